This is an optimization exercise on Yosys and OpenROAD, whose aim is small area, not a production implementation.
At most, simulation tests tie the RTL to the original design; equivalence was not proved.
Order is by start time. A run may have started before the one above it ended, and the first run may already hold edits.
Some runs may be left out. An edit can pass the tests and still lose a function that they never use.
No functional check of the RTL was part of run 16.
The flow treats the clock pin as an ideal source, which a real chip does not have.
Power is estimated from default activity; no workload was simulated.

**flow/run.sh**
```bash
#!/bin/bash
# synth_recipe.tcl (not shown) runs the flow's synth.tcl, then flattens the netlist and writes it again
# the make line also repeats each setting of config.mk as NAME=value (left out here)
make -C /OpenROAD-flow-scripts/flow DESIGN_CONFIG=/design/flow/config.mk WORK_HOME=/design/flow/orfs CLKGATE_MAP_FILE= SYNTH_SCRIPT=/design/flow/synth_recipe.tcl finish
```
**flow/config.mk**
```make
export PLATFORM = sky130hd
export DESIGN_NAME = grid_line_path_walker
export DESIGN_NICKNAME = grid_line_path_walker
export VERILOG_FILES = /design/flow/design.v
export SDC_FILE = /design/flow/constraint.sdc
export NUM_CORES = 4
export LEC_CHECK = 0
export CAP_MARGIN = 20
export CORE_MARGIN = 2
export CORE_UTILIZATION = 40
export SLEW_MARGIN = 20
```
**flow/constraint.sdc**
```tcl
create_clock -name core_clock -period 10.5 [get_ports {clock}]
set_input_delay 2.1000 -clock core_clock [delete_from_list [all_inputs] [get_ports {clock}]]
set_output_delay 2.1000 -clock core_clock [all_outputs]
set_load 0.01 [all_outputs]
```
**flow/design.v**
```verilog
`timescale 1ns / 1ps
package glpw_pkg;
   typedef enum logic {
      CMD_START    = 1'b0,
      CMD_CONTINUE = 1'b1
   } command_type;
   typedef enum logic [1:0] {
      AXIS_VERTICAL   = 2'd0,
      AXIS_HORIZONTAL = 2'd1,
      AXIS_DIAGONAL   = 2'd2
   } axis_mode_type;
   typedef struct packed {
      logic stop_at_occupant;
      logic info_mode;
      logic pass_through;
   } walk_flags_type;
   typedef struct packed {
      logic projectable;
      logic believed_wall;
      logic occupied;
   } cell_status_type;
   localparam int LEN_W = 8;
   localparam int             CSR_DATA_W          = 32;
   localparam int             CSR_ADDR_W          = 3;
   localparam logic           CSR_IDX_RANGE_LIMIT = 1'b0;
   localparam logic [LEN_W-1:0] RANGE_LIMIT_RESET = 8'd20;
   function automatic int entry_width(input int coord_bits);
      entry_width = 12 + 8 * coord_bits;
   endfunction
endpackage
`timescale 1ns / 1ps
module grid_line_path_walker #(
   parameter int COORD_BITS = 8
) (
   input  logic                  clock,
   input  logic                  reset,
   input  logic                  req_valid,
   output logic                  req_stall,
   input  logic                  req_command,
   input  logic [COORD_BITS-1:0] req_start_y,
   input  logic [COORD_BITS-1:0] req_start_x,
   input  logic [COORD_BITS-1:0] req_end_y,
   input  logic [COORD_BITS-1:0] req_end_x,
   input  logic                  req_pass_through,
   input  logic                  req_info_mode,
   input  logic                  req_stop_at_occupant,
   input  logic                  req_cell_projectable,
   input  logic                  req_cell_believed_wall,
   input  logic                  req_cell_occupied,
   output logic                  rsp_valid,
   input  logic                  rsp_stall,
   output logic [COORD_BITS-1:0] rsp_grid_y,
   output logic [COORD_BITS-1:0] rsp_grid_x,
   output logic                  rsp_grid_valid,
   output logic                  rsp_path_done,
   output logic [glpw_pkg::LEN_W-1:0] rsp_path_length,
   input  logic                  csr_psel,
   input  logic                  csr_penable,
   input  logic                  csr_pwrite,
   input  logic [glpw_pkg::CSR_ADDR_W-1:0] csr_paddr,
   input  logic [glpw_pkg::CSR_DATA_W-1:0] csr_pwdata,
   output logic [glpw_pkg::CSR_DATA_W-1:0] csr_prdata,
   output logic                  csr_pready
);
   localparam int CB = COORD_BITS;
   localparam int LW = glpw_pkg::LEN_W;
   localparam logic [2:0] ST_IDLE = 3'd0;
   localparam logic [2:0] ST_CLR  = 3'd1;
   localparam logic [2:0] ST_S1   = 3'd2;
   localparam logic [2:0] ST_S2   = 3'd3;
   localparam logic [2:0] ST_S3   = 3'd4;
   localparam logic [2:0] ST_C1   = 3'd5;
   localparam logic [2:0] ST_C2   = 3'd6;
   localparam logic [2:0] ST_Z    = 3'd7;
   logic [LW-1:0] rl_ff;
   logic [CB-1:0] y_ff, x_ff;
   logic [LW-1:0] cl_ff;
   logic          vld_ff, gv_ff, dn_ff;
   logic [CB-1:0] a_ff, m_ff, r_ff;
   logic [LW-1:0] s_ff;
   logic [2:0]    ph_ff, st_ff;
   logic          hm_ff, yd_ff, xd_ff, pt_ff, im_ff, so_ff, pk_ff;
   logic          mn_ff, acc_ff, cb_ff, rc_ff, yc_ff, xc_ff, cs_ff;
   assign csr_pready = 1'b1;
   assign csr_prdata = {{(32-LW){1'b0}}, csr_paddr[2] ? {LW{1'b0}} : rl_ff};
   always_ff @(posedge clock) begin
      if (reset) begin
         rl_ff <= glpw_pkg::RANGE_LIMIT_RESET;
      end else if (csr_psel && csr_penable && csr_pwrite && !csr_paddr[2]) begin
         rl_ff <= csr_pwdata[LW-1:0];
      end
   end
   logic first, last, idle, walking, stop, open_slot, accept;
   assign first     = (ph_ff == 3'd0);
   assign last      = (ph_ff == 3'd7);
   assign idle      = (st_ff == ST_IDLE);
   assign walking   = gv_ff && !dn_ff;
   assign stop      = (im_ff ? req_cell_believed_wall : !req_cell_projectable)
                      || (so_ff && req_cell_occupied);
   assign open_slot = idle && !vld_ff && last;
   assign accept    = open_slot && req_valid;
   assign req_stall       = !open_slot;
   assign rsp_valid       = vld_ff;
   assign rsp_grid_y      = y_ff;
   assign rsp_grid_x      = x_ff;
   assign rsp_grid_valid  = gv_ff;
   assign rsp_path_done   = dn_ff;
   assign rsp_path_length = cl_ff;
   logic A, M, R, S, Y, X, C, L, A1, M1;
   assign A  = a_ff[0];
   assign M  = m_ff[0];
   assign R  = r_ff[0];
   assign S  = s_ff[0];
   assign Y  = y_ff[0];
   assign X  = x_ff[0];
   assign C  = cl_ff[0];
   assign L  = rl_ff[ph_ff];
   assign A1 = !last && a_ff[1];
   assign M1 = !last && m_ff[1];
   logic ser_a, ser_m, ser_r, ser_s, ser_y, ser_x, ser_c;
   logic n_mn, n_acc, n_cb, n_rc, n_yc, n_xc, n_cs;
   logic n_hm, n_yd, n_xd, n_pk, n_gv, n_dn, n_vld;
   logic [2:0] n_st;
   logic da, dm, bin_y, bin_x, na, nm, sa_in, sm_in, same, diag;
   logic rin, yin, xin, cin, sin, bin, T, I, SN;
   always_comb begin
      ser_a = A;
      ser_m = M;
      ser_r = R;
      ser_s = S;
      ser_y = Y;
      ser_x = X;
      ser_c = C;
      n_mn  = mn_ff;
      n_acc = acc_ff;
      n_cb  = cb_ff;
      n_rc  = rc_ff;
      n_yc  = yc_ff;
      n_xc  = xc_ff;
      n_cs  = cs_ff;
      n_hm  = hm_ff;
      n_yd  = yd_ff;
      n_xd  = xd_ff;
      n_pk  = pk_ff;
      n_gv  = gv_ff;
      n_dn  = dn_ff;
      n_vld = vld_ff && rsp_stall;
      n_st  = st_ff;
      same = !acc_ff;
      diag = !mn_ff;
      da = 1'b0; dm = 1'b0; bin_y = 1'b0; bin_x = 1'b0; na = 1'b0; nm = 1'b0;
      sa_in = 1'b0; sm_in = 1'b0; rin = 1'b0; yin = 1'b0; xin = 1'b0;
      cin = 1'b0; sin = 1'b0; bin = 1'b0; T = 1'b0; I = 1'b0; SN = 1'b0;
      case (st_ff)
         ST_IDLE: begin
            if (accept) begin
               if (req_command == glpw_pkg::CMD_START) begin
                  n_st = ST_S1;
               end else if (walking && !stop) begin
                  n_st = ST_C1;
               end else begin
                  n_st = ST_Z;
               end
            end
         end
         ST_CLR: begin
            ser_c = 1'b0;
            if (last) n_st = ST_IDLE;
         end
         ST_S1: begin
            bin_y = !first && yd_ff;
            da    = A ^ R ^ bin_y;
            n_yd  = (!A && R) || (!(A ^ R) && bin_y);
            bin_x = !first && xd_ff;
            dm    = M ^ S ^ bin_x;
            n_xd  = (!M && S) || (!(M ^ S) && bin_x);
            ser_a = da;
            ser_m = dm;
            ser_y = R;
            ser_x = S;
            n_acc = (!first && acc_ff) || da || dm;
            if (last) n_st = ST_S2;
         end
         ST_S2: begin
            sa_in = !first && yc_ff;
            na    = A ^ (yd_ff && sa_in);
            n_yc  = sa_in || A;
            sm_in = !first && xc_ff;
            nm    = M ^ (xd_ff && sm_in);
            n_xc  = sm_in || M;
            n_hm  = (!na && nm) || (!(na ^ nm) && !first && hm_ff);
            n_mn  = (!first && mn_ff) || (na ^ nm);
            n_cb  = (!first && cb_ff) || (!first && (na || nm));
            ser_a = na;
            ser_m = nm;
            if (last) n_st = ST_S3;
         end
         ST_S3: begin
            ser_a = hm_ff ? M : A;
            ser_m = hm_ff ? A : M;
            rin   = first ? (A && M) : rc_ff;
            ser_r = A1 ^ M1 ^ rin;
            n_rc  = (A1 && M1) || (rin && (A1 ^ M1));
            yin   = first ? !hm_ff : yc_ff;
            ser_y = !same && (Y ^ yin);
            n_yc  = yin && (Y ^ yd_ff);
            xin   = first ? (hm_ff || diag) : xc_ff;
            ser_x = !same && (X ^ xin);
            n_xc  = xin && (X ^ xd_ff);
            ser_c = first && !same;
            ser_s = first;
            if (last) begin
               n_pk  = diag;
               n_gv  = !same;
               n_dn  = same || (rl_ff[LW-1:1] == '0) || (!pt_ff && !cb_ff);
               n_vld = 1'b1;
               n_st  = ST_IDLE;
            end
         end
         ST_C1: begin
            rin   = !first && rc_ff;
            T     = R ^ M ^ rin;
            n_rc  = (R && M) || (rin && (R ^ M));
            ser_r = T;
            bin   = !first && cb_ff;
            n_cb  = (!T && A) || (!(T ^ A) && bin);
            cin   = first || cs_ff;
            ser_c = C ^ cin;
            n_cs  = cin && C;
            yin   = first ? !hm_ff : yc_ff;
            ser_y = Y ^ yin;
            n_yc  = yin && (Y ^ yd_ff);
            xin   = first ? hm_ff : xc_ff;
            ser_x = X ^ xin;
            n_xc  = xin && (X ^ xd_ff);
            if (last) begin
               n_mn = n_rc || !n_cb;
               n_st = ST_C2;
            end
         end
         ST_C2: begin
            rin   = !first && rc_ff;
            ser_r = mn_ff ? (R ^ A ^ rin) : R;
            n_rc  = (!R && A) || (!(R ^ A) && rin);
            yin   = first ? (hm_ff && mn_ff) : yc_ff;
            ser_y = Y ^ yin;
            n_yc  = yin && (Y ^ yd_ff);
            xin   = first ? (!hm_ff && mn_ff) : xc_ff;
            ser_x = X ^ xin;
            n_xc  = xin && (X ^ xd_ff);
            I     = first ? !(mn_ff && pk_ff) : ((ph_ff == 3'd1) && mn_ff && pk_ff);
            sin   = !first && cs_ff;
            SN    = S ^ I ^ sin;
            n_cs  = (S && I) || (sin && (S ^ I));
            ser_s = SN;
            bin   = !first && cb_ff;
            n_cb  = (!SN && L) || (!(SN ^ L) && bin);
            n_acc = (first || acc_ff) && !(C ^ A);
            if (last) begin
               n_pk  = pk_ff ^ mn_ff;
               n_gv  = 1'b1;
               n_dn  = n_cs || !n_cb || (!pt_ff && n_acc);
               n_vld = 1'b1;
               n_st  = ST_IDLE;
            end
         end
         default: begin  
            ser_y = 1'b0;
            ser_x = 1'b0;
            if (last) begin
               n_gv  = 1'b0;
               n_dn  = 1'b1;
               n_vld = 1'b1;
               n_st  = ST_IDLE;
            end
         end
      endcase
   end
   always_ff @(posedge clock) begin
      if (reset) begin
         ph_ff  <= '0;
         st_ff  <= ST_CLR;
         vld_ff <= 1'b0;
         gv_ff  <= 1'b0;
      end else begin
         ph_ff  <= ph_ff + 3'd1;
         st_ff  <= n_st;
         vld_ff <= n_vld;
         gv_ff  <= n_gv;
      end
   end
   always_ff @(posedge clock) begin
      dn_ff  <= n_dn;
      hm_ff  <= n_hm;
      yd_ff  <= n_yd;
      xd_ff  <= n_xd;
      pk_ff  <= n_pk;
      mn_ff  <= n_mn;
      acc_ff <= n_acc;
      cb_ff  <= n_cb;
      rc_ff  <= n_rc;
      yc_ff  <= n_yc;
      xc_ff  <= n_xc;
      cs_ff  <= n_cs;
      if (accept && req_command == glpw_pkg::CMD_START) begin
         pt_ff <= req_pass_through;
         im_ff <= req_info_mode;
         so_ff <= req_stop_at_occupant;
         a_ff  <= req_end_y;
         m_ff  <= req_end_x;
         r_ff  <= req_start_y;
         s_ff  <= req_start_x;
      end else begin
         a_ff  <= {ser_a, a_ff[CB-1:1]};
         m_ff  <= {ser_m, m_ff[CB-1:1]};
         r_ff  <= {ser_r, r_ff[CB-1:1]};
         s_ff  <= {ser_s, s_ff[LW-1:1]};
      end
      if (!idle) begin
         y_ff  <= {ser_y, y_ff[CB-1:1]};
         x_ff  <= {ser_x, x_ff[CB-1:1]};
         cl_ff <= {ser_c, cl_ff[LW-1:1]};
      end
   end
endmodule
```
==> run_results.csv, run 1 <==
group,metric,value,unit
cts,ctsHtreeMaxLevel,3,
yosys,seq_area_frac_synth,0.4895,
job,cap_viol_max_count,0,
cts,clkSlewWorstSetupHoldPaths,0.09,ns
yosys,synth_fa_ha_area_frac,0.05631,
layout,drive_gt1_frac,0.1068,
layout,fin_nets,579,
global_routing,grt_pass1_vias,3127,
floorplanning,start_util,0.4053,
worst_setup_path,crit_arrival,3.39,ns
sta,fin_setup_tns,0,ns
placed_design,dp_hpwl,6719,um
cts,clock_latency,0.35,ns
route,drtAntennaViolNets,0,
yosys,yosys.area_share.simple,0.1445,
route,drt_iter0_drc,198,
power_and_ir_drop,pwr_density_cell,152.5,nW/um^2
global_routing,antenna_found_initial,0,
global_routing,grt_usage,0.1659,
power_and_ir_drop,leakage,2.140,nW
sta,layout_min_cycle_time,5.493,ns
worst_setup_path,critical_path_class,"in2out",
yosys,async_flop_share,0,
worst_setup_path,cp-end-kind,"output port",
worst_setup_path,cp.required,8.40,ns
power_and_ir_drop,ir_worst_vdd,0.09555,mV
cts,cts_resized,0,
route,finalWirelength,9162,um
layout,seq_area,2132,sq um
placed_design,dp_slack,4.995,ns
sta,slew_violations,0,
route,viasPerCell,5.016,
worst_setup_path,path_max_fanout,10,
route,drc,0,
global_routing,globalRouteOverflowTotal,0,
outcome,status,"no timing/DRC/antenna violations",
route,routed-via-count,3145,
floorplanning,die_area,11740,sq um
sta,grt_setup_unrepaired,"no",
layout,fill_cells,1023,
sta,worstMarginPinSlew,0.8850,ns
layout,synthToLayoutAreaGrowth,24.99,%
yosys,synth_xor_area_frac,0.006033,
floorplanning,core,10750,sq um
sta,fin_crit_sh,0.5231,
worst_setup_path,worstRegToRegCells,10,
floorplanning,ios,142,
worst_hold_path,holdPathStages,1,
yosys,ys_ff_latch,87,
yosys,synth_ff_type,"dfxtp_1",
yosys,synth_mux_area_frac,0.09997,
worst_hold_path,min_path_type,"reg2reg",
cts,cts_buffers,9,
yosys,synth_comb_area_leader,"simple AND/OR/NAND/NOR gates",
yosys,synth_warnings,1,
global_routing,grt_max_degree,40,
worst_hold_path,holdPathEnd,"a_ff[6]",
sta,timing.slew.headroom,0.4088,
cts,cts_buffer_depth,2,
sta,hold_viol,0,
sta,setup_viol,0,
worst_setup_path,r2r-end,"cb_ff",
yosys,synth_compound_area_frac,0.1161,
floorplanning,die_h,108.4,um
cts,postCtsSetupRepairBufs,0,
yosys,synth_edf_count,39,
worst_setup_path,startpoint_type,"input pin",
sta,fmax,182.1,MHz
placed_design,port_buffers,90,
sta,fin_worst_skew,0.007075,ns
yosys,syn_area,4355,sq um
layout,multi_input_area,1936,sq um
worst_setup_path,r2r_setup_slack,7.38,ns
global_routing,grt_pass1_wl,15240,um
cts,cts_hold_buf,0,
worst_setup_path,worstReg2RegStart,"ph_ff[0]",
placed_design,gp_congestion,0.8654,
yosys,post_synth_num_cell_types,60,
cts,clk_root_buffer_cell,"clkbuf_8",
sta,setup_ws,5.007,ns
layout,diodes,0,
route,dr.pass1.iters,4,
cts,cts_tree,"built",
floorplanning,die_x,108.4,um
floorplanning,rows,38,
yosys,synth_cells,402,
sta,hold_slack,0.4429,ns
route,wl_per_cell,14.61,um
yosys,syn_area_per_cell,10.83,sq um
cts,numClockSinks,87,
worst_hold_path,min_from,"a_ff[7]",
## through the flow
stage / std cells / instance area, sq um / power (mW) / util
2_1_floorplan: 425 / 4442 / 0.5109 / -
3_3_place_gp: 611 / 5226 / 0.5899 / 0.4864
3_5_place_dp: 611 / 5226 / 0.5940 / 0.4864
4_1_cts: 627 / 5444 / 0.8428 / 0.5066
5_1_grt: 627 / 5444 / 0.8748 / 0.5066
6_report: 627 / 5444 / 0.8299 / 0.5066
## flip-flops by register name, indices dropped and copies added (netlist names), 8 cells and up
signal	count
x_ff	8
r_ff	8
s_ff	8
cl_ff	8
y_ff	8
a_ff	8
m_ff	8
rl_ff	8
## critical path, cell delays in order
cell and delay [ns]:
clkdlybuf4s50_1 0.57, nor2b_1 0.18, clkdlybuf4s50_1 0.54
## metal layers
| metal | part of all wire | GRT usage | routed length (um) | vias up |
|---|---|---|---|---|
| met3 | 0.064 | 0.04702 | 582 | 11 |
| met2 | 0.47 | 0.2749 | 4320 | 107 |
| met4 | 0.010 | 0.04945 | 95 | 0 |
| met1 | 0.45 | 0.2113 | 4164 | 1488 |
| met5 | 0 | 0 | 0 | - |
| li1 | - | - | - | 1539 |
## worst max path at each step
| stage | startpoint | to | slack [ns] |
|---|---|---|---|
| 5_1_grt | csr_paddr[2] | csr_prdata[5] | 4.92 |
| 3_5_place_dp | csr_paddr[2] | csr_prdata[5] | 5.00 |
| 4_1_cts | csr_paddr[2] | csr_prdata[5] | 4.98 |
| 2_1_floorplan | csr_paddr[2] | csr_prdata[0] | 6.12 |
| 6_report | csr_paddr[2] | csr_prdata[5] | 5.01 |
| 3_3_place_gp | csr_paddr[2] | csr_prdata[5] | 5.02 |
## cells in the final DEF, fill, tap and decap left out, drive strengths merged, types with 2 or more instances in the layout
cell type / count
a211o: 3
a211oi: 3
a21oi: 17
a221o: 3
a22oi: 5
a31oi: 7
and2: 3
and4b: 2
clkbuf: 12
clkdlybuf4s50: 90
clkinv: 3
conb: 25
dfxtp: 48
edfxtp: 39
fa: 6
ha: 10
inv: 20
mux2: 32
mux2i: 3
mux4: 2
nand2: 44
nand2b: 7
nand3: 2
nand3b: 3
nor2: 13
nor2b: 19
nor3: 6
nor3b: 2
nor4: 3
nor4bb: 3
o211ai: 4
o21ai: 17
o22ai: 3
or3: 4
xor2: 2
## cells in the mapped netlist, types with 4 or more instances
master,count,area (sq um)
mux2_2,31,349.1
dfxtp_1,48,960.9
edfxtp_1,39,1171
nand2_1,44,165.2
inv_1,20,75.07
o211ai_1,4,30.03
a31oi_1,7,43.79
buf_4,28,210.2
o21ai_0,17,85.08
fa_1,6,120.1
nor2b_1,19,118.9
a22oi_1,5,37.54
a21oi_1,17,85.08
nor3_1,6,30.03
nor2_1,13,48.80
nand2b_1,7,43.79
ha_1,10,125.1
clkbuf_1,11,41.29
## final cells by class
type                    instances  share of cell area
clock buffers                  12             0.03057
clock inverters                 4            0.009423
inverters                      20             0.01379
multi-input cells             273              0.3556
flip-flops and latches         87              0.3916
well taps                     140             0.03218
repair buffers                 91              0.1669
## power breakdown
part / leakage, nW / internal (mW) / switching (mW)
clock: 0.109 / 0.131 / 0.114
combinational: 1.23 / 0.0944 / 0.0649
sequential: 0.802 / 0.399 / 0.0261
## cells by family after synthesis
family | after synthesis
adder cells (fa/ha/maj) | 16
AND/OR/NAND/NOR | 116
AO/OA/AOI/OAI | 76
other | 2
multiplexers | 37
buffers and inverters | 65
flip-flops | 87
XOR/XNOR | 3
==> inputs of run 2 (changes only) <==
==> flow/flow/run.sh (new file) <==
#!/bin/bash
# Standard layout, but with the smallest buffer on each port instead of the
# default port buffer cell. Every tool's output goes to flow_make.log here;
# ORFS also keeps per-step logs under orfs/logs.
set -euo pipefail
bash standard.sh "BUFFER_PORTS_ARGS=-buffer_cell sky130_fd_sc_hd__buf_1" finish > flow_make.log 2>&1
==> flow/standard.sh (new file) <==
#!/bin/bash
# synth_recipe.tcl (not shown) runs the flow's synth.tcl, then flattens the netlist and writes it again
# the make line also repeats each setting of config.mk as NAME=value (left out here)
make -C /OpenROAD-flow-scripts/flow DESIGN_CONFIG=/design/flow/config.mk WORK_HOME=/design/flow/orfs CLKGATE_MAP_FILE= SYNTH_SCRIPT=/design/flow/synth_recipe.tcl "${@:-finish}"
removed: flow/run.sh
==> run 2 against run 1 <==
  * Count of clock-buffer cells in the layout down 1
  * Setup slack improved by 0.75 ns
  * Global-route usage about the same
  * Sequential share of layout area up 4.5 points
  * Final cell count up 0.16%
  * Combinational power fell by 29%
  * Clock skew increased by 0.0060 ns
  * Hold slack better by 0.0029 ns
  * Sequential power about the same
  * Total power down 5.1%
  * Synthesized cell count stayed put
  * Largest cell class unchanged
==> run_results.csv, run 2 <==
group,metric,value,unit
sta,slew_violations,0,
sta,fin_worst_skew,0.01310,ns
route,drt_iter0_drc,232,
power_and_ir_drop,power_frac_seq,0.540,
route,wl_per_cell,14.72,um
yosys,post_synth_num_cell_types,60,
worst_setup_path,worstRegToRegCells,10,
worst_setup_path,cp-end-kind,"output port",
cts,clk_root_buffer_cell,"clkbuf_8",
sta,hold_viol,0,
global_routing,grt_usage,0.1662,
worst_setup_path,r2r_setup_slack,7.41,ns
yosys,yosysMostFrequentCell,"dfxtp_1",
floorplanning,start_util,0.4053,
power_and_ir_drop,intPower,0.5768,mW
route,viasPerCell,5.035,
yosys,synth_edf_count,39,
sta,fin_crit_sh,0.4516,
sta,worstMarginPinSlew,0.9147,ns
route,routed-via-count,3162,
cts,postCtsSetupRepairBufs,0,
cts,cts_tree,"built",
cts,numClockSinks,87,
layout,final_common_cell,"buf_1",
cts,cts_resized,0,
cts,cts_buffer_depth,2,
layout,multi_input_area,1936,sq um
yosys,synth_warnings,1,
worst_setup_path,crit_arrival,2.64,ns
layout,fill_cells,1056,
placed_design,dp_hpwl,6633,um
placed_design,gp_congestion,0.8557,
sta,grt_setup_unrepaired,"no",
sta,timing.slew.headroom,0.3890,
yosys,ys_ff_latch,87,
cts,ctsHtreeMaxLevel,3,
worst_hold_path,holdPathEnd,"a_ff[6]",
worst_setup_path,path_max_fanout,10,
sta,fin_setup_tns,0,ns
yosys,synthTopCellsByArea,"edfxtp_1 27%, dfxtp_1 22%, mux2_2 8.0%",
power_and_ir_drop,switching_power,0.2108,mW
yosys,syn_area_per_cell,10.83,sq um
cts,cts_buffers,9,
floorplanning,die_x,108.4,um
worst_setup_path,worstReg2RegStart,"ph_ff[0]",
route,drc,0,
outcome,status,"no timing/DRC/antenna violations",
sta,fmax,210.9,MHz
floorplanning,rows,38,
floorplanning,die_area,11740,sq um
placed_design,port_buffers,90,
yosys,synth_cells,402,
yosys,seq_area_frac_synth,0.4895,
global_routing,antenna_found_initial,0,
sta,layout_min_cycle_time,4.742,ns
global_routing,grt_pass1_vias,2968,
sta,hold_slack,0.4457,ns
power_and_ir_drop,pwr-share-clk,0.317,
floorplanning,die_h,108.4,um
yosys,post_synth_most_frequent_cells,"48 x dfxtp_1, 44 x nand2_1, 39 x edfxtp_1",
job,cap_viol_max_count,0,
global_routing,globalRouteOverflowTotal,0,
sta,setup_viol,0,
worst_hold_path,min_path_type,"reg2reg",
route,dr.pass1.iters,4,
route,finalWirelength,9242,um
worst_setup_path,cp.required,8.40,ns
layout,final_cell_mix,"90 x buf_1, 48 x dfxtp_1, 44 x nand2_1, 39 x edfxtp_1, 31 x mux2_2",
worst_setup_path,critical_path_class,"in2out",
yosys,syn_area,4355,sq um
layout,drive_gt1_frac,0.1086,
layout,seq_area,2132,sq um
worst_setup_path,startpoint_type,"input pin",
layout,synthToLayoutAreaGrowth,12.21,%
yosys,async_flop_share,0,
worst_hold_path,min_from,"a_ff[7]",
global_routing,grt_pass1_wl,14800,um
floorplanning,ios,142,
power_and_ir_drop,pwr_density_cell,161.2,nW/um^2
global_routing,grt_max_degree,40,
worst_hold_path,holdPathStages,1,
yosys,synth_ff_type,"dfxtp_1",
route,drtAntennaViolNets,0,
layout,diodes,0,
cts,clkSlewWorstSetupHoldPaths,0.09,ns
yosys,yosysTopAreaCell,"edfxtp_1",
power_and_ir_drop,leakage,1.904,nW
floorplanning,core,10750,sq um
power_and_ir_drop,ir_worst_vdd,0.1072,mV
power_and_ir_drop,p_comb_frac,0.144,
cts,clock_latency,0.37,ns
power_and_ir_drop,switching_share,0.2677,
cts,cts_hold_buf,0,
yosys,yosysTopAreaCellShare,0.2689,
layout,fin_nets,580,
worst_setup_path,r2r-end,"cb_ff",
run 2: per-stage QoR:
| stage | std cells | total power [mW] | cell area, sq um | worst slack (ns) | util |
|---|---|---|---|---|---|
| 2_1_floorplan | 425 | 0.5109 | 4442 | 6.122 | - |
| 3_3_place_gp | 612 | 0.5432 | 4671 | 5.793 | 0.4347 |
| 3_5_place_dp | 612 | 0.5464 | 4671 | 5.760 | 0.4347 |
| 4_1_cts | 628 | 0.8011 | 4887 | 5.757 | 0.4548 |
| 5_1_grt | 628 | 0.8341 | 4887 | 5.709 | 0.4548 |
| 6_report | 628 | 0.7876 | 4887 | 5.758 | 0.4548 |
run 2: area by class of cell:
type                       count  area share
clock buffer                  11     0.03328
tap                          140     0.03584
sequential                    87      0.4363
clock inverter                 5     0.01101
inverter                      20     0.01536
multi-input combinational    273      0.3961
timing repair buffer          92     0.07220
run 2: per-layer routing:
| metal | share of wire | GRT usage | vias to the layer above |
|---|---|---|---|
| met5 | 0 | 0 | - |
| met4 | 0.014 | 0.06044 | 0 |
| met2 | 0.46 | 0.2664 | 115 |
| met3 | 0.071 | 0.05304 | 10 |
| met1 | 0.46 | 0.2108 | 1500 |
| li1 | - | - | 1537 |
run 2: kinds of logic (layout without fill, tap and decap cells):
family / Yosys count / count (layout) / share of synthesized area
AO/OA/AOI/OAI: 76 / 76 / 0.1161
XOR/XNOR: 3 / 3 / 0.006034
adder cells (fa/ha/maj): 16 / 16 / 0.05631
buffers and inverters: 65 / 128 / 0.08589
flip-flops: 87 / 87 / 0.4895
multiplexers: 37 / 37 / 0.09997
other: 2 / 25 / 0.001724
AND/OR/NAND/NOR: 116 / 116 / 0.1445
run 2: worst max-delay path by stage:
stage	start	end	slack, ns
finish	csr_paddr[2]	csr_prdata[1]	5.76
global route	csr_paddr[2]	csr_prdata[1]	5.71
CTS	csr_paddr[2]	csr_prdata[1]	5.76
detailed placement	csr_paddr[2]	csr_prdata[1]	5.76
global placement	csr_paddr[2]	csr_prdata[2]	5.79
floorplan	csr_paddr[2]	csr_prdata[0]	6.12
run 2: power by group through the flow:
stage	Combinational [mW]	Clock [mW]	Sequential [mW]
finish	0.113	0.249	0.425
global route	0.130	0.273	0.431
CTS	0.113	0.262	0.426
detailed placement	0.113	0	0.434
global placement	0.111	0	0.432
floorplan	0.0735	0	0.437
run 2: critical path, stage by stage:
cell	delay (ns)
buf_1	0.30
nor2b_1	0.10
buf_1	0.14
==> inputs of run 3 (changes only) <==
==> flow/flow/run.sh (replaced) <==
#!/bin/bash
set -euo pipefail
bash standard.sh "BUFFER_PORTS_ARGS=-buffer_cell sky130_fd_sc_hd__buf_1" "CTS_ARGS=-sink_clustering_enable -repair_clock_nets -dont_use_dummy_load -buf_list {sky130_fd_sc_hd__clkbuf_4 sky130_fd_sc_hd__clkbuf_8} -sink_clustering_size 25" finish > flow_make.log 2>&1
==> run 3 against run 2 <==
  * Largest cell class unchanged
  * Critical path depth did not move
  * Still clean on timing, DRC and antenna
  * Combinational power about the same
  * Flip-flop and latch count unchanged
  * Routed wire length shrank 0.21%
  * Maximum frequency increased by 0.19%
  * Via count decreased by 0.38%
  * Sequential power barely moved
  * Global-route usage is essentially flat
  * Sequential share of layout area grew 0.84 points
  * Critical path type unchanged
==> run_results.csv, run 3 <==
group,metric,value,unit
cts,cts_resized,0,
yosys,synth_cells,402,
sta,layout_min_cycle_time,4.733,ns
sta,fin_worst_skew,0.02194,ns
power_and_ir_drop,leakage,1.863,nW
floorplanning,die_x,108.4,um
layout,final_cell_mix,"90 x buf_1, 48 x dfxtp_1, 44 x nand2_1, 39 x edfxtp_1, 31 x mux2_2",
sta,setup_ws,5.767,ns
sta,grt_setup_unrepaired,"no",
cts,clock_latency,0.38,ns
floorplanning,die_h,108.4,um
power_and_ir_drop,pwr_density_cell,150.4,nW/um^2
worst_setup_path,crit_arrival,2.63,ns
yosys,synth_ff_type,"dfxtp_1",
yosys,seq_area_frac_synth,0.4895,
worst_setup_path,cp.required,8.40,ns
cts,clkSlewWorstSetupHoldPaths,0.09,ns
sta,fin_setup_tns,0,ns
placed_design,place_area,4671,sq um
route,routed-via-count,3150,
floorplanning,core,10750,sq um
global_routing,grt_pass1_wl,14770,um
worst_setup_path,cp-end-kind,"output port",
route,wl_per_cell,14.85,um
global_routing,globalRouteOverflowTotal,0,
cts,clk_root_buffer_cell,"clkbuf_8",
sta,setup_viol,0,
worst_setup_path,cp_num_buf_inv,2,
cts,postCtsSetupRepairBufs,0,
route,dr.pass1.iters,4,
global_routing,grt_pass1_vias,2972,
floorplanning,rows,38,
floorplanning,start_util,0.4053,
yosys,yosysTopAreaCellShare,0.2689,
yosys,syn_area_per_cell,10.83,sq um
route,drtAntennaViolNets,0,
yosys,synthTopCellsByArea,"edfxtp_1 27%, dfxtp_1 22%, mux2_2 8.0%",
route,met3WireLength,674,um
yosys,yosysMostFrequentCell,"dfxtp_1",
sta,worstMarginPinSlew,0.9196,ns
worst_setup_path,startpoint_type,"input pin",
cts,cts_hold_buf,0,
floorplanning,die_area,11740,sq um
layout,design_area,4795,sq um
power_and_ir_drop,ir_worst_vdd,0.1026,mV
worst_setup_path,critical_path_class,"in2out",
placed_design,gp_congestion,0.8557,
yosys,ys_ff_latch,87,
yosys,post_synth_most_frequent_cells,"48 x dfxtp_1, 44 x nand2_1, 39 x edfxtp_1",
worst_setup_path,critPathMaxStageDelay,0.29,ns
yosys,synth_comb_area_leader,"simple AND/OR/NAND/NOR gates",
sta,fmax,211.3,MHz
cts,cts_tree,"built",
route,top_layer_used,"met4",
placed_design,dp_slack,5.760,ns
layout,synthToLayoutAreaGrowth,10.08,%
route,drt_iter0_drc,247,
yosys,synth_xor_area_frac,0.006033,
yosys,async_flop_share,0,
yosys,synth_mux_area_frac,0.09997,
cts,cts_buffers,9,
worst_setup_path,worst_path_max_delay_cell,"buf_1",
floorplanning,ios,142,
yosys,post_synth_num_cell_types,60,
sta,timing.slew.headroom,0.3856,
yosys,synth_fa_ha_area_frac,0.05631,
global_routing,grt_max_degree,40,
yosys,synth_compound_area_frac,0.1161,
route,finalWirelength,9223,um
worst_hold_path,min_path_type,"reg2reg",
sta,fin_crit_sh,0.4508,
sta,hold_viol,0,
layout,final_common_cell,"buf_1",
global_routing,grt_usage,0.1660,
cts,numClockSinks,87,
worst_setup_path,critical-path-top-delay-family,"buffers and inverters",
sta,hold_slack,0.4457,ns
route,viasPerCell,5.072,
yosys,synth_edf_count,39,
layout,diodes,0,
layout,drive_gt1_frac,0.09979,
worst_setup_path,path_common_cell,"buf_1",
yosys,yosys.area_share.simple,0.1445,
placed_design,port_buffers,90,
route,drt-met1-wl,4202,um
sta,slew_violations,0,
worst_setup_path,path_cells,"buf_1, nor2b_1, buf_1",
cts,ctsHtreeMaxLevel,3,
worst_setup_path,path_max_fanout,10,
outcome,status,"no timing/DRC/antenna violations",
yosys,yosysTopAreaCell,"edfxtp_1",
route,wl_met2,4210,um
job,cap_viol_max_count,0,
layout,fin_nets,580,
placed_design,dp_hpwl,6633,um
yosys,synth_warnings,1,
cts,cts_buffer_depth,2,
global_routing,antenna_found_initial,0,
route,drc,0,
yosys,syn_area,4355,sq um
==> run 3: path summary, 6_finish.rpt <==
check,startpoint,cells past startpoint,slack (ns),to
max,csr_paddr[2],3,5.77,csr_prdata[1]
min,a_ff[7],1,0.45,a_ff[6]
max reg2reg,ph_ff[0],10,7.41,cb_ff
min reg2reg,a_ff[7],1,0.45,a_ff[6]
==> run 3: stage by stage <==
stage | cells | util | total power, mW
after detailed placement | 612 | 0.4347 | 0.5464
after global routing | 621 | 0.4462 | 0.7656
after global placement | 612 | 0.4347 | 0.5432
final | 621 | 0.4462 | 0.7209
after floorplan | 425 | - | 0.5109
after CTS | 621 | 0.4462 | 0.7332
==> run 3: kinds of logic (layout without fill, tap and decap cells) <==
group / Yosys count / after routing
buf+inv: 65 / 121
other cells: 2 / 25
xor+xnor: 3 / 3
flops: 87 / 87
compound gates: 76 / 76
mux: 37 / 37
simple gates: 116 / 116
fa+ha+maj: 16 / 16
==> run 3: cell type report <==
type,instances,area (sq um)
inverter,20,75.07
sequential,87,2132
timing repair buffer,92,352.8
multi-input combinational,273,1936
tap,140,175.2
clock buffer,9,123.9
fill,1064,5951
==> run 3: report_power, final <==
| part | total, mW | switching [mW] | internal (mW) |
|---|---|---|---|
| logic | 0.113 | 0.0650 | 0.0482 |
| registers | 0.425 | 0.0261 | 0.399 |
| clock network | 0.183 | 0.106 | 0.0767 |
| total | 0.721 | 0.197 | 0.524 |
==> run 3: metal layers <==
layer | track usage | up-vias
met5 | 0 | -
met4 | 0.06044 | 0
met3 | 0.05304 | 11
met2 | 0.2668 | 109
met1 | 0.2097 | 1498
li1 | - | 1532
==> inputs of run 4 (changes only) <==
==> flow/flow/run.sh (replaced) <==
#!/bin/bash
set -euo pipefail
bash standard.sh "BUFFER_PORTS_ARGS=-buffer_cell sky130_fd_sc_hd__buf_1" "CTS_ARGS=-sink_clustering_enable -repair_clock_nets -dont_use_dummy_load" finish > flow_make.log 2>&1
==> run 4 against run 3 <==
  * Sequential share of layout area did not move
  * Critical endpoint unchanged
  * Global-route usage did not move
  * Count of clock-buffer cells in the layout did not move
  * First-iteration DRC count unchanged
  * Die area unchanged
  * Clock skew unchanged
  * Still clean on timing, DRC and antenna
==> run_results.csv, run 4 <==
group,metric,value,unit
power_and_ir_drop,ir_worst_vdd,0.1026,mV
sta,setup_ws,5.767,ns
worst_setup_path,startpoint_type,"input pin",
yosys,yosysTopAreaCellShare,0.2689,
yosys,synth_cells,402,
placed_design,gp_congestion,0.8557,
worst_setup_path,r2r-end,"cb_ff",
layout,final_cell_mix,"90 x buf_1, 48 x dfxtp_1, 44 x nand2_1, 39 x edfxtp_1, 31 x mux2_2",
placed_design,port_buffers,90,
sta,fin_crit_sh,0.4508,
layout,design_area,4795,sq um
route,top_layer_used,"met4",
floorplanning,rows,38,
route,wl_met2,4210,um
route,drc,0,
sta,fin_setup_tns,0,ns
worst_hold_path,min_from,"a_ff[7]",
global_routing,grt_pass1_vias,2972,
yosys,yosysMostFrequentCell,"dfxtp_1",
yosys,syn_area,4355,sq um
layout,fin_nets,580,
route,drt_iter0_drc,247,
sta,hold_viol,0,
yosys,syn_area_per_cell,10.83,sq um
cts,clock_latency,0.38,ns
route,met3WireLength,674,um
power_and_ir_drop,report.power.total,0.7209,mW
placed_design,dp_hpwl,6633,um
yosys,synthTopCellsByArea,"edfxtp_1 27%, dfxtp_1 22%, mux2_2 8.0%",
floorplanning,ios,142,
layout,drive_gt1_frac,0.09979,
worst_setup_path,crit_arrival,2.63,ns
route,dr.pass1.iters,4,
cts,clkSlewWorstSetupHoldPaths,0.09,ns
cts,clk_root_buffer_cell,"clkbuf_8",
worst_setup_path,worstRegToRegCells,10,
cts,cts_buffer_depth,2,
floorplanning,core,10750,sq um
layout,diodes,0,
power_and_ir_drop,pwr_density_cell,150.4,nW/um^2
global_routing,grt_max_degree,40,
placed_design,dp_slack,5.760,ns
cts,cts_resized,0,
route,wl_per_cell,14.85,um
worst_setup_path,r2r_setup_slack,7.41,ns
route,routed-via-count,3150,
placed_design,dp_cells,612,
worst_setup_path,worstReg2RegStart,"ph_ff[0]",
sta,grt_setup_unrepaired,"no",
cts,cts_hold_buf,0,
global_routing,grt_usage,0.1660,
outcome,status,"no timing/DRC/antenna violations",
layout,synthToLayoutAreaGrowth,10.08,%
floorplanning,die_x,108.4,um
layout,utilization,0.4462,
floorplanning,start_util,0.4053,
power_and_ir_drop,leakage,1.863,nW
cts,cts_tree,"built",
worst_hold_path,min_path_type,"reg2reg",
sta,hold_slack,0.4457,ns
layout,fill_cells,1064,
worst_setup_path,path_max_fanout,10,
yosys,seq_area_frac_synth,0.4895,
sta,setup_viol,0,
global_routing,antenna_found_initial,0,
yosys,ys_ff_latch,87,
yosys,synth_warnings,1,
global_routing,grt_pass1_wl,14770,um
cts,ctsHtreeMaxLevel,3,
layout,final_cells,621,
cts,cts_buffers,9,
cts,postCtsSetupRepairBufs,0,
sta,timing.slew.headroom,0.3856,
cts,numClockSinks,87,
placed_design,place_area,4671,sq um
worst_setup_path,crit_start,"csr_paddr[2]",
floorplanning,die_area,11740,sq um
worst_setup_path,critical_path_class,"in2out",
sta,worstMarginPinSlew,0.9196,ns
sta,fin_worst_skew,0.02194,ns
yosys,post_synth_most_frequent_cells,"48 x dfxtp_1, 44 x nand2_1, 39 x edfxtp_1",
yosys,synth_ff_type,"dfxtp_1",
sta,layout_min_cycle_time,4.733,ns
route,drtAntennaViolNets,0,
route,drt-met1-wl,4202,um
sta,slew_violations,0,
floorplanning,die_h,108.4,um
yosys,yosysTopAreaCell,"edfxtp_1",
global_routing,globalRouteOverflowTotal,0,
worst_hold_path,holdPathStages,1,
worst_setup_path,cp.required,8.40,ns
job,cap_viol_max_count,0,
sta,fmax,211.3,MHz
yosys,post_synth_num_cell_types,60,
route,viasPerCell,5.072,
yosys,synth_edf_count,39,
route,finalWirelength,9223,um
layout,final_common_cell,"buf_1",
worst_hold_path,holdPathEnd,"a_ff[6]",
yosys,async_flop_share,0,
worst_setup_path,cp-end-kind,"output port",
## run 4: cell counts in the layout (fill, tap and decap cells not counted)
No cell type changed its count.
## run 4: critical path: stages
cell,delay (ns)
buf_1,0.29
nor2b_1,0.10
buf_1,0.14
## run 4: power breakdown
group	leakage [nW]	internal (mW)	switching (mW)
combinational	0.996	0.0482	0.0650
clock	0.0647	0.0767	0.106
sequential	0.802	0.399	0.0261
## run 4: cell families after synthesis
logic type / after synthesis / share of synthesized area
adders and majority gates: 16 / 0.05631
DFF: 87 / 0.4895
xor gates and xnor gates: 3 / 0.006034
other: 2 / 0.001724
muxes: 37 / 0.09997
AOI/OAI and AO/OA: 76 / 0.1161
and+or+nand+nor: 116 / 0.1445
buffers and inverters: 65 / 0.08589
## run 4: final cells by class
type,count,area [sq um],area share
inverter,20,75.07,0.01566
tap,140,175.2,0.03653
multi-input combinational,273,1936,0.4037
clock buffer,9,123.9,0.02584
sequential,87,2132,0.4447
timing repair buffer,92,352.8,0.07359
## run 4: routing by layer
layer | track usage | vias up
li1 | - | 1532
met1 | 0.2097 | 1498
met2 | 0.2668 | 109
met3 | 0.05304 | 11
met4 | 0.06044 | 0
met5 | 0 | -
## run 4: how the worst max path moves through the flow
stage	to	slack, ns	cells after the start
final	csr_prdata[1]	5.77	3
after global routing	csr_prdata[1]	5.71	3
after CTS	csr_prdata[1]	5.76	3
after detailed placement	csr_prdata[1]	5.76	3
after global placement	csr_prdata[2]	5.79	3
after floorplan	csr_prdata[0]	6.12	1
==> inputs of run 5 (changes only) <==
==> flow/flow/run.sh (replaced) <==
#!/bin/bash
set -euo pipefail
bash standard.sh "BUFFER_PORTS_ARGS=-buffer_cell sky130_fd_sc_hd__buf_1" "CTS_ARGS=-sink_clustering_enable -repair_clock_nets -dont_use_dummy_load -buf_list {sky130_fd_sc_hd__clkbuf_4} -root_buf sky130_fd_sc_hd__clkbuf_8" finish > flow_make.log 2>&1
==> run 5 against run 4 <==
  * Critical path depth stayed put
  * Synthesized cell count stayed put
  * Sequential share of layout area stayed put
  * Maximum frequency stayed put
  * First-iteration DRC count stayed put
  * Via count stayed put
  * Clock power hardly changed
  * Flip-flop and latch count stayed put
  * Sequential power hardly changed
  * Still clean on timing, DRC and antenna
  * Non-clock buffer count stayed put
==> run_results.csv, run 5 <==
group,metric,value,unit
route,wl_per_cell,14.85,um
worst_setup_path,cp.required,8.40,ns
sta,hold_viol,0,
global_routing,grt_usage,0.1660,
worst_setup_path,cp-end-kind,"output port",
route,viasPerCell,5.072,
cts,numClockSinks,87,
sta,worstMarginPinSlew,0.9196,ns
global_routing,grt_pass1_wl,14770,um
yosys,synth_warnings,1,
worst_setup_path,critical_path_class,"in2out",
yosys,async_flop_share,0,
power_and_ir_drop,leakage,1.863,nW
route,drc,0,
yosys,synth_edf_count,39,
floorplanning,die_h,108.4,um
sta,hold_slack,0.4457,ns
layout,seq_area,2132,sq um
yosys,yosysMostFrequentCell,"dfxtp_1",
yosys,synth_ff_type,"dfxtp_1",
cts,postCtsSetupRepairBufs,0,
sta,fin_crit_sh,0.4508,
sta,grt_setup_unrepaired,"no",
layout,utilization,0.4462,
sta,fmax,211.3,MHz
cts,clock_latency,0.38,ns
floorplanning,core,10750,sq um
route,drt_iter0_drc,247,
yosys,post_synth_num_cell_types,60,
layout,diodes,0,
power_and_ir_drop,pwr_density_cell,150.4,nW/um^2
route,finalWirelength,9223,um
global_routing,globalRouteOverflowTotal,0,
cts,clkSlewWorstSetupHoldPaths,0.09,ns
power_and_ir_drop,report.power.total,0.7209,mW
cts,cts_hold_buf,0,
layout,final_common_cell,"buf_1",
floorplanning,rows,38,
yosys,yosysTopAreaCellShare,0.2689,
placed_design,gp_congestion,0.8557,
worst_setup_path,startpoint_type,"input pin",
placed_design,port_buffers,90,
job,cap_viol_max_count,0,
route,routed-via-count,3150,
worst_setup_path,crit_arrival,2.63,ns
yosys,syn_area_per_cell,10.83,sq um
global_routing,grt_max_degree,40,
layout,fin_nets,580,
layout,drive_gt1_frac,0.09979,
power_and_ir_drop,ir_worst_vdd,0.1026,mV
cts,clk_root_buffer_cell,"clkbuf_8",
layout,multi_input_area,1936,sq um
floorplanning,die_x,108.4,um
sta,layout_min_cycle_time,4.733,ns
cts,cts_resized,0,
sta,slew_violations,0,
route,dr.pass1.iters,4,
yosys,ys_ff_latch,87,
placed_design,dp_cells,612,
route,drtAntennaViolNets,0,
outcome,status,"no timing/DRC/antenna violations",
worst_setup_path,path_max_fanout,10,
cts,cts_buffers,9,
sta,fin_worst_skew,0.02194,ns
yosys,post_synth_most_frequent_cells,"48 x dfxtp_1, 44 x nand2_1, 39 x edfxtp_1",
yosys,seq_area_frac_synth,0.4895,
sta,fin_setup_tns,0,ns
sta,timing.slew.headroom,0.3856,
global_routing,antenna_found_initial,0,
cts,ctsHtreeMaxLevel,3,
layout,fill_cells,1064,
floorplanning,die_area,11740,sq um
cts,cts_buffer_depth,2,
yosys,syn_area,4355,sq um
floorplanning,ios,142,
yosys,synth_cells,402,
placed_design,dp_hpwl,6633,um
worst_hold_path,min_path_type,"reg2reg",
yosys,yosysTopAreaCell,"edfxtp_1",
sta,setup_viol,0,
yosys,synthTopCellsByArea,"edfxtp_1 27%, dfxtp_1 22%, mux2_2 8.0%",
layout,final_cell_mix,"90 x buf_1, 48 x dfxtp_1, 44 x nand2_1, 39 x edfxtp_1, 31 x mux2_2",
layout,synthToLayoutAreaGrowth,10.08,%
floorplanning,start_util,0.4053,
cts,cts_tree,"built",
layout,final_cells,621,
global_routing,grt_pass1_vias,2972,
==> run 5: cell counts after synthesis <==
Identical to the previous run, type by type.
==> run 5: worst paths after layout <==
path | to | slack (ns) | depth (start not counted) | start
max | csr_prdata[1] | 5.77 | 3 | csr_paddr[2]
min | a_ff[6] | 0.45 | 1 | a_ff[7]
max reg2reg | cb_ff | 7.41 | 10 | ph_ff[0]
min reg2reg | a_ff[6] | 0.45 | 1 | a_ff[7]
==> run 5: through the flow <==
stage	area, sq um	setup WS, ns
4_1_cts	4795	5.757
2_1_floorplan	4442	6.122
5_1_grt	4795	5.709
3_5_place_dp	4671	5.760
6_report	4795	5.767
3_3_place_gp	4671	5.793
==> run 5: kinds of logic (layout without fill, tap and decap cells) <==
| kind of cell | Yosys count | after routing | share of synthesized area |
|---|---|---|---|
| adders and majority gates | 16 | 16 | 0.05631 |
| buffers and inverters | 65 | 121 | 0.08589 |
| xor gates and xnor gates | 3 | 3 | 0.006034 |
| other | 2 | 25 | 0.001724 |
| and+or+nand+nor | 116 | 116 | 0.1445 |
| AOI/OAI and AO/OA | 76 | 76 | 0.1161 |
| muxes | 37 | 37 | 0.09997 |
| DFF | 87 | 87 | 0.4895 |
==> run 5: report_power, final <==
part	total (mW)	switching, mW	internal [mW]	leakage, nW
logic	0.113	0.0650	0.0482	0.996
clock network	0.183	0.106	0.0767	0.0647
registers	0.425	0.0261	0.399	0.802
total	0.721	0.197	0.524	1.86
==> run 5: critical path: stages <==
cell	delay, ns
buf_1	0.29
nor2b_1	0.10
buf_1	0.14
==> run 5: cell type report <==
cell class,instances,area share
inverters,20,0.01566
clock buffers,9,0.02584
well taps,140,0.03653
repair buffers,92,0.07359
multi-input cells,273,0.4037
flip-flops and latches,87,0.4447
==> run 5: metal layers <==
layer | GRT usage | vias up | routed length (um)
met5 | 0 | - | 0
met4 | 0.06044 | 0 | 136
met3 | 0.05304 | 11 | 674
met2 | 0.2668 | 109 | 4210
met1 | 0.2097 | 1498 | 4202
li1 | - | 1532 | -
==> inputs of run 6 (changes only) <==
--- a/flow/design.v
+++ b/flow/design.v
@@ -72,7 +72,7 @@
    localparam logic [2:0] ST_C1   = 3'd5;
    localparam logic [2:0] ST_C2   = 3'd6;
    localparam logic [2:0] ST_Z    = 3'd7;
-   logic [LW-1:0] rl_ff;
+   logic [LW-1:0] rl_ff, rln_ff;
    logic [CB-1:0] y_ff, x_ff;
    logic [LW-1:0] cl_ff;
    logic          vld_ff, gv_ff, dn_ff;
@@ -80,14 +80,15 @@
    logic [LW-1:0] s_ff;
    logic [2:0]    ph_ff, st_ff;
    logic          hm_ff, yd_ff, xd_ff, pt_ff, im_ff, so_ff, pk_ff;
-   logic          mn_ff, acc_ff, cb_ff, rc_ff, yc_ff, xc_ff, cs_ff;
+   logic          mn_ff, rc_ff, yc_ff, xc_ff, cs_ff;
    assign csr_pready = 1'b1;
-   assign csr_prdata = {{(32-LW){1'b0}}, csr_paddr[2] ? {LW{1'b0}} : rl_ff};
+   assign csr_prdata = {{(32-LW){1'b0}}, ~(rln_ff | {LW{csr_paddr[2]}})};
+   assign rl_ff      = ~rln_ff;
    always_ff @(posedge clock) begin
       if (reset) begin
-         rl_ff <= glpw_pkg::RANGE_LIMIT_RESET;
+         rln_ff <= ~glpw_pkg::RANGE_LIMIT_RESET;
       end else if (csr_psel && csr_penable && csr_pwrite && !csr_paddr[2]) begin
-         rl_ff <= csr_pwdata[LW-1:0];
+         rln_ff <= ~csr_pwdata[LW-1:0];
       end
    end
    logic first, last, idle, walking, stop, open_slot, accept;
@@ -118,39 +119,97 @@
    assign A1 = !last && a_ff[1];
    assign M1 = !last && m_ff[1];
    logic ser_a, ser_m, ser_r, ser_s, ser_y, ser_x, ser_c;
-   logic n_mn, n_acc, n_cb, n_rc, n_yc, n_xc, n_cs;
+   logic n_mn, n_rc, n_yc, n_xc, n_cs;
    logic n_hm, n_yd, n_xd, n_pk, n_gv, n_dn, n_vld;
    logic [2:0] n_st;
-   logic da, dm, bin_y, bin_x, na, nm, sa_in, sm_in, same, diag;
-   logic rin, yin, xin, cin, sin, bin, T, I, SN;
+   logic s_clr, s_s1, s_s2, s_s3, s_c1, s_c2, s_z;
+   logic same, diag;
+   logic rx1, rx2, rc0, rin;
+   logic ystep0, xstep0, yin, xin, yzero;
+   logic da, dm, bin_y, bin_x, na, nm;
+   logic cin, I, sin, SN, cx, cz, bin, n_b;
+   assign s_clr = (st_ff == ST_CLR);
+   assign s_s1  = (st_ff == ST_S1);
+   assign s_s2  = (st_ff == ST_S2);
+   assign s_s3  = (st_ff == ST_S3);
+   assign s_c1  = (st_ff == ST_C1);
+   assign s_c2  = (st_ff == ST_C2);
+   assign s_z   = (st_ff == ST_Z);
+   assign same = !gv_ff;
+   assign diag = !mn_ff;
    always_comb begin
-      ser_a = A;
-      ser_m = M;
-      ser_r = R;
-      ser_s = S;
-      ser_y = Y;
-      ser_x = X;
-      ser_c = C;
       n_mn  = mn_ff;
-      n_acc = acc_ff;
-      n_cb  = cb_ff;
-      n_rc  = rc_ff;
-      n_yc  = yc_ff;
-      n_xc  = xc_ff;
-      n_cs  = cs_ff;
       n_hm  = hm_ff;
       n_yd  = yd_ff;
       n_xd  = xd_ff;
       n_pk  = pk_ff;
       n_gv  = gv_ff;
       n_dn  = dn_ff;
+      n_cs  = cs_ff;
       n_vld = vld_ff && rsp_stall;
       n_st  = st_ff;
-      same = !acc_ff;
-      diag = !mn_ff;
-      da = 1'b0; dm = 1'b0; bin_y = 1'b0; bin_x = 1'b0; na = 1'b0; nm = 1'b0;
-      sa_in = 1'b0; sm_in = 1'b0; rin = 1'b0; yin = 1'b0; xin = 1'b0;
-      cin = 1'b0; sin = 1'b0; bin = 1'b0; T = 1'b0; I = 1'b0; SN = 1'b0;
+      rx1 = R;
+      rx2 = 1'b0;
+      rc0 = 1'b0;
+      if (s_s3) begin
+         rx1 = A1;
+         rx2 = M1;
+         rc0 = A && M;
+      end else if (s_c1) begin
+         rx2 = M;
+      end else if (s_c2) begin
+         rx2 = mn_ff && !A;
+         rc0 = mn_ff;
+      end
+      rin   = first ? rc0 : rc_ff;
+      ser_r = rx1 ^ rx2 ^ rin;
+      n_rc  = (rx1 && rx2) || (rin && (rx1 ^ rx2));
+      ystep0 = ((s_s3 || s_c1) && !hm_ff) || (s_c2 && hm_ff && mn_ff);
+      xstep0 = (s_s3 && (hm_ff || diag)) || (s_c1 && hm_ff) || (s_c2 && !hm_ff && mn_ff);
+      yin    = first ? ystep0 : yc_ff;
+      xin    = first ? xstep0 : xc_ff;
+      yzero  = s_z;
+      ser_y  = !yzero && (s_s1 ? R : (Y ^ (yin && !s_s2)));
+      ser_x  = !yzero && (s_s1 ? S : (X ^ (xin && !s_s2)));
+      n_yc   = s_s2 ? (yin || A) : (yin && (Y ^ yd_ff));
+      n_xc   = s_s2 ? (xin || M) : (xin && (X ^ xd_ff));
+      bin_y = !first && yd_ff;
+      da    = A ^ R ^ bin_y;
+      bin_x = !first && xd_ff;
+      dm    = M ^ S ^ bin_x;
+      na    = A ^ (yd_ff && yin);
+      nm    = M ^ (xd_ff && xin);
+      ser_a = A;
+      ser_m = M;
+      if (s_s1) begin
+         ser_a = da;
+         ser_m = dm;
+         n_yd  = (!A && R) || (!(A ^ R) && bin_y);
+         n_xd  = (!M && S) || (!(M ^ S) && bin_x);
+         n_gv  = (!first && gv_ff) || da || dm;
+      end else if (s_s2) begin
+         ser_a = na;
+         ser_m = nm;
+         n_hm  = (!na && nm) || (!(na ^ nm) && !first && hm_ff);
+         n_mn  = (!first && mn_ff) || (na ^ nm);
+      end else if (s_s3) begin
+         ser_a = hm_ff ? M : A;
+         ser_m = hm_ff ? A : M;
+      end
+      cin   = s_c1 && (first || cs_ff);
+      ser_c = s_clr ? 1'b0 : s_s3 ? (first && !same) : (C ^ cin);
+      I     = first ? !(mn_ff && pk_ff) : ((ph_ff == 3'd1) && mn_ff && pk_ff);
+      sin   = !first && cs_ff;
+      SN    = S ^ I ^ sin;
+      ser_s = s_s3 ? 1'b0 : s_c2 ? SN : S;
+      if (s_c1) n_cs = cin && C;
+      if (s_c2) n_cs = (S && I) || (sin && (S ^ I));
+      cx  = s_c1 ? ser_r : SN;
+      cz  = s_c1 ? A : L;
+      bin = !first && dn_ff;
+      n_b = (!cx && cz) || (!(cx ^ cz) && bin);
+      if (s_c1 || s_c2) n_dn = n_b;
+      if (s_c2) n_gv = (first || gv_ff) && !(C ^ A);
       case (st_ff)
          ST_IDLE: begin
             if (accept) begin
@@ -163,110 +222,32 @@
                end
             end
          end
-         ST_CLR: begin
-            ser_c = 1'b0;
-            if (last) n_st = ST_IDLE;
-         end
-         ST_S1: begin
-            bin_y = !first && yd_ff;
-            da    = A ^ R ^ bin_y;
-            n_yd  = (!A && R) || (!(A ^ R) && bin_y);
-            bin_x = !first && xd_ff;
-            dm    = M ^ S ^ bin_x;
-            n_xd  = (!M && S) || (!(M ^ S) && bin_x);
-            ser_a = da;
-            ser_m = dm;
-            ser_y = R;
-            ser_x = S;
-            n_acc = (!first && acc_ff) || da || dm;
-            if (last) n_st = ST_S2;
-         end
-         ST_S2: begin
-            sa_in = !first && yc_ff;
-            na    = A ^ (yd_ff && sa_in);
-            n_yc  = sa_in || A;
-            sm_in = !first && xc_ff;
-            nm    = M ^ (xd_ff && sm_in);
-            n_xc  = sm_in || M;
-            n_hm  = (!na && nm) || (!(na ^ nm) && !first && hm_ff);
-            n_mn  = (!first && mn_ff) || (na ^ nm);
-            n_cb  = (!first && cb_ff) || (!first && (na || nm));
-            ser_a = na;
-            ser_m = nm;
-            if (last) n_st = ST_S3;
-         end
+         ST_CLR: if (last) n_st = ST_IDLE;
+         ST_S1:  if (last) n_st = ST_S2;
+         ST_S2:  if (last) n_st = ST_S3;
          ST_S3: begin
-            ser_a = hm_ff ? M : A;
-            ser_m = hm_ff ? A : M;
-            rin   = first ? (A && M) : rc_ff;
-            ser_r = A1 ^ M1 ^ rin;
-            n_rc  = (A1 && M1) || (rin && (A1 ^ M1));
-            yin   = first ? !hm_ff : yc_ff;
-            ser_y = !same && (Y ^ yin);
-            n_yc  = yin && (Y ^ yd_ff);
-            xin   = first ? (hm_ff || diag) : xc_ff;
-            ser_x = !same && (X ^ xin);
-            n_xc  = xin && (X ^ xd_ff);
-            ser_c = first && !same;
-            ser_s = first;
             if (last) begin
                n_pk  = diag;
-               n_gv  = !same;
-               n_dn  = same || (rl_ff[LW-1:1] == '0) || (!pt_ff && !cb_ff);
-               n_vld = 1'b1;
-               n_st  = ST_IDLE;
+               n_mn  = 1'b0;
+               n_st  = same ? ST_Z : ST_C2;
             end
          end
          ST_C1: begin
-            rin   = !first && rc_ff;
-            T     = R ^ M ^ rin;
-            n_rc  = (R && M) || (rin && (R ^ M));
-            ser_r = T;
-            bin   = !first && cb_ff;
-            n_cb  = (!T && A) || (!(T ^ A) && bin);
-            cin   = first || cs_ff;
-            ser_c = C ^ cin;
-            n_cs  = cin && C;
-            yin   = first ? !hm_ff : yc_ff;
-            ser_y = Y ^ yin;
-            n_yc  = yin && (Y ^ yd_ff);
-            xin   = first ? hm_ff : xc_ff;
-            ser_x = X ^ xin;
-            n_xc  = xin && (X ^ xd_ff);
             if (last) begin
-               n_mn = n_rc || !n_cb;
+               n_mn = n_rc || !n_b;
                n_st = ST_C2;
             end
          end
          ST_C2: begin
-            rin   = !first && rc_ff;
-            ser_r = mn_ff ? (R ^ A ^ rin) : R;
-            n_rc  = (!R && A) || (!(R ^ A) && rin);
-            yin   = first ? (hm_ff && mn_ff) : yc_ff;
-            ser_y = Y ^ yin;
-            n_yc  = yin && (Y ^ yd_ff);
-            xin   = first ? (!hm_ff && mn_ff) : xc_ff;
-            ser_x = X ^ xin;
-            n_xc  = xin && (X ^ xd_ff);
-            I     = first ? !(mn_ff && pk_ff) : ((ph_ff == 3'd1) && mn_ff && pk_ff);
-            sin   = !first && cs_ff;
-            SN    = S ^ I ^ sin;
-            n_cs  = (S && I) || (sin && (S ^ I));
-            ser_s = SN;
-            bin   = !first && cb_ff;
-            n_cb  = (!SN && L) || (!(SN ^ L) && bin);
-            n_acc = (first || acc_ff) && !(C ^ A);
             if (last) begin
                n_pk  = pk_ff ^ mn_ff;
+               n_dn  = n_cs || !n_b || (!pt_ff && n_gv);
                n_gv  = 1'b1;
-               n_dn  = n_cs || !n_cb || (!pt_ff && n_acc);
                n_vld = 1'b1;
                n_st  = ST_IDLE;
             end
          end
          default: begin  
-            ser_y = 1'b0;
-            ser_x = 1'b0;
             if (last) begin
                n_gv  = 1'b0;
                n_dn  = 1'b1;
@@ -296,8 +277,6 @@
       xd_ff  <= n_xd;
       pk_ff  <= n_pk;
       mn_ff  <= n_mn;
-      acc_ff <= n_acc;
-      cb_ff  <= n_cb;
       rc_ff  <= n_rc;
       yc_ff  <= n_yc;
       xc_ff  <= n_xc;
==> flow/flow/run.sh (replaced) <==
#!/bin/bash
set -euo pipefail
bash standard.sh "BUFFER_PORTS_ARGS=-buffer_cell sky130_fd_sc_hd__buf_1" "CTS_ARGS=-sink_clustering_enable -dont_use_dummy_load -buf_list {sky130_fd_sc_hd__clkbuf_4} -root_buf sky130_fd_sc_hd__clkbuf_8" finish > flow_make.log 2>&1
==> run 6 against run 5 <==
  * Sequential power is 6.6% lower
  * Via count is 0.83% lower
  * Maximum frequency increased by 1.5%
  * Critical path depth did not move
  * Non-clock buffer count is 2 higher
  * Combinational power decreased by 25%
  * Setup slack gained 0.069 ns
  * First-iteration DRC count is 19% lower
  * Routed wire length is 8.1% lower
  * Cell area down 7.0%
  * Largest power group unchanged
==> run_results.csv, run 6 <==
group,metric,value,unit
outcome,status,"no timing/DRC/antenna violations",
cts,clock_latency,0.35,ns
yosys,async_flop_share,0,
cts,cts_resized,0,
yosys,post_synth_num_cell_types,55,
sta,fin_setup_tns,0,ns
cts,cts_buffer_depth,2,
route,wl_met2,3784,um
global_routing,grt_pass1_wl,13950,um
worst_hold_path,min_from,"s_ff[4]",
yosys,yosysMostFrequentCell,"nand2_1",
sta,slew_violations,0,
worst_hold_path,min_path_type,"reg2reg",
yosys,synth_ff_type,"dfxtp_1",
route,drt_iter0_drc,200,
power_and_ir_drop,switching_power,0.1697,mW
worst_setup_path,critPathMaxStageDelay,0.26,ns
worst_setup_path,worstRegToRegCells,14,
worst_setup_path,path_cells,"buf_1, nor2_1, buf_1",
yosys,yosysTopAreaCell,"dfxtp_1",
power_and_ir_drop,ir_worst_vdd,0.05347,mV
floorplanning,rows,36,
floorplanning,start_util,0.4149,
worst_setup_path,crit_arrival,2.56,ns
floorplanning,ios,142,
floorplanning,core,9864,sq um
floorplanning,die_h,105.2,um
power_and_ir_drop,power_frac_seq,0.605,
layout,diodes,0,
power_and_ir_drop,pwr-share-clk,0.266,
floorplanning,die_area,11060,sq um
placed_design,dp_hpwl,6116,um
yosys,syn_area,4093,sq um
yosys,post_synth_most_frequent_cells,"116 x nand2_1, 54 x dfxtp_1, 35 x nor2_1",
placed_design,gp_congestion,0.8848,
power_and_ir_drop,leakage,1.807,nW
sta,fin_worst_skew,0.02429,ns
sta,fmax,214.4,MHz
worst_setup_path,worstReg2RegStart,"ph_ff[0]",
worst_setup_path,cp-end-kind,"output port",
layout,fin_nets,605,
cts,clk_root_buffer_cell,"clkbuf_8",
yosys,synthTopCellsByArea,"dfxtp_1 26%, edfxtp_1 23%, nand2_1 11%",
route,dr.pass1.iters,5,
sta,grt_setup_unrepaired,"no",
worst_setup_path,worst_path_max_delay_cell,"buf_1",
worst_setup_path,path_max_fanout,9,
layout,drive_gt1_frac,0.04706,
layout,synthToLayoutAreaGrowth,8.896,%
cts,clkSlewWorstSetupHoldPaths,0.07,ns
global_routing,grt_pass1_vias,2969,
worst_setup_path,startpoint_type,"input pin",
layout,final_common_cell,"nand2_1",
sta,hold_slack,0.4234,ns
route,met3WireLength,573,um
worst_setup_path,r2r_setup_slack,6.88,ns
global_routing,antenna_found_initial,0,
placed_design,dp_slack,5.827,ns
power_and_ir_drop,report.power.total,0.6574,mW
power_and_ir_drop,switching_share,0.2582,
route,routed-via-count,3124,
global_routing,globalRouteOverflowTotal,0,
route,drc,0,
yosys,synth_edf_count,31,
worst_setup_path,critical_path_class,"in2out",
cts,ctsHtreeMaxLevel,3,
global_routing,grt_max_degree,38,
sta,layout_min_cycle_time,4.664,ns
power_and_ir_drop,pwr_density_cell,147.5,nW/um^2
worst_hold_path,holdPathEnd,"s_ff[3]",
yosys,ys_ff_latch,85,
worst_setup_path,r2r-end,"dn_ff",
worst_hold_path,holdPathStages,2,
placed_design,port_buffers,90,
yosys,syn_area_per_cell,9.452,sq um
sta,setup_viol,0,
yosys,synth_cells,433,
yosys,yosysTopAreaCellShare,0.2641,
cts,postCtsSetupRepairBufs,0,
power_and_ir_drop,p_comb_frac,0.130,
yosys,seq_area_frac_synth,0.4916,
cts,cts_tree,"built",
sta,worstMarginPinSlew,0.9493,ns
sta,setup_ws,5.836,ns
route,top_layer_used,"met4",
job,cap_viol_max_count,0,
worst_setup_path,cp.required,8.40,ns
worst_setup_path,path_common_cell,"buf_1",
sta,hold_viol,0,
route,finalWirelength,8472,um
route,wl_per_cell,13.18,um
sta,timing.slew.headroom,0.3656,
layout,fill_cells,988,
route,drtAntennaViolNets,0,
route,drt-met1-wl,3957,um
cts,numClockSinks,85,
power_and_ir_drop,intPower,0.4877,mW
global_routing,grt_usage,0.1580,
cts,cts_hold_buf,0,
layout,final_cell_mix,"116 x nand2_1, 90 x buf_1, 54 x dfxtp_1, 35 x nor2_1, 31 x edfxtp_1",
yosys,synth_warnings,1,
cts,cts_buffers,9,
route,viasPerCell,4.858,
sta,fin_crit_sh,0.4442,
floorplanning,die_x,105.2,um
==> run 6: cell types whose count changed in the layout (fill, tap and decap cells not counted), moves of 4 or more <==
cell / delta
nor2_1: +22
nor3_1: -5
xnor2_1: +4
inv_1: -6
nand2_1: +72
mux2_2: -31
nor2b_1: -13
a31oi_1: -4
edfxtp_1: -8
o22ai_1: +4
dfxtp_1: +6
==> run 6: area by class of cell <==
class | count | area, sq um | share of cell area
well taps | 133 | 166.4 | 0.03734
multi-input cells | 307 | 1723 | 0.3866
repair buffers | 94 | 367.9 | 0.08254
inverters | 15 | 63.81 | 0.01432
clock buffers | 9 | 123.9 | 0.02779
flip-flops and latches | 85 | 2012 | 0.4514
==> run 6: worst max path at each step <==
| stage | startpoint | to | slack, ns |
|---|---|---|---|
| after global placement | csr_paddr[2] | csr_prdata[2] | 5.85 |
| after global routing | csr_paddr[2] | csr_prdata[6] | 5.74 |
| after detailed placement | csr_paddr[2] | csr_prdata[2] | 5.83 |
| after floorplan | csr_paddr[2] | csr_prdata[0] | 5.96 |
| after CTS | csr_paddr[2] | csr_prdata[2] | 5.82 |
| final | csr_paddr[2] | csr_prdata[2] | 5.84 |
==> run 6: critical path: cells and delay by family <==
family / cells / cell delay (ns)
simple gates: 1 / 0.08
buf+inv: 2 / 0.39
==> run 6: per-stage QoR <==
step	util	area, sq um	instances
after floorplan	-	4179	456
after global placement	0.4392	4333	634
after detailed placement	0.4392	4333	634
after CTS	0.4518	4457	643
after global routing	0.4518	4457	643
final	0.4518	4457	643
==> run 6: kinds of logic after synthesis <==
logic type,count (synthesis),synth area share
AOI/OAI and AO/OA,73,0.1180
DFF,85,0.4916
muxes,7,0.02323
buffers and inverters,64,0.1085
adders and majority gates,12,0.04402
and+or+nand+nor,183,0.1960
other,2,0.001835
xor gates and xnor gates,7,0.01682
==> run 6: power groups by stage <==
stage	clock network (mW)	logic [mW]	registers [mW]
floorplan	0	0.0559	0.408
global placement	0	0.0843	0.404
detailed placement	0	0.0849	0.405
CTS	0.183	0.0855	0.398
global route	0.194	0.0966	0.402
finish	0.175	0.0852	0.397
==> run 6: per-layer routing <==
metal,vias to the layer above,global-route usage
li1,1556,-
met5,-,0
met2,136,0.2491
met3,17,0.04117
met1,1415,0.2057
met4,0,0.06571
==> inputs of run 7 (changes only) <==
==> flow/flow/run.sh (replaced) <==
#!/bin/bash
# Standard layout (standard.sh, standard synthesis unchanged) with two
# changes: each port gets the smallest buffer (buf_1) instead of the default
# port buffer cell, and clock tree synthesis adds no dummy loads. make's full
# output goes to flow_make.log here; ORFS keeps per-step logs in orfs/logs.
set -euo pipefail
bash standard.sh \
  "BUFFER_PORTS_ARGS=-buffer_cell sky130_fd_sc_hd__buf_1" \
  "CTS_ARGS=-sink_clustering_enable -repair_clock_nets -dont_use_dummy_load" \
  finish > flow_make.log 2>&1
==> run 7 against run 6 <==
  * First-iteration DRC count unchanged
  * Clock skew stayed put
  * Register-to-register slack about the same
  * Count of clock-buffer cells in the layout unchanged
  * Synthesized area did not move
  * Cell area is the same
  * Clock power about the same
  * Total power unchanged
  * Critical path type unchanged
  * Critical endpoint unchanged
==> run_results.csv, run 7 <==
group,metric,value,unit
outcome,status,"no timing/DRC/antenna violations",
sta,setup_viol,0,
cts,clock_latency,0.35,ns
worst_setup_path,path_common_cell,"buf_1",
layout,drive_gt1_frac,0.04706,
sta,fin_setup_tns,0,ns
worst_hold_path,holdPathStages,2,
worst_setup_path,crit_arrival,2.56,ns
layout,synthToLayoutAreaGrowth,8.896,%
worst_hold_path,min_path_type,"reg2reg",
yosys,seq_area_frac_synth,0.4916,
layout,seq_area,2012,sq um
sta,layout_min_cycle_time,4.664,ns
yosys,yosysMostFrequentCell,"nand2_1",
placed_design,gp_congestion,0.8848,
yosys,synth_ff_type,"dfxtp_1",
worst_setup_path,worst_path_max_delay_cell,"buf_1",
power_and_ir_drop,leakage,1.807,nW
cts,cts_hold_buf,0,
cts,ctsHtreeMaxLevel,3,
yosys,syn_area_per_cell,9.452,sq um
placed_design,port_buffers,90,
route,viasPerCell,4.858,
job,cap_viol_max_count,0,
global_routing,grt_usage,0.1580,
power_and_ir_drop,pwr_density_cell,147.5,nW/um^2
sta,slew_violations,0,
worst_setup_path,cp.required,8.40,ns
route,drtAntennaViolNets,0,
worst_setup_path,path_cells,"buf_1, nor2_1, buf_1",
sta,fmax,214.4,MHz
yosys,yosysTopAreaCellShare,0.2641,
yosys,yosysTopAreaCell,"dfxtp_1",
yosys,syn_area,4093,sq um
placed_design,dp_cells,634,
worst_setup_path,path_max_fanout,9,
worst_setup_path,critical_path_class,"in2out",
yosys,async_flop_share,0,
sta,fin_crit_sh,0.4442,
layout,fin_nets,605,
worst_setup_path,worstReg2RegStart,"ph_ff[0]",
global_routing,grt_pass1_wl,13950,um
layout,multi_input_area,1723,sq um
yosys,synthTopCellsByArea,"dfxtp_1 26%, edfxtp_1 23%, nand2_1 11%",
layout,final_cells,643,
route,routed-via-count,3124,
global_routing,grt_max_degree,38,
yosys,synth_edf_count,31,
sta,worstMarginPinSlew,0.9493,ns
cts,cts_buffers,9,
route,wl_per_cell,13.18,um
worst_setup_path,worstRegToRegCells,14,
layout,diodes,0,
worst_setup_path,r2r-end,"dn_ff",
cts,numClockSinks,85,
layout,fill_cells,988,
sta,grt_setup_unrepaired,"no",
route,dr.pass1.iters,5,
yosys,synth_cells,433,
sta,timing.slew.headroom,0.3656,
route,drt_iter0_drc,200,
yosys,synth_warnings,1,
cts,cts_tree,"built",
sta,hold_viol,0,
global_routing,globalRouteOverflowTotal,0,
worst_setup_path,r2r_setup_slack,6.88,ns
cts,cts_resized,0,
floorplanning,start_util,0.4149,
worst_hold_path,holdPathEnd,"s_ff[3]",
global_routing,grt_pass1_vias,2969,
placed_design,dp_hpwl,6116,um
worst_setup_path,critPathMaxStageDelay,0.26,ns
cts,clk_root_buffer_cell,"clkbuf_8",
yosys,ys_ff_latch,85,
floorplanning,ios,142,
global_routing,antenna_found_initial,0,
yosys,post_synth_num_cell_types,55,
floorplanning,rows,36,
cts,postCtsSetupRepairBufs,0,
floorplanning,die_area,11060,sq um
worst_setup_path,startpoint_type,"input pin",
yosys,post_synth_most_frequent_cells,"116 x nand2_1, 54 x dfxtp_1, 35 x nor2_1",
route,finalWirelength,8472,um
cts,clkSlewWorstSetupHoldPaths,0.07,ns
floorplanning,die_x,105.2,um
floorplanning,core,9864,sq um
sta,fin_worst_skew,0.02429,ns
worst_setup_path,cp-end-kind,"output port",
power_and_ir_drop,ir_worst_vdd,0.05347,mV
route,drc,0,
layout,final_common_cell,"nand2_1",
layout,final_cell_mix,"116 x nand2_1, 90 x buf_1, 54 x dfxtp_1, 35 x nor2_1, 31 x edfxtp_1",
floorplanning,die_h,105.2,um
cts,cts_buffer_depth,2,
worst_hold_path,min_from,"s_ff[4]",
## run 7: how the worst max path moves through the flow
| stage | cells after the start | start | slack, ns | to |
|---|---|---|---|---|
| 2_1_floorplan | 2 | csr_paddr[2] | 5.96 | csr_prdata[0] |
| 3_3_place_gp | 3 | csr_paddr[2] | 5.85 | csr_prdata[2] |
| 3_5_place_dp | 3 | csr_paddr[2] | 5.83 | csr_prdata[2] |
| 4_1_cts | 3 | csr_paddr[2] | 5.82 | csr_prdata[2] |
| 5_1_grt | 3 | csr_paddr[2] | 5.74 | csr_prdata[6] |
| 6_report | 3 | csr_paddr[2] | 5.84 | csr_prdata[2] |
## run 7: final cells by class
class | count | share of cell area
timing repair buffer | 94 | 0.08254
tap | 133 | 0.03734
inverter | 15 | 0.01432
clock buffer | 9 | 0.02779
multi-input combinational | 307 | 0.3866
sequential | 85 | 0.4514
## run 7: where the power goes
part | internal [mW] | total (mW) | switching (mW)
clock network | 0.0767 | 0.175 | 0.0981
logic | 0.0350 | 0.0852 | 0.0502
registers | 0.376 | 0.397 | 0.0215
total | 0.488 | 0.657 | 0.170
## run 7: cells by family after synthesis
kind of cell | count (synthesis) | share of synthesized area
mux | 7 | 0.02323
compound gates | 73 | 0.1180
other cells | 2 | 0.001835
simple gates | 183 | 0.1960
buf+inv | 64 | 0.1085
flops | 85 | 0.4916
fa+ha+maj | 12 | 0.04402
xor+xnor | 7 | 0.01682
## run 7: layer usage
| metal | up-vias | part of all wire | global-route usage |
|---|---|---|---|
| met2 | 136 | 0.45 | 0.2491 |
| met3 | 17 | 0.068 | 0.04117 |
| met4 | 0 | 0.019 | 0.06571 |
| li1 | 1556 | - | - |
| met1 | 1415 | 0.47 | 0.2057 |
| met5 | - | 0 | 0 |
## run 7: through the flow
stage | setup WS [ns] | util | total power, mW | cell area, sq um | hold WS, ns
3_3_place_gp | 5.854 | 0.4392 | 0.4882 | 4333 | 0.4019
2_1_floorplan | 5.964 | - | 0.4639 | 4179 | 0.3988
6_report | 5.836 | 0.4518 | 0.6574 | 4457 | 0.4234
4_1_cts | 5.824 | 0.4518 | 0.6667 | 4457 | 0.4285
3_5_place_dp | 5.827 | 0.4392 | 0.4902 | 4333 | 0.4101
5_1_grt | 5.736 | 0.4518 | 0.6930 | 4457 | 0.4437
## run 7: critical path: cells and delay by family
kind                   cells  cell delay [ns]
buffers and inverters      2             0.39
AND/OR/NAND/NOR            1             0.08
==> inputs of run 8 (changes only) <==
--- a/flow/design.v
+++ b/flow/design.v
@@ -76,8 +76,13 @@
    logic [CB-1:0] y_ff, x_ff;
    logic [LW-1:0] cl_ff;
    logic          vld_ff, gv_ff, dn_ff;
-   logic [CB-1:0] a_ff, m_ff, r_ff;
-   logic [LW-1:0] s_ff;
+   localparam logic [7:0] POL = 8'b1010_1010;
+   logic [CB-1:0] ap_ff, mp_ff, rp_ff, a_ff, m_ff, r_ff;
+   logic [LW-1:0] sp_ff, s_ff;
+   assign a_ff = ap_ff ^ POL;
+   assign m_ff = mp_ff ^ POL;
+   assign r_ff = rp_ff ^ POL;
+   assign s_ff = sp_ff ^ POL;
    logic [2:0]    ph_ff, st_ff;
    logic          hm_ff, yd_ff, xd_ff, pt_ff, im_ff, so_ff, pk_ff;
    logic          mn_ff, rc_ff, yc_ff, xc_ff, cs_ff;
@@ -285,15 +290,15 @@
          pt_ff <= req_pass_through;
          im_ff <= req_info_mode;
          so_ff <= req_stop_at_occupant;
-         a_ff  <= req_end_y;
-         m_ff  <= req_end_x;
-         r_ff  <= req_start_y;
-         s_ff  <= req_start_x;
+         ap_ff <= req_end_y ^ POL;
+         mp_ff <= req_end_x ^ POL;
+         rp_ff <= req_start_y ^ POL;
+         sp_ff <= req_start_x ^ POL;
       end else begin
-         a_ff  <= {ser_a, a_ff[CB-1:1]};
-         m_ff  <= {ser_m, m_ff[CB-1:1]};
-         r_ff  <= {ser_r, r_ff[CB-1:1]};
-         s_ff  <= {ser_s, s_ff[LW-1:1]};
+         ap_ff <= {ser_a, a_ff[CB-1:1]} ^ POL;
+         mp_ff <= {ser_m, m_ff[CB-1:1]} ^ POL;
+         rp_ff <= {ser_r, r_ff[CB-1:1]} ^ POL;
+         sp_ff <= {ser_s, s_ff[LW-1:1]} ^ POL;
       end
       if (!idle) begin
          y_ff  <= {ser_y, y_ff[CB-1:1]};
==> flow/flow/run.sh (replaced) <==
#!/bin/bash
set -euo pipefail
bash standard.sh "BUFFER_PORTS_ARGS=-buffer_cell sky130_fd_sc_hd__buf_1" "CTS_ARGS=-sink_clustering_enable -repair_clock_nets -dont_use_dummy_load" SKIP_REPAIR_TIE_FANOUT=1 finish > flow_make.log 2>&1
==> run 8 against run 7 <==
  * Global-route usage shrank 0.55 points
  * Combinational power grew 69%
  * Critical path depth is the same
  * Maximum frequency shrank 0.78%
  * Clock skew shrank 0.0046 ns
  * Synthesized cell count shrank 9.2%
  * Routed wire length shrank 4.7%
  * Sequential power grew 14%
  * First-iteration DRC count shrank 37%
  * Sequential share of layout area grew 1.2 points
  * Count of clock-buffer cells in the layout is the same
  * Highest routed layer unchanged
==> run_results.csv, run 8 <==
group,metric,value,unit
worst_setup_path,crit_start,"csr_paddr[2]",
global_routing,grt_pass1_wl,13280,um
yosys,syn_area,3999,sq um
yosys,synth_cells,393,
cts,cts_tree,"built",
global_routing,grtUsageMet3,0.03822,
floorplanning,ios,142,
cts,ctsHtreeMaxLevel,3,
worst_setup_path,startpoint_type,"input pin",
route,finalWirelength,8073,um
cts,cts_buffer_depth,2,
cts,postCtsSetupRepairBufs,0,
cts,clock_latency,0.35,ns
layout,final_common_cell,"buf_1",
global_routing,antenna_found_initial,0,
placed_design,dp_cells,570,
global_routing,gr-usage-met1,0.2044,
route,drtAntennaViolNets,0,
sta,setup_viol,0,
yosys,yosysMostFrequentCell,"nor2_1",
worst_setup_path,path_max_fanout,9,
yosys,async_flop_share,0,
sta,setup_ws,5.799,ns
layout,final_cell_mix,"90 x buf_1, 58 x nor2_1, 54 x dfxtp_1, 31 x edfxtp_1, 29 x a21oi_1",
layout,fin_nets,542,
worst_hold_path,min_path_type,"reg2reg",
sta,slew_violations,0,
placed_design,dp_slack,5.796,ns
yosys,yosysTopAreaCellShare,0.2703,
yosys,synth_warnings,1,
cts,clk_root_buffer_cell,"clkbuf_8",
cts,cts_hold_buf,0,
placed_design,gp_congestion,0.8946,
worst_setup_path,worstReg2RegStart,"st_ff[2]",
global_routing,grt_max_degree,52,
worst_setup_path,cp.required,8.40,ns
placed_design,dp_hpwl,5820,um
cts,cts_buffers,9,
global_routing,grt_usage,0.1526,
worst_hold_path,min_from,"sp_ff[5]",
sta,fmax,212.7,MHz
floorplanning,start_util,0.4110,
sta,worstMarginPinSlew,0.9846,ns
sta,fin_setup_tns,0,ns
cts,numClockSinks,85,
yosys,synthTopCellsByArea,"dfxtp_1 27%, edfxtp_1 23%, buf_4 5.6%",
sta,layout_min_cycle_time,4.701,ns
route,dr.pass1.iters,4,
job,cap_viol_max_count,0,
yosys,synth_ff_type,"dfxtp_1",
layout,drive_gt1_frac,0.05369,
sta,fin_worst_skew,0.01965,ns
layout,synthToLayoutAreaGrowth,8.573,%
power_and_ir_drop,pwr_density_cell,178.2,nW/um^2
route,drt_iter0_drc,127,
floorplanning,core,9729,sq um
worst_setup_path,critical_path_class,"in2out",
power_and_ir_drop,leakage,1.713,nW
sta,grt_setup_unrepaired,"no",
floorplanning,die_x,104.0,um
sta,timing.slew.headroom,0.3436,
global_routing,globalRouteOverflowTotal,0,
floorplanning,die_h,104.0,um
yosys,seq_area_frac_synth,0.5031,
sta,hold_viol,0,
power_and_ir_drop,report.power.total,0.7739,mW
yosys,ys_ff_latch,85,
cts,cts_resized,0,
yosys,syn_area_per_cell,10.18,sq um
global_routing,grt-busiest-layer,"met2",
layout,diodes,0,
global_routing,grt_pass1_vias,2835,
route,drc,0,
placed_design,place_area,4198,sq um
placed_design,port_buffers,90,
floorplanning,rows,36,
sta,fin_crit_sh,0.4477,
global_routing,met2_usage,0.2312,
worst_setup_path,crit_arrival,2.60,ns
outcome,status,"no timing/DRC/antenna violations",
layout,design_area,4342,sq um
yosys,post_synth_num_cell_types,53,
yosys,yosysTopAreaCell,"dfxtp_1",
layout,final_cells,580,
route,wl_per_cell,13.92,um
floorplanning,die_area,10810,sq um
cts,clkSlewWorstSetupHoldPaths,0.07,ns
yosys,synth_edf_count,31,
route,routed-via-count,2924,
route,viasPerCell,5.041,
power_and_ir_drop,ir_worst_vdd,0.08245,mV
worst_setup_path,cp-end-kind,"output port",
yosys,post_synth_most_frequent_cells,"58 x nor2_1, 54 x dfxtp_1, 31 x edfxtp_1",
run 8: cell count changes in the layout (fill, tap and decap cells not counted), sizes merged, moves of 2 or more:
cell	previous run	this run
a21oi	19	29
conb	25	2
nor2b	6	8
nand2	116	24
nor2	37	58
mux2i	5	19
nor3	1	3
nand2b	5	7
o211ai	3	0
run 8: path summary, 6_finish.rpt:
path                   endpoint  slack (ns)  depth (start not counted)
setup / recovery  csr_prdata[6]        5.80                          3
hold / removal         sp_ff[4]        0.40                          1
setup reg to reg          dn_ff        7.18                          9
hold reg to reg        sp_ff[4]        0.40                          1
run 8: logic make-up (layout without fill, tap and decap cells):
logic type	Yosys count	in the layout	synth area share
XOR/XNOR	8	8	0.01752
AND/OR/NAND/NOR	118	118	0.1402
buffers and inverters	62	116	0.09450
flip-flops	85	85	0.5031
other	2	2	0.001878
AO/OA/AOI/OAI	85	85	0.1389
adder cells (fa/ha/maj)	12	12	0.04506
multiplexers	21	21	0.05882
run 8: layout make-up:
cell class	count	area, sq um
multi-input combinational	246	1614
timing repair buffer	93	372.9
fill	992	5388
clock buffer	9	123.9
tap	133	166.4
inverter	14	52.55
sequential	85	2012
run 8: per-stage QoR:
stage               hold WS [ns]    util
finish                    0.3991  0.4462
global route              0.4157  0.4462
CTS                       0.4007  0.4442
detailed placement        0.3877  0.4315
global placement          0.3853  0.4315
floorplan                 0.3831       -
run 8: worst max-delay path: stages:
cell and delay [ns]:
buf_1 0.28, nor2_1 0.08, buf_1 0.14
run 8: power by group:
| part | total, mW | internal [mW] | switching [mW] | leakage, nW |
|---|---|---|---|---|
| registers | 0.453 | 0.413 | 0.0406 | 0.794 |
| logic | 0.144 | 0.0607 | 0.0832 | 0.854 |
| clock network | 0.177 | 0.0768 | 0.0998 | 0.0647 |
run 8: per-layer routing:
layer  vias to the layer above  routed length (um)
li1                       1444                   -
met1                      1393                3787
met2                        74                3777
met3                        13                 377
met4                         0                 129
met5                         -                   0
==> inputs of run 9 (changes only) <==
==> flow/flow/run.sh (replaced) <==
#!/bin/bash
# Standard layout (standard.sh; standard synthesis unchanged) with
# three changes: each port gets the smallest buffer (buf_1) instead of the
# default port buffer cell, clock tree synthesis adds no dummy loads, and the
# constant outputs share one tie cell each for 0 and 1 (tie fanout repair
# skipped). make's full output goes to flow_make.log here; ORFS keeps per-step
# logs in orfs/logs.
set -euo pipefail
bash standard.sh \
  "BUFFER_PORTS_ARGS=-buffer_cell sky130_fd_sc_hd__buf_1" \
  "CTS_ARGS=-sink_clustering_enable -repair_clock_nets -dont_use_dummy_load" \
  SKIP_REPAIR_TIE_FANOUT=1 \
  finish > flow_make.log 2>&1
--- a/flow/config.mk
+++ b/flow/config.mk
@@ -5,6 +5,7 @@
 export SDC_FILE = /design/flow/constraint.sdc
 export NUM_CORES = 4
 export LEC_CHECK = 0
+export ABC_AREA = 1
 export CAP_MARGIN = 20
 export CORE_MARGIN = 2
 export CORE_UTILIZATION = 40
==> run 9 against run 8 <==
  * Clock power barely moved
  * Routed wire length fell by 2.7%
  * Critical endpoint is now csr_prdata[3]
  * Non-clock buffer count fell by 2
  * Global-route usage rose by 0.12 points
  * Total power fell by 3.3%
  * Via count fell by 0.21%
  * Count of clock-buffer cells in the layout did not move
  * First-iteration DRC count rose by 17%
  * Die area fell by 2.4%
  * Sequential share of layout area rose by 0.88 points
  * Critical path type unchanged
==> run_results.csv, run 9 <==
group,metric,value,unit
cts,ctsHtreeMaxLevel,3,
yosys,async_flop_share,0,
cts,cts_tree,"built",
layout,final_cell_mix,"90 x buf_1, 62 x nand2_1, 54 x dfxtp_1, 44 x o21ai_0, 39 x inv_1",
yosys,yosys.area_share.simple,0.1589,
cts,cts_resized,0,
placed_design,place_area,4134,sq um
yosys,synth_mux_area_frac,0.03338,
power_and_ir_drop,switching_share,0.2812,
sta,layout_min_cycle_time,4.713,ns
global_routing,grt_pass1_wl,12550,um
sta,fin_crit_sh,0.4489,
worst_setup_path,worst_path_max_delay_cell,"buf_1",
yosys,synth_cells,422,
route,drtAntennaViolNets,0,
power_and_ir_drop,report.power.total,0.7487,mW
power_and_ir_drop,leakage,1.651,nW
yosys,yosysMostFrequentCell,"nand2_1",
worst_setup_path,startpoint_type,"input pin",
sta,fmax,212.2,MHz
worst_setup_path,path_max_fanout,9,
power_and_ir_drop,intPower,0.5382,mW
sta,hold_slack,0.3882,ns
yosys,yosysTopAreaCellShare,0.2773,
layout,seq_area,2012,sq um
yosys,ys_ff_latch,85,
power_and_ir_drop,pwr-share-clk,0.237,
job,cap_viol_max_count,0,
yosys,syn_area_per_cell,9.239,sq um
outcome,status,"no timing/DRC/antenna violations",
route,drt_iter0_drc,149,
layout,final_common_cell,"buf_1",
floorplanning,ios,142,
route,wl_per_cell,12.77,um
yosys,seq_area_frac_synth,0.5160,
worst_hold_path,min_path_type,"reg2reg",
cts,cts_hold_buf,0,
worst_setup_path,cp-end-kind,"output port",
floorplanning,core,9594,sq um
route,finalWirelength,7854,um
placed_design,dp_cells,606,
sta,setup_viol,0,
layout,design_area,4260,sq um
layout,utilization,0.4441,
yosys,synth_fa_ha_area_frac,0.04621,
layout,synthToLayoutAreaGrowth,9.275,%
layout,diodes,0,
worst_setup_path,path_common_cell,"buf_1",
power_and_ir_drop,power_frac_seq,0.590,
yosys,post_synth_most_frequent_cells,"63 x nand2_1, 54 x dfxtp_1, 44 x o21ai_0",
sta,fin_setup_tns,0,ns
layout,fill_cells,982,
global_routing,grt_pass1_vias,2693,
sta,fin_worst_skew,0.01996,ns
power_and_ir_drop,p_comb_frac,0.173,
yosys,synth_edf_count,31,
global_routing,globalRouteOverflowTotal,0,
cts,postCtsSetupRepairBufs,0,
sta,setup_ws,5.787,ns
floorplanning,die_x,102.7,um
floorplanning,start_util,0.4064,
cts,cts_buffer_depth,2,
yosys,synth_comb_area_leader,"simple AND/OR/NAND/NOR gates",
power_and_ir_drop,ir_worst_vdd,0.08136,mV
yosys,yosysTopAreaCell,"dfxtp_1",
sta,slew_violations,0,
sta,hold_viol,0,
cts,numClockSinks,85,
layout,drive_gt1_frac,0.05602,
floorplanning,die_area,10550,sq um
sta,worstMarginPinSlew,0.6572,ns
sta,grt_setup_unrepaired,"no",
sta,timing.slew.headroom,0.5618,
worst_setup_path,critical_path_class,"in2out",
layout,final_cells,615,
route,routed-via-count,2918,
layout,fin_nets,577,
yosys,synth_xor_area_frac,0.008986,
floorplanning,rows,36,
yosys,synth_compound_area_frac,0.1207,
global_routing,grt_max_degree,52,
floorplanning,die_h,102.7,um
yosys,synth_ff_type,"dfxtp_1",
route,drc,0,
power_and_ir_drop,switching_power,0.2105,mW
cts,clkSlewWorstSetupHoldPaths,0.08,ns
cts,clk_root_buffer_cell,"clkbuf_8",
placed_design,dp_hpwl,5789,um
cts,clock_latency,0.35,ns
route,viasPerCell,4.745,
layout,multi_input_area,1450,sq um
yosys,post_synth_num_cell_types,42,
worst_setup_path,path_cells,"buf_1, nor2_1, buf_1",
yosys,syn_area,3899,sq um
global_routing,antenna_found_initial,0,
power_and_ir_drop,pwr_density_cell,175.7,nW/um^2
placed_design,port_buffers,90,
cts,cts_buffers,9,
placed_design,dp_slack,5.787,ns
yosys,synthTopCellsByArea,"dfxtp_1 28%, edfxtp_1 24%, buf_4 6.2%",
worst_setup_path,cp.required,8.40,ns
placed_design,gp_congestion,0.8638,
worst_setup_path,critPathMaxStageDelay,0.29,ns
global_routing,grt_usage,0.1537,
yosys,synth_warnings,1,
route,dr.pass1.iters,4,
worst_setup_path,crit_arrival,2.61,ns
-- run 9: cell types whose count changed after synthesis, sizes merged, moves of 13 or more --
cell	previous run	this run
nor2	58	40
nand2	24	67
nand3	6	23
inv	14	42
a21oi	29	16
o21ai	16	45
-- run 9: cells by family after synthesis --
kind of cell | Yosys count
DFF | 85
and+or+nand+nor | 141
muxes | 13
buffers and inverters | 83
xor gates and xnor gates | 4
other | 2
AOI/OAI and AO/OA | 82
adders and majority gates | 12
-- run 9: power groups by stage --
| stage | sequential, mW | combinational (mW) | clock, mW |
|---|---|---|---|
| 6_report | 0.442 | 0.129 | 0.178 |
| 5_1_grt | 0.450 | 0.150 | 0.196 |
| 4_1_cts | 0.444 | 0.131 | 0.186 |
| 3_5_place_dp | 0.451 | 0.131 | 0 |
| 3_3_place_gp | 0.447 | 0.129 | 0 |
| 2_1_floorplan | 0.457 | 0.0805 | 0 |
-- run 9: final cells by class --
| type | instances | area share |
|---|---|---|
| Inverter | 43 | 0.03818 |
| Clock buffer | 9 | 0.02907 |
| Sequential cell | 85 | 0.4722 |
| Timing Repair Buffer | 91 | 0.08106 |
| Tap cell | 133 | 0.03906 |
| Multi-Input combinational cell | 254 | 0.3404 |
-- run 9: worst paths after layout --
check          startpoint            end  slack (ns)  depth (start not counted)
min              rp_ff[2]       rp_ff[1]        0.39                          1
max reg2reg      st_ff[2]          dn_ff        7.25                         10
min reg2reg      rp_ff[2]       rp_ff[1]        0.39                          1
max          csr_paddr[2]  csr_prdata[3]        5.79                          3
-- run 9: per-layer routing --
layer  wire (um)  vias to the layer above  track usage
met2        3556                       90       0.2393
met4         111                        0      0.06154
met3         473                       10      0.03525
met1        3712                     1317       0.2077
li1            -                     1501            -
met5           0                        -            0
-- run 9: worst max-delay path: cells and delay by family --
kind	cells	cell delay, ns
buffers and inverters	2	0.43
and+or+nand+nor	1	0.08
==> inputs of run 10 (changes only) <==
--- a/flow/design.v
+++ b/flow/design.v
@@ -85,7 +85,7 @@
    assign s_ff = sp_ff ^ POL;
    logic [2:0]    ph_ff, st_ff;
    logic          hm_ff, yd_ff, xd_ff, pt_ff, im_ff, so_ff, pk_ff;
-   logic          mn_ff, rc_ff, yc_ff, xc_ff, cs_ff;
+   logic          mn_ff, rc_ff, yc_ff, xc_ff, cs_ff, cb_ff;
    assign csr_pready = 1'b1;
    assign csr_prdata = {{(32-LW){1'b0}}, ~(rln_ff | {LW{csr_paddr[2]}})};
    assign rl_ff      = ~rln_ff;
@@ -124,7 +124,7 @@
    assign A1 = !last && a_ff[1];
    assign M1 = !last && m_ff[1];
    logic ser_a, ser_m, ser_r, ser_s, ser_y, ser_x, ser_c;
-   logic n_mn, n_rc, n_yc, n_xc, n_cs;
+   logic n_cb, n_mn, n_rc, n_yc, n_xc, n_cs;
    logic n_hm, n_yd, n_xd, n_pk, n_gv, n_dn, n_vld;
    logic [2:0] n_st;
    logic s_clr, s_s1, s_s2, s_s3, s_c1, s_c2, s_z;
@@ -211,9 +211,9 @@
       if (s_c2) n_cs = (S && I) || (sin && (S ^ I));
       cx  = s_c1 ? ser_r : SN;
       cz  = s_c1 ? A : L;
-      bin = !first && dn_ff;
+      bin = !first && cb_ff;
       n_b = (!cx && cz) || (!(cx ^ cz) && bin);
-      if (s_c1 || s_c2) n_dn = n_b;
+      n_cb = n_b;
       if (s_c2) n_gv = (first || gv_ff) && !(C ^ A);
       case (st_ff)
          ST_IDLE: begin
@@ -282,6 +282,7 @@
       xd_ff  <= n_xd;
       pk_ff  <= n_pk;
       mn_ff  <= n_mn;
+      cb_ff  <= n_cb;
       rc_ff  <= n_rc;
       yc_ff  <= n_yc;
       xc_ff  <= n_xc;
==> run 10 against run 9 <==
  * Maximum frequency is essentially flat
  * Clock skew hardly changed
  * Sequential power increased by 2%
  * First-iteration DRC count grew 5.4%
  * Sequential share of layout area grew 1.2 points
  * Register-to-register slack lost 0.17 ns
  * Final cell count shrank 1.5%
==> run_results.csv, run 10 <==
group,metric,value,unit
yosys,synth_ff_type,"dfxtp_1",
worst_setup_path,cp-end-kind,"output port",
sta,hold_viol,0,
power_and_ir_drop,ir_worst_vdd,0.07663,mV
yosys,syn_area,3857,sq um
route,wl_met2,3471,um
route,drt-met1-wl,3593,um
route,finalWirelength,7624,um
layout,final_common_cell,"buf_1",
layout,seq_area,2042,sq um
yosys,synth_warnings,1,
floorplanning,die_h,102.2,um
sta,fin_worst_skew,0.01968,ns
layout,fill_cells,931,
route,viasPerCell,4.779,
sta,setup_viol,0,
placed_design,port_buffers,90,
yosys,yosysTopAreaCell,"dfxtp_1",
global_routing,antenna_found_initial,0,
global_routing,grt_usage,0.1566,
route,drt_iter0_drc,157,
job,cap_viol_max_count,0,
yosys,post_synth_num_cell_types,40,
floorplanning,ios,142,
worst_setup_path,worstReg2RegStart,"ph_ff[0]",
layout,final_cell_mix,"90 x buf_1, 59 x nand2_1, 54 x dfxtp_1, 41 x inv_1, 40 x nor2_1",
route,met3WireLength,500,um
route,wl_per_cell,12.58,um
route,dr.pass1.iters,4,
layout,utilization,0.4540,
worst_hold_path,min_path_type,"reg2reg",
yosys,yosysTopAreaCellShare,0.2802,
yosys,synth_edf_count,32,
sta,fin_crit_sh,0.4490,
worst_setup_path,startpoint_type,"input pin",
cts,cts_buffers,9,
sta,worstMarginPinSlew,0.7259,ns
worst_setup_path,endpoint,"csr_prdata[6]",
yosys,seq_area_frac_synth,0.5294,
worst_setup_path,cp.required,8.40,ns
global_routing,globalRouteOverflowTotal,0,
worst_setup_path,critical_path_class,"in2out",
layout,diodes,0,
cts,numClockSinks,86,
yosys,async_flop_share,0,
floorplanning,core,9284,sq um
floorplanning,rows,35,
cts,postCtsSetupRepairBufs,0,
worst_hold_path,holdPathStages,1,
sta,slew_violations,0,
yosys,syn_area_per_cell,9.295,sq um
placed_design,gp_congestion,0.8918,
yosys,synth_cells,415,
route,drc,0,
worst_setup_path,crit_start,"csr_paddr[2]",
floorplanning,start_util,0.4155,
yosys,yosysMostFrequentCell,"nand2_1",
route,top_layer_used,"met4",
cts,clock_latency,0.34,ns
yosys,synthTopCellsByArea,"dfxtp_1 28%, edfxtp_1 25%, buf_4 5.8%",
cts,cts_hold_buf,0,
global_routing,grt_pass1_vias,2819,
worst_setup_path,r2r_setup_slack,7.08,ns
cts,ctsHtreeMaxLevel,3,
floorplanning,die_x,102.2,um
layout,synthToLayoutAreaGrowth,9.277,%
route,routed-via-count,2896,
global_routing,grt_max_degree,52,
sta,fmax,212.1,MHz
sta,grt_setup_unrepaired,"no",
cts,cts_resized,0,
cts,cts_tree,"built",
power_and_ir_drop,leakage,1.669,nW
outcome,status,"no timing/DRC/antenna violations",
worst_setup_path,path_max_fanout,9,
placed_design,dp_hpwl,5650,um
floorplanning,die_area,10440,sq um
sta,layout_min_cycle_time,4.714,ns
cts,clk_root_buffer_cell,"clkbuf_8",
layout,multi_input_area,1366,sq um
sta,timing.slew.headroom,0.5143,
global_routing,grt_pass1_wl,12820,um
layout,fin_nets,572,
worst_setup_path,worstRegToRegCells,14,
worst_setup_path,crit_arrival,2.61,ns
power_and_ir_drop,pwr_density_cell,177.8,nW/um^2
yosys,post_synth_most_frequent_cells,"59 x nand2_1, 54 x dfxtp_1, 41 x inv_1",
sta,fin_setup_tns,0,ns
cts,clkSlewWorstSetupHoldPaths,0.07,ns
route,drtAntennaViolNets,0,
cts,cts_buffer_depth,2,
worst_setup_path,r2r-end,"mn_ff",
yosys,ys_ff_latch,86,
layout,drive_gt1_frac,0.04403,
==> run 10: cell count changes after synthesis, moves of 3 or more <==
cell,previous run,this run
o21ai_1,1,11
nand3_1,21,13
a21oi_1,16,21
nand2_1,63,59
o211ai_1,5,2
o21ai_0,44,39
==> run 10: layout make-up <==
| cell class | instances | area share |
|---|---|---|
| clock buffer | 9 | 0.02939 |
| multi-input combinational | 244 | 0.3241 |
| timing repair buffer | 91 | 0.08192 |
| inverter | 47 | 0.04185 |
| sequential | 86 | 0.4844 |
| tap | 129 | 0.03829 |
==> run 10: cells by family after synthesis <==
logic type	count (synthesis)	synth area share
AND/OR/NAND/NOR	128	0.1424
AO/OA/AOI/OAI	86	0.1229
flip-flops	86	0.5294
buffers and inverters	85	0.1164
adder cells (fa/ha/maj)	12	0.04671
multiplexers	12	0.03114
XOR/XNOR	4	0.009084
other	2	0.001947
==> run 10: report_power, final <==
group / total (mW) / internal (mW) / leakage [nW] / switching, mW
clock network: 0.174 / 0.0768 / 0.0647 / 0.0976
registers: 0.449 / 0.418 / 0.805 / 0.0309
logic: 0.126 / 0.0493 / 0.800 / 0.0772
==> run 10: worst min-delay path by stage <==
| stage | from | to |
|---|---|---|
| 2_1_floorplan | ap_ff[2] | ap_ff[1] |
| 3_3_place_gp | rp_ff[2] | rp_ff[1] |
| 3_5_place_dp | sp_ff[6] | sp_ff[5] |
| 4_1_cts | mp_ff[6] | mp_ff[5] |
| 5_1_grt | rp_ff[6] | rp_ff[5] |
| 6_report | mp_ff[3] | mp_ff[2] |
==> run 10: routing by layer <==
metal | track usage | vias to the layer above
li1 | - | 1475
met1 | 0.2088 | 1324
met2 | 0.2480 | 92
met3 | 0.04856 | 5
met4 | 0.04308 | 0
met5 | 0 | -
==> run 10: critical path: stages <==
cell	delay (ns)
buf_1	0.29
nor2_1	0.09
buf_1	0.14
==> run 10: through the flow <==
| stage | worst slack [ns] | power, mW | hold WS, ns | instances | area, sq um |
|---|---|---|---|---|---|
| 6_report | 5.786 | 0.7494 | 0.4060 | 606 | 4215 |
| 2_1_floorplan | 5.958 | 0.5416 | 0.3875 | 415 | 3857 |
| 4_1_cts | 5.799 | 0.7643 | 0.4074 | 606 | 4215 |
| 5_1_grt | 5.746 | 0.8005 | 0.4235 | 606 | 4215 |
| 3_5_place_dp | 5.801 | 0.5858 | 0.3963 | 597 | 4091 |
| 3_3_place_gp | 5.821 | 0.5813 | 0.3931 | 597 | 4091 |
==> inputs of run 11 (changes only) <==
==> flow/flow/run.sh (replaced) <==
#!/bin/bash
set -euo pipefail
bash standard.sh \
  "BUFFER_PORTS_ARGS=-buffer_cell sky130_fd_sc_hd__buf_1" \
  "CTS_ARGS=-sink_clustering_enable -repair_clock_nets -dont_use_dummy_load" \
  SKIP_REPAIR_TIE_FANOUT=1 \
  "POST_CTS_TCL=$(pwd)/flow/clk_resize.tcl" \
  finish > flow_make.log 2>&1
==> flow/flow/clk_resize.tcl (new file) <==
proc clk_worst_slew {} {
  estimate_parasitics -placement
  set worst 0
  foreach p [get_pins -hierarchical */CLK] {
    set s [get_property $p slew_max]
    if {$s > $worst} { set worst $s }
  }
  return $worst
}
set limit 0.115
set cands {}
foreach inst [get_cells *] {
  if {[get_property $inst ref_name] eq "sky130_fd_sc_hd__clkbuf_8"} {
    lappend cands $inst
  }
}
set n 0
puts "clk_resize: start worst [clk_worst_slew]"
foreach inst $cands {
  replace_cell $inst sky130_fd_sc_hd__clkbuf_4
  set w [clk_worst_slew]
  if {$w > $limit} {
    replace_cell $inst sky130_fd_sc_hd__clkbuf_8
  } else {
    incr n
  }
}
puts "clk_resize: [llength $cands] clkbuf_8, downsized $n, worst [clk_worst_slew]"
==> run 11 against run 10 <==
  * Still clean
  * Flip-flop and latch count did not move
  * Critical path depth did not move
  * Synthesized cell count did not move
  * Synthesized area did not move
  * Highest routed layer unchanged
==> run_results.csv, run 11 <==
group,metric,value,unit
outcome,status,"no timing/DRC/antenna violations",
sta,setup_viol,0,
floorplanning,start_util,0.4155,
yosys,yosysMostFrequentCell,"nand2_1",
floorplanning,die_x,102.2,um
sta,grt_setup_unrepaired,"no",
route,routed-via-count,2896,
yosys,syn_area_per_cell,9.295,sq um
yosys,yosysTopAreaCell,"dfxtp_1",
global_routing,globalRouteOverflowTotal,0,
yosys,synth_ff_type,"dfxtp_1",
floorplanning,core,9284,sq um
global_routing,grt_usage,0.1563,
cts,numClockSinks,86,
global_routing,grt-busiest-layer,"met2",
yosys,async_flop_share,0,
cts,clock_latency,0.42,ns
power_and_ir_drop,pwr_density_cell,174.0,nW/um^2
cts,cts_tree,"built",
global_routing,grt_pass1_wl,12830,um
route,finalWirelength,7659,um
layout,utilization,0.4507,
placed_design,dp_hpwl,5650,um
cts,clkSlewWorstSetupHoldPaths,0.11,ns
global_routing,met2_usage,0.2475,
route,dr.pass1.iters,7,
worst_setup_path,cp.required,8.40,ns
sta,timing.slew.headroom,0.5016,
layout,final_cells,606,
route,drtAntennaViolNets,0,
worst_setup_path,path_max_fanout,9,
worst_setup_path,startpoint_type,"input pin",
layout,fill_cells,939,
placed_design,port_buffers,90,
placed_design,place_area,4091,sq um
yosys,synth_edf_count,32,
floorplanning,die_h,102.2,um
worst_setup_path,cp-end-kind,"output port",
yosys,syn_area,3857,sq um
placed_design,dp_cells,597,
placed_design,gp_congestion,0.8918,
global_routing,gr-usage-met1,0.2097,
yosys,seq_area_frac_synth,0.5294,
sta,fin_worst_skew,0.03409,ns
yosys,synth_cells,415,
layout,multi_input_area,1366,sq um
yosys,post_synth_num_cell_types,40,
layout,final_cell_mix,"90 x buf_1, 59 x nand2_1, 54 x dfxtp_1, 41 x inv_1, 40 x nor2_1",
sta,hold_viol,0,
sta,slew_violations,0,
global_routing,grt_pass1_vias,2814,
floorplanning,rows,35,
job,cap_viol_max_count,0,
worst_setup_path,critical_path_class,"in2out",
worst_hold_path,min_path_type,"reg2reg",
global_routing,grt_max_degree,52,
layout,seq_area,2042,sq um
route,viasPerCell,4.779,
route,drc,0,
sta,fin_crit_sh,0.4489,
route,drt_iter0_drc,160,
layout,synthToLayoutAreaGrowth,8.466,%
floorplanning,ios,142,
layout,final_common_cell,"buf_1",
floorplanning,die_area,10440,sq um
power_and_ir_drop,leakage,1.657,nW
yosys,synth_warnings,1,
yosys,yosysTopAreaCellShare,0.2802,
sta,fin_setup_tns,0,ns
layout,diodes,0,
sta,layout_min_cycle_time,4.713,ns
worst_setup_path,crit_arrival,2.61,ns
layout,design_area,4184,sq um
route,wl_per_cell,12.64,um
layout,fin_nets,572,
global_routing,grtUsageMet3,0.03830,
yosys,post_synth_most_frequent_cells,"59 x nand2_1, 54 x dfxtp_1, 41 x inv_1",
layout,drive_gt1_frac,0.04403,
power_and_ir_drop,ir_worst_vdd,0.07377,mV
yosys,synthTopCellsByArea,"dfxtp_1 28%, edfxtp_1 25%, buf_4 5.8%",
yosys,ys_ff_latch,86,
sta,worstMarginPinSlew,0.7449,ns
sta,fmax,212.2,MHz
global_routing,antenna_found_initial,0,
==> run 11: cell counts after synthesis <==
Identical to the previous run, type by type.
==> run 11: layer usage <==
metal / part of all wire / vias up
met5: 0 / -
met4: 0.013 / 0
met3: 0.060 / 9
met1: 0.48 / 1325
met2: 0.45 / 84
li1: - / 1478
==> run 11: path summary, 6_finish.rpt <==
kind	start	to	cells past startpoint	slack (ns)
worst min register to register	mp_ff[6]	mp_ff[5]	1	0.40
worst max-delay path	csr_paddr[2]	csr_prdata[6]	3	5.79
worst max register to register	ph_ff[0]	mn_ff	14	7.08
worst min-delay path	mp_ff[6]	mp_ff[5]	1	0.40
==> run 11: cells by family (layout without fill, tap and decap cells) <==
family                     after synthesis  in the layout  share of synthesized area
and+or+nand+nor                        128            128                     0.1424
muxes                                   12             12                    0.03114
buffers and inverters                   85            147                     0.1164
DFF                                     86             86                     0.5294
xor gates and xnor gates                 4              4                   0.009084
adders and majority gates               12             12                    0.04671
other                                    2              2                   0.001947
AOI/OAI and AO/OA                       86             86                     0.1229
==> run 11: area by class of cell <==
cell class / instances / area share
flip-flops and latches: 86 / 0.4880
multi-input cells: 244 / 0.3266
repair buffers: 91 / 0.08254
inverters: 47 / 0.04217
well taps: 129 / 0.03858
clock buffers: 9 / 0.02213
==> run 11: per-stage QoR <==
| step | worst slack [ns] | hold slack, ns | total power [mW] |
|---|---|---|---|
| finish | 5.787 | 0.4015 | 0.7282 |
| global route | 5.746 | 0.4201 | 0.7769 |
| detailed placement | 5.801 | 0.3963 | 0.5858 |
| global placement | 5.821 | 0.3931 | 0.5813 |
| floorplan | 5.958 | 0.3875 | 0.5416 |
==> run 11: worst max-delay path, stage by stage <==
cell and delay (ns):
buf_1 0.29, nor2_1 0.09, buf_1 0.14
==> run 11: power by group <==
part           switching, mW  total, mW  internal [mW]
Combinational         0.0777      0.127         0.0493
Sequential            0.0309      0.448          0.417
Clock                 0.0967      0.153         0.0560
Total                  0.205      0.728          0.523
==> inputs of run 12 (changes only) <==
--- a/flow/flow/clk_resize.tcl
+++ b/flow/flow/clk_resize.tcl
@@ -7,7 +7,7 @@
   }
   return $worst
 }
-set limit 0.115
+set limit 0.122
 set cands {}
 foreach inst [get_cells *] {
   if {[get_property $inst ref_name] eq "sky130_fd_sc_hd__clkbuf_8"} {
@@ -17,11 +17,13 @@
 set n 0
 puts "clk_resize: start worst [clk_worst_slew]"
 foreach inst $cands {
-  replace_cell $inst sky130_fd_sc_hd__clkbuf_4
-  set w [clk_worst_slew]
-  if {$w > $limit} {
-    replace_cell $inst sky130_fd_sc_hd__clkbuf_8
-  } else {
+  foreach {smaller larger} {sky130_fd_sc_hd__clkbuf_4 sky130_fd_sc_hd__clkbuf_8
+                            sky130_fd_sc_hd__clkbuf_2 sky130_fd_sc_hd__clkbuf_4} {
+    replace_cell $inst $smaller
+    if {[clk_worst_slew] > $limit} {
+      replace_cell $inst $larger
+      break
+    }
     incr n
   }
 }
==> run 12 against run 11 <==
  * Setup slack worse by 0.0021 ns
  * Routed wire length hardly changed
  * Critical endpoint unchanged
  * Clock power is 7% lower
  * Count of clock-buffer cells in the layout stayed put
  * Utilization is 0.16 points lower
==> run_results.csv, run 12 <==
group,metric,value,unit
outcome,status,"no timing/DRC/antenna violations",
layout,fill_cells,942,
route,finalWirelength,7665,um
placed_design,gp_congestion,0.8918,
cts,cts_tree,"built",
sta,fin_worst_skew,0.03539,ns
route,viasPerCell,4.776,
global_routing,grt_pass1_vias,2806,
placed_design,dp_hpwl,5650,um
yosys,synth_cells,415,
yosys,yosysTopAreaCellShare,0.2802,
cts,numClockSinks,86,
floorplanning,ios,142,
yosys,synthTopCellsByArea,"dfxtp_1 28%, edfxtp_1 25%, buf_4 5.8%",
route,routed-via-count,2894,
yosys,syn_area_per_cell,9.295,sq um
sta,fmax,212.1,MHz
placed_design,port_buffers,90,
layout,synthToLayoutAreaGrowth,8.077,%
yosys,yosysTopAreaCell,"dfxtp_1",
sta,layout_min_cycle_time,4.715,ns
worst_setup_path,path_max_fanout,9,
sta,worstMarginPinSlew,0.7517,ns
sta,fin_crit_sh,0.4491,
route,drc,0,
global_routing,grt_usage,0.1563,
power_and_ir_drop,report.power.total,0.7174,mW
layout,design_area,4169,sq um
floorplanning,die_x,102.2,um
worst_setup_path,crit_arrival,2.62,ns
worst_setup_path,r2r_setup_slack,7.06,ns
worst_setup_path,path_common_cell,"buf_1",
floorplanning,die_h,102.2,um
layout,multi_input_area,1366,sq um
yosys,post_synth_most_frequent_cells,"59 x nand2_1, 54 x dfxtp_1, 41 x inv_1",
floorplanning,rows,35,
worst_setup_path,worstRegToRegCells,14,
layout,final_cell_mix,"90 x buf_1, 59 x nand2_1, 54 x dfxtp_1, 41 x inv_1, 40 x nor2_1",
worst_hold_path,min_path_type,"reg2reg",
layout,seq_area,2042,sq um
yosys,async_flop_share,0,
yosys,synth_ff_type,"dfxtp_1",
yosys,ys_ff_latch,86,
sta,grt_setup_unrepaired,"no",
yosys,post_synth_num_cell_types,40,
worst_setup_path,worst_path_max_delay_cell,"buf_1",
floorplanning,start_util,0.4155,
sta,setup_viol,0,
layout,final_common_cell,"buf_1",
worst_setup_path,cp-end-kind,"output port",
yosys,seq_area_frac_synth,0.5294,
sta,timing.slew.headroom,0.4970,
sta,slew_violations,0,
layout,final_cells,606,
worst_hold_path,holdPathEnd,"mp_ff[5]",
global_routing,grt_pass1_wl,12820,um
worst_setup_path,path_cells,"buf_1, nor2_1, buf_1",
floorplanning,die_area,10440,sq um
cts,clock_latency,0.50,ns
floorplanning,core,9284,sq um
global_routing,grt_max_degree,52,
route,dr.pass1.iters,4,
route,wl_per_cell,12.65,um
yosys,synth_edf_count,32,
sta,hold_viol,0,
worst_setup_path,critical_path_class,"in2out",
power_and_ir_drop,leakage,1.651,nW
job,cap_viol_max_count,0,
worst_setup_path,worstReg2RegStart,"ph_ff[0]",
route,drt_iter0_drc,165,
power_and_ir_drop,ir_worst_vdd,0.07370,mV
worst_hold_path,min_from,"mp_ff[6]",
worst_setup_path,startpoint_type,"input pin",
layout,diodes,0,
global_routing,globalRouteOverflowTotal,0,
yosys,yosysMostFrequentCell,"nand2_1",
placed_design,place_area,4091,sq um
yosys,syn_area,3857,sq um
cts,clkSlewWorstSetupHoldPaths,0.10,ns
worst_setup_path,crit_start,"csr_paddr[2]",
worst_setup_path,critPathMaxStageDelay,0.29,ns
worst_setup_path,cp.required,8.40,ns
worst_hold_path,holdPathStages,1,
layout,drive_gt1_frac,0.04403,
layout,fin_nets,572,
sta,fin_setup_tns,0,ns
route,drtAntennaViolNets,0,
global_routing,antenna_found_initial,0,
placed_design,dp_cells,597,
power_and_ir_drop,pwr_density_cell,172.1,nW/um^2
yosys,synth_warnings,1,
worst_setup_path,r2r-end,"mn_ff",
[run 12: logic make-up after synthesis]
| kind of cell | synth area share |
|---|---|
| AND/OR/NAND/NOR | 0.1424 |
| buffers and inverters | 0.1164 |
| multiplexers | 0.03114 |
| AO/OA/AOI/OAI | 0.1229 |
| adder cells (fa/ha/maj) | 0.04671 |
| other | 0.001947 |
| XOR/XNOR | 0.009084 |
| flip-flops | 0.5294 |
[run 12: through the flow]
stage	utilization	hold slack, ns	setup slack, ns
floorplan	-	0.3875	5.958
global placement	0.4407	0.3931	5.821
detailed placement	0.4407	0.3963	5.801
global route	0.4491	0.4203	5.746
finish	0.4491	0.4058	5.785
[run 12: critical path, delay by kind of cell]
family	cells	cell delay [ns]
buf+inv	2	0.43
simple gates	1	0.09
[run 12: power breakdown]
part           internal, mW  switching [mW]  total, mW
combinational        0.0493          0.0776      0.127
sequential            0.417          0.0310      0.448
clock                0.0455          0.0968      0.142
[run 12: worst max-delay path by stage]
stage,end,slack [ns]
floorplan,csr_prdata[0],5.96
global placement,csr_prdata[2],5.82
detailed placement,csr_prdata[6],5.80
global route,csr_prdata[2],5.75
finish,csr_prdata[6],5.78
[run 12: area by class of cell]
class                           instances  share of cell area
Sequential cell                        86              0.4898
Multi-Input combinational cell        244              0.3277
Timing Repair Buffer                   91             0.08283
Inverter                               47             0.04232
Tap cell                              129             0.03872
Clock buffer                            9             0.01861
[run 12: layer usage]
| layer | global-route usage | up-vias | part of all wire |
|---|---|---|---|
| li1 | - | 1480 | - |
| met1 | 0.2105 | 1315 | 0.48 |
| met2 | 0.2465 | 91 | 0.45 |
| met3 | 0.03830 | 8 | 0.063 |
| met4 | 0.05538 | 0 | 0.011 |
| met5 | 0 | - | 0 |
==> inputs of run 13 (changes only) <==
--- a/flow/flow/run.sh
+++ b/flow/flow/run.sh
@@ -1,4 +1,12 @@
 #!/bin/bash
+# Standard layout (standard.sh; standard synthesis unchanged) with
+# these changes: each port gets the smallest buffer (buf_1) instead of the
+# default port buffer cell; clock tree synthesis adds no dummy loads and its
+# buffers are then sized down while every flip-flop clock pin keeps its slew
+# under 115 ps (flow/clk_resize.tcl, run as ORFS's POST_CTS_TCL hook); and
+# the constant outputs share one tie cell each for 0 and 1 (tie fanout repair
+# skipped). make's full output goes to flow_make.log here; ORFS keeps
+# per-step logs in orfs/logs.
 set -euo pipefail
 bash standard.sh \
   "BUFFER_PORTS_ARGS=-buffer_cell sky130_fd_sc_hd__buf_1" \
--- a/flow/flow/clk_resize.tcl
+++ b/flow/flow/clk_resize.tcl
@@ -7,7 +7,7 @@
   }
   return $worst
 }
-set limit 0.122
+set limit 0.115
 set cands {}
 foreach inst [get_cells *] {
   if {[get_property $inst ref_name] eq "sky130_fd_sc_hd__clkbuf_8"} {
==> run 13 against run 12 <==
  * Cell area is 0.36% higher
  * Setup slack better by 0.0021 ns
  * Final cell count stayed put
  * Register-to-register slack better by 0.02 ns
  * Hold slack worse by 0.0043 ns
  * Via count hardly changed
  * Non-clock buffer count stayed put
  * Critical path type unchanged
==> run_results.csv, run 13 <==
group,metric,value,unit
layout,final_common_cell,"buf_1",
yosys,syn_area_per_cell,9.295,sq um
sta,setup_viol,0,
layout,final_cells,606,
sta,fin_crit_sh,0.4489,
cts,numClockSinks,86,
global_routing,grt_pass1_wl,12830,um
worst_setup_path,cp.required,8.40,ns
yosys,synth_warnings,1,
yosys,seq_area_frac_synth,0.5294,
worst_hold_path,min_path_type,"reg2reg",
yosys,syn_area,3857,sq um
worst_setup_path,path_max_fanout,9,
floorplanning,core,9284,sq um
sta,timing.slew.headroom,0.5016,
job,cap_viol_max_count,0,
worst_setup_path,crit_arrival,2.61,ns
yosys,yosysMostFrequentCell,"nand2_1",
yosys,async_flop_share,0,
global_routing,grt_usage,0.1563,
sta,slew_violations,0,
worst_setup_path,crit_start,"csr_paddr[2]",
sta,grt_setup_unrepaired,"no",
cts,cts_tree,"built",
yosys,yosysTopAreaCellShare,0.2802,
sta,hold_slack,0.4015,ns
power_and_ir_drop,intPower,0.5228,mW
route,viasPerCell,4.779,
yosys,synth_edf_count,32,
worst_setup_path,startpoint_type,"input pin",
layout,fin_nets,572,
layout,seq_area,2042,sq um
worst_setup_path,worstReg2RegStart,"ph_ff[0]",
sta,fin_setup_tns,0,ns
outcome,status,"no timing/DRC/antenna violations",
power_and_ir_drop,p_comb_frac,0.174,
floorplanning,ios,142,
placed_design,gp_congestion,0.8918,
yosys,yosysTopAreaCell,"dfxtp_1",
power_and_ir_drop,pwr_density_cell,174.0,nW/um^2
yosys,synth_cells,415,
route,dr.pass1.iters,7,
yosys,synthTopCellsByArea,"dfxtp_1 28%, edfxtp_1 25%, buf_4 5.8%",
power_and_ir_drop,pwr-share-clk,0.210,
route,drc,0,
power_and_ir_drop,ir_worst_vdd,0.07377,mV
placed_design,dp_cells,597,
power_and_ir_drop,power_frac_seq,0.616,
route,drt_iter0_drc,160,
global_routing,grt_pass1_vias,2814,
floorplanning,die_h,102.2,um
placed_design,port_buffers,90,
layout,fill_cells,939,
power_and_ir_drop,switching_power,0.2054,mW
route,finalWirelength,7659,um
route,wl_per_cell,12.64,um
yosys,post_synth_most_frequent_cells,"59 x nand2_1, 54 x dfxtp_1, 41 x inv_1",
power_and_ir_drop,switching_share,0.2821,
floorplanning,start_util,0.4155,
sta,layout_min_cycle_time,4.713,ns
floorplanning,die_area,10440,sq um
layout,synthToLayoutAreaGrowth,8.466,%
cts,clkSlewWorstSetupHoldPaths,0.11,ns
layout,final_cell_mix,"90 x buf_1, 59 x nand2_1, 54 x dfxtp_1, 41 x inv_1, 40 x nor2_1",
yosys,synth_ff_type,"dfxtp_1",
route,routed-via-count,2896,
power_and_ir_drop,leakage,1.657,nW
layout,multi_input_area,1366,sq um
worst_setup_path,cp-end-kind,"output port",
global_routing,globalRouteOverflowTotal,0,
floorplanning,die_x,102.2,um
worst_hold_path,min_from,"mp_ff[6]",
placed_design,dp_hpwl,5650,um
route,drtAntennaViolNets,0,
placed_design,dp_slack,5.801,ns
sta,hold_viol,0,
cts,clock_latency,0.42,ns
sta,setup_ws,5.787,ns
yosys,post_synth_num_cell_types,40,
layout,drive_gt1_frac,0.04403,
worst_setup_path,critical_path_class,"in2out",
global_routing,antenna_found_initial,0,
layout,diodes,0,
global_routing,grt_max_degree,52,
floorplanning,rows,35,
sta,fin_worst_skew,0.03409,ns
sta,worstMarginPinSlew,0.7449,ns
yosys,ys_ff_latch,86,
sta,fmax,212.2,MHz
[run 13: cell counts after synthesis]
Identical to the previous run, type by type.
[run 13: worst max-delay path, cell delays in order]
cell	delay, ns
buf_1	0.29
nor2_1	0.09
buf_1	0.14
[run 13: final cells by class]
class / instances / area share
Sequential cell: 86 / 0.4880
Clock buffer: 9 / 0.02213
Inverter: 47 / 0.04217
Multi-Input combinational cell: 244 / 0.3266
Timing Repair Buffer: 91 / 0.08254
Tap cell: 129 / 0.03858
[run 13: final timing paths]
check / end / slack (ns) / depth (start not counted)
setup / recovery: csr_prdata[6] / 5.79 / 3
hold / removal: mp_ff[5] / 0.40 / 1
setup reg to reg: mn_ff / 7.08 / 14
hold reg to reg: mp_ff[5] / 0.40 / 1
[run 13: logic make-up after synthesis]
kind of cell | count (synthesis) | share of synthesized area
AO/OA/AOI/OAI | 86 | 0.1229
XOR/XNOR | 4 | 0.009084
adder cells (fa/ha/maj) | 12 | 0.04671
buffers and inverters | 85 | 0.1164
flip-flops | 86 | 0.5294
multiplexers | 12 | 0.03114
other | 2 | 0.001947
AND/OR/NAND/NOR | 128 | 0.1424
[run 13: layer usage]
| layer | vias to the layer above | routed length, um | GRT usage |
|---|---|---|---|
| met1 | 1325 | 3695 | 0.2097 |
| met5 | - | 0 | 0 |
| li1 | 1478 | - | - |
| met2 | 84 | 3409 | 0.2475 |
| met3 | 9 | 458 | 0.03830 |
| met4 | 0 | 96 | 0.05538 |
[run 13: metrics by stage]
stage                     area (sq um)  power (mW)    util
after floorplan                   3857      0.5416       -
after global placement            4091      0.5813  0.4407
after detailed placement          4091      0.5858  0.4407
after global routing              4184      0.7769  0.4507
final                             4184      0.7282  0.4507
[run 13: power groups by stage]
stage	Combinational (mW)	Clock, mW	Sequential [mW]
after floorplan	0.0778	0	0.464
after global placement	0.126	0	0.456
after global routing	0.146	0.173	0.458
final	0.127	0.153	0.448
after detailed placement	0.128	0	0.458
==> inputs of run 14 (changes only) <==
--- a/flow/flow/run.sh
+++ b/flow/flow/run.sh
@@ -10,7 +10,7 @@
 set -euo pipefail
 bash standard.sh \
   "BUFFER_PORTS_ARGS=-buffer_cell sky130_fd_sc_hd__buf_1" \
-  "CTS_ARGS=-sink_clustering_enable -repair_clock_nets -dont_use_dummy_load" \
+  "CTS_ARGS=-repair_clock_nets -dont_use_dummy_load -buf_list {sky130_fd_sc_hd__clkbuf_8 sky130_fd_sc_hd__clkbuf_16}" \
   SKIP_REPAIR_TIE_FANOUT=1 \
   "POST_CTS_TCL=$(pwd)/flow/clk_resize.tcl" \
   finish > flow_make.log 2>&1
--- a/flow/config.mk
+++ b/flow/config.mk
@@ -8,5 +8,5 @@
 export ABC_AREA = 1
 export CAP_MARGIN = 20
 export CORE_MARGIN = 2
-export CORE_UTILIZATION = 40
+export CORE_UTILIZATION = 55
 export SLEW_MARGIN = 20
==> run 14 against run 13 <==
  * Largest power group unchanged
  * Synthesized cell count did not move
  * Total power is 1.3% lower
  * Sequential power about the same
==> run_results.csv, run 14 <==
group,metric,value,unit
yosys,post_synth_most_frequent_cells,"59 x nand2_1, 54 x dfxtp_1, 41 x inv_1",
yosys,syn_area_per_cell,9.295,sq um
floorplanning,rows,30,
route,viasPerCell,5.133,
power_and_ir_drop,power_frac_seq,0.624,
layout,design_area,4128,sq um
global_routing,grt_max_degree,52,
route,dr.pass1.iters,4,
worst_setup_path,path_common_cell,"buf_1",
layout,fill_cells,626,
sta,fin_crit_sh,0.4473,
layout,multi_input_area,1366,sq um
worst_setup_path,r2r_setup_slack,7.02,ns
power_and_ir_drop,switching_share,0.2864,
worst_setup_path,path_cells,"buf_1, nor2_1, buf_1",
global_routing,antenna_found_initial,0,
route,drt_iter0_drc,165,
worst_setup_path,cp.required,8.40,ns
sta,layout_min_cycle_time,4.697,ns
sta,worstMarginPinSlew,0.7632,ns
power_and_ir_drop,intPower,0.5128,mW
worst_setup_path,r2r-end,"mn_ff",
cts,cts_tree,"built",
yosys,synth_ff_type,"dfxtp_1",
route,drtAntennaViolNets,0,
yosys,synth_cells,415,
worst_setup_path,cp-end-kind,"output port",
cts,numClockSinks,86,
power_and_ir_drop,p_comb_frac,0.180,
sta,grt_setup_unrepaired,"no",
yosys,async_flop_share,0,
power_and_ir_drop,pwr_density_cell,174.1,nW/um^2
worst_setup_path,crit_arrival,2.60,ns
layout,final_common_cell,"buf_1",
floorplanning,start_util,0.5678,
route,routed-via-count,2941,
placed_design,place_area,4050,sq um
sta,setup_viol,0,
global_routing,grt_usage,0.2177,
floorplanning,core,6794,sq um
worst_setup_path,worstRegToRegCells,14,
route,drc,0,
layout,synthToLayoutAreaGrowth,7.006,%
worst_setup_path,worst_path_max_delay_cell,"buf_1",
power_and_ir_drop,ir_worst_vdd,0.1194,mV
global_routing,met2_usage,0.3430,
floorplanning,die_x,87.75,um
worst_hold_path,min_path_type,"reg2reg",
yosys,yosysTopAreaCellShare,0.2802,
layout,fin_nets,572,
yosys,ys_ff_latch,86,
global_routing,grt_pass1_vias,2668,
floorplanning,ios,142,
placed_design,port_buffers,90,
power_and_ir_drop,report.power.total,0.7187,mW
sta,slew_violations,0,
outcome,status,"no timing/DRC/antenna violations",
worst_setup_path,path_max_fanout,9,
layout,diodes,0,
sta,fin_worst_skew,0.02896,ns
worst_hold_path,holdPathEnd,"mp_ff[2]",
worst_setup_path,critical-path-top-delay-family,"buffers and inverters",
cts,clock_latency,0.49,ns
job,cap_viol_max_count,0,
placed_design,dp_hpwl,5783,um
global_routing,grtUsageMet3,0.04430,
yosys,yosysTopAreaCell,"dfxtp_1",
yosys,synth_edf_count,32,
yosys,yosysMostFrequentCell,"nand2_1",
worst_setup_path,worstReg2RegStart,"ph_ff[0]",
worst_hold_path,holdPathStages,1,
worst_setup_path,critical_path_class,"in2out",
sta,hold_viol,0,
yosys,syn_area,3857,sq um
layout,seq_area,2042,sq um
power_and_ir_drop,leakage,1.651,nW
sta,fmax,212.9,MHz
layout,final_cell_mix,"90 x buf_1, 59 x nand2_1, 54 x dfxtp_1, 41 x inv_1, 40 x nor2_1",
sta,timing.slew.headroom,0.4893,
global_routing,grt_pass1_wl,12640,um
yosys,synthTopCellsByArea,"dfxtp_1 28%, edfxtp_1 25%, buf_4 5.8%",
floorplanning,die_area,7699,sq um
power_and_ir_drop,pwr-share-clk,0.197,
global_routing,grt-busiest-layer,"met2",
global_routing,globalRouteOverflowTotal,0,
worst_hold_path,min_from,"mp_ff[3]",
global_routing,gr-usage-met1,0.2973,
placed_design,gp_congestion,0.9181,
worst_setup_path,startpoint_type,"input pin",
worst_setup_path,critPathMaxStageDelay,0.28,ns
yosys,post_synth_num_cell_types,40,
floorplanning,die_h,87.75,um
power_and_ir_drop,switching_power,0.2058,mW
yosys,synth_warnings,1,
cts,clkSlewWorstSetupHoldPaths,0.11,ns
sta,fin_setup_tns,0,ns
route,wl_per_cell,13.66,um
layout,utilization,0.6076,
layout,drive_gt1_frac,0.04403,
yosys,seq_area_frac_synth,0.5294,
route,finalWirelength,7829,um
worst_setup_path,cp_num_buf_inv,2,
[run 14: how the worst max path moves through the flow]
stage	startpoint	endpoint	slack (ns)	cells past startpoint
final	csr_paddr[2]	csr_prdata[5]	5.80	3
after detailed placement	csr_paddr[2]	csr_prdata[0]	5.80	3
after global routing	csr_paddr[2]	csr_prdata[0]	5.73	3
after global placement	csr_paddr[2]	csr_prdata[5]	5.84	3
after floorplan	csr_paddr[2]	csr_prdata[0]	5.96	2
[run 14: metrics by stage]
stage	instances	worst slack [ns]	hold WS, ns
final	573	5.803	0.4049
after global routing	573	5.727	0.4261
after detailed placement	564	5.797	0.3924
after global placement	564	5.835	0.3899
after floorplan	415	5.958	0.3875
[run 14: power groups by stage]
stage               Combinational [mW]  Sequential, mW  Clock [mW]
floorplan                       0.0778           0.464           0
global placement                 0.127           0.454           0
finish                           0.129           0.448       0.141
detailed placement               0.129           0.455           0
global route                     0.145           0.456       0.158
[run 14: kinds of logic after synthesis]
group	after synthesis	synth area share
other cells	2	0.001947
fa+ha+maj	12	0.04671
compound gates	86	0.1229
mux	12	0.03114
xor+xnor	4	0.009084
buf+inv	85	0.1164
flops	86	0.5294
simple gates	128	0.1424
[run 14: final cells by class]
| class | instances | share of cell area |
|---|---|---|
| clock buffer | 9 | 0.01879 |
| timing repair buffer | 91 | 0.08366 |
| tap | 96 | 0.02910 |
| inverter | 47 | 0.04274 |
| multi-input combinational | 244 | 0.3310 |
| sequential | 86 | 0.4947 |
[run 14: worst reg2reg max path, delay by kind of cell (launching register included)]
family	cells	cell delay [ns]
fa+ha+maj	3	0.97
simple gates	4	0.90
buf+inv	3	0.57
flops	1	0.39
compound gates	4	0.59
[run 14: per-layer routing]
layer	wire, um	vias up	part of all wire
li1	-	1493	-
met1	3509	1356	0.45
met2	3675	79	0.47
met3	505	13	0.065
met4	138	0	0.018
met5	0	-	0
==> inputs of run 15 (changes only) <==
--- a/flow/flow/run.sh
+++ b/flow/flow/run.sh
@@ -10,7 +10,7 @@
 set -euo pipefail
 bash standard.sh \
   "BUFFER_PORTS_ARGS=-buffer_cell sky130_fd_sc_hd__buf_1" \
-  "CTS_ARGS=-repair_clock_nets -dont_use_dummy_load -buf_list {sky130_fd_sc_hd__clkbuf_8 sky130_fd_sc_hd__clkbuf_16}" \
+  "CTS_ARGS=-sink_clustering_enable -repair_clock_nets -dont_use_dummy_load" \
   SKIP_REPAIR_TIE_FANOUT=1 \
   "POST_CTS_TCL=$(pwd)/flow/clk_resize.tcl" \
   finish > flow_make.log 2>&1
==> run 15 against run 14 <==
  * First-iteration DRC count unchanged
  * Routed wire length unchanged
  * Clock power about the same
  * Count of clock-buffer cells in the layout unchanged
  * Hold slack unchanged
  * Still clean on timing, DRC and antenna
  * Utilization unchanged
==> run_results.csv, run 15 <==
group,metric,value,unit
outcome,status,"no timing/DRC/antenna violations",
sta,fin_worst_skew,0.02896,ns
worst_setup_path,critPathMaxStageDelay,0.28,ns
yosys,yosysTopAreaCell,"dfxtp_1",
yosys,synth_cells,415,
yosys,yosysMostFrequentCell,"nand2_1",
placed_design,place_area,4050,sq um
floorplanning,core,6794,sq um
route,drt_iter0_drc,165,
yosys,post_synth_most_frequent_cells,"59 x nand2_1, 54 x dfxtp_1, 41 x inv_1",
floorplanning,die_x,87.75,um
yosys,ys_ff_latch,86,
worst_setup_path,crit_start,"csr_paddr[2]",
yosys,syn_area,3857,sq um
worst_setup_path,r2r-end,"mn_ff",
yosys,synth_ff_type,"dfxtp_1",
layout,fin_nets,572,
cts,cts_tree,"built",
cts,numClockSinks,86,
yosys,syn_area_per_cell,9.295,sq um
yosys,synth_edf_count,32,
placed_design,dp_cells,564,
job,cap_viol_max_count,0,
worst_setup_path,startpoint_type,"input pin",
power_and_ir_drop,ir_worst_vdd,0.1194,mV
global_routing,globalRouteOverflowTotal,0,
worst_setup_path,cp.required,8.40,ns
worst_setup_path,endpoint,"csr_prdata[5]",
sta,setup_viol,0,
floorplanning,start_util,0.5678,
global_routing,grt_pass1_wl,12640,um
sta,slew_violations,0,
yosys,synth_warnings,1,
sta,timing.slew.headroom,0.4893,
sta,setup_ws,5.803,ns
worst_setup_path,worstReg2RegStart,"ph_ff[0]",
worst_setup_path,path_cells,"buf_1, nor2_1, buf_1",
sta,hold_viol,0,
worst_hold_path,min_path_type,"reg2reg",
placed_design,gp_congestion,0.9181,
layout,final_cell_mix,"90 x buf_1, 59 x nand2_1, 54 x dfxtp_1, 41 x inv_1, 40 x nor2_1",
global_routing,grt_max_degree,52,
worst_setup_path,path_common_cell,"buf_1",
placed_design,port_buffers,90,
yosys,yosysTopAreaCellShare,0.2802,
global_routing,antenna_found_initial,0,
layout,design_area,4128,sq um
route,routed-via-count,2941,
cts,clkSlewWorstSetupHoldPaths,0.11,ns
yosys,synthTopCellsByArea,"dfxtp_1 28%, edfxtp_1 25%, buf_4 5.8%",
layout,drive_gt1_frac,0.04403,
layout,synthToLayoutAreaGrowth,7.006,%
route,drtAntennaViolNets,0,
worst_setup_path,cp-end-kind,"output port",
worst_setup_path,critical_path_class,"in2out",
floorplanning,ios,142,
power_and_ir_drop,leakage,1.651,nW
worst_setup_path,crit_arrival,2.60,ns
power_and_ir_drop,pwr_density_cell,174.1,nW/um^2
yosys,seq_area_frac_synth,0.5294,
sta,grt_setup_unrepaired,"no",
worst_setup_path,path_max_fanout,9,
global_routing,grt_pass1_vias,2668,
route,drc,0,
sta,worstMarginPinSlew,0.7632,ns
sta,fmax,212.9,MHz
worst_setup_path,worstRegToRegCells,14,
floorplanning,die_h,87.75,um
global_routing,grt_usage,0.2177,
placed_design,dp_hpwl,5783,um
worst_hold_path,min_from,"mp_ff[3]",
sta,hold_slack,0.4049,ns
sta,fin_setup_tns,0,ns
worst_setup_path,r2r_setup_slack,7.02,ns
route,dr.pass1.iters,4,
layout,final_cells,573,
route,wl_per_cell,13.66,um
layout,final_common_cell,"buf_1",
placed_design,dp_slack,5.797,ns
route,viasPerCell,5.133,
layout,diodes,0,
cts,clock_latency,0.49,ns
sta,layout_min_cycle_time,4.697,ns
route,finalWirelength,7829,um
yosys,async_flop_share,0,
yosys,post_synth_num_cell_types,40,
floorplanning,rows,30,
floorplanning,die_area,7699,sq um
sta,fin_crit_sh,0.4473,
worst_setup_path,worst_path_max_delay_cell,"buf_1",
-- run 15: worst max-delay path, delay by kind of cell --
kind / cells / cell delay (ns)
buffers and inverters: 2 / 0.42
and+or+nand+nor: 1 / 0.08
-- run 15: cell type report --
type                    instances  area [sq um]
multi-input cells             244          1366
flip-flops and latches         86          2042
fillers                       626          2666
repair buffers                 91         345.3
inverters                      47         176.4
well taps                      96         120.1
clock buffers                   9         77.57
-- run 15: through the flow --
| step | util | power (mW) |
|---|---|---|
| 2_1_floorplan | - | 0.5416 |
| 3_3_place_gp | 0.5961 | 0.5812 |
| 3_5_place_dp | 0.5961 | 0.5841 |
| 5_1_grt | 0.6076 | 0.7590 |
| 6_report | 0.6076 | 0.7187 |
-- run 15: logic make-up (layout without fill, tap and decap cells) --
family	after synthesis	count (layout)	share of synthesized area
xor gates and xnor gates	4	4	0.009084
AOI/OAI and AO/OA	86	86	0.1229
other	2	2	0.001947
and+or+nand+nor	128	128	0.1424
muxes	12	12	0.03114
buffers and inverters	85	147	0.1164
DFF	86	86	0.5294
adders and majority gates	12	12	0.04671
-- run 15: report_power, final --
| group | switching [mW] | internal (mW) | leakage [nW] | total [mW] |
|---|---|---|---|---|
| clock | 0.0958 | 0.0455 | 0.0461 | 0.141 |
| combinational | 0.0793 | 0.0499 | 0.800 | 0.129 |
| sequential | 0.0307 | 0.417 | 0.805 | 0.448 |
| total | 0.206 | 0.513 | 1.65 | 0.719 |
-- run 15: metal layers --
metal | up-vias | track usage | part of all wire
li1 | 1493 | - | -
met2 | 79 | 0.3430 | 0.47
met3 | 13 | 0.04430 | 0.065
met5 | - | 0 | 0
met1 | 1356 | 0.2973 | 0.45
met4 | 0 | 0.08392 | 0.018
-- run 15: worst min path at each step --
stage	depth (start not counted)	slack (ns)	to
3_5_place_dp	1	0.39	rp_ff[1]
3_3_place_gp	1	0.39	ap_ff[5]
2_1_floorplan	1	0.39	ap_ff[1]
6_report	1	0.40	mp_ff[2]
5_1_grt	1	0.43	rp_ff[1]
==> inputs of run 16 (changes only) <==
--- a/flow/design.v
+++ b/flow/design.v
@@ -85,7 +85,7 @@
    assign s_ff = sp_ff ^ POL;
    logic [2:0]    ph_ff, st_ff;
    logic          hm_ff, yd_ff, xd_ff, pt_ff, im_ff, so_ff, pk_ff;
-   logic          mn_ff, rc_ff, yc_ff, xc_ff, cs_ff, cb_ff;
+   logic          mn_ff, rc_ff, yc_ff, xc_ff, cs_ff, cb_ff, cc_ff;
    assign csr_pready = 1'b1;
    assign csr_prdata = {{(32-LW){1'b0}}, ~(rln_ff | {LW{csr_paddr[2]}})};
    assign rl_ff      = ~rln_ff;
@@ -123,8 +123,10 @@
    assign L  = rl_ff[ph_ff];
    assign A1 = !last && a_ff[1];
    assign M1 = !last && m_ff[1];
+   assign R1 = !last && r_ff[1];
+   assign S1 = !last && s_ff[1];
    logic ser_a, ser_m, ser_r, ser_s, ser_y, ser_x, ser_c;
-   logic n_cb, n_mn, n_rc, n_yc, n_xc, n_cs;
+   logic n_cc, n_cb, n_mn, n_rc, n_yc, n_xc, n_cs;
    logic n_hm, n_yd, n_xd, n_pk, n_gv, n_dn, n_vld;
    logic [2:0] n_st;
    logic s_clr, s_s1, s_s2, s_s3, s_c1, s_c2, s_z;
@@ -132,7 +134,8 @@
    logic rx1, rx2, rc0, rin;
    logic ystep0, xstep0, yin, xin, yzero;
    logic da, dm, bin_y, bin_x, na, nm;
-   logic cin, I, sin, SN, cx, cz, bin, n_b;
+   logic cin, I, sin, SN, cx, cz, bin, n_b, sx1, sx2, sc0, n_sc;
+   logic R1, S1;
    assign s_clr = (st_ff == ST_CLR);
    assign s_s1  = (st_ff == ST_S1);
    assign s_s2  = (st_ff == ST_S2);
@@ -150,16 +153,23 @@
       n_pk  = pk_ff;
       n_gv  = gv_ff;
       n_dn  = dn_ff;
-      n_cs  = cs_ff;
       n_vld = vld_ff && rsp_stall;
       n_st  = st_ff;
       rx1 = R;
       rx2 = 1'b0;
       rc0 = 1'b0;
-      if (s_s3) begin
-         rx1 = A1;
-         rx2 = M1;
-         rc0 = A && M;
+      if (s_s1) begin
+         rx1 = A;
+         rx2 = !R;
+         rc0 = 1'b1;
+      end else if (s_s2) begin
+         rx1 = 1'b0;
+         rx2 = R ^ yd_ff;
+         rc0 = yd_ff;
+      end else if (s_s3) begin
+         rx1 = R1;
+         rx2 = S1;
+         rc0 = R && S;
       end else if (s_c1) begin
          rx2 = M;
       end else if (s_c2) begin
@@ -169,46 +179,51 @@
       rin   = first ? rc0 : rc_ff;
       ser_r = rx1 ^ rx2 ^ rin;
       n_rc  = (rx1 && rx2) || (rin && (rx1 ^ rx2));
+      sx1 = S;
+      sx2 = 1'b0;
+      sc0 = 1'b0;
+      if (s_s1) begin
+         sx1 = M;
+         sx2 = !S;
+         sc0 = 1'b1;
+      end else if (s_s2) begin
+         sx1 = 1'b0;
+         sx2 = S ^ xd_ff;
+         sc0 = xd_ff;
+      end else if (s_s3) begin
+         sx1 = 1'b0;
+      end else if (s_c2) begin
+         sx2 = first && mn_ff && pk_ff;
+         sc0 = 1'b1;
+      end
+      sin   = first ? sc0 : cs_ff;
+      SN    = sx1 ^ sx2 ^ sin;
+      n_sc  = (sx1 && sx2) || (sin && (sx1 ^ sx2));
+      ser_s = SN;
       ystep0 = ((s_s3 || s_c1) && !hm_ff) || (s_c2 && hm_ff && mn_ff);
       xstep0 = (s_s3 && (hm_ff || diag)) || (s_c1 && hm_ff) || (s_c2 && !hm_ff && mn_ff);
       yin    = first ? ystep0 : yc_ff;
       xin    = first ? xstep0 : xc_ff;
-      yzero  = s_z;
-      ser_y  = !yzero && (s_s1 ? R : (Y ^ (yin && !s_s2)));
-      ser_x  = !yzero && (s_s1 ? S : (X ^ (xin && !s_s2)));
-      n_yc   = s_s2 ? (yin || A) : (yin && (Y ^ yd_ff));
-      n_xc   = s_s2 ? (xin || M) : (xin && (X ^ xd_ff));
-      bin_y = !first && yd_ff;
-      da    = A ^ R ^ bin_y;
-      bin_x = !first && xd_ff;
-      dm    = M ^ S ^ bin_x;
-      na    = A ^ (yd_ff && yin);
-      nm    = M ^ (xd_ff && xin);
-      ser_a = A;
-      ser_m = M;
+      ser_y  = !s_z && (s_s1 ? R : (Y ^ yin));
+      ser_x  = !s_z && (s_s1 ? S : (X ^ xin));
+      n_yc   = yin && (Y ^ yd_ff);
+      n_xc   = xin && (X ^ xd_ff);
+      ser_a = s_s3 ? (hm_ff ? S : R) : A;
+      ser_m = s_s3 ? (hm_ff ? R : S) : M;
       if (s_s1) begin
-         ser_a = da;
-         ser_m = dm;
-         n_yd  = (!A && R) || (!(A ^ R) && bin_y);
-         n_xd  = (!M && S) || (!(M ^ S) && bin_x);
-         n_gv  = (!first && gv_ff) || da || dm;
+         n_gv = (!first && gv_ff) || ser_r || SN;
+         if (last) begin
+            n_yd = !n_rc;
+            n_xd = !n_sc;
+         end
       end else if (s_s2) begin
-         ser_a = na;
-         ser_m = nm;
-         n_hm  = (!na && nm) || (!(na ^ nm) && !first && hm_ff);
-         n_mn  = (!first && mn_ff) || (na ^ nm);
-      end else if (s_s3) begin
-         ser_a = hm_ff ? M : A;
-         ser_m = hm_ff ? A : M;
+         n_hm = (!ser_r && SN) || (!(ser_r ^ SN) && !first && hm_ff);
+         n_mn = (!first && mn_ff) || (ser_r ^ SN);
       end
-      cin   = s_c1 && (first || cs_ff);
+      cin   = s_c1 && (first || cc_ff);
       ser_c = s_clr ? 1'b0 : s_s3 ? (first && !same) : (C ^ cin);
-      I     = first ? !(mn_ff && pk_ff) : ((ph_ff == 3'd1) && mn_ff && pk_ff);
-      sin   = !first && cs_ff;
-      SN    = S ^ I ^ sin;
-      ser_s = s_s3 ? 1'b0 : s_c2 ? SN : S;
-      if (s_c1) n_cs = cin && C;
-      if (s_c2) n_cs = (S && I) || (sin && (S ^ I));
+      n_cs  = n_sc;
+      n_cc  = cin && C;
       cx  = s_c1 ? ser_r : SN;
       cz  = s_c1 ? A : L;
       bin = !first && cb_ff;
@@ -246,7 +261,7 @@
          ST_C2: begin
             if (last) begin
                n_pk  = pk_ff ^ mn_ff;
-               n_dn  = n_cs || !n_b || (!pt_ff && n_gv);
+               n_dn  = n_sc || !n_b || (!pt_ff && n_gv);
                n_gv  = 1'b1;
                n_vld = 1'b1;
                n_st  = ST_IDLE;
@@ -282,6 +297,7 @@
       xd_ff  <= n_xd;
       pk_ff  <= n_pk;
       mn_ff  <= n_mn;
+      cc_ff  <= n_cc;
       cb_ff  <= n_cb;
       rc_ff  <= n_rc;
       yc_ff  <= n_yc;
==> run 16 against run 15 <==
  * Combinational power grew 9%
  * Register-to-register slack gained 0.24 ns
  * Synthesized cell count shrank 2.7%
  * Critical path depth is the same
==> run_results.csv, run 16 <==
group,metric,value,unit
outcome,status,"no timing/DRC/antenna violations",
worst_setup_path,startpoint_type,"input pin",
power_and_ir_drop,switching_share,0.2909,
worst_setup_path,critPathMaxStageDelay,0.28,ns
placed_design,dp_hpwl,5523,um
worst_setup_path,crit_arrival,2.59,ns
placed_design,port_buffers,90,
floorplanning,core,6794,sq um
sta,slew_violations,0,
yosys,synth_edf_count,32,
yosys,post_synth_most_frequent_cells,"55 x dfxtp_1, 49 x nand2_1, 38 x nor2_1",
power_and_ir_drop,ir_worst_vdd,0.09082,mV
yosys,synth_warnings,1,
cts,clock_latency,0.54,ns
layout,fin_nets,555,
sta,fmax,213.2,MHz
worst_setup_path,path_common_cell,"buf_1",
cts,numClockSinks,87,
yosys,synth_ff_type,"dfxtp_1",
route,drc,0,
yosys,synth_cells,404,
power_and_ir_drop,pwr_density_cell,182.2,nW/um^2
power_and_ir_drop,switching_power,0.2192,mW
sta,fin_setup_tns,0,ns
worst_setup_path,worstRegToRegCells,12,
placed_design,gp_congestion,0.9587,
route,viasPerCell,5.080,
layout,drive_gt1_frac,0.06897,
floorplanning,die_area,7740,sq um
sta,fin_crit_sh,0.4468,
floorplanning,die_x,87.98,um
placed_design,dp_cells,551,
yosys,syn_area_per_cell,9.601,sq um
cts,cts_tree,"built",
global_routing,globalRouteOverflowTotal,0,
floorplanning,rows,30,
layout,multi_input_area,1350,sq um
power_and_ir_drop,leakage,1.736,nW
power_and_ir_drop,p_comb_frac,0.186,
route,routed-via-count,2845,
route,wl_per_cell,13.46,um
worst_setup_path,critical_path_class,"in2out",
worst_setup_path,cp.required,8.40,ns
floorplanning,die_h,87.98,um
global_routing,antenna_found_initial,0,
cts,clkSlewWorstSetupHoldPaths,0.09,ns
yosys,syn_area,3879,sq um
yosys,ys_ff_latch,87,
sta,grt_setup_unrepaired,"no",
floorplanning,ios,142,
layout,diodes,0,
layout,final_cells,560,
global_routing,grt_pass1_wl,12250,um
layout,final_common_cell,"buf_1",
route,drt_iter0_drc,176,
yosys,yosysTopAreaCellShare,0.2839,
power_and_ir_drop,power_frac_seq,0.603,
global_routing,grt_max_degree,36,
worst_setup_path,path_max_fanout,9,
yosys,yosysMostFrequentCell,"dfxtp_1",
yosys,seq_area_frac_synth,0.5316,
route,drtAntennaViolNets,0,
sta,worstMarginPinSlew,0.6530,ns
job,cap_viol_max_count,0,
power_and_ir_drop,pwr-share-clk,0.211,
layout,fill_cells,626,
global_routing,grt_usage,0.2102,
worst_setup_path,worst_path_max_delay_cell,"buf_1",
layout,synthToLayoutAreaGrowth,6.677,%
yosys,yosysTopAreaCell,"dfxtp_1",
layout,final_cell_mix,"90 x buf_1, 55 x dfxtp_1, 49 x nand2_1, 38 x nor2_1, 35 x o21ai_0",
yosys,async_flop_share,0,
layout,utilization,0.6090,
worst_hold_path,min_path_type,"reg2reg",
sta,timing.slew.headroom,0.5647,
worst_setup_path,path_cells,"buf_1, nor2_1, buf_1",
yosys,post_synth_num_cell_types,43,
global_routing,grt_pass1_vias,2639,
sta,setup_viol,0,
yosys,synthTopCellsByArea,"dfxtp_1 28%, edfxtp_1 25%, buf_4 6.0%",
worst_hold_path,holdPathStages,1,
sta,hold_viol,0,
power_and_ir_drop,report.power.total,0.7537,mW
route,dr.pass1.iters,4,
sta,layout_min_cycle_time,4.691,ns
layout,seq_area,2062,sq um
sta,fin_worst_skew,0.03663,ns
floorplanning,start_util,0.5709,
route,finalWirelength,7539,um
power_and_ir_drop,intPower,0.5345,mW
worst_setup_path,cp-end-kind,"output port",
-- run 16: cell count changes after synthesis, moves of 3 or more --
cell | previous run | this run
nand2_1 | 59 | 49
inv_1 | 41 | 33
inv_4 | 0 | 5
o21ai_0 | 39 | 35
inv_2 | 5 | 2
o21ai_1 | 11 | 14
o221ai_1 | 4 | 1
-- run 16: worst max-delay path, delay by kind of cell --
| family | cells | cell delay, ns |
|---|---|---|
| buf+inv | 2 | 0.41 |
| simple gates | 1 | 0.08 |
-- run 16: stage by stage --
step           setup WS (ns)  area (sq um)  hold WS [ns]
3_3_place_gp           5.823          4041        0.3928
2_1_floorplan          5.989          3879        0.3908
6_report               5.809          4138        0.4016
5_1_grt                5.741          4138        0.4109
3_5_place_dp           5.810          4041        0.4028
-- run 16: final cells by class --
type | count | share of cell area
timing repair buffer | 90 | 0.08164
sequential | 87 | 0.4983
inverter | 41 | 0.04143
clock buffer | 9 | 0.02328
multi-input combinational | 237 | 0.3263
tap | 96 | 0.02903
-- run 16: power groups by stage --
stage	Sequential, mW	Clock (mW)	Combinational [mW]
after global placement	0.462	0	0.139
after detailed placement	0.464	0	0.141
after floorplan	0.471	0	0.0885
final	0.455	0.159	0.140
after global routing	0.463	0.176	0.160
-- run 16: logic make-up (layout without fill, tap and decap cells) --
group           count (synthesis)  in the layout  synth area share
simple gates                  123            123            0.1529
compound gates                 87             87            0.1213
flops                          87             87            0.5316
buf+inv                        80            140            0.1203
mux                            12             12           0.03097
fa+ha+maj                       8              8           0.02968
xor+xnor                        5              5           0.01129
other cells                     2              2          0.001936
-- run 16: path summary, 6_finish.rpt --
check               start       endpoint  slack (ns)
min reg2reg      ap_ff[2]       ap_ff[1]        0.40
min              ap_ff[2]       ap_ff[1]        0.40
max reg2reg      st_ff[2]          mn_ff        7.26
max          csr_paddr[2]  csr_prdata[6]        5.81
-- run 16: metal layers --
metal	wire length (um)	GRT usage	up-vias
met2	3503	0.3271	98
met4	139	0.09650	0
met3	510	0.06692	11
met1	3386	0.2681	1285
li1	-	-	1451
met5	0	0	-
==> inputs of run 17 (changes only) <==
--- a/flow/design.v
+++ b/flow/design.v
@@ -179,6 +179,7 @@
       rin   = first ? rc0 : rc_ff;
       ser_r = rx1 ^ rx2 ^ rin;
       n_rc  = (rx1 && rx2) || (rin && (rx1 ^ rx2));
+      I   = first ? !(mn_ff && pk_ff) : ((ph_ff == 3'd1) && mn_ff && pk_ff);
       sx1 = S;
       sx2 = 1'b0;
       sc0 = 1'b0;
@@ -193,8 +194,7 @@
       end else if (s_s3) begin
          sx1 = 1'b0;
       end else if (s_c2) begin
-         sx2 = first && mn_ff && pk_ff;
-         sc0 = 1'b1;
+         sx2 = I;
       end
       sin   = first ? sc0 : cs_ff;
       SN    = sx1 ^ sx2 ^ sin;
==> run 17 against run 16 <==
  * Critical endpoint is now csr_prdata[4]
  * Clock skew decreased by 0.012 ns
  * Setup slack worse by 0.020 ns
  * Critical path depth did not move
  * Hold slack better by 0.00071 ns
  * Utilization decreased by 0.37 points
  * Non-clock buffer count stayed put
  * Flip-flop and latch count unchanged
  * Final cell count down 1.8%
  * Largest power group unchanged
==> run_results.csv, run 17 <==
group,metric,value,unit
layout,drive_gt1_frac,0.06383,
route,viasPerCell,5.233,
route,drc,0,
worst_setup_path,startpoint_type,"input pin",
placed_design,port_buffers,90,
global_routing,globalRouteOverflowTotal,0,
worst_hold_path,min_from,"ap_ff[6]",
sta,timing.slew.headroom,0.4858,
job,cap_viol_max_count,0,
worst_setup_path,cp-end-kind,"output port",
floorplanning,start_util,0.5672,
global_routing,grt_pass1_wl,12510,um
global_routing,antenna_found_initial,0,
yosys,yosysTopAreaCell,"dfxtp_1",
yosys,synthTopCellsByArea,"dfxtp_1 29%, edfxtp_1 25%, buf_4 6.5%",
cts,cts_tree,"built",
floorplanning,die_area,7652,sq um
yosys,ys_ff_latch,87,
sta,worstMarginPinSlew,0.7695,ns
sta,hold_viol,0,
yosys,synth_warnings,1,
power_and_ir_drop,pwr_density_cell,177.6,nW/um^2
power_and_ir_drop,ir_worst_vdd,0.1038,mV
worst_hold_path,min_path_type,"reg2reg",
worst_setup_path,worstRegToRegCells,17,
yosys,synth_ff_type,"dfxtp_1",
sta,hold_slack,0.4023,ns
power_and_ir_drop,leakage,1.735,nW
worst_setup_path,crit_arrival,2.61,ns
sta,fmax,212.3,MHz
layout,utilization,0.6054,
outcome,status,"no timing/DRC/antenna violations",
yosys,syn_area,3832,sq um
route,finalWirelength,7534,um
layout,fin_nets,563,
layout,seq_area,2062,sq um
sta,slew_violations,0,
floorplanning,core,6756,sq um
cts,numClockSinks,87,
sta,setup_viol,0,
floorplanning,die_x,87.48,um
sta,fin_crit_sh,0.4487,
cts,clock_latency,0.50,ns
worst_setup_path,crit_start,"csr_paddr[2]",
yosys,synth_cells,409,
sta,fin_worst_skew,0.02510,ns
worst_setup_path,cp.required,8.40,ns
sta,layout_min_cycle_time,4.711,ns
cts,clkSlewWorstSetupHoldPaths,0.10,ns
placed_design,dp_hpwl,5580,um
worst_setup_path,worstReg2RegStart,"ph_ff[0]",
layout,fill_cells,647,
yosys,post_synth_most_frequent_cells,"61 x nand2_1, 55 x dfxtp_1, 40 x o21ai_0",
layout,final_common_cell,"buf_1",
yosys,seq_area_frac_synth,0.5380,
yosys,yosysMostFrequentCell,"nand2_1",
route,dr.pass1.iters,5,
yosys,post_synth_num_cell_types,35,
route,wl_per_cell,13.70,um
global_routing,grt_max_degree,36,
yosys,syn_area_per_cell,9.370,sq um
route,drt_iter0_drc,129,
global_routing,grt_pass1_vias,2756,
worst_setup_path,path_max_fanout,9,
worst_hold_path,holdPathStages,1,
sta,fin_setup_tns,0,ns
route,drtAntennaViolNets,0,
yosys,async_flop_share,0,
floorplanning,rows,30,
global_routing,grt_usage,0.2106,
floorplanning,die_h,87.48,um
yosys,synth_edf_count,32,
placed_design,gp_congestion,0.9202,
sta,grt_setup_unrepaired,"no",
floorplanning,ios,142,
yosys,yosysTopAreaCellShare,0.2873,
layout,final_cell_mix,"90 x buf_1, 61 x nand2_1, 55 x dfxtp_1, 40 x o21ai_0, 33 x inv_1",
route,routed-via-count,2878,
worst_setup_path,critical_path_class,"in2out",
layout,diodes,0,
layout,multi_input_area,1343,sq um
layout,synthToLayoutAreaGrowth,6.725,%
## run 17: changes by cell type after synthesis, sizes merged, moves of 2 or more
cell,delta
o211ai,+4
nand2,+11
a22oi,+2
ha,+2
inv,+2
nand4,-4
nand3,+5
nor3,+2
nor2,-8
xor2,-2
## run 17: through the flow
stage               power [mW]  worst slack [ns]  cell area (sq um)  instances
finish                  0.7265             5.789               4090        550
global route            0.7753             5.715               4090        550
detailed placement      0.5854             5.793               4000        541
global placement        0.5805             5.834               4000        541
floorplan               0.5429             5.989               3832        409
## run 17: cells by family (layout without fill, tap and decap cells)
| logic type | Yosys count | in the layout | share of synthesized area |
|---|---|---|---|
| adder cells (fa/ha/maj) | 10 | 10 | 0.03657 |
| buffers and inverters | 80 | 141 | 0.1117 |
| XOR/XNOR | 4 | 4 | 0.009140 |
| other | 2 | 2 | 0.001960 |
| AND/OR/NAND/NOR | 126 | 126 | 0.1453 |
| multiplexers | 12 | 12 | 0.03134 |
| AO/OA/AOI/OAI | 88 | 88 | 0.1260 |
| flip-flops | 87 | 87 | 0.5380 |
## run 17: worst max-delay path: stages
cell	delay, ns
buf_1	0.29
nor2_1	0.08
buf_1	0.14
## run 17: report_power, final
part	internal [mW]	switching, mW
Combinational	0.0508	0.0794
Clock	0.0534	0.0965
Sequential	0.416	0.0306
Total	0.520	0.207
## run 17: layer usage
layer,wire length (um),vias to the layer above,GRT usage
met4,170,0,0.09371
met5,0,-,0
met2,3501,102,0.3354
met3,497,12,0.04645
li1,-,1464,-
met1,3364,1300,0.2752
## run 17: worst paths after layout
| kind | slack [ns] | endpoint |
|---|---|---|
| hold reg to reg | 0.40 | ap_ff[5] |
| setup / recovery | 5.79 | csr_prdata[4] |
| hold / removal | 0.40 | ap_ff[5] |
| setup reg to reg | 7.04 | mn_ff |
## run 17: cell type report
class                      count  share of cell area
sequential                    87              0.5041
multi-input combinational    242              0.3282
timing repair buffer          90             0.08259
inverter                      42             0.03854
tap                           80             0.02447
clock buffer                   9             0.02203

==> what the ideal ports hide <==
No port has a modelled driver above. Below, the same layouts with a new extraction and two added sets of constraints. Step 1: set_driving_cell puts a clkbuf_16 on clock and a buf_2 on each other input, an assumption about the parent block. Step 2, shift: input delay + t, output delay - t, t = (earliest + latest rising clock arrival at the registers) / 2. This alone moves slack from input paths to output paths. Three values: ideal ports, drivers, drivers and shift; two values: the first two.
run	t (ns)	setup WS [ns]	worst setup path after step 2
run 1	0.377	5.007 / 4.984 / 4.984	input to output
run 2	0.401	5.758 / 5.733 / 5.733	input to output
run 3	0.398	5.767 / 5.742 / 5.742	input to output
run 4	0.398	5.767 / 5.742 / 5.742	input to output
run 5	0.398	5.767 / 5.742 / 5.742	input to output
run 6	0.372	5.836 / 5.815 / 5.815	input to output
run 7	0.372	5.836 / 5.815 / 5.815	input to output
run 8	0.372	5.799 / 5.776 / 5.776	input to output
run 9	0.368	5.787 / 5.761 / 5.761	input to output
run 10	0.367	5.786 / 5.762 / 5.762	input to output
run 11	0.433	5.787 / 5.763 / 5.763	input to output
run 12	0.506	5.785 / 5.761 / 5.761	input to output
run 13	0.433	5.787 / 5.763 / 5.763	input to output
run 14	0.504	5.803 / 5.781 / 5.781	input to output
run 15	0.504	5.803 / 5.781 / 5.781	input to output
run 16	0.545	5.809 / 5.780 / 5.780	input to output
run 17	0.514	5.789 / 5.768 / 5.768	input to output
After both steps every run listed still meets setup and hold. The setup slack of run 16, which loses most, moves by -0.029 ns with the drivers and by -0.029 ns with both steps.
